Source: an optimization exercise on an open RTL-to-GDS flow (aim: small area, a short achievable clock period and few clock cycles per item). Production flows keep margins and buffers that such runs may drop.
Where RTL was checked, it was by simulation tests only, not by an equivalence proof against the original.
Order is by start time. A run may have started before the one above it ended, and the first run may already hold edits.
Not every run is shown, and edits may drop behaviour that the tests do not exercise.
Only the layout flow was run in runs 5 to 9, 12, 15, 19, 20, 23 and 24; the RTL was not checked for function there.
Power figures rest on the tool's default switching activity, not on a simulated workload.

### flow/run.sh
#!/bin/bash
# synth_recipe.tcl (not shown) runs the flow's synth.tcl, then flattens the netlist and writes it again
# the make line also repeats each setting of config.mk as NAME=value (left out here)
make -C /OpenROAD-flow-scripts/flow DESIGN_CONFIG=/design/flow/config.mk WORK_HOME=/design/flow/orfs CLKGATE_MAP_FILE= SYNTH_SCRIPT=/design/flow/synth_recipe.tcl finish
### flow/config.mk
export PLATFORM = sky130hd
export DESIGN_NAME = bf_tape
export DESIGN_NICKNAME = bf_tape
export VERILOG_FILES = /design/flow/design.v
export SDC_FILE = /design/flow/constraint.sdc
export NUM_CORES = 4
export LEC_CHECK = 0
export CAP_MARGIN = 20
export CORE_MARGIN = 2
export CORE_UTILIZATION = 40
export SLEW_MARGIN = 20
### flow/design.v
module bf_tape #(
  parameter int DATA_W = 8,
  parameter int ADDR_W = 8,
  parameter int DEPTH  = 2**ADDR_W
) (
  input  logic              clk,
  input  logic              rst_n,
  input  logic              cmd_valid,
  output logic              cmd_ready,
  input  logic [2:0]        cmd_op,
  input  logic [DATA_W-1:0] cmd_data,
  output logic [DATA_W-1:0] cell_out,
  output logic              cell_zero,
  output logic [ADDR_W-1:0] ptr_out,
  output logic              err
);
  typedef enum logic [1:0] {S_CLEAR, S_IDLE, S_FETCH} state_t;
  typedef enum logic [2:0] {
    OP_NOP, OP_INC, OP_DEC, OP_RIGHT, OP_LEFT, OP_WRITE, OP_ADD, OP_CLEAR_ALL
  } op_t;
  localparam logic [ADDR_W-1:0] LAST = ADDR_W'(DEPTH - 1);
  logic [DATA_W-1:0] mem [0:DEPTH-1];
  state_t            state;
  logic [ADDR_W-1:0] ptr;
  logic [ADDR_W-1:0] cnt;
  logic [DATA_W-1:0] cur;
  op_t               op;
  logic              accept;
  logic [DATA_W-1:0] cur_wr;
  logic              cell_we;
  logic [ADDR_W-1:0] ptr_mv;
  logic              mem_we;
  logic [ADDR_W-1:0] mem_wa;
  logic [DATA_W-1:0] mem_wd;
  logic              oob;
  assign op     = op_t'(cmd_op);
  assign accept = cmd_valid && cmd_ready;
  always_comb begin
    cur_wr  = cur;
    cell_we = 1'b0;
    ptr_mv  = ptr;
    oob     = 1'b0;
    if (accept) begin
      case (op)
        OP_INC:   begin cur_wr = cur + DATA_W'(1); cell_we = 1'b1; end
        OP_DEC:   begin cur_wr = cur - DATA_W'(1); cell_we = 1'b1; end
        OP_WRITE: begin cur_wr = cmd_data;         cell_we = 1'b1; end
        OP_ADD:   begin cur_wr = cur + cmd_data;   cell_we = 1'b1; end
        OP_RIGHT: begin
          if (ptr == LAST) begin
            oob    = 1'b1;
          end else begin
            ptr_mv = ptr + ADDR_W'(1);
          end
        end
        OP_LEFT: begin
          if (ptr == '0) begin
            oob    = 1'b1;
          end else begin
            ptr_mv = ptr - ADDR_W'(1);
          end
        end
        default: ;
      endcase
    end
  end
  always_comb begin
    mem_we = cell_we;
    mem_wa = ptr;
    mem_wd = cur_wr;
    if (state == S_CLEAR) begin
      mem_we = 1'b1;
      mem_wa = cnt;
      mem_wd = '0;
    end
  end
  always_ff @(posedge clk) begin
    if (mem_we) mem[mem_wa] <= mem_wd;
  end
  always_ff @(posedge clk or negedge rst_n) begin
    if (!rst_n) begin
      state     <= S_CLEAR;
      ptr       <= '0;
      cnt       <= '0;
      cur       <= '0;
      cmd_ready <= 1'b0;
    end else begin
      case (state)
        S_CLEAR: begin
          cur <= '0;
          if (cnt == LAST) begin
            cnt       <= '0;
            state     <= S_IDLE;
            cmd_ready <= 1'b1;
          end else begin
            cnt <= cnt + ADDR_W'(1);
          end
        end
        S_IDLE: begin
          if (accept) begin
            case (op)
              OP_INC, OP_DEC, OP_WRITE, OP_ADD: cur <= cur_wr;
              OP_RIGHT, OP_LEFT: begin
                ptr       <= ptr_mv;
                state     <= S_FETCH;
                cmd_ready <= 1'b0;
              end
              OP_CLEAR_ALL: begin
                ptr       <= '0;
                cnt       <= '0;
                state     <= S_CLEAR;
                cmd_ready <= 1'b0;
              end
              default: ;
            endcase
          end
        end
        S_FETCH: begin
          cur       <= mem[ptr];
          state     <= S_IDLE;
          cmd_ready <= 1'b1;
        end
        default: begin
          state     <= S_CLEAR;
          cnt       <= '0;
          cmd_ready <= 1'b0;
        end
      endcase
    end
  end
  logic err_q;
  always_ff @(posedge clk or negedge rst_n) begin
    if (!rst_n)            err_q <= 1'b0;
    else if (accept && oob) err_q <= 1'b1;
  end
  assign err = err_q;
  assign cell_out  = cur;
  assign cell_zero = (cur == '0);
  assign ptr_out   = ptr;
endmodule
### flow/constraint.sdc
create_clock -name core_clock -period 6.0 [get_ports {clk}]
set_input_delay 1.2000 -clock core_clock [delete_from_list [all_inputs] [get_ports {clk}]]
set_output_delay 1.2000 -clock core_clock [all_outputs]
set_load 0.01 [all_outputs]
==> results of run 1 <==
area by class of cell:
cell class | instances | area share (%)
clock inverters | 119 | 1.15
repair buffers | 367 | 3.45
well taps | 2688 | 3.57
multi-input cells | 1725 | 19.8
clock buffers | 260 | 5.77
flip-flops and latches | 2076 | 66.1
inverters | 18 | 0.0904
diodes | 2 | 0.00532
layer usage:
layer  vias to the layer above  GRT usage [%]  share of wire [%]
li1                      17500              -                  -
met1                     23000           30.2                 40
met2                      2015           34.3                 47
met3                       409           4.79                8.8
met4                         6           8.46                4.1
met5                         -              0              0.015
worst min-delay path: stages (launching register included):
cell,delay (ns)
sky130_fd_sc_hd__dfrtp_1,0.41
sky130_fd_sc_hd__nand2_1,0.07
sky130_fd_sc_hd__o31ai_1,0.08
stage by stage:
| stage | TNS (ns) | worst slack, ns | hold slack (ns) | cells |
|---|---|---|---|---|
| global route | 0 | 1.05 | 0.617 | 7254 |
| floorplan | -3054.00 | -2.79 | 0.493 | 4063 |
| global placement | 0 | 0.481 | 0.526 | 6873 |
| detailed placement | 0 | 0.481 | 0.555 | 6873 |
| CTS | 0 | 1.38 | 0.569 | 7252 |
| finish | 0 | 1.20 | 0.595 | 7255 |
state kept, by name (all words and copies together) (netlist names):
name / flops
cmd_ready: 1
cnt: 8
cur: 8
err_q: 1
mem: 2048
ptr: 8
state: 2
worst max-delay path by stage:
stage	start	end
2_1_floorplan	cmd_op[2]	mem[0][4]$_DFFE_PP_
3_3_place_gp	cmd_op[2]	mem[153][6]$_DFFE_PP_
3_5_place_dp	cmd_op[1]	mem[86][6]$_DFFE_PP_
4_1_cts	cmd_op[1]	mem[83][6]$_DFFE_PP_
5_1_grt	cmd_op[1]	mem[84][7]$_DFFE_PP_
6_report	cmd_op[2]	mem[94][7]$_DFFE_PP_
cells in the final DEF, fill, tap and decap left out, types with 9 or more instances in the layout:
| cell type | synthesis | final |
|---|---|---|
| sky130_fd_sc_hd__clkinv_2 | 0 | 35 |
| sky130_fd_sc_hd__dfrtp_1 | 28 | 22 |
| sky130_fd_sc_hd__clkdlybuf4s50_1 | 0 | 32 |
| sky130_fd_sc_hd__bufinv_16 | 0 | 16 |
| sky130_fd_sc_hd__a21oi_1 | 88 | 87 |
| sky130_fd_sc_hd__nand2b_1 | 12 | 11 |
| sky130_fd_sc_hd__clkinv_1 | 3 | 45 |
| sky130_fd_sc_hd__buf_12 | 0 | 31 |
| sky130_fd_sc_hd__clkinvlp_4 | 0 | 9 |
| sky130_fd_sc_hd__mux4_2 | 465 | 465 |
| sky130_fd_sc_hd__a31oi_1 | 13 | 13 |
| sky130_fd_sc_hd__or3_1 | 9 | 9 |
| sky130_fd_sc_hd__o22ai_1 | 46 | 46 |
| sky130_fd_sc_hd__nor3_1 | 32 | 31 |
| sky130_fd_sc_hd__clkbuf_16 | 0 | 209 |
| sky130_fd_sc_hd__o21ai_0 | 65 | 64 |
| sky130_fd_sc_hd__edfxtp_1 | 2048 | 2048 |
| sky130_fd_sc_hd__nand2_2 | 0 | 14 |
| sky130_fd_sc_hd__ha_1 | 18 | 16 |
| sky130_fd_sc_hd__a211oi_1 | 15 | 15 |
| sky130_fd_sc_hd__o31ai_1 | 15 | 15 |
| sky130_fd_sc_hd__clkbuf_1 | 112 | 50 |
| sky130_fd_sc_hd__buf_4 | 41 | 303 |
| sky130_fd_sc_hd__nor2b_1 | 16 | 11 |
| sky130_fd_sc_hd__nand2_1 | 132 | 118 |
| sky130_fd_sc_hd__mux2i_1 | 224 | 224 |
| sky130_fd_sc_hd__nor2_1 | 312 | 304 |
| sky130_fd_sc_hd__a22oi_1 | 34 | 34 |
| sky130_fd_sc_hd__a21o_1 | 10 | 10 |
| sky130_fd_sc_hd__a221oi_1 | 14 | 14 |
| sky130_fd_sc_hd__nand3_1 | 23 | 23 |
| sky130_fd_sc_hd__inv_1 | 15 | 14 |
| sky130_fd_sc_hd__o221ai_1 | 53 | 53 |
logic make-up (layout without fill, tap and decap cells):
family | Yosys count | after routing
buffers and inverters | 262 | 764
AO/OA/AOI/OAI | 428 | 428
XOR/XNOR | 11 | 11
flip-flops | 2076 | 2076
multiplexers | 695 | 695
AND/OR/NAND/NOR | 571 | 571
adder cells (fa/ha/maj) | 20 | 20
other | 0 | 2
==> out/qor.log, run 1 <==
qor: synth.post_synth_fa_ha_maj_area_fraction 0.323%
qor: synth.synthesis.area 0.0821 mm^2
qor: synth.synth_xor_area_share 0.117%
qor: setup_path.r2r_slack 1.56 ns
qor: min_path.hold-path-endpoint state[0]$_DFFE_PN0P_
qor: final_layout.layout-drive-gt1-share 25.0%
qor: setup_path.critical_path.cell_chain clkdlybuf4s50_1, inv_12, or3_1, ha_2, a21oi_1, o211ai_1, o41ai_1, xor2_1, o31ai_1, a32oi_1, a21o_1, a21oi_4, buf_12
qor: timing.report.final.hold_viol_count 0
qor: die.die_height 457 um
qor: detailed_routing.post_drt_wl_per_cell 31.8 um
qor: final_layout.num-fill-cells 17200
qor: placement.placedInstanceArea 0.0875 mm^2
qor: die.boundaryPins 33
qor: placement.hpwl_detailed 142000 um
qor: clock_network.hold_buffers_post_cts 0
qor: timing.worst-slew-pin-transition 1.12 ns
qor: die.start_util 40.2%
qor: die.floorplan.die.width 457 um
qor: placement.place_congestion 0.917
qor: synth.ys_async_sr_fraction 1.35%
qor: clock_network.ctsHtreeMaxLevel 4
qor: clock_network.clock_root_buffer sky130_fd_sc_hd__clkbuf_16
qor: synth.syn-mean-instance-area 20.2 um^2
qor: min_path.hp-start state[0]$_DFFE_PN0P_
qor: final_layout.synthToLayoutAreaGrowth 14.6%
qor: synth.synth_top_area_share 74.9%
qor: setup_path.worst-setup-path-type primary input to flop
qor: detailed_routing.finalWirelength 231000 um
qor: setup_path.cp_data_arrival_time 5.34 ns
qor: timing.slew-limit-headroom 24.9%
qor: die.core_area 0.204 mm^2
qor: setup_path.setup.worst_path.end_class flop
qor: clock_network.clock_sink_count 2076
qor: grt.track_usage 22.0%
qor: setup_path.worst_path_largest_cell_delay 0.76 ns
qor: synth.area_fraction_in_compound_gates_after_synthesis 3.56%
qor: clock_network.clkSlewWorstSetupHoldPaths 0.06 ns
qor: setup_path.cp_num_buf_inv 3
qor: final_layout.multi_input_area 0.0187 mm^2
qor: synth.yosys.cell_count.top_type sky130_fd_sc_hd__edfxtp_1
qor: setup_path.timing.rr.end cur[3]$_DFFE_PN0P_
qor: synth.number_of_synthesis_warnings 1
qor: synth.synth.net_count 4097
qor: grt.grt_remaining_overflow 0
qor: setup_path.timing.critical_path.fanout_max 144
qor: timing.skew 0.0327 ns
qor: final_layout.finish.net_count 4428
qor: synth.post_synth_inst_count 4063
qor: synth.number_of_flops_mapped_to_enable_cells_by_yosys 2048
qor: setup_path.worst_path_max_delay_cell sky130_fd_sc_hd__clkdlybuf4s50_1
qor: detailed_routing.detail_route.first_pass.iterations 8
qor: grt.pin_count_of_the_biggest_net_entering_global_routing 181
qor: clock_network.cts-resized-gates 0
qor: timing.final.period_utilization 80.1%
qor: placement.buffer_ports.inserted 32
qor: synth.post_synth_and_or_nand_nor_area_fraction 2.94%
qor: synth.main_combinational_cell_family_by_area_after_synthesis multiplexers
qor: setup_path.worst-path-stages 13
qor: timing.slew_violations 0
qor: detailed_routing.post_drt_via_cell_ratio 5.92
qor: timing.setup-violations-final 0
qor: grt.first_global_vias 42400
qor: clock_network.insertion_delay 0.85 ns
qor: synth.muxShareOfSynthArea 15.6%
qor: setup_path.timing.critical_path.from_type primary input
qor: min_path.min-delay-path-class flop to flop
qor: final_layout.finalInstanceArea 0.0941 mm^2
qor: setup_path.regToRegStartpoint ptr[0]$_DFFE_PN0P_
qor: synth.netlist-cell-type-count 66
qor: timing.clock.fmax 208 MHz
qor: setup_path.timing.critical_path.max_delay_family compound AO/OA/AOI/OAI gates
qor: synth.yosysSeqAreaShare 75.8%
qor: clock_network.number_of_buffers_inserted_during_clock_tree_synthesis 206
qor: synth.synth_area_leader_cell sky130_fd_sc_hd__edfxtp_1
qor: setup_path.worst_r2r_path_depth 7
qor: synth.synth_area_leaders sky130_fd_sc_hd__edfxtp_1 75%, sky130_fd_sc_hd__mux4_2 13%, sky130_fd_sc_hd__mux2i_1 2.7%, sky130_fd_sc_hd__nor2_1 1.4%, sky130_fd_sc_hd__dfrtp_1 0.85%
qor: min_path.worst_hold_path.num_cells 2
qor: synth.synth_common_cells 2048 x sky130_fd_sc_hd__edfxtp_1, 465 x sky130_fd_sc_hd__mux4_2, 312 x sky130_fd_sc_hd__nor2_1, 224 x sky130_fd_sc_hd__mux2i_1, 132 x sky130_fd_sc_hd__nand2_1
qor: die.die_area 0.209 mm^2
qor: synth.seq_cells_post_synth 2076
qor: grt.grt_antenna_before_repair 9
qor: setup_path.critical_path_required 6.53 ns
qor: detailed_routing.detailed_route_iter0_violations 5262
qor: timing.clock_period_minus_worst_slack 4.80 ns
qor: final_layout.seq_cell_area 0.0622 mm^2
qor: detailed_routing.drc 0
qor: grt.global_route_wire_length_before_repair 327000 um
qor: clock_network.cts_tree done
qor: die.placement_rows 166
qor: clock_network.post_cts.repair.setup_buffers 0
qor: run.maxCapViolCount 0
qor: final_layout.final_core_util 46.0%
qor: clock_network.worst_case_clock_buffer_depth 3
qor: detailed_routing.detail-route-antenna-nets 0
qor: timing.unrepaired_setup_endpoints_after_global_routing no
qor: run_status.status complete, no violations
qor: detailed_routing.vias 42900
qor: synth.synth_flop_cell sky130_fd_sc_hd__edfxtp_1
Testbench counts, summed over its fixed seeds: cycles 85,738, items 48,032.
Power of run 1 is not shown: the default activity estimate is doubtful for this run.
==> run 2: changes to the inputs <==
==> flow/design.v (replaced) <==
module bf_tape #(
  parameter int DATA_W = 8,
  parameter int ADDR_W = 8,
  parameter int DEPTH  = 2**ADDR_W
) (
  input  logic              clk,
  input  logic              rst_n,
  input  logic              cmd_valid,
  output logic              cmd_ready,
  input  logic [2:0]        cmd_op,
  input  logic [DATA_W-1:0] cmd_data,
  output logic [DATA_W-1:0] cell_out,
  output logic              cell_zero,
  output logic [ADDR_W-1:0] ptr_out,
  output logic              err
);
  localparam logic [2:0] OP_NOP = 3'd0, OP_INC = 3'd1, OP_DEC = 3'd2, OP_RIGHT = 3'd3,
                         OP_LEFT = 3'd4, OP_WRITE = 3'd5, OP_ADD = 3'd6, OP_CLEAR_ALL = 3'd7;
  localparam int ROW_W = ADDR_W - 1;
  localparam int BANK_D = DEPTH / 2;
  logic [ADDR_W-1:0] ptr, pr, pl;        
  logic [ROW_W-1:0]  row0, row1;         
  logic              rsel;               
  logic [DATA_W-1:0] cur;
  logic              zero_q;
  logic              err_q;
  logic              clr_pend;
  logic              ready_q;
  logic [BANK_D-1:0][DATA_W-1:0] bank0;
  logic [BANK_D-1:0][DATA_W-1:0] bank1;
  function automatic logic [ROW_W-1:0] row_of(input logic [ADDR_W-1:0] a);
    row_of = {a[ADDR_W-1:2], a[0]};
  endfunction
  logic [DATA_W-1:0] rd0, rd1, val_r, val_l;
  assign rd0   = bank0[row0];
  assign rd1   = bank1[row1];
  assign val_r = clr_pend ? '0 : (rsel ? rd1 : rd0);
  assign val_l = clr_pend ? '0 : (rsel ? rd0 : rd1);
  logic accept;
  logic at_last, at_first;
  assign accept   = cmd_valid && ready_q;
  assign at_last  = (ptr == ADDR_W'(DEPTH - 1));
  assign at_first = (ptr == '0);
  logic              mv_r, mv_l, clr, oob;
  assign mv_r = accept && cmd_op == OP_RIGHT && !at_last;
  assign mv_l = accept && cmd_op == OP_LEFT  && !at_first;
  assign clr  = accept && cmd_op == OP_CLEAR_ALL;
  assign oob  = accept && ((cmd_op == OP_RIGHT && at_last) || (cmd_op == OP_LEFT && at_first));
  logic [DATA_W-1:0] cur_nx;
  always_comb begin
    cur_nx = cur;
    if (accept) begin
      case (cmd_op)
        OP_INC:       cur_nx = cur + DATA_W'(1);
        OP_DEC:       cur_nx = cur - DATA_W'(1);
        OP_WRITE:     cur_nx = cmd_data;
        OP_ADD:       cur_nx = cur + cmd_data;
        OP_RIGHT:     if (!at_last)  cur_nx = val_r;
        OP_LEFT:      if (!at_first) cur_nx = val_l;
        OP_CLEAR_ALL: cur_nx = '0;
        default: ;
      endcase
    end
  end
  logic [ADDR_W-1:0] pr_inc, pl_dec;
  assign pr_inc = pr + ADDR_W'(1);
  assign pl_dec = pl - ADDR_W'(1);
  always_ff @(posedge clk or negedge rst_n) begin
    if (!rst_n) begin
      ptr      <= '0;
      pr       <= ADDR_W'(1);
      pl       <= ADDR_W'(DEPTH - 1);
      row0     <= row_of(ADDR_W'(1));
      row1     <= row_of(ADDR_W'(DEPTH - 1));
      rsel     <= 1'b0;
      cur      <= '0;
      zero_q   <= 1'b1;
      err_q    <= 1'b0;
      clr_pend <= 1'b1;
      ready_q  <= 1'b0;
    end else begin
      ready_q  <= 1'b1;
      clr_pend <= clr;
      cur      <= cur_nx;
      zero_q   <= (cur_nx == '0);
      if (oob) err_q <= 1'b1;
      if (clr) begin
        ptr  <= '0;
        pr   <= ADDR_W'(1);
        pl   <= ADDR_W'(DEPTH - 1);
        rsel <= 1'b0;
        row0 <= row_of(ADDR_W'(1));
        row1 <= row_of(ADDR_W'(DEPTH - 1));
      end else if (mv_r) begin
        ptr  <= pr;
        pr   <= pr_inc;
        pl   <= ptr;
        rsel <= pr_inc[1];
        row0 <= pr_inc[1] ? row_of(ptr) : row_of(pr_inc);
        row1 <= pr_inc[1] ? row_of(pr_inc) : row_of(ptr);
      end else if (mv_l) begin
        ptr  <= pl;
        pr   <= ptr;
        pl   <= pl_dec;
        rsel <= ptr[1];
        row0 <= ptr[1] ? row_of(pl_dec) : row_of(ptr);
        row1 <= ptr[1] ? row_of(ptr) : row_of(pl_dec);
      end
    end
  end
  logic [DATA_W-1:0] wdata;
  assign wdata = clr_pend ? '0 : cur;
  for (genvar i = 0; i < DEPTH; i++) begin : g_cell
    localparam logic [ADDR_W-1:0] A = ADDR_W'(i);
    logic [DATA_W-1:0] q;
    always_ff @(posedge clk)
      if (clr_pend || ptr == A) q <= wdata;
    if (A[1]) begin : g_b1
      assign bank1[row_of(A)] = q;
    end else begin : g_b0
      assign bank0[row_of(A)] = q;
    end
  end
  assign cmd_ready = ready_q;
  assign cell_out  = cur;
  assign cell_zero = zero_q;
  assign ptr_out   = ptr;
  assign err       = err_q;
endmodule
==> out/qor.log, run 2 <==
qor: timing.final.period_utilization 87.7%
qor: synth.main_combinational_cell_family_by_area_after_synthesis multiplexers
qor: placement.buffer_ports.inserted 32
qor: die.boundaryPins 33
qor: final_layout.layout-drive-gt1-share 21.6%
qor: grt.global_route_wire_length_before_repair 321000 um
qor: final_layout.final_common_cell sky130_fd_sc_hd__edfxtp_1
qor: synth.seq_cells_post_synth 2098
qor: synth.post_synth_fa_ha_maj_area_fraction 0.158%
qor: synth.post_synth_and_or_nand_nor_area_fraction 2.30%
qor: timing.skew 0.0288 ns
qor: die.die_area 0.214 mm^2
qor: timing.worst-slew-pin-transition 1.22 ns
qor: die.start_util 40.2%
qor: clock_network.number_of_buffers_inserted_during_clock_tree_synthesis 201
qor: clock_network.insertion_delay 0.83 ns
qor: grt.pin_count_of_the_biggest_net_entering_global_routing 213
qor: final_layout.final_cell_mix 2048 x sky130_fd_sc_hd__edfxtp_1, 463 x sky130_fd_sc_hd__mux4_2, 256 x sky130_fd_sc_hd__a21o_1
qor: synth.synth_flop_cell sky130_fd_sc_hd__edfxtp_1
qor: clock_network.cts_tree done
qor: clock_network.hold_buffers_post_cts 0
qor: final_layout.finalInstanceArea 0.0946 mm^2
qor: clock_network.worst_case_clock_buffer_depth 3
qor: synth.synth_xor_area_share 0.239%
qor: setup_path.timing.critical_path.fanout_max 47
qor: min_path.min-delay-path-class primary input to asynchronous set/reset pin
qor: placement.place_congestion 0.849
qor: setup_path.timing.critical_path.from_type flop
qor: synth.number_of_synthesis_warnings 1
qor: grt.track_usage 20.7%
qor: synth.synthesis.area 0.0841 mm^2
qor: final_layout.stdcell_count 7298
qor: synth.yosysSeqAreaShare 74.6%
qor: power_and_ir_drop.pwr_density_cell 481 mW/mm^2
qor: detailed_routing.detailed_route_iter0_violations 4983
qor: synth.synth_area_leader_cell sky130_fd_sc_hd__edfxtp_1
qor: timing.slew-limit-headroom 18.2%
qor: timing.report.final.hold_viol_count 0
qor: synth.ys_async_sr_fraction 2.38%
qor: synth.syn-mean-instance-area 19.9 um^2
qor: placement.placedInstanceArea 0.0883 mm^2
qor: die.placement_rows 168
qor: final_layout.synthToLayoutAreaGrowth 12.4%
qor: detailed_routing.post_drt_wl_per_cell 30.8 um
qor: power_and_ir_drop.switchingPower 15.2 mW
qor: final_layout.finish.net_count 4350
qor: setup_path.setup.worst_path.end_class flop
qor: synth.synth_area_leaders sky130_fd_sc_hd__edfxtp_1 73%, sky130_fd_sc_hd__mux4_2 12%, sky130_fd_sc_hd__a21o_1 2.3%, sky130_fd_sc_hd__mux2i_1 2.2%, sky130_fd_sc_hd__dfrtp_1 0.92%
qor: power_and_ir_drop.switching_share 33.5%
qor: timing.slew_violations 0
qor: synth.netlist-cell-type-count 75
qor: setup_path.critical_path_required 6.75 ns
qor: final_layout.num-fill-cells 17800
qor: power_and_ir_drop.power.leakage 31.9 nW
qor: placement.hpwl_detailed 138000 um
qor: timing.hold-worst-slack 0.499 ns
qor: power_and_ir_drop.intPower 30.3 mW
qor: die.core_area 0.209 mm^2
qor: die.floorplan.die.width 463 um
qor: detailed_routing.post_drt_via_cell_ratio 5.89
qor: synth.post_synth_inst_count 4238
qor: timing.clock.fmax 190 MHz
qor: setup_path.critical_path_origin row0[0]$_DFFE_PN1P_
qor: detailed_routing.drc 0
qor: timing.fin_tns_setup 0 ns
qor: power_and_ir_drop.power_frac_clock 26.8%
qor: timing.clock_period_minus_worst_slack 5.26 ns
qor: clock_network.clkSlewWorstSetupHoldPaths 0.07 ns
qor: grt.grt_antenna_before_repair 6
qor: synth.synth_common_cells 2048 x sky130_fd_sc_hd__edfxtp_1, 463 x sky130_fd_sc_hd__mux4_2, 256 x sky130_fd_sc_hd__a21o_1, 184 x sky130_fd_sc_hd__mux2i_1, 175 x sky130_fd_sc_hd__clkbuf_1
qor: synth.muxShareOfSynthArea 14.8%
qor: detailed_routing.detail_route.first_pass.iterations 8
qor: synth.synth_top_area_share 73.1%
qor: detailed_routing.vias 43000
qor: clock_network.ctsHtreeMaxLevel 4
qor: setup_path.worst-setup-path-type flop to flop
qor: run_status.status complete, no violations
qor: detailed_routing.finalWirelength 225000 um
qor: placement.post-place-cells 6926
qor: grt.first_global_vias 42800
qor: run.maxCapViolCount 0
qor: power_and_ir_drop.combinationalPowerShare 30.2%
qor: synth.area_fraction_in_compound_gates_after_synthesis 6.20%
qor: clock_network.cts-resized-gates 0
qor: power_and_ir_drop.power.share.sequential 43.0%
qor: synth.synth.net_count 4262
qor: grt.grt_remaining_overflow 0
qor: clock_network.post_cts.repair.setup_buffers 0
qor: clock_network.clock_sink_count 2098
qor: synth.yosys.cell_count.top_type sky130_fd_sc_hd__edfxtp_1
qor: timing.setup-violations-final 0
qor: setup_path.cp_data_arrival_time 6.01 ns
qor: detailed_routing.detail-route-antenna-nets 0
qor: timing.unrepaired_setup_endpoints_after_global_routing no
qor: die.die_height 463 um
qor: power_and_ir_drop.total_power 45.5 mW
qor: synth.number_of_flops_mapped_to_enable_cells_by_yosys 2048
qor: clock_network.clock_root_buffer sky130_fd_sc_hd__clkbuf_16
qor: final_layout.largest_register_ff_count 2048
qor: final_layout.registers.top_by_ff_count g_cell.q
qor: setup_path.regToRegStartpoint row0[0]$_DFFE_PN1P_
qor: power_and_ir_drop.vdd_drop_max 0.360 mV
-- run 2: cell types whose count changed after synthesis, sizes merged, moves of 17 or more --
| cell | before | now |
|---|---|---|
| nand2 | 132 | 111 |
| o22ai | 46 | 29 |
| nor2 | 312 | 105 |
| mux2i | 224 | 184 |
| a22oi | 34 | 77 |
| clkbuf | 113 | 175 |
| dfstp | 0 | 19 |
| a21o | 10 | 256 |
-- run 2: metal layers --
metal / routed length (um) / part of all wire [%] / vias up / GRT usage, %
li1: - / - / 17900 / -
met3: 15500 / 6.9 / 347 / 3.42
met2: 110000 / 49 / 1772 / 33.8
met1: 92600 / 41 / 23000 / 28.6
met4: 6940 / 3.1 / 2 / 6.41
met5: 13 / 0.0058 / - / 0
-- run 2: path summary, 6_finish.rpt --
kind / end / slack (ns) / cells past startpoint
setup reg to reg: zero_q$_DFF_PN1_ / 0.74 / 9
hold / removal: ptr[0]$_DFFE_PN0P_ / 0.50 / 2
setup / recovery: zero_q$_DFF_PN1_ / 0.74 / 9
min in group core_clock: ptr[0]$_DFFE_PN0P_ / 0.57 / 2
hold reg to reg: ptr[0]$_DFFE_PN0P_ / 0.57 / 2
max in group asynchronous: row0[2]$_DFFE_PN0P_ / 4.98 / 2
-- run 2: final cells by class --
cell class | count | area [um^2] | area share (%)
multi-input combinational | 1823 | 20200 | 21.3
clock buffer | 262 | 5440 | 5.75
sequential | 2098 | 62800 | 66.4
inverter | 26 | 97.6 | 0.103
antenna | 1 | 2.50 | 0.00265
clock inverter | 107 | 795 | 0.840
timing repair buffer | 176 | 1750 | 1.85
tap | 2805 | 3510 | 3.71
-- run 2: kinds of logic after synthesis --
kind of cell    Yosys count
other cells               1
fa+ha+maj                10
mux                     660
simple gates            402
xor+xnor                 23
buf+inv                 317
compound gates          727
flops                  2098
-- run 2: power by group through the flow --
stage | Clock [mW] | Sequential [mW] | Combinational, mW
2_1_floorplan | 0 | 19.6 | 8.53
3_3_place_gp | 0 | 19.8 | 13.6
3_5_place_dp | 0 | 19.9 | 13.8
4_1_cts | 12.4 | 19.6 | 13.8
5_1_grt | 12.9 | 19.6 | 14.4
6_report | 12.2 | 19.5 | 13.7
-- run 2: stage by stage --
stage / utilization [%] / worst slack [ns]
2_1_floorplan: - / -2.35
3_3_place_gp: 42.1 / 0.302
3_5_place_dp: 42.2 / 0.571
4_1_cts: 45.1 / 0.913
5_1_grt: 45.2 / 0.717
6_report: 45.2 / 0.736
-- run 2: worst max-delay path, cell delays in order (launching register included) --
cell	delay, ns
sky130_fd_sc_hd__dfstp_4	1.22
sky130_fd_sc_hd__buf_4	0.46
sky130_fd_sc_hd__mux4_2	0.63
sky130_fd_sc_hd__a22oi_1	0.24
sky130_fd_sc_hd__a31oi_1	0.23
sky130_fd_sc_hd__o31ai_1	1.00
sky130_fd_sc_hd__o211ai_1	0.49
sky130_fd_sc_hd__o31ai_1	0.44
sky130_fd_sc_hd__o211ai_1	0.16
sky130_fd_sc_hd__nor4_2	0.19
Testbench counts for the RTL of run 2, summed over its fixed seeds: cycles 48,048, items 48,032.
==> run 3: changes to the inputs <==
--- a/flow/config.mk
+++ b/flow/config.mk
@@ -8,4 +8,5 @@
 export CAP_MARGIN = 20
 export CORE_MARGIN = 2
 export CORE_UTILIZATION = 40
+export SETUP_SLACK_MARGIN = 2.5
 export SLEW_MARGIN = 20
==> out/qor.log, run 3 <==
qor: run_status.status complete, no violations
qor: placement.dp_worst_setup_slack 0.553 ns
qor: synth.synth_area_leader_cell sky130_fd_sc_hd__edfxtp_1
qor: final_layout.final_common_cell sky130_fd_sc_hd__edfxtp_1
qor: clock_network.worst_case_clock_buffer_depth 3
qor: setup_path.cp_num_buf_inv 2
qor: synth.ys_async_sr_fraction 2.38%
qor: synth.synth_area_leaders sky130_fd_sc_hd__edfxtp_1 73%, sky130_fd_sc_hd__mux4_2 12%, sky130_fd_sc_hd__a21o_1 2.3%, sky130_fd_sc_hd__mux2i_1 2.2%, sky130_fd_sc_hd__dfrtp_1 0.92%
qor: final_layout.finish.net_count 4453
qor: die.core_area 0.209 mm^2
qor: setup_path.timing.critical_path.from_type flop
qor: power_and_ir_drop.pwr_density_cell 493 mW/mm^2
qor: setup_path.worst_path_max_delay_cell sky130_fd_sc_hd__dfstp_4
qor: clock_network.cts_tree done
qor: die.die_area 0.214 mm^2
qor: setup_path.cp_data_arrival_time 4.72 ns
qor: detailed_routing.vias 44300
qor: die.placement_rows 168
qor: clock_network.insertion_delay 0.86 ns
qor: detailed_routing.detail-route-antenna-nets 0
qor: detailed_routing.detailed_route_iter0_violations 5450
qor: timing.unrepaired_setup_endpoints_after_global_routing yes
qor: grt.track_usage 21.7%
qor: timing.slew_violations 0
qor: synth.number_of_synthesis_warnings 1
qor: run.maxCapViolCount 0
qor: timing.slew-limit-headroom 21.2%
qor: setup_path.critical_path.cell_chain buf_4, buf_12, mux4_2, mux2i_4, a211oi_1, a22o_1, o31ai_4, o211ai_1, o31ai_1, o211ai_1, nor4_2
qor: timing.final.period_utilization 65.8%
qor: setup_path.timing.critical_path.fanout_max 13
qor: placement.buffer_ports.inserted 32
qor: placement.hpwl_detailed 139000 um
qor: synth.synth_flop_cell sky130_fd_sc_hd__edfxtp_1
qor: setup_path.setup.worst_path.end_class flop
qor: power_and_ir_drop.power.leakage 33.0 nW
qor: clock_network.hold_buffers_post_cts 0
qor: placement.place_congestion 0.858
qor: synth.synth_common_cells 2048 x sky130_fd_sc_hd__edfxtp_1, 463 x sky130_fd_sc_hd__mux4_2, 256 x sky130_fd_sc_hd__a21o_1, 184 x sky130_fd_sc_hd__mux2i_1, 175 x sky130_fd_sc_hd__clkbuf_1
qor: synth.post_synth_inst_count 4238
qor: detailed_routing.detail_route.first_pass.iterations 6
qor: setup_path.worst-setup-path-type flop to flop
qor: grt.global_route_wire_length_before_repair 333000 um
qor: final_layout.layout-drive-gt1-share 24.8%
qor: clock_network.clock_root_buffer sky130_fd_sc_hd__clkbuf_16
qor: synth.number_of_flops_mapped_to_enable_cells_by_yosys 2048
qor: synth.synth_top_area_share 73.1%
qor: clock_network.number_of_buffers_inserted_during_clock_tree_synthesis 201
qor: final_layout.final_cell_mix 2048 x sky130_fd_sc_hd__edfxtp_1, 463 x sky130_fd_sc_hd__mux4_2, 256 x sky130_fd_sc_hd__a21o_1
qor: setup_path.timing.critical_path.max_delay_family compound AO/OA/AOI/OAI gates
qor: synth.synthesis.area 0.0841 mm^2
qor: timing.clock.fmax 253 MHz
qor: setup_path.r2r_slack 2.05 ns
qor: die.floorplan.die.width 463 um
qor: setup_path.critical_path_required 6.77 ns
qor: min_path.min-delay-path-class primary input to asynchronous set/reset pin
qor: clock_network.ctsHtreeMaxLevel 4
qor: final_layout.synthToLayoutAreaGrowth 15.2%
qor: synth.seq_cells_post_synth 2098
qor: timing.report.final.hold_viol_count 0
qor: setup_path.cpMostUsedCell sky130_fd_sc_hd__o211ai_1
qor: die.boundaryPins 33
qor: synth.yosysSeqAreaShare 74.6%
qor: grt.grt_antenna_before_repair 10
qor: timing.setup-violations-final 0
qor: timing.fin_tns_setup 0 ns
qor: synth.synth.net_count 4262
qor: clock_network.clock_sink_count 2098
qor: detailed_routing.drc 0
qor: timing.final.setup.worst_slack 2.05 ns
qor: timing.worst-slew-pin-transition 1.18 ns
qor: clock_network.clkSlewWorstSetupHoldPaths 0.06 ns
qor: detailed_routing.post_drt_via_cell_ratio 5.98
qor: grt.grt_remaining_overflow 0
qor: timing.skew 0.0454 ns
qor: grt.pin_count_of_the_biggest_net_entering_global_routing 257
qor: grt.first_global_vias 43400
qor: detailed_routing.post_drt_wl_per_cell 32.0 um
qor: detailed_routing.finalWirelength 237000 um
qor: die.start_util 40.2%
qor: synth.netlist-cell-type-count 75
qor: timing.clock_period_minus_worst_slack 3.95 ns
qor: die.die_height 463 um
qor: final_layout.registers.top_by_ff_count g_cell.q
qor: final_layout.largest_register_ff_count 2048
qor: synth.yosys.cell_count.top_type sky130_fd_sc_hd__edfxtp_1
qor: power_and_ir_drop.vdd_drop_max 0.338 mV
qor: synth.syn-mean-instance-area 19.9 um^2
qor: setup_path.worst_path_largest_cell_delay 0.74 ns
[run 3: changes by cell type in the layout (fill, tap and decap cells not counted), moves of 7 or more]
| cell | change |
|---|---|
| sky130_fd_sc_hd__a21oi_1 | -10 |
| sky130_fd_sc_hd__a21oi_2 | +9 |
| sky130_fd_sc_hd__buf_12 | +9 |
| sky130_fd_sc_hd__buf_16 | +17 |
| sky130_fd_sc_hd__buf_4 | +42 |
| sky130_fd_sc_hd__buf_6 | +13 |
| sky130_fd_sc_hd__bufbuf_16 | +13 |
| sky130_fd_sc_hd__bufinv_16 | +11 |
| sky130_fd_sc_hd__clkbuf_1 | -7 |
| sky130_fd_sc_hd__dfrtp_1 | -7 |
| sky130_fd_sc_hd__o21ai_0 | -13 |
| sky130_fd_sc_hd__o21ai_1 | +10 |
[run 3: layout make-up]
cell class | count | area [um^2]
multi-input combinational | 1825 | 20500
timing repair buffer | 277 | 3400
fill | 17500 | 112000
tap | 2805 | 3510
inverter | 26 | 97.6
clock inverter | 115 | 1170
antenna | 7 | 17.5
sequential | 2098 | 62800
clock buffer | 255 | 5370
[run 3: cells by family after synthesis]
| family | Yosys count | synth area share [%] |
|---|---|---|
| XOR/XNOR | 23 | 0.239 |
| buffers and inverters | 317 | 1.74 |
| adder cells (fa/ha/maj) | 10 | 0.158 |
| AND/OR/NAND/NOR | 402 | 2.30 |
| other | 1 | 0.00446 |
| flip-flops | 2098 | 74.6 |
| multiplexers | 660 | 14.8 |
| AO/OA/AOI/OAI | 727 | 6.20 |
[run 3: what timing repair did]
item                                    in CTS  in global routing
endpoints found under the hold margin        0                  0
gates cloned                                13                  4
gates resized for setup                    134                 40
setup buffers                               59                 12
endpoints found under the setup margin     179                240
pin swaps                                   23                 23
[run 3: power by group]
part | total (mW) | internal, mW | switching, mW
Clock | 12.7 | 7.19 | 5.54
Sequential | 19.1 | 18.5 | 0.575
Combinational | 16.0 | 6.06 | 9.95
[run 3: worst paths after layout]
kind	from	cells past startpoint	to
worst min register to register	pr[0]$_DFFE_PN1P_	2	ptr[0]$_DFFE_PN0P_
worst max-delay path	row0[0]$_DFFE_PN1P_	11	zero_q$_DFF_PN1_
worst min-delay path	rst_n	2	ptr[0]$_DFFE_PN0P_
min in group core_clock	pr[0]$_DFFE_PN1P_	2	ptr[0]$_DFFE_PN0P_
max in group asynchronous	rst_n	2	row0[1]$_DFFE_PN0P_
worst max register to register	row0[0]$_DFFE_PN1P_	11	zero_q$_DFF_PN1_
[run 3: metrics by stage]
stage / hold slack [ns] / utilization [%] / cell area (um^2) / power, mW / std cells
5_1_grt: 0.489 / 46.3 / 96900 / 49.2 / 7408
3_5_place_dp: 0.576 / 42.2 / 88300 / 33.6 / 6940
4_1_cts: 0.454 / 46.1 / 96500 / 47.7 / 7382
6_report: 0.480 / 46.3 / 96900 / 47.8 / 7408
3_3_place_gp: 0.572 / 42.2 / 88300 / 33.4 / 6938
2_1_floorplan: 0.493 / - / 84200 / 27.8 / 4238
[run 3: worst reg2reg max path, delay by kind of cell (launching register included)]
family	cells	cell delay (ns)
simple gates	1	0.24
mux	2	0.73
compound gates	6	1.81
flops	1	0.74
buf+inv	2	0.35
[run 3: per-layer routing]
| metal | global-route usage [%] | routed length (um) |
|---|---|---|
| met5 | 0 | 33 |
| met4 | 7.90 | 9190 |
| met3 | 4.00 | 19400 |
| met2 | 34.8 | 114000 |
| met1 | 29.8 | 94500 |
==> run 4: changes to the inputs <==
--- a/flow/config.mk
+++ b/flow/config.mk
@@ -8,5 +8,5 @@
 export CAP_MARGIN = 20
 export CORE_MARGIN = 2
 export CORE_UTILIZATION = 40
-export SETUP_SLACK_MARGIN = 2.5
+export SETUP_SLACK_MARGIN = 3.5
 export SLEW_MARGIN = 20
==> out/qor.log, run 4 <==
qor: detailed_routing.drc 0
qor: detailed_routing.post_drt_wl_per_cell 32.3 um
qor: clock_network.ctsHtreeMaxLevel 4
qor: setup_path.timing.critical_path.fanout_max 15
qor: synth.ys_async_sr_fraction 2.38%
qor: clock_network.clock_sink_count 2098
qor: timing.unrepaired_setup_endpoints_after_global_routing yes
qor: placement.place_congestion 0.885
qor: synth.syn-mean-instance-area 19.9 um^2
qor: run_status.status complete, no violations
qor: min_path.min-delay-path-class primary input to asynchronous set/reset pin
qor: final_layout.final_cell_mix 2048 x sky130_fd_sc_hd__edfxtp_1, 463 x sky130_fd_sc_hd__mux4_2, 212 x sky130_fd_sc_hd__clkbuf_16
qor: detailed_routing.vias 45000
qor: setup_path.cp_num_buf_inv 4
qor: clock_network.worst_case_clock_buffer_depth 3
qor: detailed_routing.finalWirelength 242000 um
qor: synth.netlist-cell-type-count 75
qor: setup_path.timing.critical_path.from_type flop
qor: timing.slew-limit-headroom 25.4%
qor: setup_path.critical_path.cell_chain buf_12, buf_12, buf_4, bufbuf_16, mux4_2, a22oi_1, nand2_1, mux4_2, nor2_4, o2111ai_4, a21oi_2, o22ai_2, nor4_2
qor: placement.buffer_ports.inserted 32
qor: timing.worst-slew-pin-transition 1.11 ns
qor: clock_network.hold_buffers_post_cts 0
qor: placement.hpwl_detailed 140000 um
qor: grt.first_global_vias 43500
qor: setup_path.worst_path_largest_cell_delay 0.64 ns
qor: die.boundaryPins 33
qor: setup_path.critical_path_required 6.73 ns
qor: timing.slew_violations 0
qor: grt.grt_remaining_overflow 0
qor: die.start_util 40.2%
qor: setup_path.timing.rr.end zero_q$_DFF_PN1_
qor: synth.synth_common_cells 2048 x sky130_fd_sc_hd__edfxtp_1, 463 x sky130_fd_sc_hd__mux4_2, 256 x sky130_fd_sc_hd__a21o_1, 184 x sky130_fd_sc_hd__mux2i_1, 175 x sky130_fd_sc_hd__clkbuf_1
qor: final_layout.layout-drive-gt1-share 30.0%
qor: clock_network.insertion_delay 0.84 ns
qor: final_layout.largest_register_ff_count 2048
qor: die.placement_rows 168
qor: detailed_routing.detail_route.first_pass.iterations 5
qor: die.core_area 0.209 mm^2
qor: final_layout.registers.top_by_ff_count g_cell.q
qor: synth.yosysSeqAreaShare 74.6%
qor: setup_path.regToRegStartpoint row0[0]$_DFFE_PN1P_
qor: timing.hold-worst-slack 0.513 ns
qor: final_layout.final_core_util 47.1%
qor: final_layout.finish.net_count 4542
qor: timing.setup-violations-final 0
qor: detailed_routing.post_drt_via_cell_ratio 6.00
qor: setup_path.worst_r2r_path_depth 13
qor: setup_path.worst-path-stages 13
qor: synth.yosys.cell_count.top_type sky130_fd_sc_hd__edfxtp_1
qor: synth.number_of_flops_mapped_to_enable_cells_by_yosys 2048
qor: die.die_area 0.214 mm^2
qor: power_and_ir_drop.power.leakage 33.5 nW
qor: setup_path.cp_data_arrival_time 4.58 ns
qor: timing.clock.fmax 260 MHz
qor: setup_path.worst_path_max_delay_cell sky130_fd_sc_hd__dfstp_4
qor: placement.dp_worst_setup_slack 0.984 ns
qor: synth.seq_cells_post_synth 2098
qor: synth.synth_area_leaders sky130_fd_sc_hd__edfxtp_1 73%, sky130_fd_sc_hd__mux4_2 12%, sky130_fd_sc_hd__a21o_1 2.3%, sky130_fd_sc_hd__mux2i_1 2.2%, sky130_fd_sc_hd__dfrtp_1 0.92%
qor: run.maxCapViolCount 0
qor: power_and_ir_drop.vdd_drop_max 0.460 mV
qor: final_layout.num-fill-cells 17400
qor: clock_network.clock_root_buffer sky130_fd_sc_hd__clkbuf_16
qor: clock_network.cts_tree done
qor: grt.pin_count_of_the_biggest_net_entering_global_routing 161
qor: power_and_ir_drop.pwr_density_cell 496 mW/mm^2
qor: grt.grt_antenna_before_repair 10
qor: clock_network.number_of_buffers_inserted_during_clock_tree_synthesis 205
qor: timing.final.setup.worst_slack 2.15 ns
qor: synth.number_of_synthesis_warnings 1
qor: synth.synth_top_area_share 73.1%
qor: synth.synth_area_leader_cell sky130_fd_sc_hd__edfxtp_1
qor: final_layout.final_common_cell sky130_fd_sc_hd__edfxtp_1
qor: setup_path.worst-setup-path-type flop to flop
qor: synth.synthesis.area 0.0841 mm^2
qor: timing.fin_tns_setup 0 ns
qor: grt.track_usage 22.1%
qor: synth.post_synth_inst_count 4238
qor: die.floorplan.die.width 463 um
qor: synth.synth_flop_cell sky130_fd_sc_hd__edfxtp_1
qor: synth.synth.net_count 4262
qor: setup_path.setup.worst_path.end_class flop
qor: detailed_routing.detailed_route_iter0_violations 5346
qor: final_layout.synthToLayoutAreaGrowth 17.1%
qor: timing.report.final.hold_viol_count 0
qor: detailed_routing.detail-route-antenna-nets 0
qor: timing.clock_period_minus_worst_slack 3.85 ns
qor: grt.global_route_wire_length_before_repair 339000 um
qor: setup_path.r2r_slack 2.15 ns
qor: timing.final.period_utilization 64.2%
qor: die.die_height 463 um
qor: setup_path.timing.critical_path.max_delay_family multiplexers
qor: timing.skew 0.0373 ns
qor: clock_network.clkSlewWorstSetupHoldPaths 0.06 ns
==> run 4: worst max-delay path by stage <==
| stage | slack [ns] | end | startpoint |
|---|---|---|---|
| floorplan | 1.70 | zero_q$_DFF_PN1_ | cmd_op[0] |
| global placement | 0.85 | zero_q$_DFF_PN1_ | cmd_op[2] |
| detailed placement | 0.98 | zero_q$_DFF_PN1_ | cmd_op[2] |
| CTS | 2.21 | zero_q$_DFF_PN1_ | row0[0]$_DFFE_PN1P_ |
| global route | 2.11 | zero_q$_DFF_PN1_ | row0[0]$_DFFE_PN1P_ |
| finish | 2.15 | zero_q$_DFF_PN1_ | row0[0]$_DFFE_PN1P_ |
==> run 4: layout make-up <==
cell class | count | area, um^2 | area share [%]
diodes | 2 | 5.00 | 0.00508
well taps | 2805 | 3510 | 3.56
clock buffers | 249 | 5360 | 5.44
repair inverters | 2 | 10.0 | 0.0102
repair buffers | 360 | 4400 | 4.47
inverters | 26 | 108 | 0.109
multi-input cells | 1825 | 21000 | 21.3
flip-flops and latches | 2098 | 62800 | 63.8
clock inverters | 129 | 1360 | 1.38
==> run 4: kinds of logic after synthesis <==
group | synth area share, %
flops | 74.6
xor+xnor | 0.239
simple gates | 2.30
fa+ha+maj | 0.158
buf+inv | 1.74
mux | 14.8
other cells | 0.00446
compound gates | 6.20
==> run 4: worst reg2reg max path, stage by stage, from the launching register on <==
cell                        delay, ns
sky130_fd_sc_hd__dfstp_4         0.64
sky130_fd_sc_hd__buf_12          0.17
sky130_fd_sc_hd__buf_12          0.17
sky130_fd_sc_hd__buf_4           0.18
sky130_fd_sc_hd__bufbuf_16       0.32
sky130_fd_sc_hd__mux4_2          0.54
sky130_fd_sc_hd__a22oi_1         0.17
sky130_fd_sc_hd__nand2_1         0.07
sky130_fd_sc_hd__mux4_2          0.56
sky130_fd_sc_hd__nor2_4          0.20
sky130_fd_sc_hd__o2111ai_4       0.15
sky130_fd_sc_hd__a21oi_2         0.23
sky130_fd_sc_hd__o22ai_2         0.11
sky130_fd_sc_hd__nor4_2          0.25
==> run 4: metrics by stage <==
stage / instance area (um^2) / power, mW / std cells
2_1_floorplan: 84300 / 27.7 / 4238
5_1_grt: 98600 / 50.2 / 7496
6_report: 98600 / 48.9 / 7496
3_3_place_gp: 88200 / 33.4 / 6936
3_5_place_dp: 88200 / 33.6 / 6936
4_1_cts: 97700 / 48.6 / 7443
==> run 4: timing repair <==
action | 4_1_cts | 5_1_grt
endpoints found under the setup margin | 3994 | 1030
gates resized for setup | 442 | 102
pin swaps | 28 | 17
setup buffers | 113 | 45
gates cloned | 16 | 5
==> run 4: where the power goes <==
part / total (mW) / internal [mW] / switching, mW / leakage [nW]
clock network: 13.1 / 7.54 / 5.55 / 3.29
registers: 19.1 / 18.5 / 0.621 / 19.0
logic: 16.6 / 6.42 / 10.2 / 11.1
==> run 4: routing by layer <==
metal	vias to the layer above	track usage (%)	routed length (um)
met2	2223	35.6	118000
met4	0	8.93	10300
met3	448	3.65	19100
li1	18300	-	-
met1	24000	30.1	95200
met5	-	0	0
==> run 5: changes to the inputs <==
==> flow/design.v (replaced) <==
module bf_tape #(
  parameter int DATA_W = 8,
  parameter int ADDR_W = 8,
  parameter int DEPTH  = 2**ADDR_W
) (
  input  logic              clk,
  input  logic              rst_n,
  input  logic              cmd_valid,
  output logic              cmd_ready,
  input  logic [2:0]        cmd_op,
  input  logic [DATA_W-1:0] cmd_data,
  output logic [DATA_W-1:0] cell_out,
  output logic              cell_zero,
  output logic [ADDR_W-1:0] ptr_out,
  output logic              err
);
  localparam logic [2:0] OP_NOP = 3'd0, OP_INC = 3'd1, OP_DEC = 3'd2, OP_RIGHT = 3'd3,
                         OP_LEFT = 3'd4, OP_WRITE = 3'd5, OP_ADD = 3'd6, OP_CLEAR_ALL = 3'd7;
  localparam int HI_W = ADDR_W / 2;
  localparam int LO_W = ADDR_W - HI_W;
  logic [ADDR_W-1:0] ptr;
  logic [DATA_W-1:0] cur, nb_r, nb_l;
  logic              zero_q;
  logic              err_q;
  logic              clr_pend;
  logic              ready_q;
  logic [2**HI_W-1:0] dec_hi;
  logic [2**LO_W-1:0] dec_lo;
  always_comb begin
    for (int j = 0; j < 2**HI_W; j++) dec_hi[j] = clr_pend || ptr[ADDR_W-1:LO_W] == HI_W'(j);
    for (int j = 0; j < 2**LO_W; j++) dec_lo[j] = clr_pend || ptr[LO_W-1:0] == LO_W'(j);
  end
  logic [DEPTH-1:0] wen;
  for (genvar i = 0; i < DEPTH; i++) begin : g_wen
    assign wen[i] = dec_hi[i >> LO_W] && dec_lo[i % (2**LO_W)];
  end
  logic [DATA_W-1:0] wdata;
  assign wdata = clr_pend ? '0 : cur;
  logic [DATA_W-1:0] rd_b0, rd_b1;    
  logic [DATA_W-1:0] acc_b0 [DEPTH/2+1];
  logic [DATA_W-1:0] acc_b1 [DEPTH/2+1];
  assign acc_b0[0] = '0;
  assign acc_b1[0] = '0;
  for (genvar i = 0; i < DEPTH; i++) begin : g_cell
    localparam int IM = (i + DEPTH - 2) % DEPTH;
    localparam int IP = (i + 2) % DEPTH;
    localparam int K  = ((i >> 3) << 2) | (i & 3);    
    logic [DATA_W-1:0] q;
    logic              rsel;
    always_ff @(posedge clk)
      if (wen[i]) q <= wdata;
    assign rsel = wen[IM] || wen[IP];
    if ((i >> 2) & 1) begin : g_b1
      assign acc_b1[K+1] = acc_b1[K] | (q & {DATA_W{rsel}});
    end else begin : g_b0
      assign acc_b0[K+1] = acc_b0[K] | (q & {DATA_W{rsel}});
    end
  end
  assign rd_b0 = acc_b0[DEPTH/2];
  assign rd_b1 = acc_b1[DEPTH/2];
  logic              hi_r;
  logic [DATA_W-1:0] rd_r2, rd_l2;
  assign hi_r  = ptr[2] ^ ptr[1];
  assign rd_r2 = clr_pend ? '0 : (hi_r ? rd_b1 : rd_b0);
  assign rd_l2 = clr_pend ? '0 : (hi_r ? rd_b0 : rd_b1);
  logic accept, at_last, at_first;
  assign accept   = cmd_valid && ready_q;
  assign at_last  = (ptr == ADDR_W'(DEPTH - 1));
  assign at_first = (ptr == '0);
  logic mv_r, mv_l, clr, oob;
  assign mv_r = accept && cmd_op == OP_RIGHT && !at_last;
  assign mv_l = accept && cmd_op == OP_LEFT  && !at_first;
  assign clr  = accept && cmd_op == OP_CLEAR_ALL;
  assign oob  = accept && ((cmd_op == OP_RIGHT && at_last) || (cmd_op == OP_LEFT && at_first));
  logic [DATA_W-1:0] cur_nx;
  always_comb begin
    cur_nx = cur;
    if (accept) begin
      case (cmd_op)
        OP_INC:       cur_nx = cur + DATA_W'(1);
        OP_DEC:       cur_nx = cur - DATA_W'(1);
        OP_WRITE:     cur_nx = cmd_data;
        OP_ADD:       cur_nx = cur + cmd_data;
        OP_RIGHT:     if (!at_last)  cur_nx = nb_r;
        OP_LEFT:      if (!at_first) cur_nx = nb_l;
        OP_CLEAR_ALL: cur_nx = '0;
        default: ;
      endcase
    end
  end
  always_ff @(posedge clk or negedge rst_n) begin
    if (!rst_n) begin
      ptr      <= '0;
      cur      <= '0;
      nb_r     <= '0;
      nb_l     <= '0;
      zero_q   <= 1'b1;
      err_q    <= 1'b0;
      clr_pend <= 1'b1;
      ready_q  <= 1'b0;
    end else begin
      ready_q  <= 1'b1;
      clr_pend <= clr;
      cur      <= cur_nx;
      zero_q   <= (cur_nx == '0);
      if (oob) err_q <= 1'b1;
      if (clr) begin
        ptr  <= '0;
        nb_r <= '0;
        nb_l <= '0;
      end else if (mv_r) begin
        ptr  <= ptr + ADDR_W'(1);
        nb_l <= cur;
        nb_r <= rd_r2;
      end else if (mv_l) begin
        ptr  <= ptr - ADDR_W'(1);
        nb_r <= cur;
        nb_l <= rd_l2;
      end
    end
  end
  assign cmd_ready = ready_q;
  assign cell_out  = cur;
  assign cell_zero = zero_q;
  assign ptr_out   = ptr;
  assign err       = err_q;
endmodule
==> out/qor.log, run 5 <==
qor: detailed_routing.detail_route.first_pass.iterations 14
qor: timing.slew-limit-headroom 5.61%
qor: placement.placedInstanceArea 0.0855 mm^2
qor: detailed_routing.finalWirelength 325000 um
qor: setup_path.cpMostUsedCell sky130_fd_sc_hd__buf_12
qor: synth.synth_xor_area_share 0.141%
qor: synth.main_combinational_cell_family_by_area_after_synthesis compound AO/OA/AOI/OAI gates
qor: die.floorplan.die.width 453 um
qor: timing.clock_period_minus_worst_slack 3.96 ns
qor: clock_network.ctsHtreeMaxLevel 4
qor: synth.post_synth_fa_ha_maj_area_fraction 0.251%
qor: setup_path.timing.rr.end nb_l[0]$_DFFE_PN0P_
qor: clock_network.clock_sink_count 2084
qor: clock_network.cts_tree done
qor: synth.muxShareOfSynthArea 0.250%
qor: synth.yosys.cell_count.top_type sky130_fd_sc_hd__edfxtp_1
qor: die.boundaryPins 33
qor: grt.track_usage 30.7%
qor: setup_path.timing.critical_path.max_delay_family simple AND/OR/NAND/NOR gates
qor: setup_path.cp_data_arrival_time 4.72 ns
qor: setup_path.timing.critical_path.fanout_max 8
qor: setup_path.cp_num_buf_inv 6
qor: final_layout.finalInstanceArea 0.100 mm^2
qor: grt.first_global_vias 52100
qor: synth.synth.net_count 5000
qor: synth.post_synth_inst_count 4971
qor: setup_path.worst_path_max_delay_cell sky130_fd_sc_hd__dfrtp_4
qor: synth.number_of_synthesis_warnings 3
qor: synth.synthesis.area 0.0806 mm^2
qor: setup_path.regToRegStartpoint ptr[4]$_DFFE_PN0P_
qor: grt.pin_count_of_the_biggest_net_entering_global_routing 210
qor: placement.buffer_ports.inserted 32
qor: die.placement_rows 164
qor: clock_network.hold_buffers_post_cts 0
qor: final_layout.final_common_cell sky130_fd_sc_hd__edfxtp_1
qor: setup_path.timing.critical_path.from_type flop
qor: synth.area_fraction_in_compound_gates_after_synthesis 14.8%
qor: synth.synth_flop_cell sky130_fd_sc_hd__edfxtp_1
qor: detailed_routing.post_drt_wl_per_cell 38.8 um
qor: clock_network.worst_case_clock_buffer_depth 3
qor: timing.report.final.hold_viol_count 0
qor: clock_network.clock_root_buffer sky130_fd_sc_hd__clkbuf_16
qor: die.die_height 453 um
qor: synth.synth_area_leader_cell sky130_fd_sc_hd__edfxtp_1
qor: setup_path.critical_path_required 6.76 ns
qor: timing.worst-slew-pin-transition 1.40 ns
qor: timing.final.setup.worst_slack 2.04 ns
qor: setup_path.r2r_slack 2.04 ns
qor: power_and_ir_drop.vdd_drop_max 0.416 mV
qor: clock_network.number_of_buffers_inserted_during_clock_tree_synthesis 194
qor: die.start_util 40.3%
qor: setup_path.setup.worst_path.end_class flop
qor: timing.unrepaired_setup_endpoints_after_global_routing yes
qor: setup_path.worst-path-stages 14
qor: clock_network.insertion_delay 0.88 ns
qor: timing.final.period_utilization 65.9%
qor: final_layout.synthToLayoutAreaGrowth 24.3%
qor: timing.clock.fmax 253 MHz
qor: detailed_routing.detail-route-antenna-nets 0
qor: setup_path.worst-setup-path-type flop to flop
qor: synth.synth_area_leaders sky130_fd_sc_hd__edfxtp_1 76%, sky130_fd_sc_hd__a22oi_1 4.4%, sky130_fd_sc_hd__o21ai_0 1.5%, sky130_fd_sc_hd__nor2_1 1.4%, sky130_fd_sc_hd__a222oi_1 1.2%
qor: grt.grt_antenna_before_repair 19
qor: timing.slew_violations 0
qor: final_layout.registers.top_by_ff_count g_cell.q
qor: synth.syn-mean-instance-area 16.2 um^2
qor: setup_path.worst_r2r_path_depth 14
qor: synth.yosysSeqAreaShare 77.4%
qor: detailed_routing.drc 0
qor: detailed_routing.post_drt_via_cell_ratio 6.83
qor: final_layout.largest_register_ff_count 2048
qor: power_and_ir_drop.power.leakage 32.0 nW
qor: synth.seq_cells_post_synth 2084
qor: detailed_routing.detailed_route_iter0_violations 11600
qor: final_layout.final_core_util 50.1%
qor: final_layout.final_cell_mix 2048 x sky130_fd_sc_hd__edfxtp_1, 456 x sky130_fd_sc_hd__a22oi_1, 415 x sky130_fd_sc_hd__buf_4
qor: power_and_ir_drop.pwr_density_cell 431 mW/mm^2
qor: synth.synth_top_area_share 76.3%
qor: clock_network.clkSlewWorstSetupHoldPaths 0.06 ns
qor: final_layout.finish.net_count 5583
qor: placement.place_congestion 1.05
qor: timing.setup-violations-final 0
qor: final_layout.layout-drive-gt1-share 27.0%
qor: synth.netlist-cell-type-count 88
qor: run_status.status complete, no violations
qor: synth.post_synth_and_or_nand_nor_area_fraction 5.16%
qor: run.maxCapViolCount 0
qor: placement.hpwl_detailed 196000 um
qor: grt.grt_remaining_overflow 0
qor: timing.skew 0.0518 ns
qor: die.die_area 0.205 mm^2
qor: synth.number_of_flops_mapped_to_enable_cells_by_yosys 2048
qor: setup_path.critical_path.cell_chain buf_12, nor4b_4, clkbuf_16, or2_4, buf_6, buf_12, buf_12, a22o_1, a32oi_1, nand4_1, nor4_1, buf_4, nand4_1, a211o_1
qor: min_path.min-delay-path-class primary input to asynchronous set/reset pin
qor: placement.dp_worst_setup_slack 0.881 ns
qor: grt.global_route_wire_length_before_repair 435000 um
qor: die.core_area 0.200 mm^2
qor: setup_path.worst_path_largest_cell_delay 0.54 ns
qor: synth.synth_common_cells 2048 x sky130_fd_sc_hd__edfxtp_1, 469 x sky130_fd_sc_hd__a22oi_1, 292 x sky130_fd_sc_hd__nor2_1, 242 x sky130_fd_sc_hd__o21ai_0, 209 x sky130_fd_sc_hd__clkbuf_1
qor: timing.fin_tns_setup 0 ns
qor: synth.ys_async_sr_fraction 1.73%
qor: detailed_routing.vias 57200
[run 5: cell types whose count changed after synthesis, sizes merged, moves of 165 or more]
cell	before	now
mux4	463	0
nor2	105	293
o21ai	68	245
a22oi	77	469
a21o	256	25
mux2i	184	19
[run 5: cells by family after synthesis]
| logic type | Yosys count |
|---|---|
| DFF | 2084 |
| AOI/OAI and AO/OA | 1644 |
| and+or+nand+nor | 797 |
| buffers and inverters | 397 |
| muxes | 20 |
| adders and majority gates | 15 |
| xor gates and xnor gates | 13 |
| other | 1 |
[run 5: report_power, final]
group          total, mW  switching (mW)  internal (mW)
combinational       13.1            9.18           3.97
sequential          17.8           0.240           17.5
clock               12.3            5.53           6.76
[run 5: what timing repair did]
item / in CTS / in global routing
endpoints found under the setup margin: 3666 / 1610
pin swaps: 159 / 137
resized for setup: 857 / 226
cloned: 25 / 5
setup buffers: 284 / 117
[run 5: metrics by stage]
step,cells,hold slack [ns],power [mW]
finish,8385,0.473,43.2
global route,8376,0.518,43.7
CTS,8248,0.444,41.7
detailed placement,7581,0.490,27.6
global placement,7578,0.467,27.5
floorplan,4971,0.513,22.4
[run 5: cell type report]
type	count	area, um^2
Antenna cell	13	32.5
Multi-Input combinational cell	2514	20300
Tap cell	2656	3320
Inverter	69	300
Sequential cell	2084	62400
Fill cell	16300	99900
Clock buffer	235	5070
Timing Repair Buffer	691	7620
Clock inverter	123	1110
[run 5: how the worst max path moves through the flow]
stage	end	start	slack (ns)
5_1_grt	nb_l[1]$_DFFE_PN0P_	ptr[7]$_DFFE_PN0P_	2.05
2_1_floorplan	g_cell[0].q[0]$_DFFE_PN_	clr_pend$_DFF_PN1_	1.71
4_1_cts	nb_r[2]$_DFFE_PN0P_	ptr[4]$_DFFE_PN0P_	2.22
3_3_place_gp	nb_r[2]$_DFFE_PN0P_	ptr[7]$_DFFE_PN0P_	0.90
6_report	nb_l[0]$_DFFE_PN0P_	ptr[4]$_DFFE_PN0P_	2.04
3_5_place_dp	nb_r[4]$_DFFE_PN0P_	ptr[7]$_DFFE_PN0P_	0.88
[run 5: per-layer routing]
layer	global-route usage, %	wire length, um
met3	11.6	54300
met4	16.5	22000
met1	40.9	113000
met2	43.4	135000
met5	0.140	141
==> run 6: changes to the inputs <==
==> flow/design.v (replaced) <==
module bf_tape #(
  parameter int DATA_W = 8,
  parameter int ADDR_W = 8,
  parameter int DEPTH  = 2**ADDR_W
) (
  input  logic              clk,
  input  logic              rst_n,
  input  logic              cmd_valid,
  output logic              cmd_ready,
  input  logic [2:0]        cmd_op,
  input  logic [DATA_W-1:0] cmd_data,
  output logic [DATA_W-1:0] cell_out,
  output logic              cell_zero,
  output logic [ADDR_W-1:0] ptr_out,
  output logic              err
);
  localparam logic [2:0] OP_NOP = 3'd0, OP_INC = 3'd1, OP_DEC = 3'd2, OP_RIGHT = 3'd3,
                         OP_LEFT = 3'd4, OP_WRITE = 3'd5, OP_ADD = 3'd6, OP_CLEAR_ALL = 3'd7;
  localparam int NH = 16;    
  localparam int NL = 16;    
  logic [ADDR_W-1:0] ptr;
  logic [NH-1:0]     ph;     
  logic [NL-1:0]     pl;     
  logic [DATA_W-1:0] cur, nb_r, nb_l;
  logic              zero_q;
  logic              err_q;
  logic              clr_pend;
  logic              ready_q;
  logic [NH-1:0] wh;
  logic [NL-1:0] wl;
  assign wh = ph | {NH{clr_pend}};
  assign wl = pl | {NL{clr_pend}};
  logic [DATA_W-1:0] wdata;
  assign wdata = clr_pend ? '0 : cur;
  logic [DEPTH-1:0][DATA_W-1:0] cells;
  logic [DEPTH-1:0]             rsel;    
  for (genvar i = 0; i < DEPTH; i++) begin : g_cell
    localparam int IM = (i + DEPTH - 2) % DEPTH;
    localparam int IP = (i + 2) % DEPTH;
    always_ff @(posedge clk)
      if (wh[i / NL] && wl[i % NL]) cells[i] <= wdata;
    assign rsel[i] = (ph[IM / NL] && pl[IM % NL]) || (ph[IP / NL] && pl[IP % NL]);
  end
  logic [DATA_W-1:0] rd_b0, rd_b1;
  always_comb begin
    rd_b0 = '0;
    rd_b1 = '0;
    for (int i = 0; i < DEPTH; i++) begin
      if ((i >> 2) & 1) rd_b1 = rd_b1 | (cells[i] & {DATA_W{rsel[i]}});
      else              rd_b0 = rd_b0 | (cells[i] & {DATA_W{rsel[i]}});
    end
  end
  logic              p2_hi;
  logic [DATA_W-1:0] rd_p2, rd_m2;
  assign p2_hi = ptr[2] ^ ptr[1];
  assign rd_p2 = clr_pend ? '0 : (p2_hi ? rd_b1 : rd_b0);
  assign rd_m2 = clr_pend ? '0 : (p2_hi ? rd_b0 : rd_b1);
  logic accept, at_last, at_first;
  assign accept   = cmd_valid && ready_q;
  assign at_last  = ph[NH-1] && pl[NL-1];
  assign at_first = ph[0] && pl[0];
  logic mv_r, mv_l, clr, oob;
  assign mv_r = accept && cmd_op == OP_RIGHT && !at_last;
  assign mv_l = accept && cmd_op == OP_LEFT  && !at_first;
  assign clr  = accept && cmd_op == OP_CLEAR_ALL;
  assign oob  = accept && ((cmd_op == OP_RIGHT && at_last) || (cmd_op == OP_LEFT && at_first));
  logic [DATA_W-1:0] cur_nx;
  logic              zero_nx;
  logic [DATA_W-1:0] neg_cur;
  assign neg_cur = -cur;
  always_comb begin
    cur_nx  = cur;
    zero_nx = zero_q;
    if (accept) begin
      case (cmd_op)
        OP_INC:       begin cur_nx = cur + DATA_W'(1); zero_nx = (cur == '1); end
        OP_DEC:       begin cur_nx = cur - DATA_W'(1); zero_nx = (cur == DATA_W'(1)); end
        OP_WRITE:     begin cur_nx = cmd_data;         zero_nx = (cmd_data == '0); end
        OP_ADD:       begin cur_nx = cur + cmd_data;   zero_nx = (cmd_data == neg_cur); end
        OP_RIGHT:     if (!at_last)  begin cur_nx = nb_r; zero_nx = (nb_r == '0); end
        OP_LEFT:      if (!at_first) begin cur_nx = nb_l; zero_nx = (nb_l == '0); end
        OP_CLEAR_ALL: begin cur_nx = '0; zero_nx = 1'b1; end
        default: ;
      endcase
    end
  end
  always_ff @(posedge clk or negedge rst_n) begin
    if (!rst_n) begin
      ptr      <= '0;
      ph       <= NH'(1);
      pl       <= NL'(1);
      cur      <= '0;
      nb_r     <= '0;
      nb_l     <= '0;
      zero_q   <= 1'b1;
      err_q    <= 1'b0;
      clr_pend <= 1'b1;
      ready_q  <= 1'b0;
    end else begin
      ready_q  <= 1'b1;
      clr_pend <= clr;
      cur      <= cur_nx;
      zero_q   <= zero_nx;
      if (oob) err_q <= 1'b1;
      if (clr) begin
        ptr  <= '0;
        ph   <= NH'(1);
        pl   <= NL'(1);
        nb_r <= '0;
        nb_l <= '0;
      end else if (mv_r) begin
        ptr  <= ptr + ADDR_W'(1);
        pl   <= {pl[NL-2:0], pl[NL-1]};
        if (pl[NL-1]) ph <= {ph[NH-2:0], ph[NH-1]};
        nb_l <= cur;
        nb_r <= rd_p2;
      end else if (mv_l) begin
        ptr  <= ptr - ADDR_W'(1);
        pl   <= {pl[0], pl[NL-1:1]};
        if (pl[0]) ph <= {ph[0], ph[NH-1:1]};
        nb_r <= cur;
        nb_l <= rd_m2;
      end
    end
  end
  assign cmd_ready = ready_q;
  assign cell_out  = cur;
  assign cell_zero = zero_q;
  assign ptr_out   = ptr;
  assign err       = err_q;
endmodule
--- a/flow/config.mk
+++ b/flow/config.mk
@@ -10,3 +10,4 @@
 export CORE_UTILIZATION = 40
 export SETUP_SLACK_MARGIN = 3.5
 export SLEW_MARGIN = 20
+export TNS_END_PERCENT = 100
==> out/qor.log, run 6 <==
qor: timing.unrepaired_setup_endpoints_after_global_routing yes
qor: die.die_area 0.209 mm^2
qor: timing.setup-violations-final 0
qor: placement.dp_worst_setup_slack 1.41 ns
qor: final_layout.final_core_util 48.6%
qor: grt.pin_count_of_the_biggest_net_entering_global_routing 180
qor: setup_path.setup.worst_path.end_class flop
qor: run_status.status complete, no violations
qor: grt.grt_remaining_overflow 0
qor: run.maxCapViolCount 0
qor: timing.clock.fmax 287 MHz
qor: timing.fin_tns_setup 0 ns
qor: timing.skew 0.0501 ns
qor: clock_network.number_of_buffers_inserted_during_clock_tree_synthesis 200
qor: min_path.min-delay-path-class primary input to asynchronous set/reset pin
qor: placement.hpwl_detailed 226000 um
qor: grt.global_route_wire_length_before_repair 504000 um
qor: final_layout.final_common_cell sky130_fd_sc_hd__edfxtp_1
qor: detailed_routing.detailed_route_iter0_violations 13900
qor: power_and_ir_drop.power.leakage 34.3 nW
qor: synth.seq_cells_post_synth 2116
qor: timing.report.final.hold_viol_count 0
qor: final_layout.stdcell_count 8227
qor: placement.place_congestion 1.01
qor: clock_network.clock_root_buffer sky130_fd_sc_hd__clkbuf_16
qor: clock_network.ctsHtreeMaxLevel 4
qor: final_layout.registers.top_by_ff_count cells
qor: final_layout.finish.net_count 5390
qor: die.core_area 0.205 mm^2
qor: detailed_routing.vias 61200
qor: power_and_ir_drop.pwr_density_cell 672 mW/mm^2
qor: die.floorplan.die.width 458 um
qor: timing.slew_violations 0
qor: final_layout.num-fill-cells 16900
qor: placement.post-place-cells 7456
qor: synth.ys_async_sr_fraction 3.21%
qor: clock_network.clkSlewWorstSetupHoldPaths 0.06 ns
qor: synth.post_synth_inst_count 4954
qor: synth.synth_flop_cell sky130_fd_sc_hd__edfxtp_1
qor: clock_network.clock_sink_count 2116
qor: clock_network.insertion_delay 0.91 ns
qor: synth.number_of_flops_mapped_to_enable_cells_by_yosys 2048
qor: synth.yosys.cell_count.top_type sky130_fd_sc_hd__edfxtp_1
qor: timing.slew-limit-headroom 12.0%
qor: detailed_routing.post_drt_wl_per_cell 47.4 um
qor: detailed_routing.drc 0
qor: synth.synth_top_area_share 74.7%
qor: timing.final.period_utilization 58.1%
qor: synth.number_of_synthesis_warnings 1
qor: setup_path.timing.critical_path.from_type flop
qor: setup_path.critical_path_required 6.74 ns
qor: synth.synth_area_leader_cell sky130_fd_sc_hd__edfxtp_1
qor: detailed_routing.post_drt_via_cell_ratio 7.44
qor: detailed_routing.detail_route.first_pass.iterations 12
qor: synth.yosysSeqAreaShare 76.8%
qor: final_layout.final_cell_mix 2048 x sky130_fd_sc_hd__edfxtp_1, 377 x sky130_fd_sc_hd__buf_4, 329 x sky130_fd_sc_hd__a22oi_1
qor: synth.netlist-cell-type-count 73
qor: timing.worst-slew-pin-transition 1.32 ns
qor: synth.synthesis.area 0.0823 mm^2
qor: final_layout.top_regs cells: 2048 flops, ph: 16 flops, pl: 16 flops
qor: final_layout.largest_register_ff_count 2048
qor: power_and_ir_drop.vdd_drop_max 0.445 mV
qor: placement.buffer_ports.inserted 32
qor: timing.clock_period_minus_worst_slack 3.49 ns
qor: setup_path.worst-setup-path-type flop to flop
qor: synth.syn-mean-instance-area 16.6 um^2
qor: final_layout.layout-drive-gt1-share 25.1%
qor: synth.synth_common_cells 2048 x sky130_fd_sc_hd__edfxtp_1, 374 x sky130_fd_sc_hd__a22oi_1, 259 x sky130_fd_sc_hd__a21o_1, 238 x sky130_fd_sc_hd__a32oi_1, 219 x sky130_fd_sc_hd__clkbuf_1
qor: setup_path.cp_data_arrival_time 4.23 ns
qor: grt.grt_antenna_before_repair 23
qor: grt.first_global_vias 54300
qor: synth.synth_area_leaders sky130_fd_sc_hd__edfxtp_1 75%, sky130_fd_sc_hd__a22oi_1 3.4%, sky130_fd_sc_hd__a32oi_1 2.5%, sky130_fd_sc_hd__a21o_1 2.4%, sky130_fd_sc_hd__a22o_1 2.2%
qor: final_layout.seq_cell_area 0.0633 mm^2
qor: detailed_routing.detail-route-antenna-nets 0
qor: die.die_height 458 um
qor: die.placement_rows 166
qor: timing.final.setup.worst_slack 2.51 ns
qor: setup_path.timing.critical_path.fanout_max 9
qor: die.start_util 40.2%
qor: clock_network.worst_case_clock_buffer_depth 3
qor: grt.track_usage 35.7%
qor: detailed_routing.finalWirelength 390000 um
qor: clock_network.cts_tree done
qor: final_layout.multi_input_area 0.0197 mm^2
qor: die.boundaryPins 33
qor: synth.synth.net_count 4986
qor: power_and_ir_drop.total_power 66.7 mW
qor: final_layout.synthToLayoutAreaGrowth 20.7%
[run 6: changes by cell type after synthesis, sizes merged, moves of 59 or more]
cell	delta
buf	+65
o21ai	-151
nand3	+65
a22oi	-94
a21oi	-114
nor2	-157
a22o	+122
a21boi	-59
a21o	+234
a32oi	+163
[run 6: worst paths after layout]
check / cells past startpoint / to / start / slack (ns)
min reg2reg: 2 / err_q$_DFFE_PN0P_ / err_q$_DFFE_PN0P_ / 0.56
max in group asynchronous: 2 / pl[9]$_DFFE_PN0P_ / rst_n / 4.67
min: 2 / ptr[0]$_DFFE_PN0P_ / rst_n / 0.54
max reg2reg: 8 / nb_r[5]$_DFFE_PN0P_ / pl[15]$_DFFE_PN0P_ / 2.51
max: 8 / nb_r[5]$_DFFE_PN0P_ / pl[15]$_DFFE_PN0P_ / 2.51
min in group core_clock: 2 / err_q$_DFFE_PN0P_ / err_q$_DFFE_PN0P_ / 0.56
[run 6: critical path: stages (launching register included)]
cell and delay (ns):
sky130_fd_sc_hd__dfrtp_4 0.53, sky130_fd_sc_hd__buf_12 0.18, sky130_fd_sc_hd__a22o_4 0.35, sky130_fd_sc_hd__a32oi_4 0.21
sky130_fd_sc_hd__nand4_1 0.47, sky130_fd_sc_hd__or4_4 0.72, sky130_fd_sc_hd__or4_4 0.64, sky130_fd_sc_hd__nand2_2 0.10
sky130_fd_sc_hd__o221ai_2 0.08
[run 6: metal layers]
layer	GRT usage [%]	wire length (um)	up-vias
met5	0	417	-
met4	19.6	31800	26
met3	19.7	76600	1773
met2	49.0	153000	7150
met1	44.5	128000	30500
li1	-	-	21800
[run 6: logic make-up (layout without fill, tap and decap cells)]
logic type,after synthesis,in the layout,synth area share [%]
fa+ha+maj,18,18,0.292
buf+inv,429,985,2.14
flops,2116,2116,76.8
simple gates,654,664,4.06
mux,8,8,0.102
xor+xnor,22,22,0.234
compound gates,1706,1706,16.4
other cells,1,20,0.00456
[run 6: per-stage QoR]
stage	cell area (um^2)	hold slack, ns
after CTS	97500	0.534
after global routing	99300	0.584
after detailed placement	86200	0.469
after floorplan	82500	0.493
final	99400	0.543
after global placement	86200	0.472
[run 6: cell type report]
type	instances	area share, %
antenna	19	0.0478
clock buffer	266	5.47
clock inverter	98	0.860
inverter	27	0.127
multi-input combinational	2419	19.8
sequential	2116	63.7
tap	2688	3.38
timing repair buffer	594	6.55
[run 6: power by group]
part	leakage, nW	internal (mW)	switching (mW)	total [mW]
logic	11.3	8.11	22.6	30.8
registers	19.9	21.8	1.49	23.3
clock network	3.08	6.92	5.79	12.7
total	34.3	36.8	29.9	66.7
[run 6: timing repair]
| item | CTS | global route |
|---|---|---|
| hold endpoints to repair | 0 | 0 |
| resized for setup | 707 | 142 |
| cloned | 15 | 12 |
| setup buffers | 263 | 96 |
| pin swaps | 124 | 90 |
| endpoints found under the setup margin | 2237 | 355 |
| hold buffers | 0 | 0 |
==> run 7: changes to the inputs <==
--- a/flow/config.mk
+++ b/flow/config.mk
@@ -8,6 +8,7 @@
 export CAP_MARGIN = 20
 export CORE_MARGIN = 2
 export CORE_UTILIZATION = 40
+export CTS_BUF_LIST = sky130_fd_sc_hd__clkbuf_4 sky130_fd_sc_hd__clkbuf_8
 export SETUP_SLACK_MARGIN = 3.5
 export SLEW_MARGIN = 20
-export TNS_END_PERCENT = 100
+export TNS_END_PERCENT = 5
==> out/qor.log, run 7 <==
qor: synth.netlist-cell-type-count 73
qor: die.placement_rows 166
qor: synth.synth.net_count 4986
qor: final_layout.layout-drive-gt1-share 23.8%
qor: power_and_ir_drop.vdd_drop_max 0.406 mV
qor: die.die_height 458 um
qor: final_layout.top_regs cells: 2048 flops, ph: 16 flops, pl: 16 flops
qor: timing.unrepaired_setup_endpoints_after_global_routing yes
qor: die.boundaryPins 33
qor: final_layout.finalInstanceArea 0.0973 mm^2
qor: placement.place_congestion 1.03
qor: synth.number_of_flops_mapped_to_enable_cells_by_yosys 2048
qor: placement.post-place-cells 7458
qor: power_and_ir_drop.power.leakage 33.8 nW
qor: clock_network.clkSlewWorstSetupHoldPaths 0.06 ns
qor: detailed_routing.finalWirelength 385000 um
qor: synth.synth_area_leaders sky130_fd_sc_hd__edfxtp_1 75%, sky130_fd_sc_hd__a22oi_1 3.4%, sky130_fd_sc_hd__a32oi_1 2.5%, sky130_fd_sc_hd__a21o_1 2.4%, sky130_fd_sc_hd__a22o_1 2.2%
qor: final_layout.registers.top_by_ff_count cells
qor: grt.grt_antenna_before_repair 21
qor: detailed_routing.drc 0
qor: clock_network.cts_tree done
qor: detailed_routing.vias 60900
qor: setup_path.timing.critical_path.fanout_max 11
qor: synth.syn-mean-instance-area 16.6 um^2
qor: final_layout.largest_register_ff_count 2048
qor: final_layout.stdcell_count 8295
qor: synth.seq_cells_post_synth 2116
qor: power_and_ir_drop.total_power 65.0 mW
qor: placement.placedInstanceArea 0.0861 mm^2
qor: die.core_area 0.205 mm^2
qor: final_layout.final_cell_mix 2048 x sky130_fd_sc_hd__edfxtp_1, 346 x sky130_fd_sc_hd__clkbuf_8, 337 x sky130_fd_sc_hd__a22oi_1
qor: clock_network.clock_sink_count 2116
qor: clock_network.insertion_delay 1.12 ns
qor: placement.hpwl_detailed 226000 um
qor: timing.skew 0.0697 ns
qor: synth.synth_flop_cell sky130_fd_sc_hd__edfxtp_1
qor: timing.clock_period_minus_worst_slack 3.53 ns
qor: final_layout.synthToLayoutAreaGrowth 18.1%
qor: clock_network.worst_case_clock_buffer_depth 4
qor: timing.hold-worst-slack 0.333 ns
qor: clock_network.number_of_buffers_inserted_during_clock_tree_synthesis 336
qor: detailed_routing.post_drt_wl_per_cell 46.4 um
qor: timing.slew-limit-headroom 14.4%
qor: timing.final.period_utilization 58.8%
qor: synth.synth_common_cells 2048 x sky130_fd_sc_hd__edfxtp_1, 374 x sky130_fd_sc_hd__a22oi_1, 259 x sky130_fd_sc_hd__a21o_1, 238 x sky130_fd_sc_hd__a32oi_1, 219 x sky130_fd_sc_hd__clkbuf_1
qor: setup_path.cp_num_buf_inv 1
qor: grt.track_usage 35.5%
qor: setup_path.setup.worst_path.end_class flop
qor: run_status.status complete, no violations
qor: timing.slew_violations 0
qor: grt.global_route_wire_length_before_repair 503000 um
qor: synth.post_synth_inst_count 4954
qor: min_path.min-delay-path-class primary input to asynchronous set/reset pin
qor: timing.report.final.hold_viol_count 0
qor: synth.yosysSeqAreaShare 76.8%
qor: clock_network.clock_root_buffer sky130_fd_sc_hd__clkbuf_8
qor: timing.final.setup.worst_slack 2.47 ns
qor: detailed_routing.detailed_route_iter0_violations 13900
qor: setup_path.worst_path_largest_cell_delay 0.62 ns
qor: timing.fin_tns_setup 0 ns
qor: setup_path.critical_path_origin ph[14]$_DFFE_PN0P_
qor: grt.pin_count_of_the_biggest_net_entering_global_routing 199
qor: die.floorplan.die.width 458 um
qor: timing.setup-violations-final 0
qor: synth.synth_area_leader_cell sky130_fd_sc_hd__edfxtp_1
qor: power_and_ir_drop.pwr_density_cell 668 mW/mm^2
qor: detailed_routing.detail-route-antenna-nets 0
qor: synth.ys_async_sr_fraction 3.21%
qor: final_layout.final_common_cell sky130_fd_sc_hd__edfxtp_1
qor: final_layout.finish.net_count 5394
qor: timing.clock.fmax 283 MHz
qor: setup_path.worst_path_max_delay_cell sky130_fd_sc_hd__or4_4
qor: synth.synthesis.area 0.0823 mm^2
qor: die.start_util 40.2%
qor: grt.grt_remaining_overflow 0
qor: setup_path.cpMostUsedCell sky130_fd_sc_hd__or4_4
qor: grt.first_global_vias 55400
qor: setup_path.regToRegStartpoint ph[14]$_DFFE_PN0P_
qor: final_layout.final_core_util 47.5%
qor: detailed_routing.post_drt_via_cell_ratio 7.35
qor: synth.synth_top_area_share 74.7%
qor: die.die_area 0.209 mm^2
qor: setup_path.cp_data_arrival_time 4.51 ns
qor: setup_path.timing.critical_path.max_delay_family simple AND/OR/NAND/NOR gates
qor: timing.worst-slew-pin-transition 1.28 ns
qor: synth.yosys.cell_count.top_type sky130_fd_sc_hd__edfxtp_1
qor: synth.number_of_synthesis_warnings 1
qor: placement.dp_worst_setup_slack 1.42 ns
qor: setup_path.timing.critical_path.from_type flop
qor: setup_path.critical_path_required 6.98 ns
qor: setup_path.critical_path.cell_chain buf_4, a22o_1, a22oi_2, nand4_1, or4_4, or4_4, nand2_2, o211ai_1
qor: setup_path.worst-setup-path-type flop to flop
qor: clock_network.ctsHtreeMaxLevel 5
qor: run.maxCapViolCount 0
qor: placement.buffer_ports.inserted 32
qor: detailed_routing.detail_route.first_pass.iterations 10
## run 7: final cells by class
cell class	count	area (um^2)
fill	17200	107000
sequential	2116	63300
multi-input combinational	2416	19300
clock buffer	466	5660
timing repair buffer	465	4790
tap	2688	3360
clock inverter	104	628
inverter	27	114
antenna	13	32.5
## run 7: layer usage
layer  track usage [%]  up-vias  share of wire (%)
li1                  -    21800                  -
met3              19.9     1701                 20
met4              21.0       32                8.0
met2              48.1     7138                 39
met1              44.1    30300                 33
met5             0.413        -               0.14
## run 7: path summary, 6_finish.rpt
path | end | slack [ns] | cells past startpoint
setup / recovery | nb_l[5]$_DFFE_PN0P_ | 2.47 | 8
hold / removal | cur[1]$_DFFE_PN0P_ | 0.33 | 2
setup reg to reg | nb_l[5]$_DFFE_PN0P_ | 2.47 | 8
hold reg to reg | err_q$_DFFE_PN0P_ | 0.54 | 2
max in group asynchronous | pl[1]$_DFFE_PN0P_ | 4.89 | 2
min in group core_clock | err_q$_DFFE_PN0P_ | 0.54 | 2
## run 7: timing repair
item	in CTS	in global routing
hold buffers	0	0
hold endpoints to repair	0	0
endpoints found under the setup margin	3002	2660
cloned	8	6
resized for setup	560	85
pin swaps	96	56
setup buffers	207	32
## run 7: cell families after synthesis
family / synth area share, %
flops: 76.8
other cells: 0.00456
fa+ha+maj: 0.292
mux: 0.102
simple gates: 4.06
xor+xnor: 0.234
buf+inv: 2.14
compound gates: 16.4
## run 7: power breakdown
part / internal (mW) / switching (mW)
logic: 7.18 / 22.2
registers: 21.8 / 1.59
clock network: 6.36 / 5.86
==> run 8: changes to the inputs <==
==> flow/config.mk (replaced) <==
export PLATFORM = sky130hd
export DESIGN_NAME = bf_tape
export DESIGN_NICKNAME = bf_tape
export VERILOG_FILES = /design/flow/design.v
export SDC_FILE = /design/flow/constraint.sdc
export NUM_CORES = 4
export LEC_CHECK = 0
export ABC_AREA = 1
export CAP_MARGIN = 20
export CORE_MARGIN = 2
export CORE_UTILIZATION = 40
export SETUP_SLACK_MARGIN = 3.5
export SLEW_MARGIN = 20
==> out/qor.log, run 8 <==
qor: setup_path.timing.critical_path.fanout_max 8
qor: synth.yosysSeqAreaShare 73.6%
qor: power_and_ir_drop.switching_share 44.0%
qor: power_and_ir_drop.total_power 58.5 mW
qor: detailed_routing.vias 63000
qor: synth.synth_top_area_share 71.6%
qor: final_layout.final_common_cell sky130_fd_sc_hd__nand2_1
qor: synth.number_of_synthesis_warnings 1
qor: synth.post_synth_inst_count 7604
qor: power_and_ir_drop.power.share.sequential 36.1%
qor: timing.final.setup.worst_slack 3.25 ns
qor: placement.dp_worst_setup_slack 1.59 ns
qor: setup_path.setup.worst_path.end_class flop
qor: detailed_routing.detailed_route_iter0_violations 11900
qor: min_path.min-delay-path-class primary input to asynchronous set/reset pin
qor: timing.slew_violations 0
qor: synth.synth_common_cells 3935 x sky130_fd_sc_hd__nand2_1, 2048 x sky130_fd_sc_hd__edfxtp_1, 716 x sky130_fd_sc_hd__nor2_1, 357 x sky130_fd_sc_hd__nand2_2, 82 x sky130_fd_sc_hd__inv_1
qor: grt.grt_remaining_overflow 0
qor: timing.unrepaired_setup_endpoints_after_global_routing yes
qor: grt.global_route_wire_length_before_repair 493000 um
qor: final_layout.registers.top_by_ff_count cells
qor: timing.clock_period_minus_worst_slack 2.75 ns
qor: power_and_ir_drop.power.leakage 42.8 nW
qor: clock_network.clock_sink_count 2116
qor: clock_network.cts_tree done
qor: clock_network.insertion_delay 0.90 ns
qor: setup_path.r2r_slack 3.25 ns
qor: setup_path.cp_data_arrival_time 3.53 ns
qor: placement.hpwl_detailed 252000 um
qor: final_layout.largest_register_ff_count 2048
qor: grt.track_usage 33.7%
qor: detailed_routing.post_drt_wl_per_cell 34.4 um
qor: clock_network.ctsHtreeMaxLevel 4
qor: die.core_area 0.214 mm^2
qor: final_layout.top_regs cells: 2048 flops, ph: 16 flops, pl: 16 flops
qor: setup_path.timing.critical_path.from_type flop
qor: clock_network.clkSlewWorstSetupHoldPaths 0.07 ns
qor: grt.grt_antenna_before_repair 20
qor: final_layout.layout-drive-gt1-share 20.2%
qor: grt.pin_count_of_the_biggest_net_entering_global_routing 189
qor: placement.placedInstanceArea 0.0896 mm^2
qor: setup_path.worst_r2r_path_depth 15
qor: setup_path.critical_path_origin pl[0]$_DFFE_PN1P_
qor: power_and_ir_drop.switchingPower 25.7 mW
qor: timing.worst-slew-pin-transition 1.18 ns
qor: power_and_ir_drop.pwr_density_cell 563 mW/mm^2
qor: timing.final.period_utilization 45.8%
qor: setup_path.regToRegStartpoint pl[0]$_DFFE_PN1P_
qor: die.start_util 40.2%
qor: placement.place_congestion 1.02
qor: timing.clock.fmax 364 MHz
qor: die.die_height 467 um
qor: final_layout.finalInstanceArea 0.104 mm^2
qor: final_layout.finish.net_count 7952
qor: run.maxCapViolCount 0
qor: setup_path.worst_setup_path_endpoint nb_r[7]$_DFFE_PN0P_
qor: die.die_area 0.219 mm^2
qor: die.floorplan.die.width 467 um
qor: timing.setup-violations-final 0
qor: synth.synthesis.area 0.0859 mm^2
qor: synth.synth_area_leader_cell sky130_fd_sc_hd__edfxtp_1
qor: clock_network.worst_case_clock_buffer_depth 3
qor: detailed_routing.detail_route.first_pass.iterations 8
qor: die.placement_rows 170
qor: setup_path.worst-setup-path-type flop to flop
qor: final_layout.multi_input_area 0.0273 mm^2
qor: final_layout.synthToLayoutAreaGrowth 20.8%
qor: clock_network.number_of_buffers_inserted_during_clock_tree_synthesis 207
qor: placement.buffer_ports.inserted 32
qor: grt.first_global_vias 56600
qor: synth.synth.net_count 7636
qor: synth.seq_cells_post_synth 2116
qor: synth.ys_async_sr_fraction 3.21%
qor: synth.synth_area_leaders sky130_fd_sc_hd__edfxtp_1 72%, sky130_fd_sc_hd__nand2_1 17%, sky130_fd_sc_hd__nor2_1 3.1%, sky130_fd_sc_hd__nand2_2 2.6%, sky130_fd_sc_hd__dfrtp_1 1.9%
qor: clock_network.hold_buffers_post_cts 0
qor: timing.skew 0.0439 ns
qor: synth.synth_flop_cell sky130_fd_sc_hd__edfxtp_1
qor: detailed_routing.detail-route-antenna-nets 0
qor: final_layout.num-fill-cells 18900
qor: detailed_routing.drc 0
qor: synth.yosys.cell_count.top_type sky130_fd_sc_hd__nand2_1
qor: synth.netlist-cell-type-count 40
qor: final_layout.final_cell_mix 3487 x sky130_fd_sc_hd__nand2_1, 2048 x sky130_fd_sc_hd__edfxtp_1, 497 x sky130_fd_sc_hd__nor2_1
qor: power_and_ir_drop.intPower 32.8 mW
qor: setup_path.critical_path_required 6.78 ns
qor: timing.slew-limit-headroom 21.7%
qor: timing.report.final.hold_viol_count 0
qor: die.boundaryPins 33
qor: power_and_ir_drop.power_frac_clock 22.7%
qor: clock_network.clock_root_buffer sky130_fd_sc_hd__clkbuf_16
qor: final_layout.seq_cell_area 0.0633 mm^2
qor: power_and_ir_drop.combinationalPowerShare 41.2%
qor: run_status.status complete, no violations
qor: synth.number_of_flops_mapped_to_enable_cells_by_yosys 2048
qor: detailed_routing.post_drt_via_cell_ratio 5.76
qor: power_and_ir_drop.vdd_drop_max 0.427 mV
qor: timing.fin_tns_setup 0 ns
qor: setup_path.timing.rr.end nb_r[7]$_DFFE_PN0P_
qor: synth.syn-mean-instance-area 11.3 um^2
qor: detailed_routing.finalWirelength 376000 um
run 8: cells by family after synthesis:
| family | synth area share (%) |
|---|---|
| buf+inv | 1.33 |
| compound gates | 1.01 |
| flops | 73.6 |
| fa+ha+maj | 0.280 |
| simple gates | 23.6 |
| xor+xnor | 0.204 |
| other cells | 0.00436 |
run 8: critical path, stage by stage (launching register included):
cell and delay (ns):
sky130_fd_sc_hd__dfstp_4 0.48, sky130_fd_sc_hd__buf_8 0.19, sky130_fd_sc_hd__nand2_4 0.21, sky130_fd_sc_hd__nand2_8 0.15, sky130_fd_sc_hd__nand2_1 0.09, sky130_fd_sc_hd__nand2_1 0.06, sky130_fd_sc_hd__nor2_2 0.23, sky130_fd_sc_hd__nand2_2 0.18
sky130_fd_sc_hd__nor2_4 0.18, sky130_fd_sc_hd__nand2_1 0.10, sky130_fd_sc_hd__nor2_4 0.25, sky130_fd_sc_hd__nand3_1 0.14, sky130_fd_sc_hd__nand3_2 0.13, sky130_fd_sc_hd__nand2_1 0.07, sky130_fd_sc_hd__nand2_1 0.06, sky130_fd_sc_hd__nand2_1 0.04
run 8: worst min path at each step:
stage                                to  slack [ns]  depth (start not counted)           startpoint
CTS                  cur[1]$_DFFE_PN0P_        0.46                          1                rst_n
finish               cur[1]$_DFFE_PN0P_        0.43                          1                rst_n
global placement      err_q$_DFFE_PN0P_        0.48                          1    err_q$_DFFE_PN0P_
floorplan           nb_r[6]$_DFFE_PN0P_        0.47                          2  nb_r[6]$_DFFE_PN0P_
detailed placement    err_q$_DFFE_PN0P_        0.47                          1    err_q$_DFFE_PN0P_
global route         cur[1]$_DFFE_PN0P_        0.51                          1                rst_n
run 8: repair_timing:
| action | CTS | global route |
|---|---|---|
| endpoints found under the setup margin | 1246 | 1238 |
| pin swaps | 64 | 99 |
| gates resized for setup | 1210 | 389 |
| setup buffers | 111 | 21 |
| gates cloned | 5 | 2 |
run 8: final cells by class:
type,instances,share of cell area [%]
multi-input combinational,5284,26.3
sequential,2116,61.0
clock buffer,257,5.22
timing repair inverter,2,0.0169
antenna,5,0.0121
clock inverter,123,1.26
inverter,86,0.364
tap,2838,3.42
timing repair buffer,223,2.39
run 8: power groups by stage:
stage	Clock (mW)	Combinational (mW)	Sequential (mW)
after floorplan	0	8.61	21.1
after global placement	0	17.7	21.6
after detailed placement	0	17.8	21.7
after CTS	13.2	21.6	21.0
after global routing	13.7	24.1	21.2
final	13.3	24.1	21.1
run 8: stage by stage:
step / instances / utilization, % / hold slack [ns]
floorplan: 7604 / - / 0.471
global placement: 10400 / 41.9 / 0.477
detailed placement: 10400 / 41.9 / 0.470
CTS: 10900 / 47.6 / 0.458
global route: 10900 / 48.5 / 0.511
finish: 10900 / 48.5 / 0.429
run 8: routing by layer:
metal	global-route usage, %	vias up	part of all wire, %
met2	48.8	5114	43
met3	11.8	1014	15
met5	0.593	-	0.15
met4	18.2	28	6.3
met1	44.3	30800	36
li1	-	26000	-
==> run 9: changes to the inputs <==
--- a/flow/design.v
+++ b/flow/design.v
@@ -86,38 +86,47 @@
   end
   always_ff @(posedge clk or negedge rst_n) begin
     if (!rst_n) begin
-      ptr      <= '0;
       ph       <= NH'(1);
       pl       <= NL'(1);
-      cur      <= '0;
-      nb_r     <= '0;
-      nb_l     <= '0;
-      zero_q   <= 1'b1;
-      err_q    <= 1'b0;
       clr_pend <= 1'b1;
       ready_q  <= 1'b0;
     end else begin
       ready_q  <= 1'b1;
       clr_pend <= clr;
-      cur      <= cur_nx;
-      zero_q   <= zero_nx;
+      if (clr) begin
+        ph <= NH'(1);
+        pl <= NL'(1);
+      end else if (mv_r) begin
+        pl <= {pl[NL-2:0], pl[NL-1]};
+        if (pl[NL-1]) ph <= {ph[NH-2:0], ph[NH-1]};
+      end else if (mv_l) begin
+        pl <= {pl[0], pl[NL-1:1]};
+        if (pl[0]) ph <= {ph[0], ph[NH-1:1]};
+      end
+    end
+  end
+  always_ff @(posedge clk) begin
+    if (!ready_q) begin
+      ptr    <= '0;
+      cur    <= '0;
+      nb_r   <= '0;
+      nb_l   <= '0;
+      zero_q <= 1'b1;
+      err_q  <= 1'b0;
+    end else begin
+      cur    <= cur_nx;
+      zero_q <= zero_nx;
       if (oob) err_q <= 1'b1;
       if (clr) begin
         ptr  <= '0;
-        ph   <= NH'(1);
-        pl   <= NL'(1);
         nb_r <= '0;
         nb_l <= '0;
       end else if (mv_r) begin
         ptr  <= ptr + ADDR_W'(1);
-        pl   <= {pl[NL-2:0], pl[NL-1]};
-        if (pl[NL-1]) ph <= {ph[NH-2:0], ph[NH-1]};
         nb_l <= cur;
         nb_r <= rd_p2;
       end else if (mv_l) begin
         ptr  <= ptr - ADDR_W'(1);
-        pl   <= {pl[0], pl[NL-1:1]};
-        if (pl[0]) ph <= {ph[0], ph[NH-1:1]};
         nb_r <= cur;
         nb_l <= rd_m2;
       end
--- a/flow/config.mk
+++ b/flow/config.mk
@@ -8,6 +8,6 @@
 export ABC_AREA = 1
 export CAP_MARGIN = 20
 export CORE_MARGIN = 2
-export CORE_UTILIZATION = 40
+export CORE_UTILIZATION = 60
 export SETUP_SLACK_MARGIN = 3.5
 export SLEW_MARGIN = 20
==> out/qor.log, run 9 <==
qor: setup_path.cp_num_buf_inv 1
qor: setup_path.worst_path_largest_cell_delay 0.61 ns
qor: placement.place_congestion 1.10
qor: synth.yosysSeqAreaShare 74.6%
qor: synth.number_of_synthesis_warnings 1
qor: timing.final.period_utilization 49.5%
qor: timing.clock_period_minus_worst_slack 2.97 ns
qor: setup_path.cp_data_arrival_time 3.69 ns
qor: timing.clock.fmax 336 MHz
qor: setup_path.timing.critical_path.from_type flop
qor: clock_network.clock_sink_count 2116
qor: detailed_routing.detail_route.first_pass.iterations 14
qor: final_layout.top_regs cells: 2048 flops, ph: 16 flops, pl: 16 flops
qor: final_layout.final_common_cell sky130_fd_sc_hd__nand2_1
qor: final_layout.layout-drive-gt1-share 17.8%
qor: grt.grt_remaining_overflow 0
qor: run.maxCapViolCount 0
qor: final_layout.registers.top_by_ff_count cells
qor: die.floorplan.die.width 379 um
qor: synth.synth_area_leaders sky130_fd_sc_hd__edfxtp_1 73%, sky130_fd_sc_hd__nand2_1 19%, sky130_fd_sc_hd__nor2_1 3.2%, sky130_fd_sc_hd__dfrtp_1 0.92%, sky130_fd_sc_hd__dfxtp_1 0.81%
qor: final_layout.synthToLayoutAreaGrowth 18.4%
qor: clock_network.number_of_buffers_inserted_during_clock_tree_synthesis 206
qor: grt.pin_count_of_the_biggest_net_entering_global_routing 186
qor: grt.track_usage 53.3%
qor: final_layout.seq_cell_area 0.0632 mm^2
qor: setup_path.critical_path.cell_chain buf_4, nand2_4, nand2_8, nand2_1, nand2_1, nor2_2, nand2_1, nor2_4, nand2_1, nor2_4, nand3_1, nand3_1, a21oi_1
qor: synth.synth_area_leader_cell sky130_fd_sc_hd__edfxtp_1
qor: setup_path.worst_path_max_delay_cell sky130_fd_sc_hd__dfrtp_4
qor: synth.synth_flop_cell sky130_fd_sc_hd__edfxtp_1
qor: final_layout.num-fill-cells 9632
qor: die.boundaryPins 33
qor: die.placement_rows 137
qor: final_layout.multi_input_area 0.0249 mm^2
qor: synth.synth.net_count 7609
qor: power_and_ir_drop.pwr_density_cell 544 mW/mm^2
qor: clock_network.insertion_delay 0.93 ns
qor: power_and_ir_drop.power.leakage 41.2 nW
qor: clock_network.clock_root_buffer sky130_fd_sc_hd__clkbuf_16
qor: timing.unrepaired_setup_endpoints_after_global_routing yes
qor: die.core_area 0.140 mm^2
qor: placement.buffer_ports.inserted 32
qor: setup_path.cpMostUsedCell sky130_fd_sc_hd__nand2_1
qor: detailed_routing.detailed_route_iter0_violations 14600
qor: clock_network.cts_tree done
qor: final_layout.finish.net_count 7942
qor: synth.number_of_flops_mapped_to_enable_cells_by_yosys 2048
qor: synth.post_synth_inst_count 7577
qor: clock_network.clkSlewWorstSetupHoldPaths 0.07 ns
qor: synth.netlist-cell-type-count 42
qor: grt.global_route_wire_length_before_repair 501000 um
qor: synth.ys_async_sr_fraction 1.61%
qor: timing.slew-limit-headroom 21.3%
qor: detailed_routing.drc 0
qor: setup_path.worst-setup-path-type flop to flop
qor: detailed_routing.finalWirelength 383000 um
qor: die.start_util 60.5%
qor: synth.seq_cells_post_synth 2116
qor: timing.worst-slew-pin-transition 1.18 ns
qor: setup_path.timing.critical_path.max_delay_family simple AND/OR/NAND/NOR gates
qor: detailed_routing.vias 66500
qor: power_and_ir_drop.total_power 54.4 mW
qor: synth.syn-mean-instance-area 11.1 um^2
qor: clock_network.ctsHtreeMaxLevel 4
qor: die.die_area 0.144 mm^2
qor: timing.fin_tns_setup 0 ns
qor: final_layout.largest_register_ff_count 2048
qor: detailed_routing.detail-route-antenna-nets 0
qor: timing.slew_violations 0
qor: detailed_routing.post_drt_via_cell_ratio 6.66
qor: min_path.min-delay-path-class primary input to asynchronous set/reset pin
qor: setup_path.timing.critical_path.fanout_max 8
qor: timing.skew 0.0900 ns
qor: setup_path.critical_path_required 6.72 ns
qor: synth.synthesis.area 0.0845 mm^2
qor: power_and_ir_drop.vdd_drop_max 0.327 mV
qor: clock_network.worst_case_clock_buffer_depth 3
qor: grt.first_global_vias 59800
qor: die.die_height 379 um
qor: setup_path.setup.worst_path.end_class flop
qor: synth.yosys.cell_count.top_type sky130_fd_sc_hd__nand2_1
qor: grt.grt_antenna_before_repair 11
qor: synth.synth_common_cells 4228 x sky130_fd_sc_hd__nand2_1, 2048 x sky130_fd_sc_hd__edfxtp_1, 712 x sky130_fd_sc_hd__nor2_1, 83 x sky130_fd_sc_hd__inv_1
qor: detailed_routing.post_drt_wl_per_cell 38.4 um
qor: timing.setup-violations-final 0
qor: timing.report.final.hold_viol_count 0
qor: placement.hpwl_detailed 250000 um
qor: run_status.status complete, no violations
qor: synth.synth_top_area_share 72.8%
qor: final_layout.final_cell_mix 3578 x sky130_fd_sc_hd__nand2_1, 2048 x sky130_fd_sc_hd__edfxtp_1, 552 x sky130_fd_sc_hd__nor2_1
run 9: changes by cell type after synthesis, sizes merged, moves of 4 or more:
cell / delta
a21oi: +35
o22ai: +9
clkinv: +4
dfxtp: +34
dfrtp: -33
buf: -8
nand2: -74
nand3: +11
o21ai: -4
run 9: power breakdown:
group	switching (mW)	leakage, nW	internal [mW]
registers	0.850	19.8	18.8
clock network	5.92	3.22	7.07
logic	17.4	18.1	4.37
total	24.2	41.2	30.2
run 9: worst reg2reg max path, stage by stage, from the launching register on:
cell and delay [ns]:
sky130_fd_sc_hd__dfrtp_4 0.61, sky130_fd_sc_hd__buf_4 0.21, sky130_fd_sc_hd__nand2_4 0.12, sky130_fd_sc_hd__nand2_8 0.15
sky130_fd_sc_hd__nand2_1 0.11, sky130_fd_sc_hd__nand2_1 0.11, sky130_fd_sc_hd__nor2_2 0.19, sky130_fd_sc_hd__nand2_1 0.14
sky130_fd_sc_hd__nor2_4 0.36, sky130_fd_sc_hd__nand2_1 0.17, sky130_fd_sc_hd__nor2_4 0.24, sky130_fd_sc_hd__nand3_1 0.11
sky130_fd_sc_hd__nand3_1 0.17, sky130_fd_sc_hd__a21oi_1 0.08
run 9: timing repair:
action / in CTS / in global routing
setup buffers: 90 / 36
cloned: 3 / 3
gates resized for setup: 1199 / 246
pin swaps: 52 / 51
endpoints found under the setup margin: 1812 / 618
endpoints found under the hold margin: 0 / 0
hold buffers: 0 / 0
run 9: cells by family after synthesis:
| kind of cell | Yosys count | share of synthesized area (%) |
|---|---|---|
| compound gates | 179 | 1.25 |
| xor+xnor | 21 | 0.218 |
| fa+ha+maj | 18 | 0.284 |
| buf+inv | 206 | 1.04 |
| flops | 2116 | 74.6 |
| other cells | 1 | 0.00444 |
| simple gates | 5036 | 22.6 |
run 9: layout make-up:
cell class                 instances  area share [%]
clock buffer                     255            5.36
tap                             1876            2.35
antenna                           16          0.0400
timing repair inverter             1         0.00625
multi-input combinational       5256            24.9
clock inverter                   129            1.24
sequential                      2116            63.2
timing repair buffer             236            2.63
inverter                          93           0.374
run 9: worst paths after layout:
path                                          start                    to  slack, ns  depth (start not counted)
worst max register to register    pl[7]$_DFFE_PN0P_  nb_l[7]$_SDFFE_PP0P_       3.03                         13
max in group asynchronous                     rst_n    pl[12]$_DFFE_PN0P_       4.94                          1
worst min-delay path                          rst_n     ready_q$_DFF_PN0_       0.39                          1
worst max-delay path              pl[7]$_DFFE_PN0P_  nb_l[7]$_SDFFE_PP0P_       3.03                         13
min in group core_clock         ptr[7]$_SDFFE_PP0P_   ptr[7]$_SDFFE_PP0P_       0.46                          1
worst min register to register  ptr[7]$_SDFFE_PP0P_   ptr[7]$_SDFFE_PP0P_       0.46                          1
run 9: metal layers:
metal	up-vias	track usage, %	wire (um)	part of all wire, %
li1	26000	-	-	-
met1	31000	63.5	118000	31
met2	7403	71.1	151000	39
met3	2055	24.4	65500	17
met4	15	49.7	48500	13
met5	-	1.78	431	0.11
run 9: stage by stage:
step                instances  area (um^2)  hold slack (ns)  worst slack (ns)  utilization, %
finish                   9978       100000            0.393              3.03            71.6
global route             9962       100000            0.447              3.11            71.6
CTS                      9922        98600            0.414              3.33            70.6
detailed placement       9445        87500            0.467              1.83            62.6
global placement         9444        87400            0.465              1.70            62.6
floorplan                7577        84700            0.475              2.73               -
==> run 10: changes to the inputs <==
--- a/flow/design.v
+++ b/flow/design.v
@@ -66,15 +66,17 @@
   assign oob  = accept && ((cmd_op == OP_RIGHT && at_last) || (cmd_op == OP_LEFT && at_first));
   logic [DATA_W-1:0] cur_nx;
   logic              zero_nx;
-  logic [DATA_W-1:0] neg_cur;
-  assign neg_cur = -cur;
+  logic [DATA_W-1:0] cur_inc, cur_dec, neg_cur;
+  logic [ADDR_W-1:0] ptr_inc, ptr_dec, ptr_neg;
+  bf_tape_step #(.W(DATA_W)) u_cur_step (.a(cur), .inc(cur_inc), .dec(cur_dec), .neg(neg_cur));
+  bf_tape_step #(.W(ADDR_W)) u_ptr_step (.a(ptr), .inc(ptr_inc), .dec(ptr_dec), .neg(ptr_neg));
   always_comb begin
     cur_nx  = cur;
     zero_nx = zero_q;
     if (accept) begin
       case (cmd_op)
-        OP_INC:       begin cur_nx = cur + DATA_W'(1); zero_nx = (cur == '1); end
-        OP_DEC:       begin cur_nx = cur - DATA_W'(1); zero_nx = (cur == DATA_W'(1)); end
+        OP_INC:       begin cur_nx = cur_inc;          zero_nx = (cur == '1); end
+        OP_DEC:       begin cur_nx = cur_dec;          zero_nx = (cur == DATA_W'(1)); end
         OP_WRITE:     begin cur_nx = cmd_data;         zero_nx = (cmd_data == '0); end
         OP_ADD:       begin cur_nx = cur + cmd_data;   zero_nx = (cmd_data == neg_cur); end
         OP_RIGHT:     if (!at_last)  begin cur_nx = nb_r; zero_nx = (nb_r == '0); end
@@ -122,11 +124,11 @@
         nb_r <= '0;
         nb_l <= '0;
       end else if (mv_r) begin
-        ptr  <= ptr + ADDR_W'(1);
+        ptr  <= ptr_inc;
         nb_l <= cur;
         nb_r <= rd_p2;
       end else if (mv_l) begin
-        ptr  <= ptr - ADDR_W'(1);
+        ptr  <= ptr_dec;
         nb_r <= cur;
         nb_l <= rd_m2;
       end
@@ -138,3 +140,13 @@
   assign ptr_out   = ptr;
   assign err       = err_q;
 endmodule
+module bf_tape_step #(parameter int W = 8) (
+  input  logic [W-1:0] a,
+  output logic [W-1:0] inc,
+  output logic [W-1:0] dec,
+  output logic [W-1:0] neg
+);
+  assign inc = a + W'(1);
+  assign dec = a - W'(1);
+  assign neg = -a;
+endmodule
--- a/flow/config.mk
+++ b/flow/config.mk
@@ -10,4 +10,6 @@
 export CORE_MARGIN = 2
 export CORE_UTILIZATION = 60
 export SETUP_SLACK_MARGIN = 3.5
-export SLEW_MARGIN = 20
+export SLEW_MARGIN = 40
+export SYNTH_HIERARCHICAL = 1
+export SYNTH_MINIMUM_KEEP_SIZE = 0
==> out/qor.log, run 10 <==
qor: setup_path.worst-path-stages 14
qor: detailed_routing.post_drt_wl_per_cell 39.5 um
qor: synth.syn-mean-instance-area 11.1 um^2
qor: grt.grt_antenna_before_repair 22
qor: timing.worst-slew-pin-transition 1.08 ns
qor: clock_network.clock_sink_count 2116
qor: min_path.min-delay-path-class primary input to asynchronous set/reset pin
qor: detailed_routing.detail_route.first_pass.iterations 10
qor: setup_path.timing.critical_path.max_delay_family simple AND/OR/NAND/NOR gates
qor: die.floorplan.die.width 380 um
qor: final_layout.finalInstanceArea 0.101 mm^2
qor: grt.track_usage 53.8%
qor: clock_network.ctsHtreeMaxLevel 4
qor: grt.grt_use_met3 28.9%
qor: timing.skew 0.0578 ns
qor: detailed_routing.detailed_route_iter0_violations 14700
qor: setup_path.cpMostUsedCell sky130_fd_sc_hd__nand2_1
qor: grt.global_route_wire_length_before_repair 510000 um
qor: placement.hpwl_detailed 259000 um
qor: detailed_routing.finalWirelength 398000 um
qor: final_layout.top_regs cells: 2048 flops, ph: 16 flops, pl: 16 flops
qor: clock_network.number_of_buffers_inserted_during_clock_tree_synthesis 207
qor: final_layout.synthToLayoutAreaGrowth 19.4%
qor: synth.synth.net_count 7701
qor: setup_path.worst_path_largest_cell_delay 0.40 ns
qor: clock_network.clkSlewWorstSetupHoldPaths 0.07 ns
qor: timing.hold-worst-slack 0.244 ns
qor: placement.placedInstanceArea 0.0882 mm^2
qor: clock_network.worst_case_clock_buffer_depth 3
qor: setup_path.worst-setup-path-type flop to flop
qor: timing.report.final.hold_viol_count 0
qor: final_layout.final_core_util 71.9%
qor: detailed_routing.vias 67700
qor: timing.final.period_utilization 45.9%
qor: grt.pin_count_of_the_biggest_net_entering_global_routing 165
qor: clock_network.hold_buffers_post_cts 0
qor: run_status.status complete, no violations
qor: synth.synthesis.area 0.0849 mm^2
qor: power_and_ir_drop.vdd_drop_max 0.377 mV
qor: setup_path.timing.critical_path.from_type flop
qor: setup_path.worst_path_max_delay_cell sky130_fd_sc_hd__dfrtp_1
qor: timing.fin_tns_setup 0 ns
qor: setup_path.critical_path.cell_chain buf_6, nand2_4, nand2_1, buf_4, nand2_1, nand2_1, nor2_1, nand2_2, nor2_2, nand2_1, nor2_4, nand3_1, nand3_1, a21oi_1
qor: timing.setup-violations-final 0
qor: timing.clock.fmax 363 MHz
qor: power_and_ir_drop.total_power 55.0 mW
qor: detailed_routing.post_drt_via_cell_ratio 6.72
qor: final_layout.final_common_cell sky130_fd_sc_hd__nand2_1
qor: timing.unrepaired_setup_endpoints_after_global_routing yes
qor: die.die_height 380 um
qor: grt.grt_remaining_overflow 0
qor: die.core_area 0.141 mm^2
qor: placement.buffer_ports.inserted 32
qor: timing.slew-limit-headroom 27.6%
qor: setup_path.critical_path_required 6.79 ns
qor: setup_path.setup.worst_path.end_class flop
qor: clock_network.clock_root_buffer sky130_fd_sc_hd__clkbuf_16
qor: final_layout.registers.top_by_ff_count cells
qor: clock_network.insertion_delay 0.94 ns
qor: detailed_routing.drc 0
qor: die.die_area 0.144 mm^2
qor: grt.first_global_vias 59500
qor: final_layout.final_cell_mix 3569 x sky130_fd_sc_hd__nand2_1, 2048 x sky130_fd_sc_hd__edfxtp_1, 516 x sky130_fd_sc_hd__nor2_1
qor: setup_path.timing.critical_path.fanout_max 18
qor: final_layout.layout-drive-gt1-share 18.4%
qor: die.start_util 60.2%
qor: final_layout.largest_register_ff_count 2048
qor: die.placement_rows 138
qor: power_and_ir_drop.power.leakage 41.8 nW
qor: synth.number_of_synthesis_warnings 7
qor: clock_network.cts_tree done
qor: setup_path.cp_data_arrival_time 3.55 ns
qor: grt.use_met2 70.9%
qor: grt.globalRouteMet1Util 65.1%
qor: run.maxCapViolCount 0
qor: timing.clock_period_minus_worst_slack 2.76 ns
qor: power_and_ir_drop.pwr_density_cell 543 mW/mm^2
qor: grt.grt.busiest_layer met2
qor: detailed_routing.detail-route-antenna-nets 0
qor: final_layout.finish.net_count 8018
qor: die.boundaryPins 33
qor: placement.place_congestion 1.09
qor: final_layout.num-fill-cells 9747
qor: setup_path.cp_num_buf_inv 2
qor: setup_path.worst_r2r_path_depth 14
qor: timing.slew_violations 0
qor: synth.post_synth_inst_count 7675
[run 10: changes by cell type in the layout (fill, tap and decap cells not counted), moves of 9 or more]
| cell | before | now |
|---|---|---|
| sky130_fd_sc_hd__clkinv_2 | 41 | 31 |
| sky130_fd_sc_hd__nand2_8 | 37 | 67 |
| sky130_fd_sc_hd__nor2_4 | 90 | 113 |
| sky130_fd_sc_hd__nor2_2 | 73 | 93 |
| sky130_fd_sc_hd__buf_6 | 44 | 60 |
| sky130_fd_sc_hd__nand2_2 | 394 | 371 |
| sky130_fd_sc_hd__buf_4 | 128 | 86 |
| sky130_fd_sc_hd__diode_2 | 16 | 26 |
| sky130_fd_sc_hd__nand2_1 | 3578 | 3569 |
| sky130_fd_sc_hd__nor2_1 | 552 | 516 |
| sky130_fd_sc_hd__inv_1 | 70 | 105 |
| sky130_fd_sc_hd__nand2_4 | 221 | 284 |
[run 10: repair_timing]
action	CTS	global route
cloned	3	2
resized for setup	1096	530
setup endpoints to repair	1299	499
setup buffers	40	43
pin swaps	35	66
[run 10: routing by layer]
metal  share of wire, %  vias up
met1                 31    31800
li1                   -    26200
met5               0.15        -
met3                 19     2059
met4                 11       28
met2                 39     7594
[run 10: final cells by class]
type	instances	area, um^2	area share, %
Inverter	118	484	0.478
Clock buffer	261	5400	5.33
Tap cell	1890	2360	2.33
Clock inverter	118	967	0.954
Multi-Input combinational cell	5325	26100	25.8
Timing Repair Buffer	224	2780	2.74
Antenna cell	26	65.1	0.0642
Sequential cell	2116	63200	62.3
[run 10: path summary, 6_finish.rpt]
| check | start | to | slack [ns] |
|---|---|---|---|
| max | pl[2]$_DFFE_PN0P_ | nb_l[3]$_SDFFE_PP0P_ | 3.24 |
| min | rst_n | pl[1]$_DFFE_PN0P_ | 0.24 |
| max reg2reg | pl[2]$_DFFE_PN0P_ | nb_l[3]$_SDFFE_PP0P_ | 3.24 |
| min reg2reg | zero_q$_SDFFE_PN1P_ | zero_q$_SDFFE_PN1P_ | 0.49 |
| max in group asynchronous | rst_n | pl[6]$_DFFE_PN0P_ | 5.34 |
| min in group core_clock | zero_q$_SDFFE_PN1P_ | zero_q$_SDFFE_PN1P_ | 0.49 |
[run 10: through the flow]
stage          cells  setup slack, ns
2_1_floorplan   7675             2.81
3_3_place_gp    9579             1.27
3_5_place_dp    9582             1.29
4_1_cts        10000             3.37
5_1_grt        10100             3.32
6_report       10100             3.24
[run 10: worst register-to-register path: stages (launching register included)]
cell and delay, ns:
sky130_fd_sc_hd__dfrtp_1 0.40, sky130_fd_sc_hd__buf_6 0.23, sky130_fd_sc_hd__nand2_4 0.22, sky130_fd_sc_hd__nand2_1 0.13, sky130_fd_sc_hd__buf_4 0.25, sky130_fd_sc_hd__nand2_1 0.10
sky130_fd_sc_hd__nand2_1 0.05, sky130_fd_sc_hd__nor2_1 0.21, sky130_fd_sc_hd__nand2_2 0.14, sky130_fd_sc_hd__nor2_2 0.17, sky130_fd_sc_hd__nand2_1 0.10, sky130_fd_sc_hd__nor2_4 0.29
sky130_fd_sc_hd__nand3_1 0.13, sky130_fd_sc_hd__nand3_1 0.14, sky130_fd_sc_hd__a21oi_1 0.07
[run 10: report_power, final]
| group | switching [mW] | internal, mW | leakage (nW) |
|---|---|---|---|
| clock network | 5.89 | 6.78 | 3.10 |
| registers | 0.659 | 18.8 | 19.9 |
| logic | 18.4 | 4.51 | 18.7 |
| total | 24.9 | 30.1 | 41.8 |
Testbench counts for the RTL of run 10, summed over its fixed seeds: cycles 48,048, items 48,032.
==> run 11: changes to the inputs <==
--- a/flow/config.mk
+++ b/flow/config.mk
@@ -9,6 +9,8 @@
 export CAP_MARGIN = 20
 export CORE_MARGIN = 2
 export CORE_UTILIZATION = 60
+export CTS_CLUSTER_DIAMETER = 100
+export CTS_CLUSTER_SIZE = 25
 export SETUP_SLACK_MARGIN = 3.5
 export SLEW_MARGIN = 40
 export SYNTH_HIERARCHICAL = 1
==> out/qor.log, run 11 <==
qor: die.floorplan.die.width 380 um
qor: setup_path.timing.critical_path.from_type flop
qor: clock_network.clock_root_buffer sky130_fd_sc_hd__clkbuf_16
qor: grt.pin_count_of_the_biggest_net_entering_global_routing 165
qor: final_layout.registers.top_by_ff_count cells
qor: setup_path.r2r_slack 3.23 ns
qor: placement.buffer_ports.inserted 32
qor: clock_network.number_of_buffers_inserted_during_clock_tree_synthesis 95
qor: power_and_ir_drop.power.leakage 40.3 nW
qor: setup_path.worst_r2r_path_depth 13
qor: timing.unrepaired_setup_endpoints_after_global_routing yes
qor: timing.setup-violations-final 0
qor: detailed_routing.post_drt_wl_per_cell 39.9 um
qor: placement.post-place-cells 9582
qor: clock_network.clock_sink_count 2116
qor: placement.placedInstanceArea 0.0882 mm^2
qor: grt.grt_remaining_overflow 0
qor: power_and_ir_drop.vdd_drop_max 0.373 mV
qor: detailed_routing.post_drt_via_cell_ratio 6.75
qor: placement.hpwl_detailed 259000 um
qor: setup_path.critical_path_required 6.64 ns
qor: die.boundaryPins 33
qor: run.maxCapViolCount 0
qor: die.start_util 60.2%
qor: timing.report.final.hold_viol_count 0
qor: grt.first_global_vias 58100
qor: detailed_routing.detail_route.first_pass.iterations 14
qor: final_layout.finalInstanceArea 0.0983 mm^2
qor: final_layout.layout-drive-gt1-share 18.1%
qor: timing.final.period_utilization 46.1%
qor: setup_path.timing.critical_path.fanout_max 9
qor: synth.syn-mean-instance-area 11.1 um^2
qor: grt.track_usage 53.3%
qor: run_status.status complete, no violations
qor: clock_network.worst_case_clock_buffer_depth 3
qor: min_path.min-delay-path-class primary input to asynchronous set/reset pin
qor: final_layout.synthToLayoutAreaGrowth 15.9%
qor: setup_path.timing.rr.end nb_l[6]$_SDFFE_PP0P_
qor: timing.skew 0.0805 ns
qor: detailed_routing.detail-route-antenna-nets 0
qor: grt.grt_antenna_before_repair 20
qor: final_layout.top_regs cells: 2048 flops, ph: 16 flops, pl: 16 flops
qor: synth.synthesis.area 0.0849 mm^2
qor: timing.clock_period_minus_worst_slack 2.77 ns
qor: final_layout.num-fill-cells 10000
qor: clock_network.ctsHtreeMaxLevel 3
qor: detailed_routing.finalWirelength 393000 um
qor: final_layout.final_core_util 69.8%
qor: final_layout.final_common_cell sky130_fd_sc_hd__nand2_1
qor: grt.global_route_wire_length_before_repair 505000 um
qor: setup_path.worst-setup-path-type flop to flop
qor: timing.fin_tns_setup 0 ns
qor: clock_network.clkSlewWorstSetupHoldPaths 0.11 ns
qor: final_layout.stdcell_count 9835
qor: detailed_routing.drc 0
qor: timing.slew-limit-headroom 30.2%
qor: placement.place_congestion 1.09
qor: detailed_routing.vias 66400
qor: final_layout.finish.net_count 7928
qor: die.placement_rows 138
qor: clock_network.insertion_delay 0.81 ns
qor: die.die_height 380 um
qor: timing.worst-slew-pin-transition 1.04 ns
qor: die.die_area 0.144 mm^2
qor: die.core_area 0.141 mm^2
qor: final_layout.largest_register_ff_count 2048
qor: timing.hold-worst-slack 0.385 ns
qor: detailed_routing.detailed_route_iter0_violations 14600
qor: power_and_ir_drop.pwr_density_cell 512 mW/mm^2
qor: setup_path.setup.worst_path.end_class flop
qor: timing.slew_violations 0
qor: synth.number_of_synthesis_warnings 7
qor: synth.synth.net_count 7701
qor: synth.post_synth_inst_count 7675
qor: timing.clock.fmax 361 MHz
qor: setup_path.regToRegStartpoint ph[9]$_DFFE_PN0P_
qor: final_layout.final_cell_mix 3518 x sky130_fd_sc_hd__nand2_1, 2048 x sky130_fd_sc_hd__edfxtp_1, 501 x sky130_fd_sc_hd__nor2_1
qor: setup_path.cp_data_arrival_time 3.41 ns
qor: clock_network.hold_buffers_post_cts 0
qor: clock_network.cts_tree done
run 11: worst max-delay path: stages, from the launching register on:
cell,delay [ns]
sky130_fd_sc_hd__dfrtp_4,0.52
sky130_fd_sc_hd__buf_12,0.18
sky130_fd_sc_hd__nand2_2,0.17
sky130_fd_sc_hd__nand2_4,0.22
sky130_fd_sc_hd__nand2_1,0.12
sky130_fd_sc_hd__nand2_1,0.08
sky130_fd_sc_hd__nor2_4,0.25
sky130_fd_sc_hd__nand2_1,0.10
sky130_fd_sc_hd__nor2_1,0.19
sky130_fd_sc_hd__nand2_2,0.13
sky130_fd_sc_hd__nor2_4,0.29
sky130_fd_sc_hd__nand3_1,0.15
sky130_fd_sc_hd__nand3_2,0.12
sky130_fd_sc_hd__a21oi_1,0.06
run 11: worst max path at each step:
stage,endpoint,slack [ns],start
after floorplan,cells[1002]$_DFFE_PP_,2.81,clr_pend$_DFF_PN1_
after global placement,pl[0]$_DFFE_PN1P_,1.27,cmd_op[2]
after detailed placement,pl[0]$_DFFE_PN1P_,1.29,cmd_op[2]
after CTS,nb_r[1]$_SDFFE_PP0P_,3.31,pl[8]$_DFFE_PN0P_
after global routing,nb_r[0]$_SDFFE_PP0P_,3.35,ph[3]$_DFFE_PN0P_
final,nb_l[6]$_SDFFE_PP0P_,3.23,ph[9]$_DFFE_PN0P_
run 11: timing repair:
action	in CTS	in global routing
pin swaps	45	87
cloned	3	1
setup endpoints to repair	1236	310
resized for setup	1103	663
setup buffers	67	39
run 11: area by class of cell:
type                       instances  area, um^2  area share, %
clock buffer                     109        2460           2.50
clock inverter                     8         125          0.127
inverter                         118         482          0.490
multi-input combinational       5324       26700           27.2
tap                             1890        2360           2.40
sequential                      2116       63200           64.2
antenna                           23        57.6         0.0585
timing repair buffer             247        2940           2.99
run 11: stage by stage:
stage | power [mW] | setup slack [ns]
2_1_floorplan | 26.7 | 2.81
3_3_place_gp | 36.3 | 1.27
3_5_place_dp | 36.5 | 1.29
4_1_cts | 46.0 | 3.31
5_1_grt | 49.9 | 3.35
6_report | 50.3 | 3.23
run 11: metal layers:
metal,up-vias,routed length (um),track usage [%],share of wire [%]
li1,25900,-,-,-
met5,-,427,1.52,0.11
met3,1915,75700,27.5,19
met1,31300,122000,65.5,31
met4,20,42100,41.2,11
met2,7235,153000,70.8,39
run 11: power breakdown:
group	internal, mW	total [mW]	switching (mW)
Sequential	18.8	19.4	0.636
Clock	2.95	7.68	4.73
Combinational	4.72	23.2	18.5
Total	26.5	50.3	23.8
==> run 12: changes to the inputs <==
--- a/flow/design.v
+++ b/flow/design.v
@@ -69,6 +69,8 @@
   logic [DATA_W-1:0] cur_inc, cur_dec, neg_cur;
   logic [ADDR_W-1:0] ptr_inc, ptr_dec, ptr_neg;
   bf_tape_step #(.W(DATA_W)) u_cur_step (.a(cur), .inc(cur_inc), .dec(cur_dec), .neg(neg_cur));
+  logic [DATA_W-1:0] cur_add;
+  bf_tape_add #(.W(DATA_W)) u_add (.a(cur), .b(cmd_data), .y(cur_add));
   bf_tape_step #(.W(ADDR_W)) u_ptr_step (.a(ptr), .inc(ptr_inc), .dec(ptr_dec), .neg(ptr_neg));
   always_comb begin
     cur_nx  = cur;
@@ -78,7 +80,7 @@
         OP_INC:       begin cur_nx = cur_inc;          zero_nx = (cur == '1); end
         OP_DEC:       begin cur_nx = cur_dec;          zero_nx = (cur == DATA_W'(1)); end
         OP_WRITE:     begin cur_nx = cmd_data;         zero_nx = (cmd_data == '0); end
-        OP_ADD:       begin cur_nx = cur + cmd_data;   zero_nx = (cmd_data == neg_cur); end
+        OP_ADD:       begin cur_nx = cur_add;            zero_nx = (cmd_data == neg_cur); end
         OP_RIGHT:     if (!at_last)  begin cur_nx = nb_r; zero_nx = (nb_r == '0); end
         OP_LEFT:      if (!at_first) begin cur_nx = nb_l; zero_nx = (nb_l == '0); end
         OP_CLEAR_ALL: begin cur_nx = '0; zero_nx = 1'b1; end
@@ -150,3 +152,26 @@
   assign dec = a - W'(1);
   assign neg = -a;
 endmodule
+module bf_tape_add #(parameter int W = 8) (
+  input  logic [W-1:0] a,
+  input  logic [W-1:0] b,
+  output logic [W-1:0] y
+);
+  localparam int L = $clog2(W);
+  logic [W-1:0] g [L+1];
+  logic [W-1:0] p [L+1];
+  assign g[0] = a & b;
+  assign p[0] = a ^ b;
+  for (genvar l = 0; l < L; l++) begin : g_lvl
+    for (genvar i = 0; i < W; i++) begin : g_bit
+      if (i >= (1 << l)) begin : g_comb
+        assign g[l+1][i] = g[l][i] | (p[l][i] & g[l][i - (1 << l)]);
+        assign p[l+1][i] = p[l][i] & p[l][i - (1 << l)];
+      end else begin : g_pass
+        assign g[l+1][i] = g[l][i];
+        assign p[l+1][i] = p[l][i];
+      end
+    end
+  end
+  assign y = p[0] ^ {g[L][W-2:0], 1'b0};
+endmodule
==> out/qor.log, run 12 <==
qor: run_status.status complete, no violations
qor: detailed_routing.detailed_route_iter0_violations 6389
qor: detailed_routing.finalWirelength 231000 um
qor: detailed_routing.met2_wirelength 110000 um
qor: final_layout.finish.net_count 7851
qor: final_layout.stdcell_count 9746
qor: die.floorplan.die.width 381 um
qor: power_and_ir_drop.power.leakage 38.4 nW
qor: placement.place_congestion 0.942
qor: synth.synthesis.area 0.0852 mm^2
qor: detailed_routing.post_drt_wl_per_cell 23.7 um
qor: setup_path.setup.worst_path.end_class flop
qor: final_layout.final_core_util 66.3%
qor: final_layout.layout-drive-gt1-share 12.1%
qor: detailed_routing.detail_route.first_pass.iterations 6
qor: clock_network.ctsHtreeMaxLevel 3
qor: setup_path.worst-setup-path-type flop to flop
qor: timing.setup-violations-final 0
qor: die.die_height 381 um
qor: clock_network.insertion_delay 0.74 ns
qor: final_layout.final_common_cell sky130_fd_sc_hd__nand2_1
qor: min_path.min-delay-path-class primary input to asynchronous set/reset pin
qor: clock_network.clock_sink_count 2116
qor: synth.synth.net_count 7726
qor: timing.final.setup.worst_slack 3.49 ns
qor: grt.global_route_wire_length_before_repair 334000 um
qor: timing.slew-limit-headroom 40.9%
qor: die.start_util 60.3%
qor: timing.fin_tns_setup 0 ns
qor: final_layout.largest_register_ff_count 2048
qor: grt.pin_count_of_the_biggest_net_entering_global_routing 155
qor: setup_path.timing.critical_path.max_delay_family simple AND/OR/NAND/NOR gates
qor: final_layout.insertedDiodeCount 0
qor: power_and_ir_drop.total_power 44.9 mW
qor: timing.final.period_utilization 41.8%
qor: timing.slew_violations 0
qor: detailed_routing.top_signal_layer_used met5
qor: setup_path.r2r_slack 3.49 ns
qor: placement.post-place-cells 9553
qor: setup_path.worst_r2r_path_depth 13
qor: setup_path.timing.critical_path.from_type flop
qor: grt.first_global_vias 51600
qor: timing.skew 0.0266 ns
qor: setup_path.regToRegStartpoint ph[10]$_DFFE_PN0P_
qor: power_and_ir_drop.pwr_density_cell 480 mW/mm^2
qor: final_layout.num-fill-cells 10800
qor: final_layout.synthToLayoutAreaGrowth 9.85%
qor: clock_network.hold_buffers_post_cts 0
qor: timing.hold-worst-slack 0.404 ns
qor: setup_path.timing.rr.end nb_r[6]$_SDFFE_PP0P_
qor: detailed_routing.vias 55000
qor: setup_path.cpMostUsedCell sky130_fd_sc_hd__nand2_1
qor: final_layout.finalInstanceArea 0.0936 mm^2
qor: setup_path.worst_path_max_delay_cell sky130_fd_sc_hd__dfrtp_4
qor: synth.post_synth_inst_count 7699
qor: grt.grt_remaining_overflow 0
qor: detailed_routing.drc 0
qor: detailed_routing.met3WireLength 18500 um
qor: setup_path.cp_num_buf_inv 1
qor: clock_network.number_of_buffers_inserted_during_clock_tree_synthesis 94
qor: setup_path.worst_path_largest_cell_delay 0.51 ns
qor: grt.grt_antenna_before_repair 2
qor: die.die_area 0.145 mm^2
qor: setup_path.cp_data_arrival_time 3.13 ns
qor: timing.unrepaired_setup_endpoints_after_global_routing yes
qor: timing.clock_period_minus_worst_slack 2.51 ns
qor: setup_path.critical_path.cell_chain buf_6, nand2_2, nand2_2, nand2_1, nand2_1, nor2_1, nand2_1, nor2_4, nand2_1, nor2_2, nand3_1, nand3_1, a21oi_1
qor: placement.placedInstanceArea 0.0880 mm^2
qor: clock_network.clock_root_buffer sky130_fd_sc_hd__clkbuf_16
qor: timing.report.final.hold_viol_count 0
qor: die.placement_rows 138
qor: timing.worst-slew-pin-transition 0.887 ns
qor: synth.syn-mean-instance-area 11.1 um^2
qor: timing.clock.fmax 398 MHz
qor: synth.number_of_synthesis_warnings 10
qor: final_layout.final_cell_mix 3854 x sky130_fd_sc_hd__nand2_1, 2048 x sky130_fd_sc_hd__edfxtp_1, 563 x sky130_fd_sc_hd__nor2_1
qor: final_layout.top_regs cells: 2048 flops, ph: 16 flops, pl: 16 flops
qor: die.boundaryPins 33
qor: detailed_routing.detail-route-antenna-nets 0
qor: placement.buffer_ports.inserted 32
qor: power_and_ir_drop.vdd_drop_max 0.352 mV
qor: grt.track_usage 31.5%
qor: die.core_area 0.141 mm^2
qor: final_layout.registers.top_by_ff_count cells
qor: setup_path.timing.critical_path.fanout_max 8
qor: run.maxCapViolCount 0
qor: clock_network.clkSlewWorstSetupHoldPaths 0.10 ns
qor: detailed_routing.detail_route.wirelength.met1 93100 um
qor: placement.dp_worst_setup_slack 1.76 ns
qor: clock_network.cts_tree done
qor: placement.hpwl_detailed 151000 um
qor: clock_network.worst_case_clock_buffer_depth 3
qor: setup_path.critical_path_required 6.62 ns
qor: detailed_routing.post_drt_via_cell_ratio 5.65
-- run 12: routing by layer --
layer,track usage (%),vias up
li1,-,25700
met1,43.9,26700
met2,50.9,2267
met3,4.68,369
met4,11.5,2
met5,0,-
-- run 12: worst max-delay path by stage --
stage / slack, ns / endpoint / cells after the start / startpoint
3_3_place_gp: 1.81 / ph[0]$_DFFE_PN1P_ / 12 / cmd_op[1]
5_1_grt: 3.44 / nb_l[4]$_SDFFE_PP0P_ / 13 / pl[1]$_DFFE_PN0P_
6_report: 3.49 / nb_r[6]$_SDFFE_PP0P_ / 13 / ph[10]$_DFFE_PN0P_
3_5_place_dp: 1.76 / ph[0]$_DFFE_PN1P_ / 12 / cmd_op[1]
2_1_floorplan: 2.80 / cells[1002]$_DFFE_PP_ / 2 / clr_pend$_DFF_PN1_
4_1_cts: 3.46 / nb_r[6]$_SDFFE_PP0P_ / 13 / pl[14]$_DFFE_PN0P_
-- run 12: area by class of cell --
type / count / area [um^2] / share of cell area (%)
Multi-Input combinational cell: 5352 / 23400 / 25.0
Clock inverter: 4 / 50.0 / 0.0535
Sequential cell: 2116 / 63200 / 67.5
Clock buffer: 124 / 2530 / 2.70
Tap cell: 1890 / 2360 / 2.53
Inverter: 105 / 428 / 0.457
Timing Repair Buffer: 155 / 1680 / 1.79
-- run 12: what timing repair did --
action	in CTS	in global routing
gates cloned	1	0
pin swaps	16	21
setup buffers	44	20
gates resized for setup	568	341
setup endpoints to repair	1110	68
-- run 12: where the power goes --
part	switching, mW	internal (mW)	total (mW)
Combinational	13.7	4.18	17.9
Clock	4.37	2.97	7.34
Sequential	0.768	18.9	19.7
==> run 13: changes to the inputs <==
--- a/flow/design.v
+++ b/flow/design.v
@@ -157,7 +157,7 @@
   input  logic [W-1:0] b,
   output logic [W-1:0] y
 );
-  localparam int L = $clog2(W);
+  localparam int L = (W <= 2) ? 1 : (W <= 4) ? 2 : (W <= 8) ? 3 : (W <= 16) ? 4 : 5;
   logic [W-1:0] g [L+1];
   logic [W-1:0] p [L+1];
   assign g[0] = a & b;
==> out/qor.log, run 13 <==
qor: detailed_routing.detail-route-antenna-nets 0
qor: clock_network.clock_root_buffer sky130_fd_sc_hd__clkbuf_16
qor: setup_path.cp_num_buf_inv 1
qor: clock_network.hold_buffers_post_cts 0
qor: timing.setup-violations-final 0
qor: final_layout.finish.net_count 7851
qor: die.start_util 60.3%
qor: timing.final.setup.worst_slack 3.49 ns
qor: grt.first_global_vias 51600
qor: final_layout.top_regs cells: 2048 flops, ph: 16 flops, pl: 16 flops
qor: setup_path.timing.critical_path.from_type flop
qor: run_status.status complete, no violations
qor: setup_path.critical_path_origin ph[10]$_DFFE_PN0P_
qor: clock_network.insertion_delay 0.74 ns
qor: synth.synthesis.area 0.0852 mm^2
qor: setup_path.worst_path_max_delay_cell sky130_fd_sc_hd__dfrtp_4
qor: final_layout.synthToLayoutAreaGrowth 9.85%
qor: timing.skew 0.0266 ns
qor: die.core_area 0.141 mm^2
qor: final_layout.largest_register_ff_count 2048
qor: detailed_routing.drc 0
qor: die.placement_rows 138
qor: clock_network.number_of_buffers_inserted_during_clock_tree_synthesis 94
qor: clock_network.ctsHtreeMaxLevel 3
qor: placement.hpwl_detailed 151000 um
qor: timing.hold-worst-slack 0.404 ns
qor: grt.track_usage 31.5%
qor: setup_path.critical_path_required 6.62 ns
qor: final_layout.final_common_cell sky130_fd_sc_hd__nand2_1
qor: placement.buffer_ports.inserted 32
qor: detailed_routing.met3WireLength 18500 um
qor: timing.clock.fmax 398 MHz
qor: clock_network.clock_sink_count 2116
qor: detailed_routing.detail_route.wirelength.met1 93100 um
qor: setup_path.r2r_slack 3.49 ns
qor: clock_network.worst_case_clock_buffer_depth 3
qor: placement.placedInstanceArea 0.0880 mm^2
qor: timing.unrepaired_setup_endpoints_after_global_routing yes
qor: detailed_routing.post_drt_wl_per_cell 23.7 um
qor: grt.grt_remaining_overflow 0
qor: final_layout.multi_input_area 0.0234 mm^2
qor: detailed_routing.detail_route.first_pass.iterations 6
qor: clock_network.cts_tree done
qor: die.die_height 381 um
qor: final_layout.final_cell_mix 3854 x sky130_fd_sc_hd__nand2_1, 2048 x sky130_fd_sc_hd__edfxtp_1, 563 x sky130_fd_sc_hd__nor2_1
qor: setup_path.timing.critical_path.max_delay_family simple AND/OR/NAND/NOR gates
qor: setup_path.regToRegStartpoint ph[10]$_DFFE_PN0P_
qor: setup_path.worst_setup_path_endpoint nb_r[6]$_SDFFE_PP0P_
qor: detailed_routing.top_signal_layer_used met5
qor: setup_path.cp_data_arrival_time 3.13 ns
qor: final_layout.final_core_util 66.3%
qor: setup_path.worst-setup-path-type flop to flop
qor: timing.slew_violations 0
qor: timing.clock_period_minus_worst_slack 2.51 ns
qor: timing.report.final.hold_viol_count 0
qor: grt.pin_count_of_the_biggest_net_entering_global_routing 155
qor: timing.fin_tns_setup 0 ns
qor: die.floorplan.die.width 381 um
qor: setup_path.timing.critical_path.fanout_max 8
qor: min_path.min-delay-path-class primary input to asynchronous set/reset pin
qor: final_layout.finalInstanceArea 0.0936 mm^2
qor: power_and_ir_drop.pwr_density_cell 480 mW/mm^2
qor: clock_network.clkSlewWorstSetupHoldPaths 0.10 ns
qor: final_layout.registers.top_by_ff_count cells
qor: timing.slew-limit-headroom 40.9%
qor: setup_path.critical_path.cell_chain buf_6, nand2_2, nand2_2, nand2_1, nand2_1, nor2_1, nand2_1, nor2_4, nand2_1, nor2_2, nand3_1, nand3_1, a21oi_1
qor: synth.post_synth_inst_count 7699
qor: detailed_routing.met2_wirelength 110000 um
qor: final_layout.insertedDiodeCount 0
qor: synth.number_of_synthesis_warnings 10
qor: detailed_routing.vias 55000
qor: detailed_routing.detailed_route_iter0_violations 6389
qor: grt.global_route_wire_length_before_repair 334000 um
qor: setup_path.worst_path_largest_cell_delay 0.51 ns
qor: power_and_ir_drop.vdd_drop_max 0.352 mV
qor: synth.syn-mean-instance-area 11.1 um^2
qor: grt.grt_antenna_before_repair 2
qor: final_layout.seq_cell_area 0.0632 mm^2
qor: setup_path.cpMostUsedCell sky130_fd_sc_hd__nand2_1
qor: detailed_routing.post_drt_via_cell_ratio 5.65
qor: setup_path.setup.worst_path.end_class flop
qor: detailed_routing.finalWirelength 231000 um
qor: die.boundaryPins 33
qor: final_layout.num-fill-cells 10800
qor: setup_path.worst_r2r_path_depth 13
qor: setup_path.timing.rr.end nb_r[6]$_SDFFE_PP0P_
qor: timing.worst-slew-pin-transition 0.887 ns
qor: placement.place_congestion 0.942
qor: placement.dp_worst_setup_slack 1.76 ns
qor: power_and_ir_drop.power.leakage 38.4 nW
qor: setup_path.worst-path-stages 13
qor: timing.final.period_utilization 41.8%
qor: run.maxCapViolCount 0
qor: synth.synth.net_count 7726
qor: die.die_area 0.145 mm^2
qor: final_layout.layout-drive-gt1-share 12.1%
[run 13: metrics by stage]
| stage | std cells | total power [mW] |
|---|---|---|
| after global routing | 9746 | 46.7 |
| after floorplan | 7699 | 27.8 |
| after detailed placement | 9553 | 34.9 |
| after global placement | 9545 | 34.7 |
| final | 9746 | 44.9 |
| after CTS | 9726 | 43.7 |
[run 13: worst reg2reg max path, cell delays in order, from the launching register on]
cell and delay, ns:
sky130_fd_sc_hd__dfrtp_4 0.51, sky130_fd_sc_hd__buf_6 0.17, sky130_fd_sc_hd__nand2_2 0.19, sky130_fd_sc_hd__nand2_2 0.17, sky130_fd_sc_hd__nand2_1 0.10, sky130_fd_sc_hd__nand2_1 0.05, sky130_fd_sc_hd__nor2_1 0.14, sky130_fd_sc_hd__nand2_1 0.19
sky130_fd_sc_hd__nor2_4 0.25, sky130_fd_sc_hd__nand2_1 0.15, sky130_fd_sc_hd__nor2_2 0.19, sky130_fd_sc_hd__nand3_1 0.09, sky130_fd_sc_hd__nand3_1 0.13, sky130_fd_sc_hd__a21oi_1 0.07
[run 13: how the worst min path moves through the flow]
stage | cells past startpoint | slack, ns | to
finish | 1 | 0.40 | ready_q$_DFF_PN0_
global route | 1 | 0.42 | ready_q$_DFF_PN0_
CTS | 2 | 0.47 | zero_q$_SDFFE_PN1P_
detailed placement | 2 | 0.46 | zero_q$_SDFFE_PN1P_
global placement | 2 | 0.46 | zero_q$_SDFFE_PN1P_
floorplan | 2 | 0.50 | ptr[5]$_SDFFE_PP0P_
[run 13: power breakdown]
part | switching (mW) | internal (mW) | total [mW]
registers | 0.768 | 18.9 | 19.7
logic | 13.7 | 4.18 | 17.9
clock network | 4.37 | 2.97 | 7.34
[run 13: area by class of cell]
class	instances	area share [%]
Clock buffer	124	2.70
Clock inverter	4	0.0535
Multi-Input combinational cell	5352	25.0
Sequential cell	2116	67.5
Timing Repair Buffer	155	1.79
Tap cell	1890	2.53
Inverter	105	0.457
[run 13: layer usage]
layer / vias to the layer above / GRT usage, %
met1: 26700 / 43.9
met4: 2 / 11.5
li1: 25700 / -
met2: 2267 / 50.9
met3: 369 / 4.68
met5: - / 0
[run 13: what timing repair did]
action / CTS / global route
setup buffers: 44 / 20
gates cloned: 1 / 0
endpoints found under the setup margin: 1110 / 68
gates resized for setup: 568 / 341
pin swaps: 16 / 21
Testbench counts for the RTL of run 13, summed over its fixed seeds: cycles 48,048, items 48,032.
==> run 14: changes to the inputs <==
--- a/flow/config.mk
+++ b/flow/config.mk
@@ -9,8 +9,8 @@
 export CAP_MARGIN = 20
 export CORE_MARGIN = 2
 export CORE_UTILIZATION = 60
-export CTS_CLUSTER_DIAMETER = 100
-export CTS_CLUSTER_SIZE = 25
+export CTS_CLUSTER_DIAMETER = 70
+export CTS_CLUSTER_SIZE = 20
 export SETUP_SLACK_MARGIN = 3.5
 export SLEW_MARGIN = 40
 export SYNTH_HIERARCHICAL = 1
==> out/qor.log, run 14 <==
qor: grt.grt_remaining_overflow 0
qor: run.maxCapViolCount 0
qor: power_and_ir_drop.pwr_density_cell 492 mW/mm^2
qor: placement.buffer_ports.inserted 32
qor: final_layout.final_common_cell sky130_fd_sc_hd__nand2_1
qor: setup_path.worst_path_max_delay_cell sky130_fd_sc_hd__dfrtp_2
qor: synth.synth.net_count 7726
qor: grt.pin_count_of_the_biggest_net_entering_global_routing 155
qor: power_and_ir_drop.power_frac_clock 19.8%
qor: detailed_routing.drc 0
qor: die.floorplan.die.width 381 um
qor: clock_network.number_of_buffers_inserted_during_clock_tree_synthesis 135
qor: timing.setup-violations-final 0
qor: power_and_ir_drop.combinationalPowerShare 38.0%
qor: final_layout.layout-drive-gt1-share 12.5%
qor: setup_path.critical_path_required 6.65 ns
qor: detailed_routing.detail_route.first_pass.iterations 7
qor: synth.synthesis.area 0.0852 mm^2
qor: timing.worst-slew-pin-transition 0.843 ns
qor: synth.syn-mean-instance-area 11.1 um^2
qor: clock_network.clock_sink_count 2116
qor: final_layout.finish.net_count 7877
qor: final_layout.num-fill-cells 10700
qor: setup_path.r2r_slack 3.47 ns
qor: grt.global_route_wire_length_before_repair 336000 um
qor: setup_path.critical_path_origin pl[12]$_DFFE_PN0P_
qor: placement.hpwl_detailed 151000 um
qor: final_layout.top_regs cells: 2048 flops, ph: 16 flops, pl: 16 flops
qor: setup_path.timing.critical_path.fanout_max 10
qor: run_status.status complete, no violations
qor: detailed_routing.vias 55200
qor: die.boundaryPins 33
qor: synth.number_of_synthesis_warnings 10
qor: min_path.min-delay-path-class primary input to asynchronous set/reset pin
qor: power_and_ir_drop.switching_share 41.1%
qor: timing.clock.fmax 395 MHz
qor: final_layout.insertedDiodeCount 0
qor: clock_network.insertion_delay 0.80 ns
qor: setup_path.cp_data_arrival_time 3.18 ns
qor: die.core_area 0.141 mm^2
qor: clock_network.clkSlewWorstSetupHoldPaths 0.08 ns
qor: grt.track_usage 31.7%
qor: clock_network.ctsHtreeMaxLevel 4
qor: power_and_ir_drop.vdd_drop_max 0.374 mV
qor: power_and_ir_drop.intPower 27.4 mW
qor: grt.grt_antenna_before_repair 1
qor: timing.unrepaired_setup_endpoints_after_global_routing yes
qor: setup_path.setup.worst_path.end_class flop
qor: die.placement_rows 138
qor: setup_path.timing.rr.end nb_l[7]$_SDFFE_PP0P_
qor: clock_network.worst_case_clock_buffer_depth 3
qor: setup_path.cpMostUsedCell sky130_fd_sc_hd__nand2_1
qor: power_and_ir_drop.switchingPower 19.2 mW
qor: die.die_area 0.145 mm^2
qor: power_and_ir_drop.power.leakage 39.0 nW
qor: synth.post_synth_inst_count 7699
qor: die.start_util 60.3%
qor: final_layout.final_cell_mix 3883 x sky130_fd_sc_hd__nand2_1, 2048 x sky130_fd_sc_hd__edfxtp_1, 558 x sky130_fd_sc_hd__nor2_1
qor: timing.clock_period_minus_worst_slack 2.53 ns
qor: clock_network.clock_root_buffer sky130_fd_sc_hd__clkbuf_16
qor: detailed_routing.post_drt_via_cell_ratio 5.63
qor: clock_network.hold_buffers_post_cts 0
qor: clock_network.cts_tree done
qor: final_layout.final_core_util 67.1%
qor: final_layout.stdcell_count 9807
qor: power_and_ir_drop.power.share.sequential 42.3%
qor: timing.fin_tns_setup 0 ns
qor: setup_path.regToRegStartpoint pl[12]$_DFFE_PN0P_
qor: die.die_height 381 um
qor: detailed_routing.finalWirelength 230000 um
qor: timing.skew 0.0306 ns
qor: setup_path.critical_path.cell_chain buf_6, nand2_1, nand2_2, nand2_1, nand2_1, nor2_1, nand2_1, nor2_4, nand2_1, nor2_1, nand3_1, nand3_1, a21oi_1
qor: setup_path.worst-setup-path-type flop to flop
qor: final_layout.registers.top_by_ff_count cells
qor: timing.report.final.hold_viol_count 0
qor: placement.place_congestion 0.942
qor: grt.first_global_vias 51900
qor: detailed_routing.post_drt_wl_per_cell 23.5 um
qor: detailed_routing.detail-route-antenna-nets 0
qor: setup_path.worst_path_largest_cell_delay 0.45 ns
qor: final_layout.largest_register_ff_count 2048
qor: setup_path.timing.critical_path.from_type flop
qor: setup_path.cp_num_buf_inv 1
qor: setup_path.timing.critical_path.max_delay_family simple AND/OR/NAND/NOR gates
qor: timing.final.period_utilization 42.2%
qor: timing.slew_violations 0
qor: timing.slew-limit-headroom 43.8%
qor: placement.post-place-cells 9553
qor: final_layout.synthToLayoutAreaGrowth 11.3%
qor: setup_path.worst_r2r_path_depth 13
qor: detailed_routing.detailed_route_iter0_violations 6022
run 14: power by group through the flow:
| stage | clock network (mW) | logic, mW | registers, mW |
|---|---|---|---|
| after detailed placement | 0 | 14.8 | 20.1 |
| after CTS | 9.29 | 16.7 | 19.7 |
| after global placement | 0 | 14.6 | 20.1 |
| after global routing | 9.77 | 18.8 | 19.9 |
| final | 9.22 | 17.7 | 19.7 |
| after floorplan | 0 | 8.22 | 19.5 |
run 14: worst max path at each step:
| stage | to | slack (ns) | cells after the start |
|---|---|---|---|
| 2_1_floorplan | cells[1002]$_DFFE_PP_ | 2.80 | 2 |
| 5_1_grt | nb_r[4]$_SDFFE_PP0P_ | 3.42 | 13 |
| 6_report | nb_l[7]$_SDFFE_PP0P_ | 3.47 | 13 |
| 3_3_place_gp | ph[0]$_DFFE_PN1P_ | 1.81 | 12 |
| 3_5_place_dp | ph[0]$_DFFE_PN1P_ | 1.76 | 12 |
| 4_1_cts | nb_l[0]$_SDFFE_PP0P_ | 3.42 | 13 |
run 14: cell type report:
| cell class | instances | area (um^2) | area share (%) |
|---|---|---|---|
| clock buffers | 150 | 3500 | 3.69 |
| clock inverters | 54 | 475 | 0.501 |
| inverters | 105 | 428 | 0.451 |
| multi-input cells | 5351 | 23200 | 24.5 |
| flip-flops and latches | 2116 | 63200 | 66.6 |
| well taps | 1890 | 2360 | 2.49 |
| repair buffers | 141 | 1660 | 1.75 |
run 14: per-stage QoR:
stage               area, um^2  total power, mW  hold WS (ns)  setup WS (ns)
floorplan                85300             27.8         0.500           2.80
global placement         87800             34.7         0.461           1.81
detailed placement       88000             34.9         0.464           1.76
CTS                      93900             45.7         0.478           3.42
global route             94800             48.5         0.378           3.42
finish                   94800             46.6         0.363           3.47
run 14: routing by layer:
| metal | share of wire [%] | vias to the layer above | wire, um | global-route usage [%] |
|---|---|---|---|---|
| met5 | 0 | - | 0 | 0 |
| met4 | 4.4 | 0 | 10100 | 12.9 |
| met3 | 8.2 | 391 | 18800 | 5.08 |
| met2 | 47 | 2372 | 109000 | 50.5 |
| met1 | 40 | 26600 | 92600 | 44.2 |
| li1 | - | 25800 | - | - |
run 14: what timing repair did:
item                                    in CTS  in global routing
gates resized for setup                    606                283
pin swaps                                   17                 18
endpoints found under the setup margin    1112                 60
gates cloned                                 0                  0
setup buffers                               45                  4
==> run 15: changes to the inputs <==
--- a/flow/design.v
+++ b/flow/design.v
@@ -41,20 +41,22 @@
       if (wh[i / NL] && wl[i % NL]) cells[i] <= wdata;
     assign rsel[i] = (ph[IM / NL] && pl[IM % NL]) || (ph[IP / NL] && pl[IP % NL]);
   end
-  logic [DATA_W-1:0] rd_b0, rd_b1;
+  localparam int NBK = 4;
+  logic [DATA_W-1:0] rd_b [NBK];
   always_comb begin
-    rd_b0 = '0;
-    rd_b1 = '0;
-    for (int i = 0; i < DEPTH; i++) begin
-      if ((i >> 2) & 1) rd_b1 = rd_b1 | (cells[i] & {DATA_W{rsel[i]}});
-      else              rd_b0 = rd_b0 | (cells[i] & {DATA_W{rsel[i]}});
+    for (int k = 0; k < NBK; k++) rd_b[k] = '0;
+    for (int i = 0; i < DEPTH; i++)
+      rd_b[(i >> 2) % NBK] = rd_b[(i >> 2) % NBK] | (cells[i] & {DATA_W{rsel[i]}});
+  end
+  logic [NBK-1:0] in_p2, in_m2;
+  always_comb begin
+    in_p2 = '0;
+    in_m2 = '0;
+    for (int n = 0; n < NL; n++) begin
+      in_p2[((n + 2) % NL) >> 2]      = in_p2[((n + 2) % NL) >> 2]      | pl[n];
+      in_m2[((n + NL - 2) % NL) >> 2] = in_m2[((n + NL - 2) % NL) >> 2] | pl[n];
     end
   end
-  logic              p2_hi;
-  logic [DATA_W-1:0] rd_p2, rd_m2;
-  assign p2_hi = ptr[2] ^ ptr[1];
-  assign rd_p2 = clr_pend ? '0 : (p2_hi ? rd_b1 : rd_b0);
-  assign rd_m2 = clr_pend ? '0 : (p2_hi ? rd_b0 : rd_b1);
   logic accept, at_last, at_first;
   assign accept   = cmd_valid && ready_q;
   assign at_last  = ph[NH-1] && pl[NL-1];
@@ -88,6 +90,21 @@
       endcase
     end
   end
+  logic              hold_nb;
+  logic [DATA_W-1:0] nb_r_nx, nb_l_nx;
+  assign hold_nb = ready_q && !(clr || mv_r || mv_l);
+  always_comb begin
+    nb_r_nx = (cur & {DATA_W{mv_l}}) | (nb_r & {DATA_W{hold_nb}});
+    nb_l_nx = (cur & {DATA_W{mv_r}}) | (nb_l & {DATA_W{hold_nb}});
+    for (int k = 0; k < NBK; k++) begin
+      nb_r_nx = nb_r_nx | (rd_b[k] & {DATA_W{mv_r && !clr_pend && in_p2[k]}});
+      nb_l_nx = nb_l_nx | (rd_b[k] & {DATA_W{mv_l && !clr_pend && in_m2[k]}});
+    end
+  end
+  always_ff @(posedge clk) begin
+    nb_r <= nb_r_nx;
+    nb_l <= nb_l_nx;
+  end
   always_ff @(posedge clk or negedge rst_n) begin
     if (!rst_n) begin
       ph       <= NH'(1);
@@ -113,27 +130,15 @@
     if (!ready_q) begin
       ptr    <= '0;
       cur    <= '0;
-      nb_r   <= '0;
-      nb_l   <= '0;
       zero_q <= 1'b1;
       err_q  <= 1'b0;
     end else begin
       cur    <= cur_nx;
       zero_q <= zero_nx;
       if (oob) err_q <= 1'b1;
-      if (clr) begin
-        ptr  <= '0;
-        nb_r <= '0;
-        nb_l <= '0;
-      end else if (mv_r) begin
-        ptr  <= ptr_inc;
-        nb_l <= cur;
-        nb_r <= rd_p2;
-      end else if (mv_l) begin
-        ptr  <= ptr_dec;
-        nb_r <= cur;
-        nb_l <= rd_m2;
-      end
+      if (clr)       ptr <= '0;
+      else if (mv_r) ptr <= ptr_inc;
+      else if (mv_l) ptr <= ptr_dec;
     end
   end
   assign cmd_ready = ready_q;
--- a/flow/config.mk
+++ b/flow/config.mk
@@ -9,8 +9,8 @@
 export CAP_MARGIN = 20
 export CORE_MARGIN = 2
 export CORE_UTILIZATION = 60
-export CTS_CLUSTER_DIAMETER = 70
-export CTS_CLUSTER_SIZE = 20
+export CTS_CLUSTER_DIAMETER = 100
+export CTS_CLUSTER_SIZE = 25
 export SETUP_SLACK_MARGIN = 3.5
 export SLEW_MARGIN = 40
 export SYNTH_HIERARCHICAL = 1
==> out/qor.log, run 15 <==
qor: synth.number_of_synthesis_warnings 11
qor: final_layout.num-fill-cells 10300
qor: die.die_area 0.145 mm^2
qor: run_status.status complete, no violations
qor: timing.slew-limit-headroom 38.1%
qor: setup_path.setup.worst_path.end_class flop
qor: detailed_routing.detailed_route_iter0_violations 10400
qor: final_layout.registers.top_by_ff_count cells
qor: detailed_routing.vias 60100
qor: grt.first_global_vias 54800
qor: grt.global_route_wire_length_before_repair 415000 um
qor: final_layout.top_regs cells: 2048 flops, ph: 16 flops, pl: 16 flops
qor: clock_network.insertion_delay 0.77 ns
qor: clock_network.ctsHtreeMaxLevel 3
qor: clock_network.clock_sink_count 2116
qor: grt.grt_antenna_before_repair 6
qor: die.core_area 0.141 mm^2
qor: setup_path.critical_path_required 6.61 ns
qor: timing.unrepaired_setup_endpoints_after_global_routing yes
qor: grt.pin_count_of_the_biggest_net_entering_global_routing 162
qor: final_layout.final_cell_mix 3568 x sky130_fd_sc_hd__nand2_1, 2048 x sky130_fd_sc_hd__edfxtp_1, 568 x sky130_fd_sc_hd__nor2_1
qor: power_and_ir_drop.pwr_density_cell 482 mW/mm^2
qor: die.start_util 60.4%
qor: timing.skew 0.0459 ns
qor: setup_path.timing.critical_path.fanout_max 9
qor: setup_path.worst-setup-path-type flop to flop
qor: run.maxCapViolCount 0
qor: timing.worst-slew-pin-transition 0.929 ns
qor: die.floorplan.die.width 381 um
qor: timing.slew_violations 0
qor: timing.clock_period_minus_worst_slack 2.76 ns
qor: setup_path.cp_data_arrival_time 3.37 ns
qor: detailed_routing.detail-route-antenna-nets 0
qor: synth.synthesis.area 0.0854 mm^2
qor: clock_network.clock_root_buffer sky130_fd_sc_hd__clkbuf_16
qor: placement.hpwl_detailed 203000 um
qor: timing.report.final.hold_viol_count 0
qor: timing.setup-violations-final 0
qor: synth.syn-mean-instance-area 11.1 um^2
qor: timing.clock.fmax 363 MHz
qor: final_layout.largest_register_ff_count 2048
qor: grt.grt_remaining_overflow 0
qor: clock_network.clkSlewWorstSetupHoldPaths 0.11 ns
qor: placement.buffer_ports.inserted 32
qor: synth.synth.net_count 7683
qor: detailed_routing.detail_route.first_pass.iterations 13
qor: final_layout.layout-drive-gt1-share 15.0%
qor: detailed_routing.post_drt_wl_per_cell 30.9 um
qor: synth.post_synth_inst_count 7657
qor: die.boundaryPins 33
qor: grt.track_usage 41.2%
qor: min_path.min-delay-path-class primary input to asynchronous set/reset pin
qor: detailed_routing.finalWirelength 304000 um
qor: timing.fin_tns_setup 0 ns
qor: placement.place_congestion 0.991
qor: final_layout.synthToLayoutAreaGrowth 13.3%
qor: final_layout.final_common_cell sky130_fd_sc_hd__nand2_1
qor: final_layout.stdcell_count 9811
qor: setup_path.timing.critical_path.from_type flop
qor: die.die_height 381 um
qor: detailed_routing.post_drt_via_cell_ratio 6.13
qor: power_and_ir_drop.power.leakage 40.0 nW
qor: power_and_ir_drop.vdd_drop_max 0.374 mV
qor: detailed_routing.drc 0
qor: clock_network.worst_case_clock_buffer_depth 3
qor: clock_network.hold_buffers_post_cts 0
qor: die.placement_rows 138
qor: placement.post-place-cells 9496
qor: final_layout.finish.net_count 7892
qor: clock_network.number_of_buffers_inserted_during_clock_tree_synthesis 95
qor: clock_network.cts_tree done
qor: timing.final.period_utilization 46.0%
-- run 15: layout make-up --
cell class	instances	area, um^2	area share, %
multi-input combinational	5259	25100	26.0
timing repair inverter	1	8.76	0.00905
clock buffer	143	2600	2.69
sequential	2116	63200	65.3
antenna	2	5.00	0.00517
clock inverter	7	75.1	0.0776
tap	1890	2360	2.44
inverter	165	656	0.678
timing repair buffer	228	2710	2.80
-- run 15: per-stage QoR --
| stage | total power [mW] | worst slack (ns) | cell area, um^2 | util [%] | hold slack (ns) |
|---|---|---|---|---|---|
| after floorplan | 27.5 | 2.77 | 85500 | - | 0.504 |
| after global placement | 34.3 | 1.59 | 87700 | 62.0 | 0.468 |
| after detailed placement | 34.5 | 1.64 | 87800 | 62.1 | 0.476 |
| after CTS | 44.6 | 3.31 | 95300 | 67.4 | 0.357 |
| after global routing | 47.6 | 3.33 | 96700 | 68.4 | 0.387 |
| final | 46.6 | 3.24 | 96700 | 68.4 | 0.376 |
-- run 15: final timing paths --
| kind | slack (ns) | start | to | cells after the start |
|---|---|---|---|---|
| min in group core_clock | 0.50 | err_q$_SDFFE_PN0P_ | err_q$_SDFFE_PN0P_ | 2 |
| hold reg to reg | 0.50 | err_q$_SDFFE_PN0P_ | err_q$_SDFFE_PN0P_ | 2 |
| hold / removal | 0.38 | rst_n | pl[3]$_DFFE_PN0P_ | 1 |
| max in group asynchronous | 5.06 | rst_n | ph[0]$_DFFE_PN1P_ | 2 |
| setup / recovery | 3.24 | ph[12]$_DFFE_PN0P_ | nb_r[3]$_DFF_P_ | 11 |
| setup reg to reg | 3.24 | ph[12]$_DFFE_PN0P_ | nb_r[3]$_DFF_P_ | 11 |
-- run 15: power by group --
| part | switching, mW | total (mW) | leakage (nW) | internal (mW) |
|---|---|---|---|---|
| clock | 4.59 | 7.63 | 1.29 | 3.04 |
| combinational | 14.8 | 19.4 | 18.8 | 4.58 |
| sequential | 0.774 | 19.7 | 19.9 | 18.9 |
-- run 15: timing repair --
action | in CTS | in global routing
gates cloned | 5 | 2
endpoints found under the setup margin | 1616 | 282
pin swaps | 28 | 30
resized for setup | 1146 | 225
setup buffers | 122 | 33
-- run 15: worst max-delay path, cell delays in order, from the launching register on --
cell	delay [ns]
sky130_fd_sc_hd__dfrtp_4	0.57
sky130_fd_sc_hd__buf_8	0.22
sky130_fd_sc_hd__nand2_4	0.24
sky130_fd_sc_hd__nand2_2	0.22
sky130_fd_sc_hd__nand2_1	0.11
sky130_fd_sc_hd__nand2_1	0.10
sky130_fd_sc_hd__nor3_2	0.24
sky130_fd_sc_hd__nand2_1	0.19
sky130_fd_sc_hd__nor2_1	0.12
sky130_fd_sc_hd__nand2_1	0.14
sky130_fd_sc_hd__o21ai_1	0.32
sky130_fd_sc_hd__nand3_1	0.12
-- run 15: metal layers --
metal / wire length [um] / part of all wire [%] / track usage (%)
met1: 110000 / 36 / 56.5
met5: 231 / 0.076 / 1.32
met3: 39900 / 13 / 10.7
met4: 20100 / 6.6 / 21.8
met2: 133000 / 44 / 61.1
==> run 16: changes to the inputs <==
==> flow/design.v: back to that of run 13 <==
--- a/flow/config.mk
+++ b/flow/config.mk
@@ -11,7 +11,7 @@
 export CORE_UTILIZATION = 60
 export CTS_CLUSTER_DIAMETER = 100
 export CTS_CLUSTER_SIZE = 25
-export SETUP_SLACK_MARGIN = 3.5
+export SETUP_SLACK_MARGIN = 3.8
 export SLEW_MARGIN = 40
 export SYNTH_HIERARCHICAL = 1
 export SYNTH_MINIMUM_KEEP_SIZE = 0
==> out/qor.log, run 16 <==
qor: die.core_area 0.141 mm^2
qor: timing.fin_tns_setup 0 ns
qor: timing.unrepaired_setup_endpoints_after_global_routing yes
qor: power_and_ir_drop.vdd_drop_max 0.357 mV
qor: setup_path.timing.rr.end nb_l[7]$_SDFFE_PP0P_
qor: timing.clock.fmax 408 MHz
qor: setup_path.worst_path_largest_cell_delay 0.39 ns
qor: min_path.min-delay-path-class primary input to asynchronous set/reset pin
qor: power_and_ir_drop.power.leakage 40.9 nW
qor: power_and_ir_drop.pwr_density_cell 497 mW/mm^2
qor: timing.worst-slew-pin-transition 0.774 ns
qor: detailed_routing.detail_route.first_pass.iterations 6
qor: final_layout.largest_register_ff_count 2048
qor: final_layout.finalInstanceArea 0.0996 mm^2
qor: final_layout.num-fill-cells 9910
qor: setup_path.cp_data_arrival_time 1.25 ns
qor: power_and_ir_drop.total_power 49.5 mW
qor: final_layout.registers.top_by_ff_count cells
qor: final_layout.synthToLayoutAreaGrowth 17.0%
qor: synth.syn-mean-instance-area 11.1 um^2
qor: detailed_routing.post_drt_wl_per_cell 24.5 um
qor: die.placement_rows 138
qor: die.floorplan.die.width 381 um
qor: placement.buffer_ports.inserted 32
qor: timing.clock_period_minus_worst_slack 2.45 ns
qor: timing.skew 0.0256 ns
qor: grt.track_usage 32.7%
qor: setup_path.timing.critical_path.max_delay_family flip-flops
qor: synth.post_synth_inst_count 7699
qor: die.boundaryPins 33
qor: detailed_routing.detailed_route_iter0_violations 6108
qor: grt.global_route_wire_length_before_repair 347000 um
qor: clock_network.clkSlewWorstSetupHoldPaths 0.10 ns
qor: setup_path.critical_path.cell_chain buf_2
qor: run_status.status complete, no violations
qor: setup_path.worst_path_max_delay_cell sky130_fd_sc_hd__dfrtp_1
qor: clock_network.clock_root_buffer sky130_fd_sc_hd__clkbuf_16
qor: setup_path.worst-setup-path-type flop to output port
qor: detailed_routing.detail-route-antenna-nets 0
qor: placement.hpwl_detailed 151000 um
qor: setup_path.cp_num_buf_inv 1
qor: timing.slew-limit-headroom 48.4%
qor: clock_network.cts_tree done
qor: timing.report.final.hold_viol_count 0
qor: clock_network.clock_sink_count 2116
qor: setup_path.timing.critical_path.from_type flop
qor: clock_network.insertion_delay 0.74 ns
qor: setup_path.timing.critical_path.fanout_max 2
qor: run.maxCapViolCount 0
qor: setup_path.critical_path_required 4.80 ns
qor: clock_network.hold_buffers_post_cts 0
qor: timing.slew_violations 0
qor: setup_path.worst_r2r_path_depth 13
qor: grt.pin_count_of_the_biggest_net_entering_global_routing 147
qor: setup_path.worst-path-stages 1
qor: final_layout.final_common_cell sky130_fd_sc_hd__nand2_1
qor: timing.final.period_utilization 40.9%
qor: die.die_height 381 um
qor: detailed_routing.drc 0
qor: detailed_routing.vias 56200
qor: final_layout.insertedDiodeCount 0
qor: placement.place_congestion 0.942
qor: detailed_routing.finalWirelength 241000 um
qor: final_layout.top_regs cells: 2048 flops, ph: 16 flops, pl: 16 flops
qor: setup_path.regToRegStartpoint ph[11]$_DFFE_PN0P_
qor: detailed_routing.post_drt_via_cell_ratio 5.71
qor: final_layout.final_cell_mix 3530 x sky130_fd_sc_hd__nand2_1, 2048 x sky130_fd_sc_hd__edfxtp_1, 374 x sky130_fd_sc_hd__nor2_1
qor: timing.setup-violations-final 0
qor: grt.grt_remaining_overflow 0
qor: die.start_util 60.3%
qor: clock_network.ctsHtreeMaxLevel 3
qor: die.die_area 0.145 mm^2
qor: placement.placedInstanceArea 0.0880 mm^2
qor: grt.grt_antenna_before_repair 2
qor: final_layout.layout-drive-gt1-share 20.5%
qor: grt.first_global_vias 52800
qor: final_layout.finish.net_count 7941
qor: clock_network.worst_case_clock_buffer_depth 3
qor: setup_path.setup.worst_path.end_class output port
qor: setup_path.r2r_slack 3.63 ns
qor: synth.number_of_synthesis_warnings 10
qor: clock_network.number_of_buffers_inserted_during_clock_tree_synthesis 94
qor: synth.synth.net_count 7726
qor: synth.synthesis.area 0.0852 mm^2
run 16: how the worst max path moves through the flow:
stage / startpoint / end / slack (ns)
2_1_floorplan: clr_pend$_DFF_PN1_ / cells[1002]$_DFFE_PP_ / 2.80
3_3_place_gp: cmd_op[1] / ph[0]$_DFFE_PN1P_ / 1.81
3_5_place_dp: cmd_op[1] / ph[0]$_DFFE_PN1P_ / 1.76
4_1_cts: ready_q$_DFF_PN0_ / cmd_ready / 3.49
5_1_grt: ready_q$_DFF_PN0_ / cmd_ready / 3.50
6_report: ready_q$_DFF_PN0_ / cmd_ready / 3.55
run 16: metrics by stage:
step / worst slack [ns] / std cells / util (%) / hold WS [ns]
CTS: 3.49 / 9785 / 68.4 / 0.489
global placement: 1.81 / 9545 / 62.1 / 0.461
finish: 3.55 / 9836 / 70.5 / 0.409
detailed placement: 1.76 / 9553 / 62.3 / 0.464
floorplan: 2.80 / 7699 / - / 0.500
global route: 3.50 / 9836 / 70.5 / 0.414
run 16: final cells by class:
| class | count | area (um^2) | share of cell area (%) |
|---|---|---|---|
| clock inverters | 4 | 50.0 | 0.0502 |
| well taps | 1890 | 2360 | 2.37 |
| flip-flops and latches | 2116 | 63200 | 63.4 |
| multi-input cells | 5353 | 28000 | 28.1 |
| repair inverters | 2 | 17.5 | 0.0176 |
| clock buffers | 124 | 2530 | 2.54 |
| inverters | 105 | 434 | 0.436 |
| repair buffers | 242 | 3080 | 3.09 |
run 16: layer usage:
metal / vias to the layer above / GRT usage (%) / share of wire [%]
met1: 27300 / 45.3 / 39
li1: 25900 / - / -
met4: 0 / 15.1 / 5.0
met5: - / 0 / 0
met3: 459 / 4.87 / 8.5
met2: 2559 / 51.7 / 47
run 16: power breakdown:
group | total, mW | switching [mW] | internal [mW] | leakage, nW
logic | 22.6 | 16.5 | 6.03 | 19.7
registers | 19.6 | 0.702 | 18.9 | 19.9
clock network | 7.33 | 4.36 | 2.97 | 1.25
run 16: worst register-to-register path, delay by kind of cell (launching register included):
family	cells	cell delay, ns
flip-flops	1	0.58
buffers and inverters	1	0.19
AND/OR/NAND/NOR	11	1.38
AO/OA/AOI/OAI	1	0.07
run 16: what timing repair did:
item / CTS / global route
gates resized for setup: 1523 / 628
pin swaps: 129 / 251
cloned: 9 / 4
endpoints found under the hold margin: 0 / 0
setup endpoints to repair: 1855 / 1229
setup buffers: 95 / 47
Testbench counts for the RTL of run 16, summed over its fixed seeds: cycles 48,048, items 48,032.
==> run 17: changes to the inputs <==
--- a/flow/config.mk
+++ b/flow/config.mk
@@ -11,7 +11,7 @@
 export CORE_UTILIZATION = 60
 export CTS_CLUSTER_DIAMETER = 100
 export CTS_CLUSTER_SIZE = 25
-export SETUP_SLACK_MARGIN = 3.8
+export SETUP_SLACK_MARGIN = 3.3
 export SLEW_MARGIN = 40
 export SYNTH_HIERARCHICAL = 1
 export SYNTH_MINIMUM_KEEP_SIZE = 0
==> out/qor.log, run 17 <==
qor: setup_path.critical_path.cell_chain buf_8, nand2_2, nand2_2, nand2_1, nand2_1, nor2_1, nand2_1, nor2_1, nand2_1, nor2_1, nand3_1, nand3_1, a21oi_1
qor: grt.first_global_vias 51400
qor: final_layout.stdcell_count 9719
qor: synth.post_synth_inst_count 7699
qor: setup_path.worst_path_largest_cell_delay 0.47 ns
qor: clock_network.clkSlewWorstSetupHoldPaths 0.10 ns
qor: placement.buffer_ports.inserted 32
qor: die.die_height 381 um
qor: clock_network.clock_root_buffer sky130_fd_sc_hd__clkbuf_16
qor: final_layout.registers.top_by_ff_count cells
qor: die.boundaryPins 33
qor: timing.clock_period_minus_worst_slack 2.72 ns
qor: final_layout.num-fill-cells 11000
qor: die.start_util 60.3%
qor: setup_path.regToRegStartpoint pl[15]$_DFFE_PN0P_
qor: timing.slew-limit-headroom 42.7%
qor: detailed_routing.detail_route.first_pass.iterations 8
qor: detailed_routing.post_drt_via_cell_ratio 5.60
qor: final_layout.insertedDiodeCount 0
qor: timing.skew 0.0294 ns
qor: setup_path.setup.worst_path.end_class flop
qor: final_layout.synthToLayoutAreaGrowth 8.10%
qor: clock_network.hold_buffers_post_cts 0
qor: setup_path.worst_path_max_delay_cell sky130_fd_sc_hd__dfrtp_1
qor: run.maxCapViolCount 0
qor: timing.hold-worst-slack 0.398 ns
qor: min_path.min-delay-path-class primary input to asynchronous set/reset pin
qor: placement.post-place-cells 9553
qor: detailed_routing.finalWirelength 227000 um
qor: die.die_area 0.145 mm^2
qor: setup_path.critical_path_origin pl[15]$_DFFE_PN0P_
qor: final_layout.seq_cell_area 0.0631 mm^2
qor: power_and_ir_drop.vdd_drop_max 0.346 mV
qor: final_layout.layout-drive-gt1-share 7.54%
qor: clock_network.number_of_buffers_inserted_during_clock_tree_synthesis 94
qor: clock_network.worst_case_clock_buffer_depth 3
qor: clock_network.ctsHtreeMaxLevel 3
qor: power_and_ir_drop.total_power 43.4 mW
qor: clock_network.clock_sink_count 2116
qor: clock_network.insertion_delay 0.74 ns
qor: die.core_area 0.141 mm^2
qor: timing.worst-slew-pin-transition 0.860 ns
qor: grt.pin_count_of_the_biggest_net_entering_global_routing 155
qor: setup_path.timing.critical_path.from_type flop
qor: timing.clock.fmax 368 MHz
qor: timing.unrepaired_setup_endpoints_after_global_routing yes
qor: die.placement_rows 138
qor: timing.final.period_utilization 45.3%
qor: run_status.status complete, no violations
qor: placement.place_congestion 0.942
qor: setup_path.worst_r2r_path_depth 13
qor: timing.slew_violations 0
qor: detailed_routing.post_drt_wl_per_cell 23.4 um
qor: setup_path.cp_data_arrival_time 3.32 ns
qor: setup_path.r2r_slack 3.28 ns
qor: setup_path.worst-setup-path-type flop to flop
qor: detailed_routing.vias 54400
qor: setup_path.cpMostUsedCell sky130_fd_sc_hd__nand2_1
qor: synth.number_of_synthesis_warnings 10
qor: synth.synthesis.area 0.0852 mm^2
qor: grt.track_usage 31.2%
qor: die.floorplan.die.width 381 um
qor: detailed_routing.detail-route-antenna-nets 0
qor: power_and_ir_drop.power.leakage 38.0 nW
qor: grt.global_route_wire_length_before_repair 332000 um
qor: synth.syn-mean-instance-area 11.1 um^2
qor: final_layout.largest_register_ff_count 2048
qor: final_layout.finish.net_count 7824
qor: clock_network.cts_tree done
qor: final_layout.multi_input_area 0.0222 mm^2
qor: power_and_ir_drop.pwr_density_cell 471 mW/mm^2
qor: timing.setup-violations-final 0
qor: final_layout.final_cell_mix 4101 x sky130_fd_sc_hd__nand2_1, 2048 x sky130_fd_sc_hd__edfxtp_1, 623 x sky130_fd_sc_hd__nor2_1
qor: setup_path.critical_path_required 6.60 ns
qor: timing.fin_tns_setup 0 ns
qor: detailed_routing.drc 0
qor: detailed_routing.detailed_route_iter0_violations 5985
qor: setup_path.timing.rr.end nb_l[7]$_SDFFE_PP0P_
qor: final_layout.top_regs cells: 2048 flops, ph: 16 flops, pl: 16 flops
qor: final_layout.final_common_cell sky130_fd_sc_hd__nand2_1
qor: placement.hpwl_detailed 151000 um
qor: timing.report.final.hold_viol_count 0
qor: grt.grt_antenna_before_repair 3
qor: final_layout.final_core_util 65.2%
qor: synth.synth.net_count 7726
qor: setup_path.timing.critical_path.fanout_max 17
qor: grt.grt_remaining_overflow 0
## run 17: critical path: cells and delay by family, from the launching register on
| family | cells | cell delay [ns] |
|---|---|---|
| simple gates | 11 | 1.75 |
| flops | 1 | 0.47 |
| compound gates | 1 | 0.09 |
| buf+inv | 1 | 0.25 |
## run 17: layout make-up
class                      count  area share, %
timing repair buffer         128           1.54
sequential                  2116           68.6
multi-input combinational   5352           24.1
inverter                     105          0.458
clock inverter                 4         0.0544
clock buffer                 124           2.75
tap                         1890           2.57
## run 17: metrics by stage
| stage | setup WS [ns] | cell area (um^2) |
|---|---|---|
| finish | 3.28 | 92100 |
| global route | 3.24 | 92100 |
| CTS | 3.30 | 91400 |
| detailed placement | 1.76 | 88000 |
| global placement | 1.81 | 87800 |
| floorplan | 2.80 | 85300 |
## run 17: how the worst max path moves through the flow
stage                            end  slack (ns)  cells after the start
2_1_floorplan  cells[1002]$_DFFE_PP_        2.80                      2
3_3_place_gp       ph[0]$_DFFE_PN1P_        1.81                     12
3_5_place_dp       ph[0]$_DFFE_PN1P_        1.76                     12
4_1_cts         nb_r[4]$_SDFFE_PP0P_        3.30                     13
5_1_grt         nb_r[6]$_SDFFE_PP0P_        3.24                     12
6_report        nb_l[7]$_SDFFE_PP0P_        3.28                     13
## run 17: routing by layer
layer / global-route usage, % / share of wire [%]
met3: 4.68 / 8.3
met5: 0 / 0.015
met1: 43.6 / 40
met2: 50.3 / 47
met4: 11.7 / 4.0
## run 17: report_power, final
group / internal (mW) / switching, mW
sequential: 18.9 / 0.919
combinational: 3.57 / 12.7
clock: 2.97 / 4.35
total: 25.4 / 18.0
## run 17: timing repair
item	CTS	global route
setup buffers	25	11
pin swaps	4	9
gates cloned	1	0
hold endpoints to repair	0	0
setup endpoints to repair	75	730
resized for setup	263	169
==> run 18: changes to the inputs <==
--- a/flow/config.mk
+++ b/flow/config.mk
@@ -11,7 +11,8 @@
 export CORE_UTILIZATION = 60
 export CTS_CLUSTER_DIAMETER = 100
 export CTS_CLUSTER_SIZE = 25
-export SETUP_SLACK_MARGIN = 3.3
+export PLACE_DENSITY = 0.75
+export SETUP_SLACK_MARGIN = 3.5
 export SLEW_MARGIN = 40
 export SYNTH_HIERARCHICAL = 1
 export SYNTH_MINIMUM_KEEP_SIZE = 0
==> out/qor.log, run 18 <==
qor: clock_network.clock_sink_count 2116
qor: clock_network.number_of_buffers_inserted_during_clock_tree_synthesis 94
qor: final_layout.insertedDiodeCount 0
qor: timing.slew-limit-headroom 40.0%
qor: die.start_util 60.3%
qor: timing.unrepaired_setup_endpoints_after_global_routing yes
qor: detailed_routing.post_drt_via_cell_ratio 5.75
qor: power_and_ir_drop.power.leakage 38.6 nW
qor: synth.syn-mean-instance-area 11.1 um^2
qor: final_layout.multi_input_area 0.0236 mm^2
qor: setup_path.cp_data_arrival_time 2.93 ns
qor: setup_path.setup.worst_path.end_class flop
qor: setup_path.timing.critical_path.from_type flop
qor: power_and_ir_drop.pwr_density_cell 478 mW/mm^2
qor: placement.buffer_ports.inserted 32
qor: final_layout.synthToLayoutAreaGrowth 10.0%
qor: final_layout.layout-drive-gt1-share 12.2%
qor: final_layout.final_cell_mix 3853 x sky130_fd_sc_hd__nand2_1, 2048 x sky130_fd_sc_hd__edfxtp_1, 554 x sky130_fd_sc_hd__nor2_1
qor: synth.synth.net_count 7726
qor: power_and_ir_drop.vdd_drop_max 0.395 mV
qor: final_layout.registers.top_by_ff_count cells
qor: detailed_routing.detail-route-antenna-nets 0
qor: setup_path.critical_path.cell_chain inv_12, buf_12, nand2_1
qor: clock_network.clock_root_buffer sky130_fd_sc_hd__clkbuf_16
qor: detailed_routing.detail_route.first_pass.iterations 8
qor: setup_path.worst-setup-path-type flop to flop
qor: clock_network.clkSlewWorstSetupHoldPaths 0.11 ns
qor: placement.placedInstanceArea 0.0878 mm^2
qor: grt.first_global_vias 52100
qor: grt.pin_count_of_the_biggest_net_entering_global_routing 167
qor: die.floorplan.die.width 381 um
qor: timing.fin_tns_setup 0 ns
qor: die.core_area 0.141 mm^2
qor: timing.clock_period_minus_worst_slack 2.54 ns
qor: clock_network.hold_buffers_post_cts 0
qor: timing.setup-violations-final 0
qor: setup_path.timing.critical_path.fanout_max 113
qor: detailed_routing.post_drt_wl_per_cell 23.0 um
qor: die.die_area 0.145 mm^2
qor: clock_network.cts_tree done
qor: synth.post_synth_inst_count 7699
qor: die.boundaryPins 33
qor: final_layout.final_common_cell sky130_fd_sc_hd__nand2_1
qor: clock_network.ctsHtreeMaxLevel 3
qor: timing.clock.fmax 394 MHz
qor: setup_path.worst_path_max_delay_cell sky130_fd_sc_hd__dfstp_4
qor: timing.skew 0.0279 ns
qor: synth.number_of_synthesis_warnings 10
qor: setup_path.worst_path_largest_cell_delay 0.89 ns
qor: run_status.status complete, no violations
qor: clock_network.worst_case_clock_buffer_depth 3
qor: final_layout.seq_cell_area 0.0632 mm^2
qor: final_layout.finish.net_count 7849
qor: detailed_routing.detailed_route_iter0_violations 7128
qor: grt.track_usage 30.2%
qor: timing.worst-slew-pin-transition 0.900 ns
qor: detailed_routing.drc 0
qor: final_layout.largest_register_ff_count 2048
qor: detailed_routing.finalWirelength 224000 um
qor: setup_path.regToRegStartpoint clr_pend$_DFF_PN1_
qor: final_layout.num-fill-cells 10100
qor: die.die_height 381 um
qor: placement.place_congestion 0.958
qor: timing.report.final.hold_viol_count 0
qor: min_path.min-delay-path-class primary input to asynchronous set/reset pin
qor: die.placement_rows 138
qor: grt.global_route_wire_length_before_repair 325000 um
qor: setup_path.critical_path_required 6.39 ns
qor: grt.grt_antenna_before_repair 1
qor: timing.slew_violations 0
qor: synth.synthesis.area 0.0852 mm^2
qor: final_layout.finalInstanceArea 0.0937 mm^2
qor: grt.grt_remaining_overflow 0
qor: timing.final.period_utilization 42.3%
qor: run.maxCapViolCount 0
qor: final_layout.top_regs cells: 2048 flops, ph: 16 flops, pl: 16 flops
qor: placement.hpwl_detailed 145000 um
qor: clock_network.insertion_delay 0.75 ns
qor: setup_path.critical_path_origin clr_pend$_DFF_PN1_
qor: detailed_routing.vias 56000
## run 18: changes by cell type in the layout (fill, tap and decap cells not counted), moves of 15 or more
cell / delta
sky130_fd_sc_hd__nand2_1: -248
sky130_fd_sc_hd__nand2_2: +163
sky130_fd_sc_hd__nand2_4: +86
sky130_fd_sc_hd__nor2_1: -69
sky130_fd_sc_hd__nor2_2: +35
sky130_fd_sc_hd__nor2_4: +35
sky130_fd_sc_hd__buf_2: +18
sky130_fd_sc_hd__dlygate4sd2_1: -15
## run 18: area by class of cell
cell class	count	area share, %
Timing Repair Buffer	152	1.79
Tap cell	1890	2.52
Clock inverter	5	0.0574
Multi-Input combinational cell	5353	25.2
Sequential cell	2116	67.4
Clock buffer	113	2.63
Inverter	105	0.452
## run 18: per-stage QoR
stage	worst slack [ns]	cells	total power, mW	hold WS [ns]	util [%]
global route	3.41	9734	46.4	0.406	66.4
global placement	1.64	9543	34.2	0.456	62.1
floorplan	2.80	7699	27.8	0.500	-
detailed placement	1.63	9544	34.6	0.463	62.2
finish	3.46	9734	44.8	0.392	66.4
CTS	3.47	9706	43.3	0.383	65.3
## run 18: report_power, final
group / switching (mW) / leakage, nW / internal, mW
sequential: 0.789 / 19.9 / 18.9
clock: 4.32 / 1.23 / 2.92
combinational: 13.7 / 17.4 / 4.19
## run 18: what timing repair did
action,in CTS,in global routing
endpoints found under the hold margin,0,0
endpoints found under the setup margin,1339,231
pin swaps,15,21
cloned,2,2
resized for setup,596,367
setup buffers,42,23
## run 18: path summary, 6_finish.rpt
| path | endpoint | slack, ns | cells past startpoint |
|---|---|---|---|
| worst max-delay path | cells[1277]$_DFFE_PP_ | 3.46 | 3 |
| worst min-delay path | ready_q$_DFF_PN0_ | 0.39 | 1 |
| worst max register to register | cells[1277]$_DFFE_PP_ | 3.46 | 3 |
| worst min register to register | zero_q$_SDFFE_PN1P_ | 0.48 | 2 |
| max in group asynchronous | ph[7]$_DFFE_PN0P_ | 5.19 | 1 |
| min in group core_clock | zero_q$_SDFFE_PN1P_ | 0.48 | 2 |
## run 18: layer usage
| metal | GRT usage (%) | part of all wire (%) | vias up |
|---|---|---|---|
| met5 | 0 | 0.0031 | - |
| met4 | 14.4 | 5.6 | 2 |
| met3 | 5.37 | 10 | 530 |
| met2 | 47.2 | 46 | 3062 |
| met1 | 41.5 | 38 | 26700 |
| li1 | - | - | 25700 |
## run 18: worst max-delay path, delay by kind of cell, from the launching register on
kind,cells,cell delay (ns)
simple gates,1,0.47
flops,1,0.89
buf+inv,2,0.60
==> run 19: changes to the inputs <==
==> flow/design.v: back to that of run 15 <==
--- a/flow/config.mk
+++ b/flow/config.mk
@@ -11,8 +11,7 @@
 export CORE_UTILIZATION = 60
 export CTS_CLUSTER_DIAMETER = 100
 export CTS_CLUSTER_SIZE = 25
-export PLACE_DENSITY = 0.75
-export SETUP_SLACK_MARGIN = 3.5
+export SETUP_SLACK_MARGIN = 3.8
 export SLEW_MARGIN = 40
 export SYNTH_HIERARCHICAL = 1
 export SYNTH_MINIMUM_KEEP_SIZE = 0
==> out/qor.log, run 19 <==
qor: die.start_util 60.4%
qor: timing.skew 0.0498 ns
qor: final_layout.final_cell_mix 3501 x sky130_fd_sc_hd__nand2_1, 2048 x sky130_fd_sc_hd__edfxtp_1, 571 x sky130_fd_sc_hd__nor2_1
qor: placement.dp_worst_setup_slack 1.64 ns
qor: setup_path.timing.critical_path.max_delay_family simple AND/OR/NAND/NOR gates
qor: final_layout.finish.net_count 7911
qor: synth.post_synth_inst_count 7657
qor: synth.synth.net_count 7683
qor: die.floorplan.die.width 381 um
qor: die.core_area 0.141 mm^2
qor: timing.slew_violations 0
qor: clock_network.number_of_buffers_inserted_during_clock_tree_synthesis 95
qor: clock_network.hold_buffers_post_cts 0
qor: clock_network.clock_root_buffer sky130_fd_sc_hd__clkbuf_16
qor: setup_path.worst_path_max_delay_cell sky130_fd_sc_hd__dfrtp_4
qor: synth.number_of_synthesis_warnings 11
qor: setup_path.setup.worst_path.end_class flop
qor: detailed_routing.detail-route-antenna-nets 0
qor: setup_path.cp_data_arrival_time 3.39 ns
qor: power_and_ir_drop.power.leakage 40.3 nW
qor: grt.track_usage 41.1%
qor: grt.pin_count_of_the_biggest_net_entering_global_routing 162
qor: timing.report.final.hold_viol_count 0
qor: run_status.status complete, no violations
qor: timing.final.period_utilization 45.6%
qor: synth.syn-mean-instance-area 11.1 um^2
qor: grt.grt.busiest_layer met2
qor: placement.buffer_ports.inserted 32
qor: timing.hold-worst-slack 0.383 ns
qor: timing.setup-violations-final 0
qor: clock_network.clkSlewWorstSetupHoldPaths 0.11 ns
qor: clock_network.insertion_delay 0.78 ns
qor: min_path.min-delay-path-class primary input to asynchronous set/reset pin
qor: detailed_routing.detail_route.first_pass.iterations 12
qor: final_layout.final_core_util 69.1%
qor: setup_path.timing.critical_path.fanout_max 9
qor: grt.use_met2 60.9%
qor: setup_path.critical_path.cell_chain buf_12, nand2_2, nand2_2, nand2_1, nand2_1, nor2_1, nand2_1, nor2_2, nand2_1, nor2_4, buf_12, nor2_1, nor2_2, nand3_1
qor: final_layout.num-fill-cells 10200
qor: die.die_area 0.145 mm^2
qor: timing.final.setup.worst_slack 3.27 ns
qor: power_and_ir_drop.switching_share 43.4%
qor: synth.synthesis.area 0.0854 mm^2
qor: final_layout.top_regs cells: 2048 flops, ph: 16 flops, pl: 16 flops
qor: detailed_routing.post_drt_wl_per_cell 31.3 um
qor: power_and_ir_drop.pwr_density_cell 480 mW/mm^2
qor: power_and_ir_drop.intPower 26.5 mW
qor: detailed_routing.finalWirelength 308000 um
qor: timing.clock.fmax 366 MHz
qor: final_layout.layout-drive-gt1-share 16.2%
qor: placement.place_congestion 0.991
qor: timing.worst-slew-pin-transition 0.925 ns
qor: grt.first_global_vias 54400
qor: clock_network.clock_sink_count 2116
qor: detailed_routing.vias 60600
qor: clock_network.cts_tree done
qor: die.boundaryPins 33
qor: clock_network.worst_case_clock_buffer_depth 3
qor: timing.clock_period_minus_worst_slack 2.73 ns
qor: power_and_ir_drop.power.share.sequential 41.8%
qor: power_and_ir_drop.vdd_drop_max 0.374 mV
qor: detailed_routing.post_drt_via_cell_ratio 6.17
qor: setup_path.timing.critical_path.from_type flop
qor: placement.post-place-cells 9496
qor: setup_path.critical_path_required 6.65 ns
qor: setup_path.worst_r2r_path_depth 14
qor: clock_network.ctsHtreeMaxLevel 3
qor: power_and_ir_drop.switchingPower 20.3 mW
qor: run.maxCapViolCount 0
qor: die.placement_rows 138
qor: power_and_ir_drop.power_frac_clock 16.3%
qor: timing.unrepaired_setup_endpoints_after_global_routing yes
qor: placement.hpwl_detailed 203000 um
qor: setup_path.cp_num_buf_inv 2
qor: setup_path.worst-setup-path-type flop to flop
qor: grt.grt_remaining_overflow 0
qor: final_layout.registers.top_by_ff_count cells
qor: detailed_routing.drc 0
qor: detailed_routing.detailed_route_iter0_violations 10500
qor: setup_path.worst-path-stages 14
qor: grt.global_route_wire_length_before_repair 413000 um
qor: die.die_height 381 um
qor: final_layout.stdcell_count 9830
qor: power_and_ir_drop.combinationalPowerShare 41.9%
qor: final_layout.final_common_cell sky130_fd_sc_hd__nand2_1
qor: final_layout.synthToLayoutAreaGrowth 14.4%
qor: timing.fin_tns_setup 0 ns
qor: final_layout.largest_register_ff_count 2048
qor: grt.grt_use_met3 10.0%
qor: setup_path.cpMostUsedCell sky130_fd_sc_hd__nand2_1
qor: grt.grt_antenna_before_repair 2
qor: setup_path.worst_path_largest_cell_delay 0.51 ns
qor: timing.slew-limit-headroom 38.3%
qor: grt.globalRouteMet1Util 56.7%
## run 19: stage by stage
stage	area [um^2]	power, mW
after global placement	87700	34.3
after detailed placement	87800	34.5
after CTS	94300	43.7
final	97700	46.9
after global routing	97700	47.8
after floorplan	85500	27.5
## run 19: power groups by stage
stage               sequential [mW]  combinational [mW]  clock (mW)
floorplan                      19.5                7.97           0
global placement               20.2                14.1           0
detailed placement             20.2                14.2           0
CTS                            19.9                16.3        7.53
global route                   19.8                20.1        7.99
finish                         19.6                19.6        7.64
## run 19: final cells by class
cell class	count	area (um^2)	share of cell area, %
Clock buffer	143	2600	2.66
Inverter	165	667	0.683
Antenna cell	2	5.00	0.00512
Clock inverter	7	75.1	0.0768
Sequential cell	2116	63200	64.7
Multi-Input combinational cell	5259	25700	26.3
Timing Repair inverter	2	16.3	0.0167
Timing Repair Buffer	246	3090	3.17
Tap cell	1890	2360	2.42
## run 19: final timing paths
kind / from / to / slack [ns]
max in group asynchronous: rst_n / ph[0]$_DFFE_PN1P_ / 5.04
min in group core_clock: err_q$_SDFFE_PN0P_ / err_q$_SDFFE_PN0P_ / 0.52
hold / removal: rst_n / pl[4]$_DFFE_PN0P_ / 0.38
setup reg to reg: ph[7]$_DFFE_PN0P_ / nb_r[5]$_DFF_P_ / 3.27
hold reg to reg: err_q$_SDFFE_PN0P_ / err_q$_SDFFE_PN0P_ / 0.52
setup / recovery: ph[7]$_DFFE_PN0P_ / nb_r[5]$_DFF_P_ / 3.27
## run 19: layer usage
metal | routed length [um] | share of wire, % | up-vias
li1 | - | - | 25900
met1 | 110000 | 36 | 29100
met2 | 134000 | 44 | 4692
met3 | 42300 | 14 | 911
met4 | 21200 | 6.9 | 7
met5 | 251 | 0.082 | -
## run 19: repair_timing
item	4_1_cts	5_1_grt
endpoints found under the setup margin	2630	1451
pin swaps	24	44
gates resized for setup	991	578
setup buffers	82	86
cloned	9	4
## run 19: worst reg2reg max path: cells and delay by family, from the launching register on
family,cells,cell delay [ns]
and+or+nand+nor,12,1.77
buffers and inverters,2,0.33
DFF,1,0.51
==> run 20: changes to the inputs <==
--- a/flow/design.v
+++ b/flow/design.v
@@ -33,29 +33,52 @@
   logic [DATA_W-1:0] wdata;
   assign wdata = clr_pend ? '0 : cur;
   logic [DEPTH-1:0][DATA_W-1:0] cells;
-  logic [DEPTH-1:0]             rsel;    
   for (genvar i = 0; i < DEPTH; i++) begin : g_cell
-    localparam int IM = (i + DEPTH - 2) % DEPTH;
-    localparam int IP = (i + 2) % DEPTH;
     always_ff @(posedge clk)
       if (wh[i / NL] && wl[i % NL]) cells[i] <= wdata;
-    assign rsel[i] = (ph[IM / NL] && pl[IM % NL]) || (ph[IP / NL] && pl[IP % NL]);
-  end
-  localparam int NBK = 4;
-  logic [DATA_W-1:0] rd_b [NBK];
-  always_comb begin
-    for (int k = 0; k < NBK; k++) rd_b[k] = '0;
-    for (int i = 0; i < DEPTH; i++)
-      rd_b[(i >> 2) % NBK] = rd_b[(i >> 2) % NBK] | (cells[i] & {DATA_W{rsel[i]}});
-  end
-  logic [NBK-1:0] in_p2, in_m2;
-  always_comb begin
-    in_p2 = '0;
-    in_m2 = '0;
-    for (int n = 0; n < NL; n++) begin
-      in_p2[((n + 2) % NL) >> 2]      = in_p2[((n + 2) % NL) >> 2]      | pl[n];
-      in_m2[((n + NL - 2) % NL) >> 2] = in_m2[((n + NL - 2) % NL) >> 2] | pl[n];
-    end
+  end
+  logic p2_hi;                        
+  logic carry_p, borrow_m;            
+  assign p2_hi    = ptr[2] ^ ptr[1];
+  assign carry_p  = pl[NL-2] || pl[NL-1];
+  assign borrow_m = pl[0] || pl[1];
+  logic [NL-1:0] csel;
+  localparam logic [NL-1:0] CSEL0 = NL'(1) << 2 | NL'(1) << (NL - 2);
+  logic [NH-1:0] row_p, row_m;        
+  for (genvar r = 0; r < NH; r++) begin : g_row
+    assign row_p[r] = carry_p  ? ph[(r + NH - 1) % NH] : ph[r];
+    assign row_m[r] = borrow_m ? ph[(r + 1) % NH]      : ph[r];
+  end
+  logic [DATA_W-1:0] rd_b [2];
+  for (genvar b = 0; b < 2; b++) begin : g_bank
+    logic [NH-1:0] rsel;
+    assign rsel = ((b == 1) == p2_hi) ? row_p : row_m;
+    logic [NH*DATA_W-1:0] rowv;       
+    for (genvar r = 0; r < NH; r++) begin : g_r
+      always_comb begin
+        rowv[r*DATA_W +: DATA_W] = '0;
+        for (int n = 0; n < NL; n++)
+          if (((n >> 2) & 1) == b)
+            rowv[r*DATA_W +: DATA_W] = rowv[r*DATA_W +: DATA_W] | (cells[r*NL + n] & {DATA_W{csel[n]}});
+      end
+    end
+    logic [NH/2*DATA_W-1:0] b1;       
+    logic [NH/8*DATA_W-1:0] b2;       
+    logic [DATA_W-1:0]      b3;       
+    for (genvar k = 0; k < NH / 2; k++) begin : g_b1
+      bf_tape_aoi22 #(.W(DATA_W)) u_g (
+        .a(rowv[(2*k)*DATA_W +: DATA_W]), .sa(rsel[2*k]),
+        .b(rowv[(2*k+1)*DATA_W +: DATA_W]), .sb(rsel[2*k+1]),
+        .y(b1[k*DATA_W +: DATA_W]));
+    end
+    for (genvar k = 0; k < NH / 8; k++) begin : g_b2
+      bf_tape_nand4 #(.W(DATA_W)) u_g (
+        .a(b1[(4*k)*DATA_W +: DATA_W]), .b(b1[(4*k+1)*DATA_W +: DATA_W]),
+        .c(b1[(4*k+2)*DATA_W +: DATA_W]), .d(b1[(4*k+3)*DATA_W +: DATA_W]),
+        .y(b2[k*DATA_W +: DATA_W]));
+    end
+    bf_tape_nor2 #(.W(DATA_W)) u_b3 (.a(b2[0 +: DATA_W]), .b(b2[DATA_W +: DATA_W]), .y(b3));
+    assign rd_b[b] = ~b3;
   end
   logic accept, at_last, at_first;
   assign accept   = cmd_valid && ready_q;
@@ -90,38 +113,39 @@
       endcase
     end
   end
-  logic              hold_nb;
+  logic rd_ok, hold_nb;
   logic [DATA_W-1:0] nb_r_nx, nb_l_nx;
-  assign hold_nb = ready_q && !(clr || mv_r || mv_l);
-  always_comb begin
-    nb_r_nx = (cur & {DATA_W{mv_l}}) | (nb_r & {DATA_W{hold_nb}});
-    nb_l_nx = (cur & {DATA_W{mv_r}}) | (nb_l & {DATA_W{hold_nb}});
-    for (int k = 0; k < NBK; k++) begin
-      nb_r_nx = nb_r_nx | (rd_b[k] & {DATA_W{mv_r && !clr_pend && in_p2[k]}});
-      nb_l_nx = nb_l_nx | (rd_b[k] & {DATA_W{mv_l && !clr_pend && in_m2[k]}});
-    end
-  end
-  always_ff @(posedge clk) begin
-    nb_r <= nb_r_nx;
-    nb_l <= nb_l_nx;
-  end
+  assign rd_ok   = !clr_pend;
+  assign hold_nb = !(clr || mv_r || mv_l);
+  assign nb_r_nx = (rd_b[1] & {DATA_W{mv_r && rd_ok && p2_hi}})
+                 | (rd_b[0] & {DATA_W{mv_r && rd_ok && !p2_hi}})
+                 | (cur     & {DATA_W{mv_l}})
+                 | (nb_r    & {DATA_W{hold_nb}});
+  assign nb_l_nx = (rd_b[0] & {DATA_W{mv_l && rd_ok && p2_hi}})
+                 | (rd_b[1] & {DATA_W{mv_l && rd_ok && !p2_hi}})
+                 | (cur     & {DATA_W{mv_r}})
+                 | (nb_l    & {DATA_W{hold_nb}});
   always_ff @(posedge clk or negedge rst_n) begin
     if (!rst_n) begin
       ph       <= NH'(1);
       pl       <= NL'(1);
+      csel     <= CSEL0;
       clr_pend <= 1'b1;
       ready_q  <= 1'b0;
     end else begin
       ready_q  <= 1'b1;
       clr_pend <= clr;
       if (clr) begin
-        ph <= NH'(1);
-        pl <= NL'(1);
+        ph   <= NH'(1);
+        pl   <= NL'(1);
+        csel <= CSEL0;
       end else if (mv_r) begin
-        pl <= {pl[NL-2:0], pl[NL-1]};
+        pl   <= {pl[NL-2:0], pl[NL-1]};
+        csel <= {csel[NL-2:0], csel[NL-1]};
         if (pl[NL-1]) ph <= {ph[NH-2:0], ph[NH-1]};
       end else if (mv_l) begin
-        pl <= {pl[0], pl[NL-1:1]};
+        pl   <= {pl[0], pl[NL-1:1]};
+        csel <= {csel[0], csel[NL-1:1]};
         if (pl[0]) ph <= {ph[0], ph[NH-1:1]};
       end
     end
@@ -130,12 +154,16 @@
     if (!ready_q) begin
       ptr    <= '0;
       cur    <= '0;
+      nb_r   <= '0;
+      nb_l   <= '0;
       zero_q <= 1'b1;
       err_q  <= 1'b0;
     end else begin
       cur    <= cur_nx;
       zero_q <= zero_nx;
       if (oob) err_q <= 1'b1;
+      nb_r   <= nb_r_nx;
+      nb_l   <= nb_l_nx;
       if (clr)       ptr <= '0;
       else if (mv_r) ptr <= ptr_inc;
       else if (mv_l) ptr <= ptr_dec;
@@ -156,6 +184,25 @@
   assign inc = a + W'(1);
   assign dec = a - W'(1);
   assign neg = -a;
+endmodule
+module bf_tape_aoi22 #(parameter int W = 8) (
+  input  logic [W-1:0] a, b,
+  input  logic         sa, sb,
+  output logic [W-1:0] y
+);
+  assign y = ~((a & {W{sa}}) | (b & {W{sb}}));
+endmodule
+module bf_tape_nand4 #(parameter int W = 8) (
+  input  logic [W-1:0] a, b, c, d,
+  output logic [W-1:0] y
+);
+  assign y = ~(a & b & c & d);
+endmodule
+module bf_tape_nor2 #(parameter int W = 8) (
+  input  logic [W-1:0] a, b,
+  output logic [W-1:0] y
+);
+  assign y = ~(a | b);
 endmodule
 module bf_tape_add #(parameter int W = 8) (
   input  logic [W-1:0] a,
--- a/flow/config.mk
+++ b/flow/config.mk
@@ -5,7 +5,6 @@
 export SDC_FILE = /design/flow/constraint.sdc
 export NUM_CORES = 4
 export LEC_CHECK = 0
-export ABC_AREA = 1
 export CAP_MARGIN = 20
 export CORE_MARGIN = 2
 export CORE_UTILIZATION = 60
==> out/qor.log, run 20 <==
qor: die.start_util 60.2%
qor: die.placement_rows 135
qor: placement.dp_worst_setup_slack 1.89 ns
qor: synth.synthesis.area 0.0814 mm^2
qor: grt.first_global_vias 45200
qor: setup_path.worst_path_max_delay_cell sky130_fd_sc_hd__dfstp_4
qor: detailed_routing.top_signal_layer_used met5
qor: setup_path.timing.critical_path.fanout_max 38
qor: timing.setup-violations-final 0
qor: detailed_routing.detail_route.wirelength.met1 95800 um
qor: detailed_routing.vias 48500
qor: setup_path.setup.worst_path.end_class flop
qor: placement.place_congestion 0.866
qor: clock_network.clock_root_buffer sky130_fd_sc_hd__clkbuf_16
qor: die.boundaryPins 33
qor: setup_path.cp_num_buf_inv 1
qor: setup_path.regToRegStartpoint csel[14]$_DFFE_PN1P_
qor: grt.pin_count_of_the_biggest_net_entering_global_routing 161
qor: clock_network.hold_buffers_post_cts 0
qor: timing.worst-slew-pin-transition 0.955 ns
qor: final_layout.num-fill-cells 8776
qor: timing.slew_violations 0
qor: grt.grt_remaining_overflow 0
qor: setup_path.worst_path_largest_cell_delay 0.52 ns
qor: detailed_routing.met2_wirelength 118000 um
qor: final_layout.layout-drive-gt1-share 23.0%
qor: die.core_area 0.135 mm^2
qor: clock_network.clock_sink_count 2132
qor: power_and_ir_drop.total_power 30.3 mW
qor: final_layout.synthToLayoutAreaGrowth 14.4%
qor: setup_path.critical_path.cell_chain buf_16, a22oi_2, nand4_1, a22oi_2, nand4_1, nor2_4, mux2i_1, a222oi_1, nor2b_1
qor: clock_network.cts_tree done
qor: final_layout.finalInstanceArea 0.0931 mm^2
qor: detailed_routing.detail_route.first_pass.iterations 5
qor: grt.grt_antenna_before_repair 2
qor: min_path.hp-start err_q$_SDFFE_PN0P_
qor: setup_path.cp_data_arrival_time 3.74 ns
qor: run.maxCapViolCount 0
qor: power_and_ir_drop.vdd_drop_max 0.291 mV
qor: timing.report.final.hold_viol_count 0
qor: clock_network.worst_case_clock_buffer_depth 3
qor: clock_network.clkSlewWorstSetupHoldPaths 0.11 ns
qor: final_layout.largest_register_ff_count 2048
qor: placement.hpwl_detailed 129000 um
qor: timing.clock.fmax 323 MHz
qor: synth.number_of_synthesis_warnings 11
qor: setup_path.critical_path_origin csel[14]$_DFFE_PN1P_
qor: detailed_routing.post_drt_wl_per_cell 36.2 um
qor: detailed_routing.finalWirelength 246000 um
qor: detailed_routing.detailed_route_iter0_violations 7009
qor: detailed_routing.drc 0
qor: final_layout.final_cell_mix 2048 x sky130_fd_sc_hd__edfxtp_1, 964 x sky130_fd_sc_hd__a22oi_1, 292 x sky130_fd_sc_hd__nand4_1
qor: timing.fin_tns_setup 0 ns
qor: clock_network.number_of_buffers_inserted_during_clock_tree_synthesis 95
qor: setup_path.critical_path_required 6.65 ns
qor: timing.final.period_utilization 51.6%
qor: clock_network.ctsHtreeMaxLevel 3
qor: min_path.min-delay-path-class flop to flop
qor: detailed_routing.post_drt_via_cell_ratio 7.15
qor: synth.post_synth_inst_count 4842
qor: setup_path.timing.critical_path.max_delay_family simple AND/OR/NAND/NOR gates
qor: timing.unrepaired_setup_endpoints_after_global_routing yes
qor: grt.track_usage 34.7%
qor: synth.synth.net_count 4868
qor: power_and_ir_drop.pwr_density_cell 325 mW/mm^2
qor: timing.hold-worst-slack 0.558 ns
qor: die.floorplan.die.width 372 um
qor: power_and_ir_drop.power.leakage 28.7 nW
qor: synth.syn-mean-instance-area 16.8 um^2
qor: detailed_routing.met3WireLength 20800 um
qor: die.die_area 0.139 mm^2
qor: setup_path.timing.critical_path.from_type flop
qor: detailed_routing.detail-route-antenna-nets 0
qor: clock_network.insertion_delay 0.75 ns
qor: final_layout.final_common_cell sky130_fd_sc_hd__edfxtp_1
qor: placement.buffer_ports.inserted 32
qor: run_status.status complete, no violations
qor: timing.clock_period_minus_worst_slack 3.10 ns
qor: grt.global_route_wire_length_before_repair 339000 um
qor: final_layout.registers.top_by_ff_count cells
qor: timing.skew 0.0230 ns
qor: placement.placedInstanceArea 0.0841 mm^2
qor: die.die_height 372 um
qor: final_layout.finish.net_count 4993
qor: timing.final.setup.worst_slack 2.90 ns
qor: timing.slew-limit-headroom 36.3%
qor: setup_path.worst-setup-path-type flop to flop
run 20: timing repair:
item	in CTS	in global routing
pin swaps	137	146
endpoints found under the setup margin	3116	1110
gates resized for setup	623	188
cloned	28	17
setup buffers	146	76
run 20: area by class of cell:
cell class | instances | area, um^2 | area share, %
clock buffer | 127 | 2560 | 2.75
tap | 1781 | 2230 | 2.39
sequential | 2132 | 63600 | 68.3
inverter | 19 | 77.6 | 0.0833
timing repair buffer | 407 | 5950 | 6.39
antenna | 1 | 2.50 | 0.00269
multi-input combinational | 2312 | 18600 | 20.0
clock inverter | 5 | 55.1 | 0.0591
run 20: through the flow:
stage | utilization (%) | std cells
3_3_place_gp | 61.6 | 6363
4_1_cts | 67.3 | 6687
5_1_grt | 68.9 | 6783
2_1_floorplan | - | 4842
6_report | 68.9 | 6784
3_5_place_dp | 62.2 | 6381
run 20: report_power, final:
group | switching (mW) | total [mW] | internal (mW) | leakage, nW
registers | 0.199 | 16.7 | 16.5 | 20.2
logic | 4.20 | 6.17 | 1.97 | 7.22
clock network | 4.43 | 7.44 | 3.01 | 1.27
run 20: routing by layer:
metal | track usage, % | vias to the layer above
met3 | 5.07 | 467
met2 | 54.8 | 2557
li1 | - | 20100
met4 | 14.0 | 2
met1 | 49.1 | 25400
met5 | 0 | -
run 20: tightest hold or removal path: stages (launching register included):
cell	delay, ns
sky130_fd_sc_hd__dfxtp_4	0.39
sky130_fd_sc_hd__a21oi_1	0.05
sky130_fd_sc_hd__nor2b_1	0.09
run 20: worst paths after layout:
path                       depth (start not counted)  slack [ns]                   to
setup / recovery                                   9        2.90   nb_r[2]$_SDFF_PN0_
hold / removal                                     2        0.56   err_q$_SDFFE_PN0P_
setup reg to reg                                   9        2.90   nb_r[2]$_SDFF_PN0_
hold reg to reg                                    2        0.56   err_q$_SDFFE_PN0P_
max in group asynchronous                          2        4.81  csel[4]$_DFFE_PN0P_
min in group asynchronous                          2        0.60   pl[14]$_DFFE_PN0P_
==> run 21: changes to the inputs <==
==> flow/design.v: back to that of run 13 <==
==> flow/config.mk (replaced) <==
export PLATFORM = sky130hd
export DESIGN_NAME = bf_tape
export DESIGN_NICKNAME = bf_tape
export VERILOG_FILES = /design/flow/design.v
export SDC_FILE = /design/flow/constraint.sdc
export NUM_CORES = 4
export LEC_CHECK = 0
export ABC_AREA = 1
export CAP_MARGIN = 20
export CORE_MARGIN = 2
export CORE_UTILIZATION = 60
export CTS_CLUSTER_DIAMETER = 60
export CTS_CLUSTER_SIZE = 25
export SETUP_SLACK_MARGIN = 3.5
export SLEW_MARGIN = 40
export SYNTH_HIERARCHICAL = 1
export SYNTH_MINIMUM_KEEP_SIZE = 0
==> out/qor.log, run 21 <==
qor: die.die_height 381 um
qor: min_path.min-delay-path-class primary input to asynchronous set/reset pin
qor: clock_network.clock_root_buffer sky130_fd_sc_hd__clkbuf_16
qor: grt.pin_count_of_the_biggest_net_entering_global_routing 155
qor: detailed_routing.detailed_route_iter0_violations 6226
qor: detailed_routing.detail-route-antenna-nets 0
qor: die.boundaryPins 33
qor: setup_path.cp_num_buf_inv 1
qor: final_layout.final_cell_mix 3885 x sky130_fd_sc_hd__nand2_1, 2048 x sky130_fd_sc_hd__edfxtp_1, 562 x sky130_fd_sc_hd__nor2_1
qor: clock_network.cts_tree done
qor: final_layout.stdcell_count 9859
qor: clock_network.worst_case_clock_buffer_depth 3
qor: synth.number_of_synthesis_warnings 10
qor: final_layout.finish.net_count 7885
qor: timing.slew_violations 0
qor: timing.slew-limit-headroom 41.8%
qor: detailed_routing.drc 0
qor: final_layout.seq_cell_area 0.0632 mm^2
qor: grt.track_usage 31.7%
qor: setup_path.timing.critical_path.from_type flop
qor: placement.dp_worst_setup_slack 1.76 ns
qor: timing.final.setup.worst_slack 3.45 ns
qor: final_layout.insertedDiodeCount 0
qor: detailed_routing.post_drt_wl_per_cell 23.4 um
qor: die.die_area 0.145 mm^2
qor: setup_path.timing.critical_path.fanout_max 13
qor: timing.worst-slew-pin-transition 0.874 ns
qor: placement.place_congestion 0.942
qor: timing.report.final.hold_viol_count 0
qor: die.start_util 60.3%
qor: power_and_ir_drop.pwr_density_cell 497 mW/mm^2
qor: final_layout.multi_input_area 0.0232 mm^2
qor: synth.syn-mean-instance-area 11.1 um^2
qor: clock_network.number_of_buffers_inserted_during_clock_tree_synthesis 139
qor: setup_path.cp_data_arrival_time 3.20 ns
qor: grt.first_global_vias 52000
qor: timing.fin_tns_setup 0 ns
qor: grt.grt_remaining_overflow 0
qor: die.placement_rows 138
qor: synth.synthesis.area 0.0852 mm^2
qor: timing.final.period_utilization 42.6%
qor: clock_network.clock_sink_count 2116
qor: timing.unrepaired_setup_endpoints_after_global_routing yes
qor: synth.synth.net_count 7726
qor: run_status.status complete, no violations
qor: grt.global_route_wire_length_before_repair 336000 um
qor: die.core_area 0.141 mm^2
qor: placement.post-place-cells 9553
qor: timing.clock.fmax 391 MHz
qor: final_layout.registers.top_by_ff_count cells
qor: detailed_routing.finalWirelength 231000 um
qor: setup_path.timing.critical_path.max_delay_family simple AND/OR/NAND/NOR gates
qor: detailed_routing.detail_route.first_pass.iterations 7
qor: synth.post_synth_inst_count 7699
qor: final_layout.final_core_util 67.7%
qor: final_layout.num-fill-cells 10500
qor: setup_path.critical_path.cell_chain buf_12, nand2_2, nand2_2, nand2_1, nand2_1, nor2_1, nand2_1, nor2_2, nand2_2, nor2_1, nand3_1, nand3_1, a21oi_1
qor: final_layout.layout-drive-gt1-share 13.1%
qor: placement.hpwl_detailed 151000 um
qor: final_layout.top_regs cells: 2048 flops, ph: 16 flops, pl: 16 flops
qor: placement.buffer_ports.inserted 32
qor: final_layout.final_common_cell sky130_fd_sc_hd__nand2_1
qor: timing.setup-violations-final 0
qor: detailed_routing.vias 55300
qor: power_and_ir_drop.total_power 47.5 mW
qor: final_layout.synthToLayoutAreaGrowth 12.2%
qor: final_layout.largest_register_ff_count 2048
qor: detailed_routing.post_drt_via_cell_ratio 5.61
qor: setup_path.critical_path_required 6.64 ns
qor: setup_path.worst_path_max_delay_cell sky130_fd_sc_hd__dfrtp_2
qor: setup_path.worst_path_largest_cell_delay 0.51 ns
qor: clock_network.ctsHtreeMaxLevel 4
qor: timing.clock_period_minus_worst_slack 2.55 ns
qor: power_and_ir_drop.power.leakage 39.4 nW
qor: grt.grt_antenna_before_repair 3
qor: setup_path.setup.worst_path.end_class flop
qor: timing.skew 0.0511 ns
qor: run.maxCapViolCount 0
qor: setup_path.worst-setup-path-type flop to flop
qor: power_and_ir_drop.vdd_drop_max 0.379 mV
qor: clock_network.insertion_delay 0.82 ns
qor: clock_network.clkSlewWorstSetupHoldPaths 0.07 ns
qor: die.floorplan.die.width 381 um
-- run 21: changes by cell type in the layout (fill, tap and decap cells not counted), sizes merged, moves of 21 or more --
cell / before / now
mux2i: 70 / 0
nand4: 292 / 11
inv: 21 / 140
nand3: 44 / 79
a22oi: 1158 / 9
a21oi: 19 / 40
clkinv: 2 / 45
nand2: 30 / 4313
nor2b: 24 / 0
buf: 380 / 133
nor2: 401 / 727
-- run 21: what timing repair did --
action | in CTS | in global routing
resized for setup | 621 | 261
hold buffers | 0 | 0
endpoints found under the setup margin | 1081 | 94
pin swaps | 19 | 22
setup buffers | 44 | 9
-- run 21: worst paths after layout --
kind / to / cells after the start / slack, ns / startpoint
setup / recovery: nb_l[7]$_SDFFE_PP0P_ / 13 / 3.45 / pl[14]$_DFFE_PN0P_
min in group core_clock: zero_q$_SDFFE_PN1P_ / 2 / 0.46 / zero_q$_SDFFE_PN1P_
setup reg to reg: nb_l[7]$_SDFFE_PP0P_ / 13 / 3.45 / pl[14]$_DFFE_PN0P_
max in group asynchronous: ph[1]$_DFFE_PN0P_ / 1 / 5.23 / rst_n
hold / removal: ready_q$_DFF_PN0_ / 1 / 0.35 / rst_n
hold reg to reg: zero_q$_SDFFE_PN1P_ / 2 / 0.46 / zero_q$_SDFFE_PN1P_
-- run 21: routing by layer --
| layer | share of wire (%) | GRT usage, % | up-vias |
|---|---|---|---|
| li1 | - | - | 25900 |
| met1 | 40 | 44.1 | 26600 |
| met2 | 47 | 50.3 | 2365 |
| met3 | 8.1 | 4.94 | 446 |
| met4 | 4.8 | 13.6 | 4 |
| met5 | 0.012 | 0 | - |
-- run 21: cell type report --
class / count / share of cell area, %
Sequential cell: 2116 / 66.1
Multi-Input combinational cell: 5351 / 24.3
Clock buffer: 158 / 3.90
Tap cell: 1890 / 2.47
Timing Repair Buffer: 145 / 1.75
Clock inverter: 94 / 1.04
Inverter: 105 / 0.448
-- run 21: power by group --
group	total [mW]	switching, mW	leakage, nW	internal [mW]
registers	19.7	0.817	19.9	18.9
clock network	10.1	5.23	2.29	4.91
logic	17.7	13.6	17.2	4.11
total	47.5	19.6	39.4	27.9
-- run 21: through the flow --
stage / instance area, um^2 / hold slack, ns
finish: 95600 / 0.351
global route: 95600 / 0.368
CTS: 94700 / 0.467
detailed placement: 88000 / 0.464
global placement: 87800 / 0.461
floorplan: 85300 / 0.500
Testbench counts for the RTL of run 21, summed over its fixed seeds: cycles 48,048, items 48,032.
==> run 22: changes to the inputs <==
--- a/flow/config.mk
+++ b/flow/config.mk
@@ -8,8 +8,8 @@
 export ABC_AREA = 1
 export CAP_MARGIN = 20
 export CORE_MARGIN = 2
-export CORE_UTILIZATION = 60
-export CTS_CLUSTER_DIAMETER = 60
+export CORE_UTILIZATION = 65
+export CTS_CLUSTER_DIAMETER = 100
 export CTS_CLUSTER_SIZE = 25
 export SETUP_SLACK_MARGIN = 3.5
 export SLEW_MARGIN = 40
==> out/qor.log, run 22 <==
qor: grt.first_global_vias 51700
qor: die.core_area 0.130 mm^2
qor: placement.buffer_ports.inserted 32
qor: timing.slew-limit-headroom 45.4%
qor: final_layout.registers.top_by_ff_count cells
qor: synth.number_of_synthesis_warnings 10
qor: setup_path.r2r_slack 3.46 ns
qor: final_layout.num-fill-cells 9039
qor: setup_path.worst_path_max_delay_cell sky130_fd_sc_hd__dfrtp_1
qor: die.placement_rows 132
qor: synth.syn-mean-instance-area 11.1 um^2
qor: placement.post-place-cells 9402
qor: clock_network.hold_buffers_post_cts 0
qor: placement.place_congestion 0.975
qor: setup_path.cp_data_arrival_time 3.18 ns
qor: timing.slew_violations 0
qor: setup_path.worst-setup-path-type flop to flop
qor: timing.report.final.hold_viol_count 0
qor: setup_path.cpMostUsedCell sky130_fd_sc_hd__nand2_1
qor: final_layout.top_regs cells: 2048 flops, ph: 16 flops, pl: 16 flops
qor: detailed_routing.vias 55300
qor: final_layout.synthToLayoutAreaGrowth 10.2%
qor: run.maxCapViolCount 0
qor: clock_network.number_of_buffers_inserted_during_clock_tree_synthesis 94
qor: synth.post_synth_inst_count 7699
qor: grt.grt_remaining_overflow 0
qor: grt.grt_antenna_before_repair 1
qor: timing.hold-worst-slack 0.395 ns
qor: timing.fin_tns_setup 0 ns
qor: detailed_routing.post_drt_wl_per_cell 23.3 um
qor: detailed_routing.post_drt_via_cell_ratio 5.77
qor: detailed_routing.detailed_route_iter0_violations 7484
qor: setup_path.timing.critical_path.from_type flop
qor: power_and_ir_drop.power.leakage 38.5 nW
qor: setup_path.critical_path_origin pl[8]$_DFFE_PN0P_
qor: timing.unrepaired_setup_endpoints_after_global_routing yes
qor: final_layout.largest_register_ff_count 2048
qor: setup_path.critical_path_required 6.64 ns
qor: die.start_util 65.6%
qor: setup_path.worst_path_largest_cell_delay 0.41 ns
qor: timing.skew 0.0308 ns
qor: setup_path.timing.critical_path.fanout_max 8
qor: clock_network.cts_tree done
qor: final_layout.final_cell_mix 3849 x sky130_fd_sc_hd__nand2_1, 2048 x sky130_fd_sc_hd__edfxtp_1, 529 x sky130_fd_sc_hd__nor2_1
qor: timing.worst-slew-pin-transition 0.819 ns
qor: placement.hpwl_detailed 146000 um
qor: timing.final.period_utilization 42.3%
qor: power_and_ir_drop.vdd_drop_max 0.396 mV
qor: detailed_routing.detail-route-antenna-nets 0
qor: clock_network.ctsHtreeMaxLevel 3
qor: clock_network.clock_sink_count 2116
qor: setup_path.critical_path.cell_chain buf_4, nand2_1, nand2_2, nand2_1, nand2_1, nor2_1, nand2_1, nor2_2, nand2_1, nor2_2, nand3_1, nand3_1, a21oi_1
qor: clock_network.clock_root_buffer sky130_fd_sc_hd__clkbuf_16
qor: timing.setup-violations-final 0
qor: setup_path.worst_setup_path_endpoint nb_r[5]$_SDFFE_PP0P_
qor: grt.global_route_wire_length_before_repair 326000 um
qor: setup_path.worst-path-stages 13
qor: setup_path.worst_r2r_path_depth 13
qor: final_layout.final_core_util 72.3%
qor: die.boundaryPins 33
qor: final_layout.stdcell_count 9589
qor: clock_network.clkSlewWorstSetupHoldPaths 0.10 ns
qor: setup_path.setup.worst_path.end_class flop
qor: clock_network.insertion_delay 0.74 ns
qor: setup_path.timing.rr.end nb_r[5]$_SDFFE_PP0P_
qor: detailed_routing.drc 0
qor: grt.track_usage 32.9%
qor: synth.synth.net_count 7726
qor: die.floorplan.die.width 366 um
qor: final_layout.final_common_cell sky130_fd_sc_hd__nand2_1
qor: setup_path.cp_num_buf_inv 1
qor: min_path.min-delay-path-class primary input to asynchronous set/reset pin
qor: synth.synthesis.area 0.0852 mm^2
qor: run_status.status complete, no violations
qor: grt.pin_count_of_the_biggest_net_entering_global_routing 167
qor: timing.clock.fmax 394 MHz
qor: detailed_routing.detail_route.first_pass.iterations 6
qor: setup_path.regToRegStartpoint pl[8]$_DFFE_PN0P_
qor: final_layout.finish.net_count 7849
qor: final_layout.layout-drive-gt1-share 12.7%
qor: power_and_ir_drop.pwr_density_cell 481 mW/mm^2
qor: die.die_height 366 um
qor: clock_network.worst_case_clock_buffer_depth 3
qor: setup_path.timing.critical_path.max_delay_family simple AND/OR/NAND/NOR gates
qor: die.die_area 0.134 mm^2
qor: detailed_routing.finalWirelength 224000 um
qor: timing.clock_period_minus_worst_slack 2.54 ns
-- run 22: where the power goes --
group | total, mW | switching (mW) | internal (mW) | leakage [nW]
registers | 19.7 | 0.842 | 18.9 | 19.9
logic | 18.1 | 13.8 | 4.32 | 17.4
clock network | 7.32 | 4.33 | 2.99 | 1.25
total | 45.2 | 19.0 | 26.2 | 38.5
-- run 22: cell type report --
cell class | count | area [um^2] | area share, %
inverters | 105 | 432 | 0.460
multi-input cells | 5352 | 23900 | 25.4
flip-flops and latches | 2116 | 63200 | 67.3
well taps | 1742 | 2180 | 2.32
clock buffers | 114 | 2490 | 2.65
diodes | 1 | 2.50 | 0.00267
clock inverters | 6 | 80.1 | 0.0853
repair buffers | 153 | 1640 | 1.74
-- run 22: worst min path at each step --
| stage | start | to | slack, ns | depth (start not counted) |
|---|---|---|---|---|
| 6_report | rst_n | ready_q$_DFF_PN0_ | 0.39 | 1 |
| 3_3_place_gp | zero_q$_SDFFE_PN1P_ | zero_q$_SDFFE_PN1P_ | 0.46 | 2 |
| 2_1_floorplan | ptr[5]$_SDFFE_PP0P_ | ptr[5]$_SDFFE_PP0P_ | 0.50 | 2 |
| 5_1_grt | rst_n | ready_q$_DFF_PN0_ | 0.41 | 1 |
| 4_1_cts | zero_q$_SDFFE_PN1P_ | zero_q$_SDFFE_PN1P_ | 0.48 | 2 |
| 3_5_place_dp | zero_q$_SDFFE_PN1P_ | zero_q$_SDFFE_PN1P_ | 0.48 | 2 |
-- run 22: per-stage QoR --
| step | worst slack [ns] | power (mW) | instance area, um^2 |
|---|---|---|---|
| 6_report | 3.46 | 45.2 | 93900 |
| 5_1_grt | 3.47 | 46.9 | 93900 |
| 4_1_cts | 3.35 | 43.8 | 92400 |
| 3_5_place_dp | 1.81 | 34.6 | 87700 |
| 3_3_place_gp | 1.86 | 34.4 | 87600 |
| 2_1_floorplan | 2.80 | 27.8 | 85300 |
-- run 22: metal layers --
metal / vias to the layer above / wire length [um] / part of all wire [%] / GRT usage [%]
met2: 2636 / 105000 / 47 / 51.9
met1: 26500 / 87600 / 39 / 46.3
li1: 25700 / - / - / -
met5: - / 0 / 0 / 0
met3: 454 / 19600 / 8.7 / 4.65
met4: 0 / 12000 / 5.4 / 15.0
-- run 22: repair_timing --
item / CTS / global route
gates cloned: 0 / 1
pin swaps: 31 / 40
setup buffers: 43 / 18
setup endpoints to repair: 1095 / 1204
endpoints found under the hold margin: 0 / 0
gates resized for setup: 674 / 365
==> run 23: changes to the inputs <==
--- a/flow/design.v
+++ b/flow/design.v
@@ -50,11 +50,8 @@
       else              rd_b0 = rd_b0 | (cells[i] & {DATA_W{rsel[i]}});
     end
   end
-  logic              p2_hi;
-  logic [DATA_W-1:0] rd_p2, rd_m2;
+  logic p2_hi;
   assign p2_hi = ptr[2] ^ ptr[1];
-  assign rd_p2 = clr_pend ? '0 : (p2_hi ? rd_b1 : rd_b0);
-  assign rd_m2 = clr_pend ? '0 : (p2_hi ? rd_b0 : rd_b1);
   logic accept, at_last, at_first;
   assign accept   = cmd_valid && ready_q;
   assign at_last  = ph[NH-1] && pl[NL-1];
@@ -88,6 +85,21 @@
       endcase
     end
   end
+  logic              hold_nb;
+  logic [DATA_W-1:0] nb_r_nx, nb_l_nx;
+  assign hold_nb = ready_q && !(clr || mv_r || mv_l);
+  assign nb_r_nx = (rd_b1 & {DATA_W{mv_r && !clr_pend && p2_hi}})
+                 | (rd_b0 & {DATA_W{mv_r && !clr_pend && !p2_hi}})
+                 | (cur   & {DATA_W{mv_l}})
+                 | (nb_r  & {DATA_W{hold_nb}});
+  assign nb_l_nx = (rd_b0 & {DATA_W{mv_l && !clr_pend && p2_hi}})
+                 | (rd_b1 & {DATA_W{mv_l && !clr_pend && !p2_hi}})
+                 | (cur   & {DATA_W{mv_r}})
+                 | (nb_l  & {DATA_W{hold_nb}});
+  always_ff @(posedge clk) begin
+    nb_r <= nb_r_nx;
+    nb_l <= nb_l_nx;
+  end
   always_ff @(posedge clk or negedge rst_n) begin
     if (!rst_n) begin
       ph       <= NH'(1);
@@ -113,27 +125,15 @@
     if (!ready_q) begin
       ptr    <= '0;
       cur    <= '0;
-      nb_r   <= '0;
-      nb_l   <= '0;
       zero_q <= 1'b1;
       err_q  <= 1'b0;
     end else begin
       cur    <= cur_nx;
       zero_q <= zero_nx;
       if (oob) err_q <= 1'b1;
-      if (clr) begin
-        ptr  <= '0;
-        nb_r <= '0;
-        nb_l <= '0;
-      end else if (mv_r) begin
-        ptr  <= ptr_inc;
-        nb_l <= cur;
-        nb_r <= rd_p2;
-      end else if (mv_l) begin
-        ptr  <= ptr_dec;
-        nb_r <= cur;
-        nb_l <= rd_m2;
-      end
+      if (clr)       ptr <= '0;
+      else if (mv_r) ptr <= ptr_inc;
+      else if (mv_l) ptr <= ptr_dec;
     end
   end
   assign cmd_ready = ready_q;
--- a/flow/config.mk
+++ b/flow/config.mk
@@ -8,7 +8,7 @@
 export ABC_AREA = 1
 export CAP_MARGIN = 20
 export CORE_MARGIN = 2
-export CORE_UTILIZATION = 65
+export CORE_UTILIZATION = 60
 export CTS_CLUSTER_DIAMETER = 100
 export CTS_CLUSTER_SIZE = 25
 export SETUP_SLACK_MARGIN = 3.5
==> out/qor.log, run 23 <==
qor: run_status.status complete, no violations
qor: timing.clock.fmax 382 MHz
qor: grt.grt_use_met3 5.97%
qor: timing.unrepaired_setup_endpoints_after_global_routing yes
qor: clock_network.clock_root_buffer sky130_fd_sc_hd__clkbuf_16
qor: final_layout.final_cell_mix 3713 x sky130_fd_sc_hd__nand2_1, 2048 x sky130_fd_sc_hd__edfxtp_1, 574 x sky130_fd_sc_hd__nor2_1
qor: clock_network.number_of_buffers_inserted_during_clock_tree_synthesis 94
qor: clock_network.hold_buffers_post_cts 0
qor: power_and_ir_drop.switching_share 43.8%
qor: final_layout.seq_cell_area 0.0632 mm^2
qor: grt.grt_antenna_before_repair 5
qor: clock_network.ctsHtreeMaxLevel 3
qor: clock_network.insertion_delay 0.77 ns
qor: final_layout.finish.net_count 7937
qor: final_layout.num-fill-cells 10700
qor: final_layout.finalInstanceArea 0.0953 mm^2
qor: clock_network.cts_tree done
qor: final_layout.final_core_util 67.5%
qor: detailed_routing.detail_route.first_pass.iterations 8
qor: grt.track_usage 35.2%
qor: power_and_ir_drop.intPower 26.8 mW
qor: clock_network.worst_case_clock_buffer_depth 3
qor: die.boundaryPins 33
qor: setup_path.critical_path_required 4.80 ns
qor: power_and_ir_drop.power.share.sequential 42.2%
qor: grt.pin_count_of_the_biggest_net_entering_global_routing 168
qor: grt.global_route_wire_length_before_repair 365000 um
qor: grt.use_met2 53.4%
qor: run.maxCapViolCount 0
qor: timing.final.setup.worst_slack 3.38 ns
qor: detailed_routing.finalWirelength 260000 um
qor: placement.hpwl_detailed 172000 um
qor: power_and_ir_drop.switchingPower 20.9 mW
qor: grt.globalRouteMet1Util 51.7%
qor: setup_path.setup.worst_path.end_class output port
qor: power_and_ir_drop.power_frac_clock 15.5%
qor: placement.place_congestion 0.964
qor: final_layout.final_common_cell sky130_fd_sc_hd__nand2_1
qor: grt.first_global_vias 52400
qor: power_and_ir_drop.vdd_drop_max 0.346 mV
qor: grt.grt.busiest_layer met2
qor: final_layout.synthToLayoutAreaGrowth 11.8%
qor: synth.synthesis.area 0.0852 mm^2
qor: final_layout.largest_register_ff_count 2048
qor: die.start_util 60.3%
qor: synth.syn-mean-instance-area 11.0 um^2
qor: placement.buffer_ports.inserted 32
qor: final_layout.registers.top_by_ff_count cells
qor: timing.slew_violations 0
qor: min_path.min-delay-path-class primary input to asynchronous set/reset pin
qor: die.die_area 0.145 mm^2
qor: detailed_routing.post_drt_wl_per_cell 26.5 um
qor: final_layout.layout-drive-gt1-share 14.9%
qor: placement.placedInstanceArea 0.0878 mm^2
qor: detailed_routing.drc 0
qor: timing.fin_tns_setup 0 ns
qor: detailed_routing.vias 57100
qor: timing.setup-violations-final 0
qor: detailed_routing.detailed_route_iter0_violations 8003
qor: die.core_area 0.141 mm^2
qor: die.placement_rows 138
qor: timing.report.final.hold_viol_count 0
qor: detailed_routing.post_drt_via_cell_ratio 5.81
qor: synth.synth.net_count 7748
qor: power_and_ir_drop.combinationalPowerShare 42.3%
qor: synth.number_of_synthesis_warnings 10
qor: setup_path.timing.critical_path.fanout_max 2
qor: timing.skew 0.0343 ns
qor: die.floorplan.die.width 381 um
qor: setup_path.worst-setup-path-type flop to output port
qor: clock_network.clock_sink_count 2116
qor: detailed_routing.detail-route-antenna-nets 0
qor: placement.dp_worst_setup_slack 1.65 ns
qor: synth.post_synth_inst_count 7722
qor: power_and_ir_drop.total_power 47.8 mW
qor: final_layout.top_regs cells: 2048 flops, ph: 16 flops, pl: 16 flops
qor: clock_network.clkSlewWorstSetupHoldPaths 0.11 ns
qor: setup_path.timing.critical_path.from_type flop
qor: timing.slew-limit-headroom 33.1%
qor: power_and_ir_drop.power.leakage 39.2 nW
qor: timing.final.period_utilization 43.7%
qor: timing.worst-slew-pin-transition 1.00 ns
qor: setup_path.cp_data_arrival_time 1.42 ns
qor: timing.clock_period_minus_worst_slack 2.62 ns
qor: power_and_ir_drop.pwr_density_cell 501 mW/mm^2
qor: die.die_height 381 um
qor: final_layout.multi_input_area 0.0243 mm^2
qor: grt.grt_remaining_overflow 0
[run 23: worst paths after layout]
check	start	end	slack, ns	cells past startpoint
setup / recovery	ready_q$_DFF_PN0_	cmd_ready	3.38	2
hold / removal	rst_n	pl[1]$_DFFE_PN0P_	0.41	1
setup reg to reg	clr_pend$_DFF_PN1_	cells[1421]$_DFFE_PP_	3.42	3
hold reg to reg	zero_q$_SDFFE_PN1P_	zero_q$_SDFFE_PN1P_	0.49	2
max in group asynchronous	rst_n	ph[6]$_DFFE_PN0P_	5.15	1
min in group core_clock	zero_q$_SDFFE_PN1P_	zero_q$_SDFFE_PN1P_	0.49	2
[run 23: layout make-up]
class                      count  area share, %
timing repair buffer         212           2.44
tap                         1890           2.48
sequential                  2116           66.3
clock buffer                 110           2.60
inverter                     132          0.554
antenna                        1        0.00263
multi-input combinational   5355           25.5
clock inverter                 6          0.134
[run 23: worst max-delay path: stages, from the launching register on]
cell	delay (ns)
sky130_fd_sc_hd__dfrtp_1	0.42
sky130_fd_sc_hd__buf_12	0.14
sky130_fd_sc_hd__buf_6	0.11
[run 23: routing by layer]
layer | vias to the layer above | share of wire, %
met5 | - | 0.0046
met4 | 2 | 4.6
met2 | 3149 | 45
li1 | 25900 | -
met3 | 484 | 11
met1 | 27600 | 40
[run 23: stage by stage]
step	hold WS (ns)	cells
6_report	0.414	9822
5_1_grt	0.429	9821
4_1_cts	0.402	9766
3_5_place_dp	0.483	9566
3_3_place_gp	0.459	9561
2_1_floorplan	0.504	7722
[run 23: power by group through the flow]
stage | clock network (mW) | registers, mW | logic, mW
6_report | 7.42 | 20.1 | 20.2
5_1_grt | 7.86 | 20.3 | 21.1
4_1_cts | 7.42 | 20.2 | 18.1
3_5_place_dp | 0 | 20.9 | 15.6
3_3_place_gp | 0 | 20.8 | 15.5
2_1_floorplan | 0 | 20.0 | 8.52
[run 23: what timing repair did]
action                                   CTS  global route
gates cloned                               3             2
pin swaps                                 25            47
setup buffers                             81            50
endpoints found under the setup margin  1098           291
gates resized for setup                  733           436
==> run 24: changes to the inputs <==
--- a/flow/config.mk
+++ b/flow/config.mk
@@ -11,7 +11,7 @@
 export CORE_UTILIZATION = 60
 export CTS_CLUSTER_DIAMETER = 100
 export CTS_CLUSTER_SIZE = 25
-export SETUP_SLACK_MARGIN = 3.5
+export SETUP_SLACK_MARGIN = 3.8
 export SLEW_MARGIN = 40
 export SYNTH_HIERARCHICAL = 1
 export SYNTH_MINIMUM_KEEP_SIZE = 0
==> out/qor.log, run 24 <==
qor: power_and_ir_drop.total_power 51.0 mW
qor: clock_network.clock_sink_count 2116
qor: clock_network.clock_root_buffer sky130_fd_sc_hd__clkbuf_16
qor: placement.placedInstanceArea 0.0878 mm^2
qor: grt.grt_antenna_before_repair 4
qor: synth.post_synth_inst_count 7722
qor: timing.report.final.hold_viol_count 0
qor: die.boundaryPins 33
qor: timing.unrepaired_setup_endpoints_after_global_routing yes
qor: clock_network.clkSlewWorstSetupHoldPaths 0.10 ns
qor: power_and_ir_drop.intPower 28.2 mW
qor: power_and_ir_drop.switching_share 44.7%
qor: clock_network.ctsHtreeMaxLevel 3
qor: timing.worst-slew-pin-transition 0.857 ns
qor: power_and_ir_drop.pwr_density_cell 510 mW/mm^2
qor: final_layout.final_common_cell sky130_fd_sc_hd__nand2_1
qor: power_and_ir_drop.vdd_drop_max 0.354 mV
qor: detailed_routing.detail_route.first_pass.iterations 6
qor: die.placement_rows 138
qor: setup_path.worst-setup-path-type flop to output port
qor: detailed_routing.detail-route-antenna-nets 0
qor: final_layout.num-fill-cells 10000
qor: placement.hpwl_detailed 172000 um
qor: timing.skew 0.0274 ns
qor: power_and_ir_drop.power.leakage 41.1 nW
qor: run.maxCapViolCount 0
qor: setup_path.cp_data_arrival_time 1.42 ns
qor: setup_path.timing.critical_path.fanout_max 2
qor: detailed_routing.post_drt_wl_per_cell 27.2 um
qor: synth.synthesis.area 0.0852 mm^2
qor: setup_path.critical_path_required 4.80 ns
qor: setup_path.timing.critical_path.from_type flop
qor: setup_path.worst_r2r_path_depth 14
qor: detailed_routing.finalWirelength 269000 um
qor: die.start_util 60.3%
qor: die.floorplan.die.width 381 um
qor: timing.fin_tns_setup 0 ns
qor: timing.clock.fmax 381 MHz
qor: grt.first_global_vias 53600
qor: final_layout.largest_register_ff_count 2048
qor: setup_path.setup.worst_path.end_class output port
qor: final_layout.final_cell_mix 3458 x sky130_fd_sc_hd__nand2_1, 2048 x sky130_fd_sc_hd__edfxtp_1, 418 x sky130_fd_sc_hd__nand2_2
qor: clock_network.insertion_delay 0.76 ns
qor: die.core_area 0.141 mm^2
qor: placement.place_congestion 0.964
qor: grt.track_usage 36.4%
qor: power_and_ir_drop.combinationalPowerShare 46.1%
qor: final_layout.finalInstanceArea 0.0999 mm^2
qor: detailed_routing.drc 0
qor: detailed_routing.vias 58200
qor: grt.grt_remaining_overflow 0
qor: final_layout.synthToLayoutAreaGrowth 17.3%
qor: final_layout.finish.net_count 7994
qor: setup_path.timing.rr.end nb_r[4]$_DFF_P_
qor: placement.buffer_ports.inserted 32
qor: grt.global_route_wire_length_before_repair 376000 um
qor: timing.final.period_utilization 43.7%
qor: detailed_routing.post_drt_via_cell_ratio 5.89
qor: min_path.min-delay-path-class primary input to asynchronous set/reset pin
qor: power_and_ir_drop.power_frac_clock 14.6%
qor: run_status.status complete, no violations
qor: die.die_area 0.145 mm^2
qor: final_layout.top_regs cells: 2048 flops, ph: 16 flops, pl: 16 flops
qor: clock_network.hold_buffers_post_cts 0
qor: timing.slew-limit-headroom 42.9%
qor: timing.slew_violations 0
qor: setup_path.r2r_slack 3.51 ns
qor: detailed_routing.detailed_route_iter0_violations 8168
qor: power_and_ir_drop.power.share.sequential 39.3%
qor: setup_path.regToRegStartpoint pl[3]$_DFFE_PN0P_
qor: final_layout.layout-drive-gt1-share 21.0%
qor: synth.number_of_synthesis_warnings 10
qor: synth.synth.net_count 7748
qor: timing.setup-violations-final 0
qor: clock_network.worst_case_clock_buffer_depth 3
qor: clock_network.cts_tree done
qor: die.die_height 381 um
qor: final_layout.registers.top_by_ff_count cells
qor: power_and_ir_drop.switchingPower 22.8 mW
qor: clock_network.number_of_buffers_inserted_during_clock_tree_synthesis 94
qor: grt.pin_count_of_the_biggest_net_entering_global_routing 153
qor: synth.syn-mean-instance-area 11.0 um^2
qor: timing.clock_period_minus_worst_slack 2.62 ns
## run 24: cell types whose count changed in the layout (fill, tap and decap cells not counted), moves of 8 or more
cell | previous run | this run
sky130_fd_sc_hd__nand2_2 | 450 | 418
sky130_fd_sc_hd__buf_12 | 38 | 59
sky130_fd_sc_hd__nand2_1 | 3713 | 3458
sky130_fd_sc_hd__nor2_1 | 574 | 407
sky130_fd_sc_hd__nor2_2 | 85 | 197
sky130_fd_sc_hd__buf_8 | 9 | 17
sky130_fd_sc_hd__nand2_8 | 3 | 89
sky130_fd_sc_hd__nand2_4 | 165 | 367
sky130_fd_sc_hd__buf_2 | 18 | 2
sky130_fd_sc_hd__nor2_4 | 80 | 136
sky130_fd_sc_hd__buf_6 | 22 | 51
## run 24: power by group through the flow
stage               Sequential (mW)  Clock [mW]  Combinational [mW]
floorplan                      20.0           0                8.52
global placement               20.8           0                15.5
detailed placement             20.9           0                15.6
CTS                            20.0        7.42                20.9
global route                   20.3        7.86                24.4
finish                         20.0        7.43                23.5
## run 24: area by class of cell
type                            instances  area [um^2]  share of cell area, %
Sequential cell                      2116        63200                   63.3
Multi-Input combinational cell       5357        27900                   27.9
Timing Repair Buffer                  266         3330                   3.34
Clock buffer                          110         2480                   2.48
Tap cell                             1890         2360                   2.37
Inverter                              132          542                  0.542
Clock inverter                          6          128                  0.128
Timing Repair inverter                  1         8.76                0.00877
Antenna cell                            1         2.50                0.00251
## run 24: how the worst max path moves through the flow
stage / startpoint / end / cells past startpoint
2_1_floorplan: clr_pend$_DFF_PN1_ / cells[1002]$_DFFE_PP_ / 2
3_3_place_gp: cmd_op[1] / nb_r[1]$_DFF_P_ / 11
3_5_place_dp: cmd_op[1] / nb_r[3]$_DFF_P_ / 11
4_1_cts: ready_q$_DFF_PN0_ / cmd_ready / 2
5_1_grt: ready_q$_DFF_PN0_ / cmd_ready / 2
6_report: ready_q$_DFF_PN0_ / cmd_ready / 2
## run 24: what timing repair did
item	in CTS	in global routing
cloned	10	2
setup endpoints to repair	2384	654
pin swaps	185	241
resized for setup	1559	585
setup buffers	140	40
## run 24: worst max-delay path, cell delays in order, from the launching register on
cell and delay [ns]:
sky130_fd_sc_hd__dfrtp_1 0.42, sky130_fd_sc_hd__buf_12 0.14, sky130_fd_sc_hd__buf_6 0.11
## run 24: layer usage
metal | wire length [um] | track usage (%) | up-vias | share of wire [%]
met5 | 0 | 0 | - | 0
met4 | 13800 | 15.9 | 0 | 5.1
met3 | 28600 | 5.92 | 559 | 11
met2 | 121000 | 54.9 | 3294 | 45
met1 | 105000 | 53.1 | 28300 | 39
li1 | - | - | 26000 | -
## run 24: metrics by stage
| stage | setup slack (ns) | hold WS [ns] | std cells | util, % |
|---|---|---|---|---|
| after detailed placement | 1.65 | 0.483 | 9566 | 62.2 |
| after CTS | 3.36 | 0.402 | 9832 | 68.8 |
| final | 3.38 | 0.408 | 9879 | 70.7 |
| after floorplan | 2.81 | 0.504 | 7722 | - |
| after global placement | 1.70 | 0.459 | 9561 | 62.1 |
| after global routing | 3.34 | 0.421 | 9878 | 70.7 |

separate check: timing with driven ports:
Ports are ideal in the flow. The routed layouts listed here were re-timed in OpenROAD. Step 1 assumes that a clkbuf_16 drives the clock port and a buf_2 every other input. Step 2 also shifts input and output timing later by t, the mid clock arrival at the registers, as if the neighbouring blocks saw the same clock. Slacks: ideal / step 1 / step 2; pairs: ideal / step 1.
| run | shift t [ns] | setup WS [ns] | clock arrival spread, ns |
|---|---|---|---|
| run 1 | 0.915 | 1.195 / 1.249 / 0.335 | 0.033 / 0.033 |
| run 2 | 0.911 | 0.736 / 0.736 / 0.448 | 0.037 / 0.036 |
| run 3 | 0.917 | 2.051 / 2.051 / 1.139 | 0.045 / 0.046 |
| run 4 | 0.907 | 2.150 / 2.122 / 1.216 | 0.041 / 0.041 |
| run 5 | 0.949 | 2.043 / 2.043 / 1.909 | 0.054 / 0.054 |
| run 6 | 0.978 | 2.514 / 2.514 / 2.387 | 0.056 / 0.056 |
| run 7 | 1.180 | 2.470 / 2.470 / 2.292 | 0.087 / 0.087 |
| run 8 | 0.978 | 3.254 / 3.170 / 2.608 | 0.053 / 0.053 |
| run 9 | 0.973 | 3.027 / 3.027 / 2.653 | 0.091 / 0.090 |
| run 10 | 1.004 | 3.245 / 3.245 / 2.657 | 0.059 / 0.059 |
| run 11 | 0.861 | 3.232 / 3.232 / 2.759 | 0.081 / 0.081 |
| run 12 | 0.818 | 3.489 / 3.446 / 2.820 | 0.035 / 0.034 |
| run 13 | 0.818 | 3.489 / 3.446 / 2.820 | 0.035 / 0.034 |
| run 14 | 0.867 | 3.470 / 3.435 / 2.822 | 0.032 / 0.032 |
| run 15 | 0.833 | 3.242 / 3.242 / 2.789 | 0.047 / 0.047 |
| run 16 | 0.820 | 3.548 / 3.457 / 2.939 | 0.033 / 0.033 |
| run 17 | 0.809 | 3.280 / 3.269 / 2.652 | 0.032 / 0.031 |
| run 18 | 0.824 | 3.465 / 3.450 / 2.796 | 0.047 / 0.047 |
| run 19 | 0.841 | 3.265 / 3.258 / 3.021 | 0.051 / 0.050 |
| run 20 | 0.831 | 2.903 / 2.903 / 2.718 | 0.026 / 0.026 |
| run 21 | 0.887 | 3.446 / 3.410 / 2.799 | 0.051 / 0.051 |
| run 22 | 0.809 | 3.462 / 3.441 / 2.854 | 0.033 / 0.033 |
| run 23 | 0.835 | 3.381 / 3.300 / 2.783 | 0.043 / 0.042 |
| run 24 | 0.835 | 3.377 / 3.295 / 3.047 | 0.037 / 0.037 |
After both steps every run listed still meets setup and hold. The setup slack of run 4, which loses most, moves by -0.028 ns with the drivers and by -0.934 ns with both steps.
